From an optimization exercise on the open Yosys and OpenROAD flow, aimed at small area, a short achievable clock period and few clock cycles per item; shortcuts taken in it are not production practice. RTL that was checked went through simulation tests only; none was proved equivalent to the original. The runs stand in the order in which they began. Some may have run side by side, so a run need not build on the results above it, and the first need not be the original design. Not every run is shown, and edits may drop behaviour that the tests do not exercise. For runs 3, 4, 8, 9, 13 and 14, only the layout was checked, not whether the RTL still works. Power figures rest on the tool's default switching activity, not on a simulated workload.

$ cat run.sh
#!/bin/bash
# synth_recipe.tcl (not shown) runs the flow's synth.tcl, then flattens the netlist and writes it again
# the make line also repeats each setting of config.mk as NAME=value (left out here)
make -C /OpenROAD-flow-scripts/flow DESIGN_CONFIG=/design/flow/config.mk WORK_HOME=/design/flow/orfs CLKGATE_MAP_FILE= SYNTH_SCRIPT=/design/flow/synth_recipe.tcl finish
$ cat config.mk
export PLATFORM = sky130hd
export DESIGN_NAME = tolerant_run_length_encoder_core
export DESIGN_NICKNAME = tolerant_run_length_encoder_core
export VERILOG_FILES = /design/flow/design.v
export SDC_FILE = /design/flow/constraint.sdc
export NUM_CORES = 4
export LEC_CHECK = 0
export CAP_MARGIN = 20
export CORE_MARGIN = 2
export CORE_UTILIZATION = 40
export SLEW_MARGIN = 20
$ cat constraint.sdc
create_clock -name core_clock -period 7.0 [get_ports {i_clk}]
set_input_delay 1.4000 -clock core_clock [delete_from_list [all_inputs] [get_ports {i_clk}]]
set_output_delay 1.4000 -clock core_clock [all_outputs]
set_load 0.01 [all_outputs]
$ cat design.v
`timescale 1ns / 1ps
package trle_pkg;
    localparam int SAMPLE_W  = 16;
    localparam int COUNT_W   = 16;
    localparam int TIME_W    = 32;
    localparam int MAXRUNS_W = 5;
    localparam int CFG_AW    = 2;
    localparam int CFG_DW    = 32;
    localparam int REM_STEPS = SAMPLE_W;
    localparam int STEP_W    = $clog2(REM_STEPS);
    localparam logic [CFG_AW-1:0] CFG_INTERVAL   = 2'd0;
    localparam logic [CFG_AW-1:0] CFG_RELATIVE   = 2'd1;
    localparam logic [CFG_AW-1:0] CFG_MAX_RUNS   = 2'd2;
    localparam logic [CFG_AW-1:0] CFG_ALIVE_TIME = 2'd3;
    localparam logic [SAMPLE_W-1:0]  RST_INTERVAL   = 16'd1;
    localparam logic [MAXRUNS_W-1:0] RST_MAX_RUNS   = 5'd16;
    localparam logic [TIME_W-1:0]    RST_ALIVE_TIME = 32'hFFFF_FFFF;
    localparam logic [COUNT_W-1:0] COUNT_MAX = 16'hFFFF;
    typedef struct packed {
        logic [COUNT_W-1:0]  count;
        logic [SAMPLE_W-1:0] value;
    } t_run_entry;
    typedef struct packed {
        logic busy;
        logic done;
    } t_rem_stat;
endpackage
`timescale 1ns / 1ps
module trle_store #(
    parameter int DEPTH = 16,
    parameter int AW    = $clog2(DEPTH)
) (
    input  logic                  i_clk,
    input  logic                  i_we,
    input  logic [AW-1:0]         i_waddr,
    input  trle_pkg::t_run_entry  i_wdata,
    input  logic                  i_re,
    input  logic [AW-1:0]         i_raddr,
    output trle_pkg::t_run_entry  o_rdata
);
    logic [trle_pkg::COUNT_W+trle_pkg::SAMPLE_W-1:0] r_mem [0:DEPTH-1];
    trle_pkg::t_run_entry r_rdata;
    always_ff @(posedge i_clk) begin
        if (i_we) begin
            r_mem[i_waddr] <= i_wdata;
        end
    end
    always_ff @(posedge i_clk) begin
        if (i_re) begin
            r_rdata <= r_mem[i_raddr];
        end
    end
    assign o_rdata = r_rdata;
endmodule
`timescale 1ns / 1ps
module trle_rem (
    input  logic                          i_clk,
    input  logic                          i_rst_n,
    input  logic                          i_start,
    input  logic [trle_pkg::SAMPLE_W-1:0] i_dividend,
    input  logic [trle_pkg::SAMPLE_W-1:0] i_divisor,
    output logic [trle_pkg::SAMPLE_W-1:0] o_rem,
    output trle_pkg::t_rem_stat           o_stat
);
    logic [trle_pkg::SAMPLE_W-1:0] r_rem, n_rem;
    logic [trle_pkg::SAMPLE_W-1:0] r_shf;
    logic [trle_pkg::SAMPLE_W-1:0] r_div;
    logic [trle_pkg::STEP_W-1:0]   r_cnt;
    logic                r_busy;
    logic                r_done;
    logic [trle_pkg::SAMPLE_W:0]   w_trial;
    logic [trle_pkg::SAMPLE_W:0]   w_diff;
    always_comb begin
        w_trial = {r_rem, r_shf[trle_pkg::SAMPLE_W-1]};
        w_diff  = w_trial - {1'b0, r_div};
        if (w_trial >= {1'b0, r_div}) begin
            n_rem = w_diff[trle_pkg::SAMPLE_W-1:0];
        end else begin
            n_rem = w_trial[trle_pkg::SAMPLE_W-1:0];
        end
    end
    always_ff @(posedge i_clk) begin
        if (!i_rst_n) begin
            r_busy <= 1'b0;
            r_done <= 1'b0;
            r_cnt  <= '0;
        end else begin
            r_done <= 1'b0;
            if (i_start) begin
                r_busy <= 1'b1;
                r_cnt  <= '0;
            end else if (r_busy) begin
                r_cnt <= r_cnt + trle_pkg::STEP_W'(1);
                if (r_cnt == trle_pkg::STEP_W'(trle_pkg::REM_STEPS - 1)) begin
                    r_busy <= 1'b0;
                    r_done <= 1'b1;
                end
            end
        end
    end
    always_ff @(posedge i_clk) begin
        if (i_start) begin
            r_rem <= '0;
            r_shf <= i_dividend;
            r_div <= i_divisor;
        end else if (r_busy) begin
            r_rem <= n_rem;
            r_shf <= {r_shf[trle_pkg::SAMPLE_W-2:0], 1'b0};
        end
    end
    assign o_rem       = r_rem;
    assign o_stat.busy = r_busy;
    assign o_stat.done = r_done;
endmodule
`timescale 1ns / 1ps
module tolerant_run_length_encoder_core #(
    parameter int RUN_DEPTH = 16
) (
    input  logic                          i_clk,
    input  logic                          i_rst_n,
    input  logic                          i_s_tvalid,
    output logic                          o_s_tready,
    input  logic [47:0]                   i_s_tdata,
    output logic                          o_m_tvalid,
    input  logic                          i_m_tready,
    output logic [31:0]                   o_m_tdata,
    output logic                          o_m_tlast,
    input  logic                          i_cfg_we,
    input  logic [trle_pkg::CFG_AW-1:0]   i_cfg_addr,
    input  logic [trle_pkg::CFG_DW-1:0]   i_cfg_wdata
);
    localparam int AW = $clog2(RUN_DEPTH);
    localparam int TW = $clog2(RUN_DEPTH + 1);
    localparam int CW = (TW > trle_pkg::MAXRUNS_W) ? TW : trle_pkg::MAXRUNS_W;
    localparam logic [2:0] S_IDLE     = 3'd0;
    localparam logic [2:0] S_CHECK    = 3'd1;
    localparam logic [2:0] S_FLUSH_RD = 3'd2;
    localparam logic [2:0] S_FLUSH_WR = 3'd3;
    localparam logic [2:0] S_PREP     = 3'd4;
    localparam logic [2:0] S_DIV      = 3'd5;
    localparam logic [2:0] S_JOIN     = 3'd6;
    localparam logic [2:0] S_UPD      = 3'd7;
    logic [trle_pkg::SAMPLE_W-1:0]  r_interval;
    logic                 r_relative;
    logic [trle_pkg::MAXRUNS_W-1:0] r_max_runs;
    logic [trle_pkg::TIME_W-1:0]    r_alive;
    logic [2:0]           r_state;
    logic [TW-1:0]        r_total;
    logic [trle_pkg::TIME_W-1:0]    r_flush_time;
    logic [AW-1:0]        r_k;
    logic                 r_post;
    logic                 r_join;
    logic [trle_pkg::SAMPLE_W-1:0]  r_sample;
    logic [trle_pkg::TIME_W-1:0]    r_now;
    logic                 r_out_valid;
    trle_pkg::t_run_entry           r_out_data;
    logic                 r_out_last;
    logic                 w_we;
    logic [AW-1:0]        w_waddr;
    trle_pkg::t_run_entry           w_wdata;
    logic                 w_re;
    logic [AW-1:0]        w_raddr;
    trle_pkg::t_run_entry           w_rdata;
    logic                 w_rem_start;
    logic [trle_pkg::SAMPLE_W-1:0]  w_rem;
    trle_pkg::t_rem_stat            w_rem_stat;
    logic                 w_slot_free;
    logic                 w_out_load;
    logic [trle_pkg::TIME_W-1:0]    w_elapsed;
    logic [trle_pkg::SAMPLE_W-1:0]  w_iv_eff;
    logic [CW-1:0]        w_lim;
    logic [trle_pkg::SAMPLE_W:0]    w_rel_hi;
    logic [trle_pkg::SAMPLE_W:0]    w_rel_lo_s;
    logic [trle_pkg::SAMPLE_W-1:0]  w_bkt_lo;
    logic [trle_pkg::SAMPLE_W:0]    w_bkt_hi;
    logic                 w_join;
    logic [TW-1:0]        w_last_idx;
    logic                 w_fl_last;
    logic [TW-1:0]        w_new_total;
    trle_store #(
        .DEPTH (RUN_DEPTH),
        .AW    (AW)
    ) u_store (
        .i_clk   (i_clk),
        .i_we    (w_we),
        .i_waddr (w_waddr),
        .i_wdata (w_wdata),
        .i_re    (w_re),
        .i_raddr (w_raddr),
        .o_rdata (w_rdata)
    );
    trle_rem u_rem (
        .i_clk      (i_clk),
        .i_rst_n    (i_rst_n),
        .i_start    (w_rem_start),
        .i_dividend (r_sample),
        .i_divisor  (w_iv_eff),
        .o_rem      (w_rem),
        .o_stat     (w_rem_stat)
    );
    assign o_s_tready  = (r_state == S_IDLE);
    assign o_m_tvalid  = r_out_valid;
    assign o_m_tdata   = r_out_data;
    assign o_m_tlast   = r_out_last;
    assign w_slot_free = !r_out_valid || i_m_tready;
    assign w_out_load  = w_slot_free &&
                         (((r_state == S_FLUSH_RD) && (r_total == '0)) ||
                          (r_state == S_FLUSH_WR));
    always_comb begin
        if (r_max_runs == '0) begin
            w_lim = CW'(1);
        end else if (CW'(r_max_runs) > CW'(RUN_DEPTH)) begin
            w_lim = CW'(RUN_DEPTH);
        end else begin
            w_lim = CW'(r_max_runs);
        end
    end
    assign w_elapsed  = r_now - r_flush_time;
    assign w_iv_eff   = (r_interval == '0) ? trle_pkg::SAMPLE_W'(1) : r_interval;
    assign w_last_idx = r_total - TW'(1);
    always_comb begin
        w_rel_hi   = {1'b0, w_rdata.value} + {1'b0, r_interval};
        w_rel_lo_s = {1'b0, r_sample} + {1'b0, r_interval};
        w_bkt_lo   = r_sample - w_rem;
        w_bkt_hi   = {1'b0, w_bkt_lo} + {1'b0, w_iv_eff} - (trle_pkg::SAMPLE_W+1)'(1);
        if (r_relative) begin
            w_join = (w_rel_hi >= {1'b0, r_sample}) &&
                     ({1'b0, w_rdata.value} <= w_rel_lo_s);
        end else begin
            w_join = (w_rdata.value >= w_bkt_lo) &&
                     ({1'b0, w_rdata.value} <= w_bkt_hi);
        end
    end
    assign w_fl_last   = (TW'(r_k) + TW'(1)) == r_total;
    assign w_new_total = (!r_join && (r_total < TW'(RUN_DEPTH))) ?
                         r_total + TW'(1) : r_total;
    always_comb begin
        w_we        = 1'b0;
        w_waddr     = r_total[AW-1:0];
        w_wdata     = '0;
        w_re        = 1'b0;
        w_raddr     = r_k;
        w_rem_start = 1'b0;
        case (r_state)
            S_FLUSH_RD: begin
                w_re    = (r_total != '0);
                w_raddr = r_k;
            end
            S_PREP: begin
                w_re        = (r_total != '0);
                w_raddr     = w_last_idx[AW-1:0];
                w_rem_start = !r_relative;
            end
            S_UPD: begin
                if (r_join) begin
                    w_we          = 1'b1;
                    w_waddr       = w_last_idx[AW-1:0];
                    w_wdata.value = w_rdata.value;
                    w_wdata.count = (w_rdata.count == trle_pkg::COUNT_MAX) ?
                                    w_rdata.count : w_rdata.count + trle_pkg::COUNT_W'(1);
                end else if (r_total < TW'(RUN_DEPTH)) begin
                    w_we          = 1'b1;
                    w_waddr       = r_total[AW-1:0];
                    w_wdata.value = r_sample;
                    w_wdata.count = trle_pkg::COUNT_W'(1);
                end
            end
            default: begin
            end
        endcase
    end
    always_ff @(posedge i_clk) begin
        if (!i_rst_n) begin
            r_interval <= trle_pkg::RST_INTERVAL;
            r_relative <= 1'b0;
            r_max_runs <= trle_pkg::RST_MAX_RUNS;
            r_alive    <= trle_pkg::RST_ALIVE_TIME;
        end else if (i_cfg_we) begin
            case (i_cfg_addr)
                trle_pkg::CFG_INTERVAL:   r_interval <= i_cfg_wdata[trle_pkg::SAMPLE_W-1:0];
                trle_pkg::CFG_RELATIVE:   r_relative <= i_cfg_wdata[0];
                trle_pkg::CFG_MAX_RUNS:   r_max_runs <= i_cfg_wdata[trle_pkg::MAXRUNS_W-1:0];
                trle_pkg::CFG_ALIVE_TIME: r_alive    <= i_cfg_wdata[trle_pkg::TIME_W-1:0];
                default: begin
                end
            endcase
        end
    end
    always_ff @(posedge i_clk) begin
        if (o_s_tready && i_s_tvalid) begin
            r_sample <= i_s_tdata[trle_pkg::SAMPLE_W-1:0];
            r_now    <= i_s_tdata[trle_pkg::SAMPLE_W +: trle_pkg::TIME_W];
        end
    end
    always_ff @(posedge i_clk) begin
        if (!i_rst_n) begin
            r_state      <= S_IDLE;
            r_total      <= '0;
            r_flush_time <= '0;
            r_k          <= '0;
            r_post       <= 1'b0;
            r_join       <= 1'b0;
            r_out_valid  <= 1'b0;
        end else begin
            if (r_out_valid && i_m_tready && !w_out_load) begin
                r_out_valid <= 1'b0;
            end
            case (r_state)
                S_IDLE: begin
                    if (i_s_tvalid) begin
                        r_state <= S_CHECK;
                    end
                end
                S_CHECK: begin
                    r_k    <= '0;
                    r_post <= 1'b0;
                    if (w_elapsed > r_alive) begin
                        r_state <= S_FLUSH_RD;
                    end else begin
                        r_state <= S_PREP;
                    end
                end
                S_FLUSH_RD: begin
                    if (r_total != '0) begin
                        r_state <= S_FLUSH_WR;
                    end else if (w_slot_free) begin
                        r_out_valid      <= 1'b1;
                        r_out_data       <= '0;
                        r_out_last       <= 1'b1;
                        r_total          <= '0;
                        r_flush_time     <= r_now;
                        r_state          <= r_post ? S_IDLE : S_PREP;
                    end
                end
                S_FLUSH_WR: begin
                    if (w_slot_free) begin
                        r_out_valid <= 1'b1;
                        r_out_data  <= w_rdata;
                        r_out_last  <= w_fl_last;
                        if (w_fl_last) begin
                            r_total      <= '0;
                            r_flush_time <= r_now;
                            r_state      <= r_post ? S_IDLE : S_PREP;
                        end else begin
                            r_k     <= r_k + AW'(1);
                            r_state <= S_FLUSH_RD;
                        end
                    end
                end
                S_PREP: begin
                    r_state <= S_DIV;
                end
                S_DIV: begin
                    if (r_relative || w_rem_stat.done) begin
                        r_state <= S_JOIN;
                    end
                end
                S_JOIN: begin
                    r_join  <= (r_total != '0) && w_join;
                    r_state <= S_UPD;
                end
                S_UPD: begin
                    r_total <= w_new_total;
                    if (CW'(w_new_total) >= w_lim) begin
                        r_k     <= '0;
                        r_post  <= 1'b1;
                        r_state <= S_FLUSH_RD;
                    end else begin
                        r_state <= S_IDLE;
                    end
                end
                default: begin
                    r_state <= S_IDLE;
                end
            endcase
        end
    end
endmodule
==> results of run 1 <==
## sequential cells by signal (all words and copies together) (netlist names), 3 cells and up
name,count
r_k,4
r_alive,32
u_rem.r_div,16
u_store.r_mem,512
r_total,5
r_out_data,32
r_state,3
r_flush_time,32
u_rem.r_shf,16
r_max_runs,5
r_now,32
u_store.r_rdata,32
u_rem.r_rem,16
r_interval,16
r_sample,16
u_rem.r_cnt,4
## how the worst min path moves through the flow
stage                                      from                      end  cells past startpoint
CTS                 u_rem.r_cnt[3]$_SDFFE_PP0P_  u_rem.r_done$_SDFF_PP0_                      2
global route        u_rem.r_cnt[3]$_SDFFE_PP0P_  u_rem.r_done$_SDFF_PP0_                      2
detailed placement  u_rem.r_cnt[3]$_SDFFE_PP0P_  u_rem.r_done$_SDFF_PP0_                      2
global placement    u_rem.r_cnt[3]$_SDFFE_PP0P_  u_rem.r_done$_SDFF_PP0_                      2
floorplan           u_rem.r_cnt[3]$_SDFFE_PP0P_  u_rem.r_done$_SDFF_PP0_                      2
finish              u_rem.r_cnt[3]$_SDFFE_PP0P_  u_rem.r_done$_SDFF_PP0_                      2
## stage by stage
step / utilization, % / hold WS (ns) / power [W] / setup slack (ns) / instance area [µm²]
3_3_place_gp: 43.4 / 0.453 / 0.00956 / 0.607 / 40500
6_report: 46.4 / 0.471 / 0.0140 / 0.577 / 43300
3_5_place_dp: 43.4 / 0.459 / 0.00962 / 0.574 / 40500
2_1_floorplan: - / 0.439 / 0.00870 / 1.24 / 37700
5_1_grt: 46.4 / 0.508 / 0.0149 / 0.0277 / 43300
4_1_cts: 46.4 / 0.471 / 0.0141 / 0.529 / 43300
## critical path, delay by kind of cell, from the launching register on
kind                       cells  cell delay (ns)
and+or+nand+nor               12             1.86
adders and majority gates      4             1.06
AOI/OAI and AO/OA             11             2.77
buffers and inverters          2             0.19
DFF                            1             0.47
## repair_timing
item,in CTS,in global routing
hold buffers,0,0
setup buffers,0,0
endpoints found under the setup margin,0,1
resized for setup,0,2
## final cells by class
class / count / area (µm²) / share of cell area [%]
multi-input combinational: 1731 / 14500 / 33.6
timing repair buffer: 163 / 1550 / 3.57
antenna: 2 / 5.00 / 0.0116
tap: 1254 / 1570 / 3.62
inverter: 183 / 687 / 1.59
clock buffer: 105 / 2210 / 5.11
clock inverter: 47 / 552 / 1.27
sequential: 780 / 22200 / 51.2
## cells by family (layout without fill, tap and decap cells)
kind of cell,after synthesis,in the layout,share of synthesized area (%)
buffers and inverters,302,498,3.22
adders and majority gates,225,225,7.58
and+or+nand+nor,639,639,8.50
other,0,2,0
xor gates and xnor gates,116,116,2.69
AOI/OAI and AO/OA,541,541,9.34
DFF,780,780,58.8
muxes,210,210,9.83
## cells in the mapped netlist, types with 32 or more instances
library cell  number  area [µm²]
a211oi_1          47         353
a21o_1            53         398
a21oi_1          160         801
and2_1            37         231
clkbuf_1          83         312
dfxtp_1          123        2460
edfxtp_1         657       19700
ha_1             218        2730
inv_1            181         679
mux2i_1           79         791
mux4_2           128        2880
nand2_1          167         627
nand3_1           39         195
nand4_1           32         200
nor2_1           129         484
nor2b_1           93         582
nor3_1            44         220
o211ai_1          40         300
o21ai_0           89         445
xnor2_1           62         543
xor2_1            54         473
## per-layer routing
layer / share of wire [%] / GRT usage (%) / vias up
met5: 0 / 0 / -
met3: 4.4 / 2.57 / 143
met2: 49 / 32.6 / 572
li1: - / - / 10900
met4: 2.8 / 6.20 / 0
met1: 44 / 25.8 / 11800
## report_power, final
group	internal, W	switching [W]	total, W	leakage (nW)
logic	0.00196	0.00241	0.00437	7.22
clock network	0.00256	0.00187	0.00443	1.34
registers	0.00511	0.0000952	0.00521	7.30
total	0.00963	0.00438	0.0140	15.8
==> run_results.csv, run 1 <==
group,metric,value,unit
yosys,syn_area,37700,µm²
setup_path,crit_path_end,"r_join$_SDFFE_PN0P_",
placed_design,gp_congestion,0.888,
timing,rsz0062_at_grt,"false",
timing,relSlewSlack,27.0,%
pwr,leakagePower,15.8,nW
yosys,synth_fp_nets,3124,
floorplanning,core_area,93300,µm²
timing,period_share,91.8,%
grt,grt.overflow.total,0,
placed_design,place_inst,4111,
setup_path,r2r-start,"r_sample[0]$_DFFE_PP_",
yosys,synth_warnings,3,
routing,via_count,23400,
final_layout,nNetsFinal,3253,
setup_path,slowest_delay,0.48,ns
yosys,ys.flop_type,"edfxtp_1",
setup_path,critPathArrivalTime,7.00,ns
routing,dr.pass1.iters,8,
grt,antenna_found_initial,3,
grt,grt_usage,19.3,%
grt,grt_max_degree,129,
routing,route.detailed.wl_per_inst,21.9,µm
clock_network,cts_tree,"done",
yosys,ys_async_sr_fraction,0,%
setup_path,crit_start,"r_sample[0]$_DFFE_PP_",
routing,drtIter0Drc,1855,
clock_network,cts.sinks,780,
setup_path,critPathRequiredTime,7.58,ns
setup_path,rr_endpoint,"r_join$_SDFFE_PN0P_",
floorplanning,boundaryPins,122,
yosys,syn_area_per_cell,13.4,µm²
yosys,synth_edf_count,657,
routing,antenna_left,0,
pwr,irDropWorstVdd,235,µV
floorplanning,dieHeight,311,µm
setup_path,path_class,"reg -> reg",
grt,grt_pass1_wl,144,mm
pwr,p_per_area,324,nW/µm²
clock_network,htreeDepth,3,
setup_path,end_kind,"flop",
clock_network,numCtsBuffers,83,
floorplanning,dieWidth,311,µm
floorplanning,num_rows,112,
min_path,min_path_type,"reg -> reg",
timing,finalSetupViolCount,0,
final_layout,drive_gt1_share,11.9,%
setup_path,crit_slowest_cell,"a2111oi_0",
final_layout,fin_cells,4265,
yosys,synth-seq-area-share,58.8,%
routing,vias_per_cell,5.49,
timing,hold_viol,0,
setup_path,worstRegToRegCells,29,
timing,period_needed,6.42,ns
final_layout,fillers,8262,
timing,fmax,156,MHz
setup_path,r2r_slack,0.58,ns
timing,fin_tns_setup,0,ns
yosys,syn_inst,2813,
final_layout,final_common_cell,"edfxtp_1",
floorplanning,die_area,96800,µm²
clock_network,clkSlewWorstSetupHoldPaths,0.06,ns
yosys,ys_seq_elements,780,
setup_path,cp_max_fo,4,
routing,wirelength,93.4,mm
final_layout,area_delta_synth_final,14.8,%
grt,grt_pass1_vias,24000,
placed_design,hpwl,59.8,mm
timing,finalMaxSlewViolations,0,
yosys,synthDistinctLibCells,80,
clock_network,root_buffer,"clkbuf_16",
placed_design,portBuffers,121,
final_layout,final_cell_mix,"edfxtp_1, ha_1, inv_1",
clock_network,cts_buffer_depth,3,
setup_path,critPathLaunchType,"flop",
timing,tightest_slew,1.09,ns
floorplanning,start_util,40.4,%
timing,skew,0.0512,ns
run,drv_cap,0,
routing,post-route-drc-count,0,
outcome,status,"finished clean",
clock_network,clock_latency,0.66,ns
Testbench counts, summed over its fixed seeds: cycles 183,726, words 12,800.
==> inputs of run 2 (changes only) <==
==> design.v (replaced) <==
`timescale 1ns / 1ps
package trle_pkg;
    localparam int SAMPLE_W  = 16;
    localparam int COUNT_W   = 16;
    localparam int TIME_W    = 32;
    localparam int MAXRUNS_W = 5;
    localparam int CFG_AW    = 2;
    localparam int CFG_DW    = 32;
    localparam int REM_STEPS = SAMPLE_W;
    localparam int STEP_W    = $clog2(REM_STEPS);
    localparam logic [CFG_AW-1:0] CFG_INTERVAL   = 2'd0;
    localparam logic [CFG_AW-1:0] CFG_RELATIVE   = 2'd1;
    localparam logic [CFG_AW-1:0] CFG_MAX_RUNS   = 2'd2;
    localparam logic [CFG_AW-1:0] CFG_ALIVE_TIME = 2'd3;
    localparam logic [SAMPLE_W-1:0]  RST_INTERVAL   = 16'd1;
    localparam logic [MAXRUNS_W-1:0] RST_MAX_RUNS   = 5'd16;
    localparam logic [TIME_W-1:0]    RST_ALIVE_TIME = 32'hFFFF_FFFF;
    localparam logic [COUNT_W-1:0] COUNT_MAX = 16'hFFFF;
endpackage
`timescale 1ns / 1ps
module trle_store #(
    parameter int DEPTH = 16,
    parameter int AW    = $clog2(DEPTH)
) (
    input  logic                          i_clk,
    input  logic                          i_vwe,
    input  logic                          i_cwe,
    input  logic [AW-1:0]                 i_waddr,
    input  logic [trle_pkg::SAMPLE_W-1:0] i_wvalue,
    input  logic [trle_pkg::COUNT_W-1:0]  i_wcount,
    input  logic [AW-1:0]                 i_raddr,
    output logic [trle_pkg::SAMPLE_W-1:0] o_rvalue,
    output logic [trle_pkg::COUNT_W-1:0]  o_rcount
);
    logic [trle_pkg::SAMPLE_W-1:0] r_val [0:DEPTH-1];
    logic [trle_pkg::COUNT_W-1:0]  r_cnt [0:DEPTH-1];
    always_ff @(posedge i_clk) begin
        if (i_vwe) begin
            r_val[i_waddr] <= i_wvalue;
        end
        if (i_cwe) begin
            r_cnt[i_waddr] <= i_wcount;
        end
    end
    assign o_rvalue = r_val[i_raddr];
    assign o_rcount = r_cnt[i_raddr];
endmodule
`timescale 1ns / 1ps
module trle_rem (
    input  logic                          i_clk,
    input  logic                          i_rst_n,
    input  logic                          i_start,
    input  logic                          i_abort,
    input  logic [trle_pkg::SAMPLE_W-1:0] i_dividend,
    input  logic [trle_pkg::SAMPLE_W-1:0] i_divisor,
    output logic [trle_pkg::SAMPLE_W-1:0] o_rem,
    output logic                          o_busy,
    output logic                          o_done
);
    logic [trle_pkg::SAMPLE_W-1:0] r_rem;
    logic [trle_pkg::STEP_W-1:0]   r_idx;
    logic                          r_busy;
    logic                          r_done;
    logic [trle_pkg::SAMPLE_W:0]   w_trial;
    logic [trle_pkg::SAMPLE_W:0]   w_diff;
    assign w_trial = {r_rem, i_dividend[r_idx]};
    assign w_diff  = w_trial - {1'b0, i_divisor};
    always_ff @(posedge i_clk) begin
        if (!i_rst_n) begin
            r_busy <= 1'b0;
            r_done <= 1'b0;
            r_idx  <= '0;
        end else begin
            r_done <= 1'b0;
            if (i_start) begin
                r_busy <= 1'b1;
                r_idx  <= trle_pkg::STEP_W'(trle_pkg::REM_STEPS - 1);
            end else if (i_abort) begin
                r_busy <= 1'b0;
            end else if (r_busy) begin
                r_idx <= r_idx - trle_pkg::STEP_W'(1);
                if (r_idx == '0) begin
                    r_busy <= 1'b0;
                    r_done <= 1'b1;
                end
            end
        end
    end
    always_ff @(posedge i_clk) begin
        if (i_start) begin
            r_rem <= '0;
        end else if (r_busy) begin
            r_rem <= w_diff[trle_pkg::SAMPLE_W] ? w_trial[trle_pkg::SAMPLE_W-1:0]
                                                : w_diff[trle_pkg::SAMPLE_W-1:0];
        end
    end
    assign o_rem  = r_rem;
    assign o_busy = r_busy;
    assign o_done = r_done;
endmodule
`timescale 1ns / 1ps
module tolerant_run_length_encoder_core #(
    parameter int RUN_DEPTH = 16
) (
    input  logic                          i_clk,
    input  logic                          i_rst_n,
    input  logic                          i_s_tvalid,
    output logic                          o_s_tready,
    input  logic [47:0]                   i_s_tdata,
    output logic                          o_m_tvalid,
    input  logic                          i_m_tready,
    output logic [31:0]                   o_m_tdata,
    output logic                          o_m_tlast,
    input  logic                          i_cfg_we,
    input  logic [trle_pkg::CFG_AW-1:0]   i_cfg_addr,
    input  logic [trle_pkg::CFG_DW-1:0]   i_cfg_wdata
);
    localparam int SW = trle_pkg::SAMPLE_W;
    localparam int CW = trle_pkg::COUNT_W;
    localparam int TW = trle_pkg::TIME_W;
    localparam int AW = $clog2(RUN_DEPTH);
    localparam int PW = AW + 1;
    logic [SW-1:0]   r_iv;         
    logic            r_rel;        
    logic [AW-1:0]   r_limm1;      
    logic [TW-1:0]   r_alive;
    logic            r_ib_v;
    logic [SW-1:0]   r_s;
    logic [TW-1:0]   r_now;
    logic [AW-1:0]   r_T;          
    logic [PW-1:0]   r_tail;       
    logic [PW-1:0]   r_commit;     
    logic [PW-1:0]   r_head;       
    logic [TW-1:0]   r_F;          
    logic [CW-1:0]   r_cnt;        
    logic [SW-1:0]   r_v;          
    logic [SW-1:0]   r_lo;         
    logic [SW:0]     r_hp;
    logic            r_bv;         
    logic            r_rcq;        
    logic            r_fix;        
    logic [RUN_DEPTH-1:0] r_last;
    logic [RUN_DEPTH-1:0] r_zero;
    logic            r_ov;
    logic [31:0]     r_od;
    logic            r_ol;
    logic [SW-1:0]   w_d;
    logic [PW-1:0]   w_occ;
    logic            w_room;
    logic            w_go;
    logic            w_acc;
    assign w_d    = {r_iv[SW-1:1], r_iv[0] | (r_iv == '0)};
    assign w_occ  = r_tail - r_head;
    assign w_room = (w_occ < PW'(RUN_DEPTH - 1)) ||
                    ((w_occ == PW'(RUN_DEPTH - 1)) && (r_T != '0));
    assign w_go   = r_ib_v && r_bv && w_room;
    assign o_s_tready = !r_ib_v || w_go;
    assign w_acc      = o_s_tready && i_s_tvalid;
    logic [TW-1:0]   w_nf, w_na, w_csx;
    logic [TW:0]     w_csy;
    logic [TW+1:0]   w_sum;
    logic            w_ge;
    logic            w_age;
    assign w_nf  = ~r_F;
    assign w_na  = ~r_alive;
    assign w_csx = r_now ^ w_nf ^ w_na;
    assign w_csy = {(r_now & w_nf) | (r_now & w_na) | (w_nf & w_na), 1'b0};
    assign w_sum = {2'b00, w_csx} + {1'b0, w_csy} + (TW+2)'(1);
    assign w_ge  = (r_now >= r_F);
    assign w_age = w_ge ? w_sum[TW+1] : (w_sum[TW+1] | w_sum[TW]);
    logic            w_tz;
    logic            w_in_lo, w_in_hi, w_in;
    logic [SW+1:0]   w_hpd;
    logic [SW:0]     w_lod;
    logic            w_up, w_dn;
    logic            w_join, w_zrec, w_agel, w_app;
    logic [PW-1:0]   w_Tn;
    logic            w_cfl;
    logic [PW-1:0]   w_pos;
    logic [PW-1:0]   w_tailm1;
    logic [PW-1:0]   w_tail_n;
    logic [CW-1:0]   w_cnt_n;
    assign w_tz    = (r_T == '0);
    assign w_in_lo = (r_s >= r_lo);
    assign w_in_hi = ({1'b0, r_s} < r_hp);
    assign w_in    = w_in_lo && w_in_hi;
    assign w_hpd   = {1'b0, r_hp} + {2'b00, w_d};
    assign w_lod   = {1'b0, r_lo} - {1'b0, w_d};
    assign w_up    = !w_in_hi && ({2'b00, r_s} < w_hpd);
    assign w_dn    = !w_in_lo && (w_lod[SW] || (r_s >= w_lod[SW-1:0]));
    assign w_join  = !w_age && !w_tz && w_in;
    assign w_zrec  = w_age && w_tz;
    assign w_agel  = w_age && !w_tz;
    assign w_app   = !w_join;
    assign w_Tn    = w_join ? PW'(r_T) : (w_age ? PW'(1) : PW'(r_T) + PW'(1));
    assign w_cfl   = (w_Tn > PW'(r_limm1));
    assign w_tailm1 = r_tail - PW'(1);
    assign w_pos   = w_join ? w_tailm1 : (w_zrec ? r_tail + PW'(1) : r_tail);
    assign w_tail_n = r_tail + PW'(w_app) + PW'(w_zrec);
    assign w_cnt_n = !w_join ? CW'(1) :
                     (r_cnt == trle_pkg::COUNT_MAX) ? r_cnt : r_cnt + CW'(1);
    logic            w_rc;         
    logic [SW-1:0]   w_src;
    logic [SW:0]     w_rsub;
    logic [SW-1:0]   w_rlo;
    logic [SW:0]     w_rhp;
    assign w_rc   = r_rcq;
    assign w_src  = w_rc ? r_v : r_s;
    assign w_rsub = {1'b0, w_src} - {1'b0, r_iv};
    assign w_rlo  = w_rsub[SW] ? '0 : w_rsub[SW-1:0];
    assign w_rhp  = {1'b0, w_src} + {1'b0, r_iv} + (SW+1)'(1);
    logic            w_div_start;
    logic            w_div_abort;
    logic [SW-1:0]   w_rem;
    logic            w_div_busy;
    logic            w_div_done;
    assign w_div_start = w_rc && !r_rel;
    assign w_div_abort = w_rc && r_rel;
    trle_rem u_rem (
        .i_clk      (i_clk),
        .i_rst_n    (i_rst_n),
        .i_start    (w_div_start),
        .i_abort    (w_div_abort),
        .i_dividend (r_v),
        .i_divisor  (w_d),
        .o_rem      (w_rem),
        .o_busy     (w_div_busy),
        .o_done     (w_div_done)
    );
    logic [SW-1:0]   w_rvalue;
    logic [CW-1:0]   w_rcount;
    trle_store #(
        .DEPTH (RUN_DEPTH),
        .AW    (AW)
    ) u_store (
        .i_clk    (i_clk),
        .i_vwe    (w_go && w_app),
        .i_cwe    (w_go),
        .i_waddr  (w_pos[AW-1:0]),
        .i_wvalue (r_s),
        .i_wcount (w_cnt_n),
        .i_raddr  (r_head[AW-1:0]),
        .o_rvalue (w_rvalue),
        .o_rcount (w_rcount)
    );
    always_ff @(posedge i_clk) begin
        if (!i_rst_n) begin
            r_iv    <= trle_pkg::RST_INTERVAL;
            r_rel   <= 1'b0;
            r_limm1 <= AW'(RUN_DEPTH - 1);
            r_alive <= trle_pkg::RST_ALIVE_TIME;
        end else if (i_cfg_we) begin
            case (i_cfg_addr)
                trle_pkg::CFG_INTERVAL: r_iv  <= i_cfg_wdata[SW-1:0];
                trle_pkg::CFG_RELATIVE: r_rel <= i_cfg_wdata[0];
                trle_pkg::CFG_MAX_RUNS: begin
                    if (i_cfg_wdata[trle_pkg::MAXRUNS_W-1:0] == '0) begin
                        r_limm1 <= '0;
                    end else if (i_cfg_wdata[trle_pkg::MAXRUNS_W-1:0] >= trle_pkg::MAXRUNS_W'(RUN_DEPTH)) begin
                        r_limm1 <= AW'(RUN_DEPTH - 1);
                    end else begin
                        r_limm1 <= AW'(i_cfg_wdata[trle_pkg::MAXRUNS_W-1:0] - trle_pkg::MAXRUNS_W'(1));
                    end
                end
                trle_pkg::CFG_ALIVE_TIME: r_alive <= i_cfg_wdata;
                default: begin
                end
            endcase
        end
    end
    always_ff @(posedge i_clk) begin
        if (w_acc) begin
            r_s   <= i_s_tdata[SW-1:0];
            r_now <= i_s_tdata[SW +: TW];
        end
    end
    always_ff @(posedge i_clk) begin
        if (!i_rst_n) begin
            r_ib_v <= 1'b0;
        end else if (w_acc) begin
            r_ib_v <= 1'b1;
        end else if (w_go) begin
            r_ib_v <= 1'b0;
        end
    end
    always_ff @(posedge i_clk) begin
        if (!i_rst_n) begin
            r_T      <= '0;
            r_tail   <= '0;
            r_commit <= '0;
            r_F      <= '0;
        end else if (w_go) begin
            r_T      <= w_cfl ? '0 : w_Tn[AW-1:0];
            r_tail   <= w_tail_n;
            if (w_cfl) begin
                r_commit <= w_tail_n;
            end else if (w_age) begin
                r_commit <= r_tail + PW'(w_zrec);
            end
            if (w_age || w_cfl) begin
                r_F <= r_now;
            end
        end
    end
    always_ff @(posedge i_clk) begin
        if (w_go) begin
            r_cnt <= w_cnt_n;
        end
    end
    always_ff @(posedge i_clk) begin
        if (!i_rst_n) begin
            r_v   <= '0;
            r_lo  <= '0;
            r_hp  <= (SW+1)'(1);
            r_bv  <= 1'b1;
            r_rcq <= 1'b0;
            r_fix <= 1'b0;
        end else begin
            if (w_go && w_app) begin
                r_v <= r_s;
                if (r_rel) begin
                    r_lo <= w_rlo;
                    r_hp <= w_rhp;
                end else if (w_in) begin
                end else if (w_up) begin
                    r_lo <= r_hp[SW-1:0];
                    r_hp <= w_hpd[SW:0];
                end else if (w_dn) begin
                    r_lo <= w_lod[SW-1:0];
                    r_hp <= {1'b0, r_lo};
                end else begin
                    r_bv  <= 1'b0;
                    r_rcq <= 1'b1;
                end
            end
            if (r_rcq) begin
                r_rcq <= 1'b0;
                r_fix <= 1'b0;
                if (r_rel) begin
                    r_lo <= w_rlo;
                    r_hp <= w_rhp;
                    r_bv <= 1'b1;
                end
            end else if (w_div_done) begin
                r_hp  <= {1'b0, r_v - w_rem};
                r_fix <= 1'b1;
            end else if (r_fix) begin
                r_lo  <= r_hp[SW-1:0];
                r_hp  <= w_hpd[SW:0];
                r_bv  <= 1'b1;
                r_fix <= 1'b0;
            end
            if (i_cfg_we && ((i_cfg_addr == trle_pkg::CFG_INTERVAL) ||
                             (i_cfg_addr == trle_pkg::CFG_RELATIVE))) begin
                r_bv  <= 1'b0;
                r_rcq <= 1'b1;
                r_fix <= 1'b0;
            end
        end
    end
    always_ff @(posedge i_clk) begin
        for (int k = 0; k < RUN_DEPTH; k++) begin
            if (w_go) begin
                if (w_app && (w_pos[AW-1:0] == AW'(k))) begin
                    r_last[k] <= w_cfl;
                    r_zero[k] <= 1'b0;
                end else begin
                    if (((w_agel || (w_join && w_cfl)) && (w_tailm1[AW-1:0] == AW'(k))) ||
                        (w_zrec && (r_tail[AW-1:0] == AW'(k)))) begin
                        r_last[k] <= 1'b1;
                    end
                    if (w_zrec && (r_tail[AW-1:0] == AW'(k))) begin
                        r_zero[k] <= 1'b1;
                    end
                end
            end
        end
    end
    logic w_ld;
    assign w_ld = (r_head != r_commit) && (!r_ov || i_m_tready);
    always_ff @(posedge i_clk) begin
        if (!i_rst_n) begin
            r_head <= '0;
            r_ov   <= 1'b0;
        end else if (w_ld) begin
            r_head <= r_head + PW'(1);
            r_ov   <= 1'b1;
        end else if (i_m_tready) begin
            r_ov   <= 1'b0;
        end
    end
    always_ff @(posedge i_clk) begin
        if (w_ld) begin
            r_od <= r_zero[r_head[AW-1:0]] ? 32'h0 : {w_rcount, w_rvalue};
            r_ol <= r_last[r_head[AW-1:0]];
        end
    end
    assign o_m_tvalid = r_ov;
    assign o_m_tdata  = r_od;
    assign o_m_tlast  = r_ol;
endmodule
==> run_results.csv, run 2 <==
group,metric,value,unit
floorplanning,num_rows,119,
final_layout,area_delta_synth_final,14.3,%
grt,grt_max_degree,74,
final_layout,final_area,48200,µm²
setup_path,critPathArrivalTime,6.97,ns
clock_network,cts_setup_buffers,0,
yosys,syn_area_per_cell,12.6,µm²
yosys,syn_inst,3338,
final_layout,top_regs,"u_store.r_cnt (256), u_store.r_val (256)",
setup_path,crit_top_cell,"o21ai_0",
routing,wirelength,115,mm
clock_network,cts_resized,0,
yosys,yosys.area_share.adder,9.15,%
clock_network,cts_tree,"done",
timing,fin_tns_setup,0,ns
yosys,yosysTopAreaCell,"edfxtp_1",
routing,via_count,27900,
final_layout,fillers,9471,
clock_network,htreeDepth,3,
routing,dr.pass1.iters,6,
floorplanning,core_area,105000,µm²
final_layout,nNetsFinal,3843,
placed_design,hpwl,78.1,mm
yosys,ys_async_sr_fraction,0,%
yosys,synth-compound-area-share,11.2,%
routing,drtIter0Drc,2405,
setup_path,critPathRequiredTime,7.57,ns
clock_network,clock_latency,0.68,ns
timing,relSlewSlack,22.6,%
floorplanning,dieWidth,329,µm
yosys,synthDistinctLibCells,99,
clock_network,cts.sinks,821,
final_layout,drive_gt1_share,13.3,%
yosys,synth_xor_area_share,2.33,%
placed_design,pre_cts_ws,0.739,ns
clock_network,numCtsBuffers,90,
timing,hold_viol,0,
yosys,synth_fp_nets,3709,
yosys,synth.top_cell.area_share,45.7,%
yosys,ys_seq_elements,821,
setup_path,path_class,"reg -> reg",
final_layout,diodes,0,
floorplanning,die_area,108000,µm²
placed_design,placed_area,45000,µm²
yosys,synth_warnings,3,
grt,grt_pass1_vias,27900,
run,drv_cap,0,
timing,rsz0062_at_grt,"false",
yosys,synth_common_cells,"edfxtp_1, nand2_1, ha_1",
timing,tightest_slew,1.16,ns
timing,finalMaxSlewViolations,0,
floorplanning,dieHeight,329,µm
setup_path,crit_slowest_cell,"o31ai_1",
timing,hold_slack,0.454,ns
yosys,ys.flop_type,"edfxtp_1",
pwr,irDropWorstVdd,242,µV
yosys,yosys.area_share.simple,9.37,%
min_path,holdPathEnd,"r_F[16]$_SDFFE_PN0P_",
setup_path,r2r_slack,0.60,ns
routing,post-route-drc-count,0,
clock_network,root_buffer,"clkbuf_16",
floorplanning,boundaryPins,122,
min_path,min_path_type,"reg -> reg",
setup_path,slowest_delay,0.72,ns
placed_design,portBuffers,121,
yosys,synth_area_leaders,"edfxtp_1, mux4_2, dfxtp_1",
timing,fmax,156,MHz
routing,vias_per_cell,5.66,
grt,grt_usage,21.3,%
pwr,p_per_area,348,nW/µm²
clock_network,clkSlewWorstSetupHoldPaths,0.06,ns
floorplanning,start_util,40.2,%
setup_path,r2r-start,"r_iv[8]$_SDFFE_PN0P_",
grt,grt_pass1_wl,174,mm
setup_path,rr_endpoint,"r_hp[5]$_SDFF_PN0_",
clock_network,hold_buffers,0,
pwr,leakagePower,17.1,nW
setup_path,end_kind,"flop",
setup_path,worstRegToRegCells,21,
clock_network,cts_buffer_depth,3,
yosys,synth-seq-area-share,54.2,%
grt,grt.overflow.total,0,
yosys,synth_edf_count,641,
setup_path,crit_start,"r_iv[8]$_SDFFE_PN0P_",
yosys,synth_mux_area_share,10.4,%
yosys,synth_most_common_cell,"edfxtp_1",
routing,route.detailed.wl_per_inst,23.3,µm
grt,antenna_found_initial,1,
timing,period_needed,6.40,ns
routing,antenna_left,0,
timing,fin_ws,0.598,ns
setup_path,cp_max_fo,9,
setup_path,critPathLaunchType,"flop",
min_path,hold_depth,2,
final_layout,final_cell_mix,"edfxtp_1, nand2_1, ha_1",
yosys,synth_comb_area_leader,"compound AO/OA/AOI/OAI gates",
yosys,syn_area,42100,µm²
timing,finalSetupViolCount,0,
final_layout,final_common_cell,"edfxtp_1",
timing,skew,0.0506,ns
timing,period_share,91.5,%
outcome,status,"finished clean",
placed_design,gp_congestion,0.961,
min_path,min_from,"r_F[16]$_SDFFE_PN0P_",
setup_path,worstPathCellList,"nor4_1 > a41o_1 > ha_1 > nor2b_1 > o21ai_0 > a21boi_0 > o31ai_1 > o211ai_1 > a21oi_1 > xor2_1 > ha_1 > a2111oi_0 > o21ai_0 > o21ai_0 > o21ai_0 > a211oi_1 > or2_1 > nand2_2 > nand3_1 > a221oi_1 > o311a_1",
-- run 2: cell count changes after synthesis, sizes merged, moves of 39 or more --
cell / before / now
mux2i: 79 / 24
a21oi: 163 / 218
nand2: 167 / 340
nor2b: 93 / 48
dfxtp: 123 / 180
mux4: 128 / 175
nand3: 39 / 78
-- run 2: critical path, delay by kind of cell (launching register included) --
kind,cells,cell delay (ns)
AO/OA/AOI/OAI,13,3.55
AND/OR/NAND/NOR,5,1.66
adder cells (fa/ha/maj),2,0.50
flip-flops,1,0.35
XOR/XNOR,1,0.25
-- run 2: worst max-delay path by stage --
stage	to	slack, ns	cells past startpoint
finish	r_hp[5]$_SDFF_PN0_	0.60	21
global route	r_hp[5]$_SDFF_PN0_	0.14	21
CTS	r_hp[5]$_SDFF_PN0_	0.71	21
detailed placement	r_hp[5]$_SDFF_PN0_	0.74	21
global placement	r_hp[5]$_SDFF_PN0_	0.78	21
floorplan	r_hp[2]$_SDFF_PN0_	2.21	25
-- run 2: final cells by class --
| class | count | area, µm² | share of cell area, % |
|---|---|---|---|
| timing repair buffer | 191 | 1740 | 3.61 |
| clock buffer | 110 | 2390 | 4.96 |
| multi-input combinational | 2156 | 17900 | 37.2 |
| sequential | 821 | 22900 | 47.5 |
| inverter | 212 | 801 | 1.66 |
| tap | 1391 | 1740 | 3.61 |
| clock inverter | 57 | 717 | 1.49 |
-- run 2: cell families after synthesis --
logic type / Yosys count
and+or+nand+nor: 834
DFF: 821
AOI/OAI and AO/OA: 712
buffers and inverters: 361
adders and majority gates: 284
muxes: 215
xor gates and xnor gates: 111
-- run 2: per-layer routing --
layer  track usage [%]  wire, µm  vias up
met4              6.36      2970        0
met1              30.4     51100    13900
li1                  -         -    12900
met2              34.1     53200     1001
met5                 0         0        -
met3              2.78      7580      173
-- run 2: stage by stage --
stage               cells  util, %  power, W
CTS                  4936     45.9    0.0169
detailed placement   4769     43.0    0.0119
global placement     4769     43.0    0.0119
finish               4938     46.0    0.0168
floorplan            3338        -    0.0102
global route         4938     46.0    0.0177
-- run 2: power breakdown --
part           switching (W)  internal (W)
combinational        0.00321       0.00248
sequential          0.000379       0.00576
clock                0.00202       0.00293
Testbench counts for the RTL of run 2, summed over its fixed seeds: cycles 15,726, words 12,800.
==> inputs of run 3 (changes only) <==
--- a/design.v
+++ b/design.v
@@ -23,8 +23,7 @@
     parameter int AW    = $clog2(DEPTH)
 ) (
     input  logic                          i_clk,
-    input  logic                          i_vwe,
-    input  logic                          i_cwe,
+    input  logic                          i_we,
     input  logic [AW-1:0]                 i_waddr,
     input  logic [trle_pkg::SAMPLE_W-1:0] i_wvalue,
     input  logic [trle_pkg::COUNT_W-1:0]  i_wcount,
@@ -35,10 +34,8 @@
     logic [trle_pkg::SAMPLE_W-1:0] r_val [0:DEPTH-1];
     logic [trle_pkg::COUNT_W-1:0]  r_cnt [0:DEPTH-1];
     always_ff @(posedge i_clk) begin
-        if (i_vwe) begin
+        if (i_we) begin
             r_val[i_waddr] <= i_wvalue;
-        end
-        if (i_cwe) begin
             r_cnt[i_waddr] <= i_wcount;
         end
     end
@@ -53,18 +50,36 @@
     input  logic                          i_abort,
     input  logic [trle_pkg::SAMPLE_W-1:0] i_dividend,
     input  logic [trle_pkg::SAMPLE_W-1:0] i_divisor,
+    input  logic [trle_pkg::SAMPLE_W+1:0] i_divisor3,
     output logic [trle_pkg::SAMPLE_W-1:0] o_rem,
-    output logic                          o_busy,
     output logic                          o_done
 );
-    logic [trle_pkg::SAMPLE_W-1:0] r_rem;
-    logic [trle_pkg::STEP_W-1:0]   r_idx;
-    logic                          r_busy;
-    logic                          r_done;
-    logic [trle_pkg::SAMPLE_W:0]   w_trial;
-    logic [trle_pkg::SAMPLE_W:0]   w_diff;
-    assign w_trial = {r_rem, i_dividend[r_idx]};
-    assign w_diff  = w_trial - {1'b0, i_divisor};
+    localparam int SW = trle_pkg::SAMPLE_W;
+    localparam int IW = $clog2(SW / 2);
+    logic [SW-1:0] r_rem;
+    logic [IW-1:0] r_idx;
+    logic          r_busy;
+    logic          r_done;
+    logic [1:0]    w_bits;
+    logic [SW+1:0] w_trial;
+    logic [SW+2:0] w_t1, w_t2, w_t3;
+    logic [SW-1:0] w_next;
+    assign w_bits  = i_dividend[{r_idx, 1'b0} +: 2];
+    assign w_trial = {r_rem, w_bits};
+    assign w_t1    = {1'b0, w_trial} - {3'b000, i_divisor};
+    assign w_t2    = {1'b0, w_trial} - {2'b00, i_divisor, 1'b0};
+    assign w_t3    = {1'b0, w_trial} - {1'b0, i_divisor3};
+    always_comb begin
+        if (!w_t3[SW+2]) begin
+            w_next = w_t3[SW-1:0];
+        end else if (!w_t2[SW+2]) begin
+            w_next = w_t2[SW-1:0];
+        end else if (!w_t1[SW+2]) begin
+            w_next = w_t1[SW-1:0];
+        end else begin
+            w_next = w_trial[SW-1:0];
+        end
+    end
     always_ff @(posedge i_clk) begin
         if (!i_rst_n) begin
             r_busy <= 1'b0;
@@ -74,11 +89,11 @@
             r_done <= 1'b0;
             if (i_start) begin
                 r_busy <= 1'b1;
-                r_idx  <= trle_pkg::STEP_W'(trle_pkg::REM_STEPS - 1);
+                r_idx  <= IW'(SW / 2 - 1);
             end else if (i_abort) begin
                 r_busy <= 1'b0;
             end else if (r_busy) begin
-                r_idx <= r_idx - trle_pkg::STEP_W'(1);
+                r_idx <= r_idx - IW'(1);
                 if (r_idx == '0) begin
                     r_busy <= 1'b0;
                     r_done <= 1'b1;
@@ -90,12 +105,10 @@
         if (i_start) begin
             r_rem <= '0;
         end else if (r_busy) begin
-            r_rem <= w_diff[trle_pkg::SAMPLE_W] ? w_trial[trle_pkg::SAMPLE_W-1:0]
-                                                : w_diff[trle_pkg::SAMPLE_W-1:0];
+            r_rem <= w_next;
         end
     end
     assign o_rem  = r_rem;
-    assign o_busy = r_busy;
     assign o_done = r_done;
 endmodule
 `timescale 1ns / 1ps
@@ -121,53 +134,51 @@
     localparam int AW = $clog2(RUN_DEPTH);
     localparam int PW = AW + 1;
     logic [SW-1:0]   r_iv;         
+    logic            r_dz;         
     logic            r_rel;        
     logic [AW-1:0]   r_limm1;      
     logic [TW-1:0]   r_alive;
+    logic [SW+1:0]   r_d3;         
     logic            r_ib_v;
     logic [SW-1:0]   r_s;
     logic [TW-1:0]   r_now;
     logic [AW-1:0]   r_T;          
     logic [PW-1:0]   r_tail;       
     logic [PW-1:0]   r_commit;     
+    logic [PW-1:0]   r_commit_d;   
     logic [PW-1:0]   r_head;       
+    logic            r_room2;      
+    logic            r_room1;      
     logic [TW-1:0]   r_F;          
+    logic [TW:0]     r_G;          
+    logic            r_gdirty;     
     logic [CW-1:0]   r_cnt;        
     logic [SW-1:0]   r_v;          
     logic [SW-1:0]   r_lo;         
     logic [SW:0]     r_hp;
     logic            r_bv;         
     logic            r_rcq;        
-    logic            r_fix;        
+    logic            r_wen;
+    logic [AW-1:0]   r_wpos;
     logic [RUN_DEPTH-1:0] r_last;
     logic [RUN_DEPTH-1:0] r_zero;
     logic            r_ov;
     logic [31:0]     r_od;
     logic            r_ol;
     logic [SW-1:0]   w_d;
-    logic [PW-1:0]   w_occ;
-    logic            w_room;
     logic            w_go;
-    logic            w_acc;
-    assign w_d    = {r_iv[SW-1:1], r_iv[0] | (r_iv == '0)};
-    assign w_occ  = r_tail - r_head;
-    assign w_room = (w_occ < PW'(RUN_DEPTH - 1)) ||
-                    ((w_occ == PW'(RUN_DEPTH - 1)) && (r_T != '0));
-    assign w_go   = r_ib_v && r_bv && w_room;
+    logic            w_ld;
+    assign w_d  = {r_iv[SW-1:1], r_iv[0] | r_dz};
+    assign w_go = r_ib_v && r_bv && !r_gdirty && (r_room2 || (r_room1 && (r_T != '0)));
     assign o_s_tready = !r_ib_v || w_go;
-    assign w_acc      = o_s_tready && i_s_tvalid;
-    logic [TW-1:0]   w_nf, w_na, w_csx;
-    logic [TW:0]     w_csy;
-    logic [TW+1:0]   w_sum;
-    logic            w_ge;
-    logic            w_age;
-    assign w_nf  = ~r_F;
-    assign w_na  = ~r_alive;
-    assign w_csx = r_now ^ w_nf ^ w_na;
-    assign w_csy = {(r_now & w_nf) | (r_now & w_na) | (w_nf & w_na), 1'b0};
-    assign w_sum = {2'b00, w_csx} + {1'b0, w_csy} + (TW+2)'(1);
-    assign w_ge  = (r_now >= r_F);
-    assign w_age = w_ge ? w_sum[TW+1] : (w_sum[TW+1] | w_sum[TW]);
+    logic            w_ge_f, w_ge_g, w_age;
+    assign w_ge_f = (r_now >= r_F);
+    assign w_ge_g = (r_now >= r_G[TW-1:0]);
+    assign w_age  = w_ge_f ? (!r_G[TW] && w_ge_g) : (!r_G[TW] || w_ge_g);
+    logic [TW-1:0]   w_gx;
+    logic [TW:0]     w_gsum;
+    assign w_gx   = r_gdirty ? r_F : r_now;
+    assign w_gsum = {1'b0, w_gx} + {1'b0, r_alive} + (TW+1)'(1);
     logic            w_tz;
     logic            w_in_lo, w_in_hi, w_in;
     logic [SW+1:0]   w_hpd;
@@ -180,6 +191,7 @@
     logic [PW-1:0]   w_tailm1;
     logic [PW-1:0]   w_tail_n;
     logic [CW-1:0]   w_cnt_n;
+    logic            w_far;
     assign w_tz    = (r_T == '0);
     assign w_in_lo = (r_s >= r_lo);
     assign w_in_hi = ({1'b0, r_s} < r_hp);
@@ -193,40 +205,44 @@
     assign w_agel  = w_age && !w_tz;
     assign w_app   = !w_join;
     assign w_Tn    = w_join ? PW'(r_T) : (w_age ? PW'(1) : PW'(r_T) + PW'(1));
-    assign w_cfl   = (w_Tn > PW'(r_limm1));
+    assign w_cfl   = w_join ? (r_T > r_limm1) :
+                     w_age  ? (r_limm1 == '0) : (r_T >= r_limm1);
     assign w_tailm1 = r_tail - PW'(1);
     assign w_pos   = w_join ? w_tailm1 : (w_zrec ? r_tail + PW'(1) : r_tail);
     assign w_tail_n = r_tail + PW'(w_app) + PW'(w_zrec);
     assign w_cnt_n = !w_join ? CW'(1) :
                      (r_cnt == trle_pkg::COUNT_MAX) ? r_cnt : r_cnt + CW'(1);
-    logic            w_rc;         
+    assign w_far   = !r_rel && !w_in && !w_up && !w_dn;
     logic [SW-1:0]   w_src;
     logic [SW:0]     w_rsub;
     logic [SW-1:0]   w_rlo;
     logic [SW:0]     w_rhp;
-    assign w_rc   = r_rcq;
-    assign w_src  = w_rc ? r_v : r_s;
+    assign w_src  = r_rcq ? r_v : r_s;
     assign w_rsub = {1'b0, w_src} - {1'b0, r_iv};
     assign w_rlo  = w_rsub[SW] ? '0 : w_rsub[SW-1:0];
     assign w_rhp  = {1'b0, w_src} + {1'b0, r_iv} + (SW+1)'(1);
     logic            w_div_start;
-    logic            w_div_abort;
     logic [SW-1:0]   w_rem;
-    logic            w_div_busy;
     logic            w_div_done;
-    assign w_div_start = w_rc && !r_rel;
-    assign w_div_abort = w_rc && r_rel;
+    logic [SW-1:0]   w_base;
+    logic [SW:0]     w_bx, w_by, w_bhp;
+    assign w_div_start = (w_go && w_app && w_far) || (r_rcq && !r_rel);
     trle_rem u_rem (
         .i_clk      (i_clk),
         .i_rst_n    (i_rst_n),
         .i_start    (w_div_start),
-        .i_abort    (w_div_abort),
+        .i_abort    (r_rcq && r_rel),
         .i_dividend (r_v),
         .i_divisor  (w_d),
+        .i_divisor3 (r_d3),
         .o_rem      (w_rem),
-        .o_busy     (w_div_busy),
         .o_done     (w_div_done)
     );
+    assign w_base = r_v - w_rem;
+    assign w_bx   = {1'b0, r_v} ^ {1'b0, w_d} ^ ~{1'b0, w_rem};
+    assign w_by   = {({1'b0, r_v} & {1'b0, w_d}) | ({1'b0, r_v} & ~{1'b0, w_rem}) |
+                     ({1'b0, w_d} & ~{1'b0, w_rem})} << 1;
+    assign w_bhp  = w_bx + w_by + (SW+1)'(1);
     logic [SW-1:0]   w_rvalue;
     logic [CW-1:0]   w_rcount;
     trle_store #(
@@ -234,11 +250,10 @@
         .AW    (AW)
     ) u_store (
         .i_clk    (i_clk),
-        .i_vwe    (w_go && w_app),
-        .i_cwe    (w_go),
-        .i_waddr  (w_pos[AW-1:0]),
-        .i_wvalue (r_s),
-        .i_wcount (w_cnt_n),
+        .i_we     (r_wen),
+        .i_waddr  (r_wpos),
+        .i_wvalue (r_v),
+        .i_wcount (r_cnt),
         .i_raddr  (r_head[AW-1:0]),
         .o_rvalue (w_rvalue),
         .o_rcount (w_rcount)
@@ -246,12 +261,16 @@
     always_ff @(posedge i_clk) begin
         if (!i_rst_n) begin
             r_iv    <= trle_pkg::RST_INTERVAL;
+            r_dz    <= 1'b0;
             r_rel   <= 1'b0;
             r_limm1 <= AW'(RUN_DEPTH - 1);
             r_alive <= trle_pkg::RST_ALIVE_TIME;
         end else if (i_cfg_we) begin
             case (i_cfg_addr)
-                trle_pkg::CFG_INTERVAL: r_iv  <= i_cfg_wdata[SW-1:0];
+                trle_pkg::CFG_INTERVAL: begin
+                    r_iv <= i_cfg_wdata[SW-1:0];
+                    r_dz <= (i_cfg_wdata[SW-1:0] == '0);
+                end
                 trle_pkg::CFG_RELATIVE: r_rel <= i_cfg_wdata[0];
                 trle_pkg::CFG_MAX_RUNS: begin
                     if (i_cfg_wdata[trle_pkg::MAXRUNS_W-1:0] == '0) begin
@@ -269,7 +288,7 @@
         end
     end
     always_ff @(posedge i_clk) begin
-        if (w_acc) begin
+        if (o_s_tready) begin
             r_s   <= i_s_tdata[SW-1:0];
             r_now <= i_s_tdata[SW +: TW];
         end
@@ -277,34 +296,60 @@
     always_ff @(posedge i_clk) begin
         if (!i_rst_n) begin
             r_ib_v <= 1'b0;
-        end else if (w_acc) begin
-            r_ib_v <= 1'b1;
-        end else if (w_go) begin
-            r_ib_v <= 1'b0;
+        end else if (o_s_tready) begin
+            r_ib_v <= i_s_tvalid;
         end
     end
     always_ff @(posedge i_clk) begin
         if (!i_rst_n) begin
-            r_T      <= '0;
-            r_tail   <= '0;
-            r_commit <= '0;
-            r_F      <= '0;
-        end else if (w_go) begin
-            r_T      <= w_cfl ? '0 : w_Tn[AW-1:0];
-            r_tail   <= w_tail_n;
-            if (w_cfl) begin
-                r_commit <= w_tail_n;
-            end else if (w_age) begin
-                r_commit <= r_tail + PW'(w_zrec);
+            r_T        <= '0;
+            r_tail     <= '0;
+            r_commit   <= '0;
+            r_commit_d <= '0;
+            r_F        <= '0;
+            r_G        <= {1'b1, TW'(0)};
+            r_gdirty   <= 1'b0;
+            r_wen      <= 1'b0;
+        end else begin
+            r_commit_d <= r_commit;
+            r_wen      <= w_go;
+            if (w_go) begin
+                r_T    <= w_cfl ? '0 : w_Tn[AW-1:0];
+                r_tail <= w_tail_n;
+                if (w_cfl) begin
+                    r_commit <= w_tail_n;
+                end else if (w_age) begin
+                    r_commit <= r_tail + PW'(w_zrec);
+                end
+                if (w_age || w_cfl) begin
+                    r_F <= r_now;
+                    r_G <= w_gsum;
+                end
             end
-            if (w_age || w_cfl) begin
-                r_F <= r_now;
+            if (r_gdirty) begin
+                r_G      <= w_gsum;
+                r_gdirty <= 1'b0;
+            end
+            if (i_cfg_we && (i_cfg_addr == trle_pkg::CFG_ALIVE_TIME)) begin
+                r_gdirty <= 1'b1;
             end
         end
     end
     always_ff @(posedge i_clk) begin
         if (w_go) begin
-            r_cnt <= w_cnt_n;
+            r_cnt  <= w_cnt_n;
+        end
+        r_wpos <= w_pos[AW-1:0];
+    end
+    logic [PW:0] w_occ_p;
+    assign w_occ_p = {1'b0, r_tail - r_head} + (w_go ? (PW+1)'(2) : '0) - (w_ld ? (PW+1)'(1) : '0);
+    always_ff @(posedge i_clk) begin
+        if (!i_rst_n) begin
+            r_room2 <= 1'b1;
+            r_room1 <= 1'b1;
+        end else begin
+            r_room2 <= (w_occ_p <= (PW+1)'(RUN_DEPTH - 2));
+            r_room1 <= (w_occ_p <= (PW+1)'(RUN_DEPTH - 1));
         end
     end
     always_ff @(posedge i_clk) begin
@@ -314,7 +359,7 @@
             r_hp  <= (SW+1)'(1);
             r_bv  <= 1'b1;
             r_rcq <= 1'b0;
-            r_fix <= 1'b0;
+            r_d3  <= (SW+2)'(3);
         end else begin
             if (w_go && w_app) begin
                 r_v <= r_s;
@@ -329,32 +374,26 @@
                     r_lo <= w_lod[SW-1:0];
                     r_hp <= {1'b0, r_lo};
                 end else begin
-                    r_bv  <= 1'b0;
-                    r_rcq <= 1'b1;
+                    r_bv <= 1'b0;
                 end
             end
             if (r_rcq) begin
                 r_rcq <= 1'b0;
-                r_fix <= 1'b0;
+                r_d3  <= {2'b00, w_d} + {1'b0, w_d, 1'b0};
                 if (r_rel) begin
                     r_lo <= w_rlo;
                     r_hp <= w_rhp;
                     r_bv <= 1'b1;
                 end
             end else if (w_div_done) begin
-                r_hp  <= {1'b0, r_v - w_rem};
-                r_fix <= 1'b1;
-            end else if (r_fix) begin
-                r_lo  <= r_hp[SW-1:0];
-                r_hp  <= w_hpd[SW:0];
-                r_bv  <= 1'b1;
-                r_fix <= 1'b0;
+                r_lo <= w_base;
+                r_hp <= w_bhp;
+                r_bv <= 1'b1;
             end
             if (i_cfg_we && ((i_cfg_addr == trle_pkg::CFG_INTERVAL) ||
                              (i_cfg_addr == trle_pkg::CFG_RELATIVE))) begin
                 r_bv  <= 1'b0;
                 r_rcq <= 1'b1;
-                r_fix <= 1'b0;
             end
         end
     end
@@ -376,8 +415,7 @@
             end
         end
     end
-    logic w_ld;
-    assign w_ld = (r_head != r_commit) && (!r_ov || i_m_tready);
+    assign w_ld = (r_head != r_commit_d) && (!r_ov || i_m_tready);
     always_ff @(posedge i_clk) begin
         if (!i_rst_n) begin
             r_head <= '0;
--- a/config.mk
+++ b/config.mk
@@ -8,4 +8,5 @@
 export CAP_MARGIN = 20
 export CORE_MARGIN = 2
 export CORE_UTILIZATION = 40
+export SETUP_SLACK_MARGIN = 3.5
 export SLEW_MARGIN = 20
==> run_results.csv, run 3 <==
group,metric,value,unit
grt,antenna_found_initial,2,
yosys,synth_common_cells,"edfxtp_1, nand2_1, ha_1",
final_layout,final_cell_mix,"edfxtp_1, nand2_1, ha_1",
floorplanning,start_util,40.2,%
timing,period_share,66.9,%
final_layout,area_delta_synth_final,23.3,%
final_layout,top_regs,"u_store.r_cnt (256), u_store.r_val (256), r_G (33)",
pwr,p_seq_share,32.3,%
clock_network,numCtsBuffers,96,
clock_network,cts_buffer_depth,3,
timing,relSlewSlack,26.0,%
routing,vias_per_cell,5.72,
placed_design,hpwl,89.7,mm
yosys,synth.top_cell.area_share,39.4,%
placed_design,pre_cts_ws,1.53,ns
floorplanning,die_area,125000,µm²
yosys,synth-seq-area-share,49.4,%
yosys,synth_edf_count,641,
yosys,synthDistinctLibCells,91,
yosys,ys_async_sr_fraction,0,%
timing,skew,0.0474,ns
yosys,synth_warnings,3,
yosys,ys_seq_elements,884,
yosys,yosysTopAreaCell,"edfxtp_1",
final_layout,nNetsFinal,5077,
timing,fmax,214,MHz
yosys,syn_area,48800,µm²
grt,grt_usage,22.1,%
timing,fin_ws,2.32,ns
pwr,irDropWorstVdd,227,µV
setup_path,critPathArrivalTime,5.29,ns
pwr,intPower,0.0128,W
routing,via_count,36100,
pwr,swShare,35.9,%
routing,dr.pass1.iters,6,
placed_design,portBuffers,121,
floorplanning,dieHeight,353,µm
pwr,leakagePower,21.4,nW
setup_path,critPathLaunchType,"flop",
pwr,p_clk_share,25.5,%
timing,rsz0062_at_grt,"true",
setup_path,critPathRequiredTime,7.60,ns
grt,grt_max_degree,99,
clock_network,clkSlewWorstSetupHoldPaths,0.07,ns
clock_network,clock_latency,0.71,ns
timing,fin_tns_setup,0,ns
setup_path,end_kind,"flop",
outcome,status,"finished clean",
pwr,combPwrFrac,42.3,%
yosys,syn_area_per_cell,11.5,µm²
placed_design,gp_congestion,0.928,
timing,hold_viol,0,
clock_network,root_buffer,"clkbuf_16",
yosys,synth_most_common_cell,"edfxtp_1",
routing,wirelength,143,mm
pwr,p_per_area,333,nW/µm²
min_path,min_path_type,"reg -> reg",
routing,post-route-drc-count,0,
floorplanning,num_rows,128,
clock_network,cts_tree,"done",
routing,antenna_left,0,
grt,grt.overflow.total,0,
setup_path,cp_max_fo,7,
yosys,syn_inst,4252,
final_layout,drive_gt1_share,22.9,%
yosys,synth_area_leaders,"edfxtp_1, dfxtp_1, ha_1",
floorplanning,boundaryPins,122,
run,drv_cap,0,
clock_network,cts.sinks,884,
yosys,synth_fp_nets,4720,
timing,finalMaxSlewViolations,0,
timing,tightest_slew,1.11,ns
setup_path,path_class,"reg -> reg",
final_layout,fillers,10700,
floorplanning,dieWidth,353,µm
timing,finalSetupViolCount,0,
final_layout,final_common_cell,"edfxtp_1",
grt,grt_pass1_wl,213,mm
clock_network,htreeDepth,3,
pwr,power_switching,0.00720,W
grt,grt_pass1_vias,35200,
yosys,ys.flop_type,"edfxtp_1",
routing,drtIter0Drc,3301,
routing,route.detailed.wl_per_inst,22.7,µm
timing,period_needed,4.68,ns
floorplanning,core_area,121000,µm²
## run 3: cell types whose count changed in the layout (fill, tap and decap cells not counted), moves of 42 or more
| cell | before | now |
|---|---|---|
| a21oi_2 | 3 | 61 |
| buf_4 | 69 | 204 |
| buf_6 | 0 | 50 |
| dfxtp_1 | 174 | 227 |
| ha_1 | 244 | 338 |
| inv_1 | 206 | 253 |
| nand2_1 | 339 | 381 |
| nor2_1 | 140 | 215 |
## run 3: what timing repair did
action                                  in CTS  in global routing
gates resized for setup                    277                246
setup buffers                              150                 62
hold buffers                                 0                  0
endpoints found under the hold margin        0                  0
pin swaps                                  133                159
endpoints found under the setup margin     269                255
gates cloned                                19                  4
## run 3: final cells by class
| type | instances | area [µm²] | share of cell area (%) |
|---|---|---|---|
| Multi-Input combinational cell | 2922 | 25100 | 41.7 |
| Sequential cell | 884 | 24200 | 40.1 |
| Timing Repair Buffer | 434 | 4630 | 7.70 |
| Clock buffer | 126 | 2630 | 4.37 |
| Tap cell | 1625 | 2030 | 3.38 |
| Inverter | 270 | 1060 | 1.77 |
| Clock inverter | 52 | 536 | 0.890 |
| Timing Repair inverter | 1 | 7.51 | 0.0125 |
| Antenna cell | 2 | 5.00 | 0.00832 |
## run 3: logic make-up (layout without fill, tap and decap cells)
logic type	after synthesis	in the layout	synth area share, %
buffers and inverters	449	883	3.52
adder cells (fa/ha/maj)	381	381	10.2
AO/OA/AOI/OAI	928	929	12.5
multiplexers	263	263	9.99
XOR/XNOR	176	176	3.16
AND/OR/NAND/NOR	1171	1173	11.2
other	0	2	0
flip-flops	884	884	49.4
## run 3: worst max-delay path: stages, from the launching register on
cell,delay [ns]
dfxtp_2,0.32
or2_4,0.27
ha_4,0.17
inv_2,0.05
fa_2,0.22
nor2b_2,0.05
o31a_1,0.24
o41a_1,0.37
a21o_1,0.23
a21o_1,0.17
a21oi_2,0.14
xor2_1,0.24
ha_1,0.29
and4_4,0.18
a21oi_4,0.13
a32oi_2,0.12
buf_6,0.15
a21oi_4,0.20
buf_6,0.14
o21ai_4,0.05
buf_12,0.15
nor2_4,0.12
buf_12,0.13
buf_12,0.11
a221oi_4,0.05
a221oi_1,0.32
## run 3: routing by layer
layer  wire (µm)  track usage (%)  vias up
met5           0                0        -
met4        4680             7.40        0
met3        9640             2.89      282
met2       67000             35.7     1306
met1       62100             30.8    17900
li1            -                -    16700
## run 3: per-stage QoR
stage / cells / utilization (%) / hold slack [ns] / power, W / instance area, µm²
finish: 6316 / 49.6 / 0.458 / 0.0200 / 60200
global route: 6314 / 49.6 / 0.474 / 0.0211 / 60200
CTS: 6248 / 48.2 / 0.454 / 0.0195 / 58500
detailed placement: 5901 / 43.3 / 0.441 / 0.0135 / 52500
global placement: 5901 / 43.3 / 0.435 / 0.0134 / 52500
floorplan: 4252 / - / 0.420 / 0.0116 / 49300
## run 3: worst paths after layout
path	cells past startpoint	slack, ns	end	start
worst max-delay path	25	2.32	r_lo[1]$_SDFF_PN0_	r_iv[0]$_SDFFE_PN1P_
worst min-delay path	2	0.46	r_G[18]$_SDFFE_PN0P_	r_G[18]$_SDFFE_PN0P_
worst max register to register	25	2.32	r_lo[1]$_SDFF_PN0_	r_iv[0]$_SDFFE_PN1P_
worst min register to register	2	0.46	r_G[18]$_SDFFE_PN0P_	r_G[18]$_SDFFE_PN0P_
## run 3: power groups by stage
stage / Clock, W / Combinational, W / Sequential [W]
detailed placement: 0 / 0.00691 / 0.00660
global route: 0.00540 / 0.00916 / 0.00651
floorplan: 0 / 0.00514 / 0.00644
CTS: 0.00521 / 0.00786 / 0.00647
global placement: 0 / 0.00684 / 0.00660
finish: 0.00511 / 0.00847 / 0.00647
==> inputs of run 4 (changes only) <==
--- a/config.mk
+++ b/config.mk
@@ -8,5 +8,4 @@
 export CAP_MARGIN = 20
 export CORE_MARGIN = 2
 export CORE_UTILIZATION = 40
-export SETUP_SLACK_MARGIN = 3.5
 export SLEW_MARGIN = 20
==> run_results.csv, run 4 <==
group,metric,value,unit
grt,grt_pass1_wl,206,mm
timing,finalSetupViolCount,0,
floorplanning,core_area,121000,µm²
clock_network,hold_buffers,0,
floorplanning,dieWidth,353,µm
timing,rsz0062_at_grt,"false",
min_path,min_from,"r_commit[3]$_SDFFE_PN0P_",
yosys,syn_area,48800,µm²
yosys,synth_area_leaders,"edfxtp_1, dfxtp_1, ha_1",
pwr,swShare,35.3,%
placed_design,placed_area,52200,µm²
pwr,leakagePower,19.6,nW
timing,period_share,85.3,%
grt,antenna_found_initial,1,
yosys,synth_edf_count,641,
clock_network,cts.sinks,884,
clock_network,numCtsBuffers,96,
pwr,intPower,0.0120,W
yosys,synth_fp_nets,4720,
final_layout,diodes,0,
final_layout,top_regs,"u_store.r_cnt (256), u_store.r_val (256), r_G (33)",
outcome,status,"finished clean",
timing,period_needed,5.97,ns
floorplanning,die_area,125000,µm²
setup_path,critPathArrivalTime,6.57,ns
pwr,p_clk_share,28.0,%
final_layout,drive_gt1_share,11.8,%
yosys,synth_warnings,3,
min_path,min_path_type,"reg -> reg",
routing,route.detailed.wl_per_inst,22.2,µm
yosys,syn_area_per_cell,11.5,µm²
pwr,irDropWorstVdd,199,µV
clock_network,clkSlewWorstSetupHoldPaths,0.06,ns
clock_network,htreeDepth,3,
placed_design,hpwl,90.6,mm
final_layout,final_area,55500,µm²
final_layout,final-seq-area,24100,µm²
final_layout,area_delta_synth_final,13.6,%
clock_network,cts_resized,0,
final_layout,fin_cells,6088,
setup_path,critPathRequiredTime,7.60,ns
clock_network,cts_setup_buffers,0,
yosys,synthDistinctLibCells,91,
setup_path,end_kind,"flop",
grt,grt_pass1_vias,34100,
routing,post-route-drc-count,0,
pwr,p_per_area,334,nW/µm²
timing,finalMaxSlewViolations,0,
run,drv_cap,0,
timing,skew,0.0253,ns
routing,wirelength,135,mm
final_layout,fillers,11200,
floorplanning,boundaryPins,122,
setup_path,critPathLaunchType,"flop",
grt,grt.overflow.total,0,
setup_path,crit_start,"r_iv[1]$_SDFFE_PN0P_",
pwr,p_seq_share,34.9,%
pwr,combPwrFrac,37.1,%
final_layout,multi_input_area,23200,µm²
clock_network,root_buffer,"clkbuf_16",
placed_design,pre_cts_ws,1.21,ns
floorplanning,dieHeight,353,µm
timing,fmax,167,MHz
grt,grt_usage,21.4,%
timing,hold_viol,0,
timing,relSlewSlack,30.7,%
timing,tightest_slew,1.03,ns
placed_design,place_inst,5908,
yosys,ys_seq_elements,884,
yosys,synth_common_cells,"edfxtp_1, nand2_1, ha_1",
setup_path,r2r-start,"r_iv[1]$_SDFFE_PN0P_",
final_layout,final_common_cell,"edfxtp_1",
pwr,power_switching,0.00654,W
yosys,synth.top_cell.area_share,39.4,%
routing,vias_per_cell,5.67,
final_layout,final_cell_mix,"edfxtp_1, nand2_1, ha_1",
setup_path,path_class,"reg -> reg",
yosys,ys_async_sr_fraction,0,%
floorplanning,start_util,40.2,%
grt,grt_max_degree,79,
routing,via_count,34500,
yosys,synth-seq-area-share,49.4,%
setup_path,cp_max_fo,18,
routing,antenna_left,0,
clock_network,cts_tree,"done",
placed_design,portBuffers,121,
final_layout,post-route-util,45.7,%
clock_network,clock_latency,0.70,ns
timing,fin_ws,1.03,ns
yosys,synth_most_common_cell,"edfxtp_1",
yosys,yosysTopAreaCell,"edfxtp_1",
floorplanning,num_rows,128,
timing,fin_tns_setup,0,ns
yosys,syn_inst,4252,
routing,dr.pass1.iters,5,
placed_design,gp_congestion,0.925,
final_layout,nNetsFinal,4849,
yosys,ys.flop_type,"edfxtp_1",
clock_network,cts_buffer_depth,3,
routing,drtIter0Drc,3032,
## run 4: layout make-up
type                    count  share of cell area [%]
clock inverters            60                    1.25
well taps                1625                    3.67
clock buffers             120                    4.59
repair buffers            210                    3.43
multi-input cells        2919                    41.7
inverters                 270                    1.83
flip-flops and latches    884                    43.5
## run 4: cells by family (layout without fill, tap and decap cells)
group / Yosys count / in the layout / synth area share (%)
fa+ha+maj: 381 / 381 / 10.2
compound gates: 928 / 928 / 12.5
buf+inv: 449 / 660 / 3.52
xor+xnor: 176 / 176 / 3.16
mux: 263 / 263 / 9.99
simple gates: 1171 / 1171 / 11.2
flops: 884 / 884 / 49.4
## run 4: power groups by stage
stage	clock network, W	registers (W)	logic [W]
5_1_grt	0.00552	0.00652	0.00759
4_1_cts	0.00531	0.00646	0.00686
3_3_place_gp	0	0.00657	0.00676
2_1_floorplan	0	0.00645	0.00495
3_5_place_dp	0	0.00657	0.00681
6_report	0.00520	0.00647	0.00688
## run 4: final timing paths
kind	endpoint	slack, ns	cells after the start
hold / removal	r_commit_d[3]$_SDFF_PN0_	0.45	1
setup / recovery	r_hp[5]$_SDFF_PN0_	1.03	21
hold reg to reg	r_commit_d[3]$_SDFF_PN0_	0.45	1
setup reg to reg	r_hp[5]$_SDFF_PN0_	1.03	21
## run 4: layer usage
layer / part of all wire, % / GRT usage [%] / wire (µm) / vias up
met2: 47 / 34.6 / 63000 / 1068
li1: - / - / - / 16200
met5: 0 / 0 / 0 / -
met1: 45 / 29.8 / 60200 / 17100
met3: 6.3 / 3.50 / 8440 / 191
met4: 2.4 / 5.50 / 3280 / 0
## run 4: through the flow
| step | hold WS (ns) | total power (W) |
|---|---|---|
| 5_1_grt | 0.466 | 0.0196 |
| 6_report | 0.449 | 0.0186 |
| 3_5_place_dp | 0.439 | 0.0134 |
| 3_3_place_gp | 0.432 | 0.0133 |
| 4_1_cts | 0.451 | 0.0186 |
| 2_1_floorplan | 0.420 | 0.0114 |
## run 4: worst max-delay path, stage by stage, from the launching register on
cell	delay (ns)
dfxtp_1	0.29
buf_4	0.19
inv_1	0.40
ha_1	0.31
nor2b_1	0.14
o31a_1	0.28
o31ai_1	0.41
a21oi_1	0.19
a21o_1	0.21
a21oi_1	0.17
xor2_1	0.22
ha_1	0.29
a21oi_1	0.15
o21ai_0	0.10
a21o_1	0.18
a211oi_1	0.24
a2bb2oi_1	0.33
a21oi_2	0.29
or2_1	0.47
o21ai_2	0.59
a2111oi_0	0.23
nor3_1	0.19
==> inputs of run 5 (changes only) <==
--- a/design.v
+++ b/design.v
@@ -49,6 +49,8 @@
     input  logic                          i_start,
     input  logic                          i_abort,
     input  logic [trle_pkg::SAMPLE_W-1:0] i_dividend,
+    input  logic [trle_pkg::SAMPLE_W-1:0] i_dividend_alt,
+    input  logic                          i_use_alt,
     input  logic [trle_pkg::SAMPLE_W-1:0] i_divisor,
     input  logic [trle_pkg::SAMPLE_W+1:0] i_divisor3,
     output logic [trle_pkg::SAMPLE_W-1:0] o_rem,
@@ -60,12 +62,11 @@
     logic [IW-1:0] r_idx;
     logic          r_busy;
     logic          r_done;
-    logic [1:0]    w_bits;
+    logic [1:0]    r_bits;       
     logic [SW+1:0] w_trial;
     logic [SW+2:0] w_t1, w_t2, w_t3;
     logic [SW-1:0] w_next;
-    assign w_bits  = i_dividend[{r_idx, 1'b0} +: 2];
-    assign w_trial = {r_rem, w_bits};
+    assign w_trial = {r_rem, r_bits};
     assign w_t1    = {1'b0, w_trial} - {3'b000, i_divisor};
     assign w_t2    = {1'b0, w_trial} - {2'b00, i_divisor, 1'b0};
     assign w_t3    = {1'b0, w_trial} - {1'b0, i_divisor3};
@@ -108,6 +109,15 @@
             r_rem <= w_next;
         end
     end
+    logic [IW-1:0] w_nidx;
+    assign w_nidx = r_idx - IW'(1);
+    always_ff @(posedge i_clk) begin
+        if (i_start) begin
+            r_bits <= i_use_alt ? i_dividend_alt[SW-1 -: 2] : i_dividend[SW-1 -: 2];
+        end else begin
+            r_bits <= i_dividend[{w_nidx, 1'b0} +: 2];
+        end
+    end
     assign o_rem  = r_rem;
     assign o_done = r_done;
 endmodule
@@ -145,7 +155,6 @@
     logic [AW-1:0]   r_T;          
     logic [PW-1:0]   r_tail;       
     logic [PW-1:0]   r_commit;     
-    logic [PW-1:0]   r_commit_d;   
     logic [PW-1:0]   r_head;       
     logic            r_room2;      
     logic            r_room1;      
@@ -156,6 +165,10 @@
     logic [SW-1:0]   r_v;          
     logic [SW-1:0]   r_lo;         
     logic [SW:0]     r_hp;
+    logic [SW+1:0]   r_hpd;        
+    logic [SW:0]     r_lod;        
+    logic            r_fixa;       
+    logic            r_fixb;       
     logic            r_bv;         
     logic            r_rcq;        
     logic            r_wen;
@@ -163,6 +176,7 @@
     logic [RUN_DEPTH-1:0] r_last;
     logic [RUN_DEPTH-1:0] r_zero;
     logic            r_ov;
+    logic            r_avail;      
     logic [31:0]     r_od;
     logic            r_ol;
     logic [SW-1:0]   w_d;
@@ -196,10 +210,10 @@
     assign w_in_lo = (r_s >= r_lo);
     assign w_in_hi = ({1'b0, r_s} < r_hp);
     assign w_in    = w_in_lo && w_in_hi;
-    assign w_hpd   = {1'b0, r_hp} + {2'b00, w_d};
-    assign w_lod   = {1'b0, r_lo} - {1'b0, w_d};
-    assign w_up    = !w_in_hi && ({2'b00, r_s} < w_hpd);
-    assign w_dn    = !w_in_lo && (w_lod[SW] || (r_s >= w_lod[SW-1:0]));
+    assign w_hpd   = r_hpd + {2'b00, w_d};
+    assign w_lod   = r_lod - {1'b0, w_d};
+    assign w_up    = !w_in_hi && ({2'b00, r_s} < r_hpd);
+    assign w_dn    = !w_in_lo && (r_lod[SW] || (r_s >= r_lod[SW-1:0]));
     assign w_join  = !w_age && !w_tz && w_in;
     assign w_zrec  = w_age && w_tz;
     assign w_agel  = w_age && !w_tz;
@@ -225,7 +239,6 @@
     logic [SW-1:0]   w_rem;
     logic            w_div_done;
     logic [SW-1:0]   w_base;
-    logic [SW:0]     w_bx, w_by, w_bhp;
     assign w_div_start = (w_go && w_app && w_far) || (r_rcq && !r_rel);
     trle_rem u_rem (
         .i_clk      (i_clk),
@@ -233,16 +246,14 @@
         .i_start    (w_div_start),
         .i_abort    (r_rcq && r_rel),
         .i_dividend (r_v),
+        .i_dividend_alt (r_s),
+        .i_use_alt  (w_go && w_app),
         .i_divisor  (w_d),
         .i_divisor3 (r_d3),
         .o_rem      (w_rem),
         .o_done     (w_div_done)
     );
     assign w_base = r_v - w_rem;
-    assign w_bx   = {1'b0, r_v} ^ {1'b0, w_d} ^ ~{1'b0, w_rem};
-    assign w_by   = {({1'b0, r_v} & {1'b0, w_d}) | ({1'b0, r_v} & ~{1'b0, w_rem}) |
-                     ({1'b0, w_d} & ~{1'b0, w_rem})} << 1;
-    assign w_bhp  = w_bx + w_by + (SW+1)'(1);
     logic [SW-1:0]   w_rvalue;
     logic [CW-1:0]   w_rcount;
     trle_store #(
@@ -305,13 +316,11 @@
             r_T        <= '0;
             r_tail     <= '0;
             r_commit   <= '0;
-            r_commit_d <= '0;
             r_F        <= '0;
             r_G        <= {1'b1, TW'(0)};
             r_gdirty   <= 1'b0;
             r_wen      <= 1'b0;
         end else begin
-            r_commit_d <= r_commit;
             r_wen      <= w_go;
             if (w_go) begin
                 r_T    <= w_cfl ? '0 : w_Tn[AW-1:0];
@@ -341,15 +350,21 @@
         end
         r_wpos <= w_pos[AW-1:0];
     end
-    logic [PW:0] w_occ_p;
-    assign w_occ_p = {1'b0, r_tail - r_head} + (w_go ? (PW+1)'(2) : '0) - (w_ld ? (PW+1)'(1) : '0);
+    logic [PW-1:0] w_occ;
+    logic [PW:0]   w_occ_p;
+    logic          w_le14, w_le15, w_le16;
+    assign w_occ   = r_tail - r_head;
+    assign w_occ_p = {1'b0, w_occ} + (w_go ? (PW+1)'(2) : '0);
+    assign w_le14  = (w_occ_p <= (PW+1)'(RUN_DEPTH - 2));
+    assign w_le15  = (w_occ_p <= (PW+1)'(RUN_DEPTH - 1));
+    assign w_le16  = (w_occ_p <= (PW+1)'(RUN_DEPTH));
     always_ff @(posedge i_clk) begin
         if (!i_rst_n) begin
             r_room2 <= 1'b1;
             r_room1 <= 1'b1;
         end else begin
-            r_room2 <= (w_occ_p <= (PW+1)'(RUN_DEPTH - 2));
-            r_room1 <= (w_occ_p <= (PW+1)'(RUN_DEPTH - 1));
+            r_room2 <= w_ld ? w_le15 : w_le14;
+            r_room1 <= w_ld ? w_le16 : w_le15;
         end
     end
     always_ff @(posedge i_clk) begin
@@ -357,10 +372,18 @@
             r_v   <= '0;
             r_lo  <= '0;
             r_hp  <= (SW+1)'(1);
+            r_hpd <= (SW+2)'(2);
+            r_lod <= '1;
+            r_fixa <= 1'b0;
+            r_fixb <= 1'b0;
             r_bv  <= 1'b1;
             r_rcq <= 1'b0;
             r_d3  <= (SW+2)'(3);
         end else begin
+            r_fixb <= 1'b0;
+            if (r_fixb) begin
+                r_hpd <= w_hpd;
+            end
             if (w_go && w_app) begin
                 r_v <= r_s;
                 if (r_rel) begin
@@ -368,32 +391,48 @@
                     r_hp <= w_rhp;
                 end else if (w_in) begin
                 end else if (w_up) begin
-                    r_lo <= r_hp[SW-1:0];
-                    r_hp <= w_hpd[SW:0];
+                    r_lo  <= r_hp[SW-1:0];
+                    r_hp  <= r_hpd[SW:0];
+                    r_hpd <= w_hpd;
+                    r_lod <= {1'b0, r_lo};
                 end else if (w_dn) begin
-                    r_lo <= w_lod[SW-1:0];
-                    r_hp <= {1'b0, r_lo};
+                    r_lo  <= r_lod[SW-1:0];
+                    r_hp  <= {1'b0, r_lo};
+                    r_hpd <= {1'b0, r_hp};
+                    r_lod <= w_lod;
                 end else begin
                     r_bv <= 1'b0;
                 end
             end
             if (r_rcq) begin
-                r_rcq <= 1'b0;
-                r_d3  <= {2'b00, w_d} + {1'b0, w_d, 1'b0};
+                r_rcq  <= 1'b0;
+                r_fixa <= 1'b0;
+                r_fixb <= 1'b0;
+                r_d3   <= {2'b00, w_d} + {1'b0, w_d, 1'b0};
                 if (r_rel) begin
                     r_lo <= w_rlo;
                     r_hp <= w_rhp;
                     r_bv <= 1'b1;
                 end
             end else if (w_div_done) begin
-                r_lo <= w_base;
-                r_hp <= w_bhp;
-                r_bv <= 1'b1;
+                r_lo   <= w_base;
+                r_hpd  <= {2'b00, w_base};
+                r_lod  <= {1'b0, w_base};
+                r_fixa <= 1'b1;
+            end else if (r_fixa) begin
+                r_hp   <= w_hpd[SW:0];
+                r_hpd  <= w_hpd;
+                r_lod  <= w_lod;
+                r_fixa <= 1'b0;
+                r_fixb <= 1'b1;
+                r_bv   <= 1'b1;
             end
             if (i_cfg_we && ((i_cfg_addr == trle_pkg::CFG_INTERVAL) ||
                              (i_cfg_addr == trle_pkg::CFG_RELATIVE))) begin
-                r_bv  <= 1'b0;
-                r_rcq <= 1'b1;
+                r_bv   <= 1'b0;
+                r_rcq  <= 1'b1;
+                r_fixa <= 1'b0;
+                r_fixb <= 1'b0;
             end
         end
     end
@@ -415,7 +454,7 @@
             end
         end
     end
-    assign w_ld = (r_head != r_commit_d) && (!r_ov || i_m_tready);
+    assign w_ld = r_avail && (!r_ov || i_m_tready);
     always_ff @(posedge i_clk) begin
         if (!i_rst_n) begin
             r_head <= '0;
@@ -428,6 +467,13 @@
         end
     end
     always_ff @(posedge i_clk) begin
+        if (!i_rst_n) begin
+            r_avail <= 1'b0;
+        end else begin
+            r_avail <= w_ld ? (r_commit != r_head + PW'(1)) : (r_commit != r_head);
+        end
+    end
+    always_ff @(posedge i_clk) begin
         if (w_ld) begin
             r_od <= r_zero[r_head[AW-1:0]] ? 32'h0 : {w_rcount, w_rvalue};
             r_ol <= r_last[r_head[AW-1:0]];
--- a/config.mk
+++ b/config.mk
@@ -8,4 +8,5 @@
 export CAP_MARGIN = 20
 export CORE_MARGIN = 2
 export CORE_UTILIZATION = 40
+export SETUP_SLACK_MARGIN = 4.5
 export SLEW_MARGIN = 20
==> run_results.csv, run 5 <==
group,metric,value,unit
outcome,status,"finished clean",
clock_network,cts.sinks,919,
grt,grt_usage,26.2,%
timing,hold_viol,0,
setup_path,critPathLaunchType,"flop",
routing,via_count,39800,
yosys,yosysTopAreaCell,"edfxtp_1",
pwr,leakagePower,23.6,nW
yosys,synth_common_cells,"edfxtp_1, nand2_1, ha_1",
floorplanning,dieWidth,357,µm
floorplanning,boundaryPins,122,
min_path,holdPathEnd,"r_G[19]$_SDFFE_PN0P_",
routing,post-route-drc-count,0,
final_layout,final_common_cell,"edfxtp_1",
setup_path,critPathRequiredTime,7.37,ns
yosys,ys_seq_elements,919,
floorplanning,core_area,124000,µm²
routing,dr.pass1.iters,8,
timing,period_share,53.3,%
min_path,min_path_type,"reg -> reg",
grt,grt_pass1_vias,39000,
timing,fmax,268,MHz
clock_network,hold_buffers,0,
placed_design,gp_congestion,0.923,
clock_network,htreeDepth,3,
routing,drtIter0Drc,4019,
min_path,hold_depth,2,
floorplanning,dieHeight,357,µm
yosys,syn_area,49800,µm²
yosys,synth_most_common_cell,"edfxtp_1",
grt,antenna_found_initial,3,
placed_design,portBuffers,121,
setup_path,worstRegToRegCells,10,
yosys,syn_inst,4397,
setup_path,critPathArrivalTime,4.10,ns
floorplanning,num_rows,129,
timing,finalMaxSlewViolations,0,
timing,finalSetupViolCount,0,
setup_path,crit_slowest_cell,"or4b_4",
clock_network,cts_tree,"done",
timing,tightest_slew,1.25,ns
setup_path,path_class,"reg -> reg",
yosys,synthDistinctLibCells,106,
timing,period_needed,3.73,ns
pwr,irDropWorstVdd,268,µV
clock_network,root_buffer,"clkbuf_16",
grt,grt.overflow.total,0,
final_layout,fillers,10400,
setup_path,slowest_delay,0.61,ns
grt,grt_max_degree,75,
min_path,min_from,"r_G[19]$_SDFFE_PN0P_",
final_layout,drive_gt1_share,33.0,%
clock_network,cts_buffer_depth,3,
final_layout,area_delta_synth_final,32.6,%
yosys,synth-seq-area-share,49.8,%
timing,fin_tns_setup,0,ns
setup_path,rr_endpoint,"r_last[9]$_SDFFCE_PP1P_",
yosys,synth_edf_count,641,
final_layout,multi_input_area,27800,µm²
placed_design,place_inst,6015,
clock_network,clkSlewWorstSetupHoldPaths,0.06,ns
timing,hold_slack,0.457,ns
pwr,p_per_area,321,nW/µm²
final_layout,final-seq-area,24900,µm²
grt,grt_pass1_wl,251,mm
placed_design,hpwl,97.6,mm
setup_path,cp_max_fo,8,
run,drv_cap,0,
timing,relSlewSlack,15.7,%
floorplanning,start_util,40.3,%
yosys,ys.flop_type,"edfxtp_1",
final_layout,fin_cells,6646,
yosys,synth_fp_nets,4825,
yosys,synth_area_leaders,"edfxtp_1, dfxtp_1, ha_1",
timing,rsz0062_at_grt,"true",
floorplanning,die_area,127000,µm²
yosys,syn_area_per_cell,11.3,µm²
timing,skew,0.0507,ns
yosys,synth.top_cell.area_share,38.7,%
final_layout,final_cell_mix,"edfxtp_1, nand2_1, ha_1",
setup_path,r2r_slack,3.27,ns
yosys,synth_warnings,3,
routing,antenna_left,0,
routing,vias_per_cell,5.99,
routing,wirelength,172,mm
final_layout,top_regs,"u_store.r_cnt (256), u_store.r_val (256), r_G (33)",
final_layout,diodes,0,
clock_network,clock_latency,0.72,ns
yosys,ys_async_sr_fraction,0,%
clock_network,numCtsBuffers,101,
setup_path,end_kind,"flop",
routing,route.detailed.wl_per_inst,25.9,µm
setup_path,r2r-start,"r_now[19]$_DFFE_PP_",
final_layout,nNetsFinal,5349,
setup_path,worstPathCellList,"buf_4 > ha_1 > nand4_1 > or4b_4 > o21a_1 > maj3_4 > and4_4 > xnor2_4 > or3_4 > o221ai_2",
-- run 5: changes by cell type after synthesis, sizes merged, moves of 13 or more --
| cell | previous run | this run |
|---|---|---|
| fa | 30 | 11 |
| o221ai | 7 | 27 |
| a22oi | 6 | 30 |
| o22ai | 6 | 54 |
| clkbuf | 122 | 137 |
| nand4 | 38 | 25 |
| ha | 351 | 330 |
| inv | 270 | 256 |
| xor2 | 78 | 49 |
| a21oi | 299 | 323 |
| buf | 57 | 70 |
| nand2 | 431 | 466 |
| dfxtp | 243 | 278 |
-- run 5: how the worst max path moves through the flow --
stage                              startpoint                 endpoint  slack, ns  depth (start not counted)
after global placement     r_now[0]$_DFFE_PP_  r_last[9]$_SDFFCE_PP1P_       2.63                         12
after floorplan              r_rcq$_SDFF_PN0_      r_hp[16]$_SDFF_PN0_       3.63                         17
after global routing      r_now[20]$_DFFE_PP_  r_last[4]$_SDFFCE_PP1P_       3.14                         12
after CTS                  r_now[0]$_DFFE_PP_  r_last[9]$_SDFFCE_PP1P_       3.32                         12
after detailed placement     r_s[2]$_DFFE_PP_     r_G[30]$_SDFFE_PN0P_       2.61                         13
final                     r_now[19]$_DFFE_PP_  r_last[9]$_SDFFCE_PP1P_       3.27                         10
-- run 5: kinds of logic after synthesis --
group,synth area share (%)
multiplexers,9.79
XOR/XNOR,2.78
flip-flops,49.8
adder cells (fa/ha/maj),8.79
AND/OR/NAND/NOR,11.3
AO/OA/AOI/OAI,13.9
buffers and inverters,3.62
-- run 5: cell type report --
class	instances	share of cell area, %
timing repair buffer	613	10.4
clock inverter	61	0.952
multi-input combinational	3027	42.1
inverter	258	1.54
clock buffer	130	4.12
tap	1637	3.10
sequential	919	37.8
timing repair inverter	1	0.0133
-- run 5: through the flow --
| step | cell area (µm²) | power (W) | util, % | setup WS, ns |
|---|---|---|---|---|
| finish | 66000 | 0.0212 | 53.4 | 3.27 |
| global route | 66000 | 0.0221 | 53.4 | 3.14 |
| CTS | 63800 | 0.0203 | 51.6 | 3.32 |
| detailed placement | 54200 | 0.0130 | 43.8 | 2.61 |
| global placement | 54100 | 0.0130 | 43.8 | 2.63 |
| floorplan | 51600 | 0.0115 | - | 3.63 |
-- run 5: power by group --
part	switching [W]	leakage (nW)	internal, W
logic	0.00476	13.7	0.00426
clock network	0.00231	1.63	0.00312
registers	0.000463	8.25	0.00626
-- run 5: worst max-delay path, delay by kind of cell, from the launching register on --
kind | cells | cell delay (ns)
xor+xnor | 1 | 0.18
fa+ha+maj | 2 | 0.70
flops | 1 | 0.47
buf+inv | 1 | 0.18
simple gates | 4 | 1.49
compound gates | 2 | 0.37
-- run 5: timing repair --
item                                    4_1_cts  5_1_grt
resized for setup                           790      285
setup buffers                               298       92
pin swaps                                   277      231
gates cloned                                 45        5
endpoints found under the setup margin      499      391
-- run 5: metal layers --
layer	part of all wire, %	global-route usage (%)
met3	7.7	4.31
met2	46	41.2
met1	41	35.2
met4	5.6	12.5
met5	0.0076	0
Testbench counts for the RTL of run 5, summed over its fixed seeds: cycles 14,731, words 12,800.
==> inputs of run 6 (changes only) <==
--- a/config.mk
+++ b/config.mk
@@ -8,5 +8,5 @@
 export CAP_MARGIN = 20
 export CORE_MARGIN = 2
 export CORE_UTILIZATION = 40
-export SETUP_SLACK_MARGIN = 4.5
+export SETUP_SLACK_MARGIN = 3.5
 export SLEW_MARGIN = 20
==> run_results.csv, run 6 <==
group,metric,value,unit
setup_path,crit_path_end,"r_last[13]$_SDFFCE_PP1P_",
yosys,synth_edf_count,641,
grt,grt_usage,22.8,%
yosys,synthDistinctLibCells,106,
timing,fmax,270,MHz
floorplanning,start_util,40.3,%
pwr,p_total,0.0193,W
clock_network,cts_tree,"done",
routing,vias_per_cell,5.83,
pwr,p_clk_share,28.4,%
clock_network,clkSlewWorstSetupHoldPaths,0.06,ns
setup_path,crit_slowest_cell,"edfxtp_1",
floorplanning,core_area,124000,µm²
timing,rsz0062_at_grt,"true",
yosys,syn_area,49800,µm²
yosys,synth_area_leaders,"edfxtp_1, dfxtp_1, ha_1",
final_layout,final_cell_mix,"edfxtp_1, nand2_1, ha_1",
pwr,p_seq_share,34.8,%
yosys,synth_mux_area_share,9.79,%
routing,drtIter0Drc,3777,
timing,tightest_slew,1.30,ns
placed_design,hpwl,94.8,mm
floorplanning,dieHeight,357,µm
yosys,syn_inst,4397,
yosys,syn_area_per_cell,11.3,µm²
final_layout,drive_gt1_share,21.7,%
grt,antenna_found_initial,1,
pwr,leakagePower,21.3,nW
final_layout,nNetsFinal,5125,
setup_path,cpLargestDelayFamily,"compound AO/OA/AOI/OAI gates",
yosys,synth_xor_area_share,2.78,%
grt,grt_max_degree,75,
routing,post-route-drc-count,0,
setup_path,rr_endpoint,"r_last[13]$_SDFFCE_PP1P_",
routing,route.detailed.wl_per_inst,23.5,µm
yosys,synth-compound-area-share,13.9,%
min_path,min_from,"r_G[3]$_SDFFE_PN0P_",
setup_path,end_kind,"flop",
floorplanning,dieWidth,357,µm
floorplanning,boundaryPins,122,
placed_design,portBuffers,121,
yosys,yosys.area_share.adder,8.79,%
yosys,synth_warnings,3,
final_layout,fillers,11000,
setup_path,path_buf_inv,2,
placed_design,pre_cts_ws,2.24,ns
timing,relSlewSlack,12.5,%
clock_network,cts.sinks,919,
timing,fin_ws,3.29,ns
grt,grt_pass1_wl,222,mm
setup_path,r2r-start,"r_s[2]$_DFFE_PP_",
yosys,synth.top_cell.area_share,38.7,%
timing,skew,0.0359,ns
setup_path,critPathRequiredTime,7.40,ns
clock_network,cts_buffer_depth,3,
setup_path,r2r_slack,3.29,ns
final_layout,top_regs,"u_store.r_cnt (256), u_store.r_val (256), r_G (33)",
setup_path,worstPathCellList,"buf_4 > ha_1 > o21ai_0 > o21ai_1 > a21oi_2 > o31ai_4 > o21a_2 > and2_4 > a31oi_1 > a221oi_4 > nand3b_1 > buf_6 > o221ai_2",
pwr,swShare,34.4,%
setup_path,slowest_delay,0.51,ns
yosys,synth_most_common_cell,"edfxtp_1",
floorplanning,die_area,127000,µm²
clock_network,numCtsBuffers,97,
routing,antenna_left,0,
grt,grt_pass1_vias,35800,
setup_path,worstRegToRegCells,13,
setup_path,critPathArrivalTime,4.11,ns
outcome,status,"finished clean",
yosys,synth_common_cells,"edfxtp_1, nand2_1, ha_1",
setup_path,path_class,"reg -> reg",
clock_network,clock_latency,0.72,ns
pwr,power_switching,0.00666,W
timing,finalSetupViolCount,0,
pwr,combPwrFrac,36.8,%
setup_path,crit_start,"r_s[2]$_DFFE_PP_",
floorplanning,num_rows,129,
final_layout,fin_cells,6418,
yosys,yosys.area_share.simple,11.3,%
setup_path,critPathLaunchType,"flop",
timing,finalMaxSlewViolations,0,
yosys,ys_async_sr_fraction,0,%
grt,grt.overflow.total,0,
routing,dr.pass1.iters,8,
clock_network,root_buffer,"clkbuf_16",
setup_path,cp_max_fo,8,
timing,hold_viol,0,
yosys,ys.flop_type,"edfxtp_1",
final_layout,area_delta_synth_final,21.9,%
setup_path,cp.depth,13,
final_layout,final_common_cell,"edfxtp_1",
yosys,synth-seq-area-share,49.8,%
routing,wirelength,151,mm
min_path,min_path_type,"reg -> reg",
yosys,synth_fp_nets,4825,
timing,fin_tns_setup,0,ns
routing,via_count,37400,
yosys,ys_seq_elements,919,
pwr,intPower,0.0127,W
yosys,synth_comb_area_leader,"compound AO/OA/AOI/OAI gates",
run,drv_cap,0,
pwr,p_per_area,319,nW/µm²
placed_design,place_inst,6025,
placed_design,gp_congestion,0.926,
yosys,yosysTopAreaCell,"edfxtp_1",
clock_network,hold_buffers,0,
timing,hold_slack,0.453,ns
timing,period_needed,3.71,ns
pwr,irDropWorstVdd,199,µV
final_layout,diodes,0,
timing,period_share,53.0,%
clock_network,htreeDepth,3,
## run 6: cell counts after synthesis
No cell type changed its count.
## run 6: kinds of logic after synthesis
family | after synthesis
compound gates | 1050
xor+xnor | 157
fa+ha+maj | 343
buf+inv | 465
flops | 919
mux | 263
simple gates | 1200
## run 6: power by group through the flow
stage / sequential, W / combinational (W) / clock (W)
after floorplan: 0.00663 / 0.00445 / 0
after global placement: 0.00681 / 0.00586 / 0
after detailed placement: 0.00682 / 0.00590 / 0
after CTS: 0.00670 / 0.00654 / 0.00558
after global routing: 0.00676 / 0.00771 / 0.00578
final: 0.00672 / 0.00712 / 0.00550
## run 6: routing by layer
metal  vias up  share of wire, %  track usage, %
met4         2               3.4            7.28
li1      17200                 -               -
met5         -            0.0073               0
met2      1442                47            36.7
met3       288               7.1            3.55
met1     18500                43            31.6
## run 6: worst min path at each step
stage                                 to  slack, ns  cells past startpoint
CTS                  r_G[3]$_SDFFE_PN0P_       0.46                      2
global placement    r_G[23]$_SDFFE_PN0P_       0.44                      2
floorplan              r_ov$_SDFFE_PN0P_       0.42                      2
detailed placement   r_G[3]$_SDFFE_PN0P_       0.45                      2
global route         r_G[9]$_SDFFE_PN0P_       0.47                      2
finish               r_G[3]$_SDFFE_PN0P_       0.45                      2
## run 6: worst min-delay path, cell delays in order, from the launching register on
cell,delay [ns]
dfxtp_1,0.31
nand2_1,0.05
a21oi_1,0.05
## run 6: per-stage QoR
step | cell area [µm²] | utilization, %
6_report | 60700 | 49.1
2_1_floorplan | 49900 | -
3_3_place_gp | 53000 | 42.9
4_1_cts | 58800 | 47.6
5_1_grt | 60700 | 49.1
3_5_place_dp | 53000 | 42.9
## run 6: layout make-up
cell class	count	area [µm²]	share of cell area [%]
multi-input combinational	3023	25500	42.1
sequential	919	24900	41.0
timing repair buffer	398	3800	6.26
clock buffer	119	2590	4.27
tap	1637	2050	3.38
inverter	258	995	1.64
clock inverter	64	818	1.35
## run 6: what timing repair did
item,in CTS,in global routing
endpoints found under the setup margin,298,243
setup buffers,115,79
pin swaps,90,131
resized for setup,274,241
endpoints found under the hold margin,0,0
gates cloned,10,6
==> inputs of run 7 (changes only) <==
--- a/config.mk
+++ b/config.mk
@@ -7,6 +7,6 @@
 export LEC_CHECK = 0
 export CAP_MARGIN = 20
 export CORE_MARGIN = 2
-export CORE_UTILIZATION = 40
+export CORE_UTILIZATION = 65
 export SETUP_SLACK_MARGIN = 3.5
 export SLEW_MARGIN = 20
==> run_results.csv, run 7 <==
group,metric,value,unit
outcome,status,"finished clean",
routing,wirelength,162,mm
grt,antenna_found_initial,12,
pwr,p_per_area,325,nW/µm²
final_layout,post-route-util,79.9,%
timing,rsz0062_at_grt,"true",
timing,period_share,53.2,%
final_layout,final_area,60700,µm²
placed_design,gp_congestion,0.978,
routing,vias_per_cell,6.80,
yosys,synthDistinctLibCells,106,
clock_network,clkSlewWorstSetupHoldPaths,0.06,ns
grt,grt_pass1_vias,37600,
clock_network,cts.sinks,919,
setup_path,cp_max_fo,8,
timing,skew,0.0376,ns
grt,grt_usage,38.9,%
timing,tightest_slew,1.27,ns
run,drv_cap,0,
floorplanning,num_rows,101,
final_layout,final-seq-area,24900,µm²
yosys,synth_common_cells,"edfxtp_1, nand2_1, ha_1",
final_layout,drive_gt1_share,23.1,%
yosys,yosys.area_share.adder,8.79,%
setup_path,critPathRequiredTime,7.37,ns
routing,antenna_left,0,
final_layout,final_common_cell,"edfxtp_1",
routing,post-route-drc-count,0,
yosys,synth_fp_nets,4825,
timing,hold_slack,0.453,ns
setup_path,r2r-start,"r_now[13]$_DFFE_PP_",
placed_design,placed_area,52300,µm²
yosys,synth_comb_area_leader,"compound AO/OA/AOI/OAI gates",
placed_design,portBuffers,121,
floorplanning,core_area,75900,µm²
yosys,yosysTopAreaCell,"edfxtp_1",
min_path,min_path_type,"reg -> reg",
yosys,ys_seq_elements,919,
timing,finalMaxSlewViolations,0,
yosys,synth_mux_area_share,9.79,%
timing,hold_viol,0,
routing,dr.pass1.iters,9,
clock_network,cts_buffer_depth,3,
floorplanning,dieWidth,281,µm
grt,grt_use_met1,51.2,%
yosys,synth.top_cell.area_share,38.7,%
grt,grt_pass1_wl,230,mm
final_layout,nNetsFinal,5195,
yosys,synth_warnings,3,
grt,globalRouteMet2Util,62.7,%
clock_network,numCtsBuffers,94,
grt,grt.overflow.total,0,
yosys,syn_area,49800,µm²
floorplanning,start_util,65.6,%
setup_path,r2r_slack,3.27,ns
routing,route.detailed.wl_per_inst,27.6,µm
clock_network,cts_tree,"done",
timing,finalSetupViolCount,0,
yosys,synth_xor_area_share,2.78,%
clock_network,root_buffer,"clkbuf_16",
yosys,yosys.area_share.simple,11.3,%
grt,met3_usage,7.78,%
timing,fmax,268,MHz
setup_path,worstRegToRegCells,12,
setup_path,crit_start,"r_now[13]$_DFFE_PP_",
pwr,leakagePower,21.6,nW
final_layout,top_regs,"u_store.r_cnt (256), u_store.r_val (256), r_G (33)",
timing,relSlewSlack,14.4,%
clock_network,clock_latency,0.68,ns
setup_path,end_kind,"flop",
floorplanning,dieHeight,281,µm
grt,grt-busiest-layer,"met2",
final_layout,fillers,4440,
yosys,syn_inst,4397,
floorplanning,boundaryPins,122,
yosys,synth-compound-area-share,13.9,%
final_layout,fin_cells,5881,
yosys,synth_edf_count,641,
min_path,hold_depth,2,
min_path,min_from,"r_G[6]$_SDFFE_PN0P_",
grt,grt_max_degree,95,
final_layout,multi_input_area,25800,µm²
setup_path,critPathArrivalTime,4.10,ns
placed_design,place_inst,5417,
yosys,synth_most_common_cell,"edfxtp_1",
routing,via_count,40000,
setup_path,path_class,"reg -> reg",
clock_network,htreeDepth,3,
placed_design,hpwl,93.0,mm
final_layout,final_cell_mix,"edfxtp_1, nand2_1, ha_1",
timing,fin_tns_setup,0,ns
setup_path,critPathLaunchType,"flop",
pwr,irDropWorstVdd,358,µV
yosys,synth-seq-area-share,49.8,%
yosys,ys.flop_type,"edfxtp_1",
timing,period_needed,3.73,ns
clock_network,hold_buffers,0,
floorplanning,die_area,78800,µm²
final_layout,area_delta_synth_final,21.8,%
yosys,synth_area_leaders,"edfxtp_1, dfxtp_1, ha_1",
routing,drtIter0Drc,5210,
yosys,ys_async_sr_fraction,0,%
yosys,syn_area_per_cell,11.3,µm²
## run 7: repair_timing
action	in CTS	in global routing
setup buffers	128	132
cloned	16	8
resized for setup	282	289
endpoints found under the setup margin	288	235
pin swaps	108	171
## run 7: power breakdown
| group | leakage, nW | switching (W) | internal [W] | total (W) |
|---|---|---|---|---|
| sequential | 8.24 | 0.000489 | 0.00626 | 0.00675 |
| clock | 1.55 | 0.00225 | 0.00295 | 0.00520 |
| combinational | 11.8 | 0.00429 | 0.00349 | 0.00778 |
## run 7: final cells by class
class	instances	area share [%]
Clock inverter	58	1.07
Antenna cell	7	0.0289
Multi-Input combinational cell	3026	42.5
Tap cell	1030	2.12
Sequential cell	919	41.0
Clock buffer	115	4.14
Timing Repair Buffer	468	7.48
Inverter	258	1.63
## run 7: critical path, cell delays in order (launching register included)
cell,delay (ns)
edfxtp_1,0.45
ha_1,0.36
nand4_1,0.15
inv_1,0.10
a221oi_4,0.32
nand3_4,0.15
a2111o_1,0.39
maj3_4,0.39
and4_4,0.23
buf_12,0.14
xnor2_4,0.28
nand3b_4,0.23
o211ai_1,0.26
## run 7: logic make-up (layout without fill, tap and decap cells)
group           count (synthesis)  in the layout
compound gates               1050           1057
xor+xnor                      157            158
fa+ha+maj                     343            343
buf+inv                       465            899
flops                         919            919
mux                           263            263
other cells                     0              7
simple gates                 1200           1205
## run 7: per-stage QoR
step	setup slack, ns	total power [W]
after detailed placement	2.30	0.0127
after CTS	3.29	0.0186
after floorplan	3.45	0.0111
after global routing	3.19	0.0205
after global placement	2.37	0.0126
final	3.27	0.0197
## run 7: final timing paths
path / endpoint
setup / recovery: r_last[1]$_SDFFCE_PP1P_
hold / removal: r_G[6]$_SDFFE_PN0P_
setup reg to reg: r_last[1]$_SDFFCE_PP1P_
hold reg to reg: r_G[6]$_SDFFE_PN0P_
## run 7: layer usage
| layer | up-vias | wire length (µm) |
|---|---|---|
| met5 | - | 48 |
| met4 | 8 | 9180 |
| met3 | 673 | 17900 |
| met2 | 2699 | 75700 |
| met1 | 19300 | 59300 |
| li1 | 17300 | - |
==> inputs of run 8 (changes only) <==
--- a/design.v
+++ b/design.v
@@ -181,22 +181,25 @@
     logic            r_ol;
     logic [SW-1:0]   w_d;
     logic            w_go;
+    logic            r_fv;         
+    logic            w_redo;       
+    logic            w_event;      
     logic            w_ld;
     assign w_d  = {r_iv[SW-1:1], r_iv[0] | r_dz};
-    assign w_go = r_ib_v && r_bv && !r_gdirty && (r_room2 || (r_room1 && (r_T != '0)));
+    assign w_go = r_ib_v && r_fv && r_bv && (r_room2 || (r_room1 && (r_T != '0)));
     assign o_s_tready = !r_ib_v || w_go;
-    logic            w_ge_f, w_ge_g, w_age;
-    assign w_ge_f = (r_now >= r_F);
-    assign w_ge_g = (r_now >= r_G[TW-1:0]);
-    assign w_age  = w_ge_f ? (!r_G[TW] && w_ge_g) : (!r_G[TW] || w_ge_g);
+    logic            r_c1, r_c2, r_c3, r_c4;   
+    logic            r_rin;        
+    logic            r_a0;         
+    logic            r_oup, r_odn, r_orel;
+    logic            w_age;
     logic [TW-1:0]   w_gx;
     logic [TW:0]     w_gsum;
     assign w_gx   = r_gdirty ? r_F : r_now;
     assign w_gsum = {1'b0, w_gx} + {1'b0, r_alive} + (TW+1)'(1);
     logic            w_tz;
-    logic            w_in_lo, w_in_hi, w_in;
+    logic            w_in;
     logic [SW+1:0]   w_hpd;
-    logic [SW:0]     w_lod;
     logic            w_up, w_dn;
     logic            w_join, w_zrec, w_agel, w_app;
     logic [PW-1:0]   w_Tn;
@@ -207,13 +210,15 @@
     logic [CW-1:0]   w_cnt_n;
     logic            w_far;
     assign w_tz    = (r_T == '0);
-    assign w_in_lo = (r_s >= r_lo);
-    assign w_in_hi = ({1'b0, r_s} < r_hp);
-    assign w_in    = w_in_lo && w_in_hi;
     assign w_hpd   = r_hpd + {2'b00, w_d};
-    assign w_lod   = r_lod - {1'b0, w_d};
-    assign w_up    = !w_in_hi && ({2'b00, r_s} < r_hpd);
-    assign w_dn    = !w_in_lo && (r_lod[SW] || (r_s >= r_lod[SW-1:0]));
+    assign w_in    = r_orel ? r_rin :
+                     r_oup  ? (r_c3 && !r_c4) :
+                     r_odn  ? (r_c1 && !r_c2) : (r_c2 && !r_c3);
+    assign w_up    = r_oup  ? 1'b0 :
+                     r_odn  ? (r_c2 && !r_c3) : (r_c3 && !r_c4);
+    assign w_dn    = r_oup  ? (r_c2 && !r_c3) :
+                     r_odn  ? 1'b0 : (r_c1 && !r_c2);
+    assign w_age   = r_a0;
     assign w_join  = !w_age && !w_tz && w_in;
     assign w_zrec  = w_age && w_tz;
     assign w_agel  = w_age && !w_tz;
@@ -231,10 +236,55 @@
     logic [SW:0]     w_rsub;
     logic [SW-1:0]   w_rlo;
     logic [SW:0]     w_rhp;
-    assign w_src  = r_rcq ? r_v : r_s;
+    assign w_src  = r_s;
     assign w_rsub = {1'b0, w_src} - {1'b0, r_iv};
     assign w_rlo  = w_rsub[SW] ? '0 : w_rsub[SW-1:0];
     assign w_rhp  = {1'b0, w_src} + {1'b0, r_iv} + (SW+1)'(1);
+    logic            w_rsel;
+    logic [SW-1:0]   w_cs;
+    logic [TW-1:0]   w_cnow;
+    logic [SW+1:0]   w_lodd;       
+    logic            w_ge_f0, w_ge_g0;
+    assign w_rsel  = r_ib_v && !r_fv;
+    assign w_cs    = w_rsel ? r_s   : i_s_tdata[SW-1:0];
+    assign w_cnow  = w_rsel ? r_now : i_s_tdata[SW +: TW];
+    assign w_lodd  = {r_lod[SW], r_lod} - {2'b00, w_d};
+    assign w_ge_f0 = (w_cnow >= r_F);
+    assign w_ge_g0 = (w_cnow >= r_G[TW-1:0]);
+    assign w_event = r_rcq || w_div_done || r_fixa || r_gdirty;
+    assign w_redo  = r_ib_v && !r_fv && r_bv;
+    always_ff @(posedge i_clk) begin
+        if (o_s_tready || w_redo) begin
+            r_c1  <= r_lod[SW] || (w_cs >= r_lod[SW-1:0]);
+            r_c2  <= (w_cs >= r_lo);
+            r_c3  <= ({1'b0, w_cs} >= r_hp);
+            r_c4  <= ({2'b00, w_cs} >= r_hpd);
+            r_rin <= (w_cs >= w_rlo) && ({1'b0, w_cs} < w_rhp);
+            r_a0  <= w_ge_f0 ? (!r_G[TW] && w_ge_g0) : (!r_G[TW] || w_ge_g0);
+        end
+    end
+    always_ff @(posedge i_clk) begin
+        if (!i_rst_n) begin
+            r_fv   <= 1'b0;
+            r_oup  <= 1'b0;
+            r_odn  <= 1'b0;
+            r_orel <= 1'b0;
+        end else begin
+            if (o_s_tready) begin
+                r_fv   <= !w_event && !(w_go && ((w_app && w_far) || w_age || w_cfl));
+                r_oup  <= w_go && w_app && !r_rel && !w_in && w_up;
+                r_odn  <= w_go && w_app && !r_rel && !w_in && !w_up && w_dn;
+                r_orel <= w_go && w_app && r_rel;
+            end else if (w_redo) begin
+                r_fv   <= !w_event;
+                r_oup  <= 1'b0;
+                r_odn  <= 1'b0;
+                r_orel <= 1'b0;
+            end else if (w_event) begin
+                r_fv   <= 1'b0;
+            end
+        end
+    end
     logic            w_div_start;
     logic [SW-1:0]   w_rem;
     logic            w_div_done;
@@ -300,7 +350,11 @@
     end
     always_ff @(posedge i_clk) begin
         if (o_s_tready) begin
-            r_s   <= i_s_tdata[SW-1:0];
+            if (i_s_tvalid) begin
+                r_s <= i_s_tdata[SW-1:0];
+            end else if (!(w_go && w_app)) begin
+                r_s <= r_v;
+            end
             r_now <= i_s_tdata[SW +: TW];
         end
     end
@@ -399,7 +453,7 @@
                     r_lo  <= r_lod[SW-1:0];
                     r_hp  <= {1'b0, r_lo};
                     r_hpd <= {1'b0, r_hp};
-                    r_lod <= w_lod;
+                    r_lod <= w_lodd[SW:0];
                 end else begin
                     r_bv <= 1'b0;
                 end
@@ -422,7 +476,7 @@
             end else if (r_fixa) begin
                 r_hp   <= w_hpd[SW:0];
                 r_hpd  <= w_hpd;
-                r_lod  <= w_lod;
+                r_lod  <= w_lodd[SW:0];
                 r_fixa <= 1'b0;
                 r_fixb <= 1'b1;
                 r_bv   <= 1'b1;
@@ -436,20 +490,36 @@
             end
         end
     end
+    logic            r_f_app;      
+    logic            r_f_cfl;      
+    logic            r_f_setm1;    
+    logic            r_f_zrec;     
+    logic [AW-1:0]   r_f_tail;
+    always_ff @(posedge i_clk) begin
+        if (!i_rst_n) begin
+            r_f_app   <= 1'b0;
+            r_f_setm1 <= 1'b0;
+            r_f_zrec  <= 1'b0;
+        end else begin
+            r_f_app   <= w_go && w_app;
+            r_f_setm1 <= w_go && (w_agel || (w_join && w_cfl));
+            r_f_zrec  <= w_go && w_zrec;
+        end
+        r_f_cfl  <= w_cfl;
+        r_f_tail <= r_tail[AW-1:0];
+    end
     always_ff @(posedge i_clk) begin
         for (int k = 0; k < RUN_DEPTH; k++) begin
-            if (w_go) begin
-                if (w_app && (w_pos[AW-1:0] == AW'(k))) begin
-                    r_last[k] <= w_cfl;
-                    r_zero[k] <= 1'b0;
-                end else begin
-                    if (((w_agel || (w_join && w_cfl)) && (w_tailm1[AW-1:0] == AW'(k))) ||
-                        (w_zrec && (r_tail[AW-1:0] == AW'(k)))) begin
-                        r_last[k] <= 1'b1;
-                    end
-                    if (w_zrec && (r_tail[AW-1:0] == AW'(k))) begin
-                        r_zero[k] <= 1'b1;
-                    end
+            if (r_f_app && ((r_f_zrec ? r_f_tail + AW'(1) : r_f_tail) == AW'(k))) begin
+                r_last[k] <= r_f_cfl;
+                r_zero[k] <= 1'b0;
+            end else begin
+                if ((r_f_setm1 && ((r_f_tail - AW'(1)) == AW'(k))) ||
+                    (r_f_zrec && (r_f_tail == AW'(k)))) begin
+                    r_last[k] <= 1'b1;
+                end
+                if (r_f_zrec && (r_f_tail == AW'(k))) begin
+                    r_zero[k] <= 1'b1;
                 end
             end
         end
--- a/config.mk
+++ b/config.mk
@@ -7,6 +7,6 @@
 export LEC_CHECK = 0
 export CAP_MARGIN = 20
 export CORE_MARGIN = 2
-export CORE_UTILIZATION = 65
-export SETUP_SLACK_MARGIN = 3.5
+export CORE_UTILIZATION = 40
+export SETUP_SLACK_MARGIN = 4.0
 export SLEW_MARGIN = 20
==> run_results.csv, run 8 <==
group,metric,value,unit
yosys,synth-seq-area-share,48.8,%
min_path,min_path_type,"reg -> reg",
floorplanning,dieHeight,362,µm
floorplanning,core_area,128000,µm²
final_layout,drive_gt1_share,28.0,%
routing,vias_per_cell,6.06,
yosys,synth_area_leaders,"edfxtp_1, dfxtp_1, ha_1",
setup_path,critPathRequiredTime,7.48,ns
yosys,synth-compound-area-share,14.2,%
clock_network,htreeDepth,3,
yosys,synth.top_cell.area_share,36.9,%
pwr,leakagePower,23.9,nW
pwr,p_total,0.0192,W
timing,tightest_slew,1.19,ns
yosys,synth_comb_area_leader,"compound AO/OA/AOI/OAI gates",
setup_path,path_class,"reg -> reg",
clock_network,cts_buffer_depth,3,
yosys,synth_edf_count,631,
timing,period_share,54.5,%
routing,dr.pass1.iters,8,
clock_network,cts.sinks,937,
routing,post-route-drc-count,0,
timing,finalSetupViolCount,0,
timing,rsz0062_at_grt,"true",
final_layout,nNetsFinal,5515,
timing,period_needed,3.82,ns
routing,via_count,41200,
routing,antenna_left,0,
final_layout,final_common_cell,"edfxtp_1",
run,drv_cap,0,
setup_path,r2r_slack,3.18,ns
timing,hold_viol,0,
timing,fin_tns_setup,0,ns
placed_design,gp_congestion,0.954,
yosys,syn_inst,4614,
timing,fmax,262,MHz
yosys,ys_seq_elements,937,
min_path,min_from,"r_G[10]$_SDFFE_PN0P_",
final_layout,fillers,11000,
setup_path,crit_start,"r_s[0]$_DFFE_PP_",
final_layout,final_cell_mix,"edfxtp_1, nand2_1, ha_1",
grt,grt_max_degree,121,
setup_path,end_kind,"flop",
routing,drtIter0Drc,4184,
grt,grt_usage,26.1,%
setup_path,cp_max_fo,7,
grt,grt_use_met1,35.1,%
final_layout,fin_cells,6803,
grt,grt_pass1_vias,39300,
floorplanning,die_area,131000,µm²
pwr,p_clk_share,29.2,%
pwr,p_per_area,292,nW/µm²
yosys,synth_fp_nets,5079,
floorplanning,num_rows,131,
setup_path,critPathArrivalTime,4.29,ns
floorplanning,boundaryPins,122,
pwr,p_seq_share,34.4,%
yosys,ys.flop_type,"edfxtp_1",
floorplanning,start_util,40.3,%
final_layout,area_delta_synth_final,28.0,%
clock_network,numCtsBuffers,102,
grt,grt.overflow.total,0,
routing,wirelength,180,mm
grt,globalRouteMet2Util,40.6,%
routing,route.detailed.wl_per_inst,26.5,µm
clock_network,clock_latency,0.75,ns
yosys,ys_async_sr_fraction,0,%
pwr,swShare,34.8,%
pwr,intPower,0.0125,W
setup_path,critPathLaunchType,"flop",
yosys,synth_most_common_cell,"edfxtp_1",
setup_path,r2r-start,"r_s[0]$_DFFE_PP_",
clock_network,hold_buffers,0,
yosys,synth_common_cells,"edfxtp_1, nand2_1, ha_1",
grt,grt_pass1_wl,257,mm
yosys,yosys.area_share.adder,9.39,%
yosys,synth_warnings,3,
pwr,power_switching,0.00669,W
outcome,status,"finished clean",
pwr,combPwrFrac,36.4,%
yosys,syn_area_per_cell,11.1,µm²
placed_design,place_inst,6266,
yosys,syn_area,51400,µm²
timing,finalMaxSlewViolations,0,
grt,met3_usage,5.37,%
timing,skew,0.0494,ns
clock_network,clkSlewWorstSetupHoldPaths,0.07,ns
placed_design,hpwl,111,mm
timing,relSlewSlack,20.1,%
clock_network,root_buffer,"clkbuf_16",
placed_design,portBuffers,121,
yosys,yosys.area_share.simple,11.1,%
grt,antenna_found_initial,3,
yosys,synthDistinctLibCells,95,
yosys,yosysTopAreaCell,"edfxtp_1",
pwr,irDropWorstVdd,235,µV
yosys,synth_xor_area_share,2.76,%
clock_network,cts_tree,"done",
grt,grt-busiest-layer,"met2",
yosys,synth_mux_area_share,10.2,%
floorplanning,dieWidth,362,µm
final_layout,top_regs,"u_store.r_cnt (256), u_store.r_val (256), r_G (33)",
## run 8: logic make-up (layout without fill, tap and decap cells)
kind of cell	count (synthesis)	count (layout)
AO/OA/AOI/OAI	1128	1131
XOR/XNOR	162	162
adder cells (fa/ha/maj)	379	379
buffers and inverters	482	997
flip-flops	937	937
multiplexers	296	297
other	0	2
AND/OR/NAND/NOR	1230	1236
## run 8: final timing paths
| kind | to | cells past startpoint |
|---|---|---|
| worst max register to register | r_rin$_DFFE_PP_ | 22 |
| worst max-delay path | r_rin$_DFFE_PP_ | 22 |
| worst min register to register | r_G[10]$_SDFFE_PN0P_ | 2 |
| worst min-delay path | r_G[10]$_SDFFE_PN0P_ | 2 |
## run 8: cell type report
type | instances | area, µm² | share of cell area (%)
clock inverters | 76 | 781 | 1.19
flip-flops and latches | 937 | 25200 | 38.2
multi-input cells | 3205 | 28300 | 43.0
diodes | 2 | 5.00 | 0.00761
well taps | 1662 | 2080 | 3.16
inverters | 272 | 1050 | 1.60
clock buffers | 117 | 2700 | 4.11
repair buffers | 532 | 5720 | 8.69
## run 8: timing repair
| item | CTS | global route |
|---|---|---|
| endpoints found under the setup margin | 297 | 215 |
| pin swaps | 170 | 252 |
| resized for setup | 575 | 515 |
| gates cloned | 21 | 11 |
| setup buffers | 211 | 99 |
## run 8: power groups by stage
stage	Sequential [W]	Combinational [W]	Clock, W
floorplan	0.00651	0.00401	0
global placement	0.00672	0.00551	0
detailed placement	0.00672	0.00550	0
CTS	0.00657	0.00646	0.00569
global route	0.00663	0.00748	0.00592
finish	0.00660	0.00699	0.00561
## run 8: stage by stage
stage | instance area, µm² | hold slack [ns] | util, % | setup WS [ns]
3_3_place_gp | 54900 | 0.440 | 43.0 | 2.45
2_1_floorplan | 51700 | 0.354 | - | 3.42
3_5_place_dp | 54900 | 0.446 | 43.0 | 2.45
6_report | 65800 | 0.456 | 51.6 | 3.18
5_1_grt | 65800 | 0.473 | 51.6 | 3.02
4_1_cts | 62600 | 0.452 | 49.1 | 3.24
## run 8: layer usage
| layer | up-vias | wire length [µm] |
|---|---|---|
| met5 | - | 13 |
| met4 | 2 | 9360 |
| met3 | 527 | 15500 |
| met2 | 1982 | 81200 |
| met1 | 20500 | 74100 |
| li1 | 18300 | - |
## run 8: critical path, cell delays in order, from the launching register on
cell,delay [ns]
edfxtp_1,0.40
inv_2,0.10
ha_4,0.14
inv_2,0.04
fa_2,0.37
a211oi_4,0.27
o21ai_2,0.10
and3b_1,0.21
nor4_2,0.17
nor2_2,0.09
buf_12,0.15
nand2_4,0.06
inv_2,0.05
ha_4,0.20
nand2b_4,0.13
a21o_1,0.15
a21o_1,0.18
a211oi_2,0.18
o21bai_1,0.11
a31oi_2,0.20
o21ai_1,0.10
nand3_1,0.08
a2bb2oi_1,0.06
==> inputs of run 9 (changes only) <==
--- a/design.v
+++ b/design.v
@@ -165,10 +165,7 @@
     logic [SW-1:0]   r_v;          
     logic [SW-1:0]   r_lo;         
     logic [SW:0]     r_hp;
-    logic [SW+1:0]   r_hpd;        
-    logic [SW:0]     r_lod;        
     logic            r_fixa;       
-    logic            r_fixb;       
     logic            r_bv;         
     logic            r_rcq;        
     logic            r_wen;
@@ -210,7 +207,7 @@
     logic [CW-1:0]   w_cnt_n;
     logic            w_far;
     assign w_tz    = (r_T == '0);
-    assign w_hpd   = r_hpd + {2'b00, w_d};
+    assign w_hpd   = {1'b0, r_hp} + {2'b00, w_d};
     assign w_in    = r_orel ? r_rin :
                      r_oup  ? (r_c3 && !r_c4) :
                      r_odn  ? (r_c1 && !r_c2) : (r_c2 && !r_c3);
@@ -243,22 +240,22 @@
     logic            w_rsel;
     logic [SW-1:0]   w_cs;
     logic [TW-1:0]   w_cnow;
-    logic [SW+1:0]   w_lodd;       
+    logic [SW:0]     w_lodd;       
     logic            w_ge_f0, w_ge_g0;
     assign w_rsel  = r_ib_v && !r_fv;
     assign w_cs    = w_rsel ? r_s   : i_s_tdata[SW-1:0];
     assign w_cnow  = w_rsel ? r_now : i_s_tdata[SW +: TW];
-    assign w_lodd  = {r_lod[SW], r_lod} - {2'b00, w_d};
+    assign w_lodd  = {1'b0, r_lo} - {1'b0, w_d};
     assign w_ge_f0 = (w_cnow >= r_F);
     assign w_ge_g0 = (w_cnow >= r_G[TW-1:0]);
     assign w_event = r_rcq || w_div_done || r_fixa || r_gdirty;
     assign w_redo  = r_ib_v && !r_fv && r_bv;
     always_ff @(posedge i_clk) begin
         if (o_s_tready || w_redo) begin
-            r_c1  <= r_lod[SW] || (w_cs >= r_lod[SW-1:0]);
+            r_c1  <= w_lodd[SW] || (w_cs >= w_lodd[SW-1:0]);
             r_c2  <= (w_cs >= r_lo);
             r_c3  <= ({1'b0, w_cs} >= r_hp);
-            r_c4  <= ({2'b00, w_cs} >= r_hpd);
+            r_c4  <= ({2'b00, w_cs} >= w_hpd);
             r_rin <= (w_cs >= w_rlo) && ({1'b0, w_cs} < w_rhp);
             r_a0  <= w_ge_f0 ? (!r_G[TW] && w_ge_g0) : (!r_G[TW] || w_ge_g0);
         end
@@ -423,21 +420,14 @@
     end
     always_ff @(posedge i_clk) begin
         if (!i_rst_n) begin
-            r_v   <= '0;
-            r_lo  <= '0;
-            r_hp  <= (SW+1)'(1);
-            r_hpd <= (SW+2)'(2);
-            r_lod <= '1;
+            r_v    <= '0;
+            r_lo   <= '0;
+            r_hp   <= (SW+1)'(1);
             r_fixa <= 1'b0;
-            r_fixb <= 1'b0;
-            r_bv  <= 1'b1;
-            r_rcq <= 1'b0;
-            r_d3  <= (SW+2)'(3);
+            r_bv   <= 1'b1;
+            r_rcq  <= 1'b0;
+            r_d3   <= (SW+2)'(3);
         end else begin
-            r_fixb <= 1'b0;
-            if (r_fixb) begin
-                r_hpd <= w_hpd;
-            end
             if (w_go && w_app) begin
                 r_v <= r_s;
                 if (r_rel) begin
@@ -445,15 +435,11 @@
                     r_hp <= w_rhp;
                 end else if (w_in) begin
                 end else if (w_up) begin
-                    r_lo  <= r_hp[SW-1:0];
-                    r_hp  <= r_hpd[SW:0];
-                    r_hpd <= w_hpd;
-                    r_lod <= {1'b0, r_lo};
+                    r_lo <= r_hp[SW-1:0];
+                    r_hp <= w_hpd[SW:0];
                 end else if (w_dn) begin
-                    r_lo  <= r_lod[SW-1:0];
-                    r_hp  <= {1'b0, r_lo};
-                    r_hpd <= {1'b0, r_hp};
-                    r_lod <= w_lodd[SW:0];
+                    r_lo <= w_lodd[SW-1:0];
+                    r_hp <= {1'b0, r_lo};
                 end else begin
                     r_bv <= 1'b0;
                 end
@@ -461,7 +447,6 @@
             if (r_rcq) begin
                 r_rcq  <= 1'b0;
                 r_fixa <= 1'b0;
-                r_fixb <= 1'b0;
                 r_d3   <= {2'b00, w_d} + {1'b0, w_d, 1'b0};
                 if (r_rel) begin
                     r_lo <= w_rlo;
@@ -470,15 +455,11 @@
                 end
             end else if (w_div_done) begin
                 r_lo   <= w_base;
-                r_hpd  <= {2'b00, w_base};
-                r_lod  <= {1'b0, w_base};
+                r_hp   <= {1'b0, w_base};
                 r_fixa <= 1'b1;
             end else if (r_fixa) begin
                 r_hp   <= w_hpd[SW:0];
-                r_hpd  <= w_hpd;
-                r_lod  <= w_lodd[SW:0];
                 r_fixa <= 1'b0;
-                r_fixb <= 1'b1;
                 r_bv   <= 1'b1;
             end
             if (i_cfg_we && ((i_cfg_addr == trle_pkg::CFG_INTERVAL) ||
@@ -486,7 +467,6 @@
                 r_bv   <= 1'b0;
                 r_rcq  <= 1'b1;
                 r_fixa <= 1'b0;
-                r_fixb <= 1'b0;
             end
         end
     end
==> run_results.csv, run 9 <==
group,metric,value,unit
outcome,status,"finished clean",
final_layout,drive_gt1_share,22.5,%
yosys,synth_common_cells,"edfxtp_1, nand2_1, ha_1",
timing,skew,0.0341,ns
routing,via_count,35800,
setup_path,critPathLaunchType,"flop",
floorplanning,dieWidth,355,µm
grt,grt_usage,22.8,%
setup_path,path_class,"reg -> reg",
routing,post-route-drc-count,0,
yosys,synthDistinctLibCells,96,
grt,antenna_found_initial,3,
placed_design,hpwl,94.5,mm
run,drv_cap,0,
setup_path,r2r_slack,2.74,ns
floorplanning,num_rows,128,
yosys,synth_edf_count,631,
yosys,synth.top_cell.area_share,38.5,%
yosys,synth-seq-area-share,49.5,%
routing,drtIter0Drc,2973,
final_layout,area_delta_synth_final,21.7,%
floorplanning,dieHeight,355,µm
clock_network,cts_tree,"done",
placed_design,placed_area,52500,µm²
floorplanning,core_area,122000,µm²
placed_design,portBuffers,121,
yosys,syn_area,49200,µm²
grt,grt_pass1_vias,34900,
setup_path,critPathArrivalTime,4.68,ns
floorplanning,die_area,126000,µm²
floorplanning,boundaryPins,122,
grt,grt_pass1_wl,218,mm
final_layout,top_regs,"u_store.r_cnt (256), u_store.r_val (256), r_G (33)",
clock_network,clock_latency,0.70,ns
pwr,p_per_area,311,nW/µm²
yosys,syn_inst,4249,
timing,period_share,60.8,%
routing,antenna_left,0,
timing,relSlewSlack,23.3,%
final_layout,post-route-util,49.1,%
pwr,irDropWorstVdd,215,µV
grt,grt.overflow.total,0,
setup_path,rr_endpoint,"r_rin$_DFFE_PP_",
routing,dr.pass1.iters,5,
grt,grt_max_degree,90,
routing,wirelength,147,mm
yosys,yosysTopAreaCell,"edfxtp_1",
yosys,syn_area_per_cell,11.6,µm²
timing,finalMaxSlewViolations,0,
timing,tightest_slew,1.15,ns
yosys,ys_async_sr_fraction,0,%
setup_path,end_kind,"flop",
final_layout,final_area,59900,µm²
setup_path,critPathRequiredTime,7.42,ns
routing,vias_per_cell,5.74,
yosys,synth_fp_nets,4714,
timing,fin_tns_setup,0,ns
min_path,min_path_type,"reg -> reg",
timing,period_needed,4.26,ns
placed_design,gp_congestion,0.956,
clock_network,hold_buffers,0,
clock_network,clkSlewWorstSetupHoldPaths,0.06,ns
timing,hold_viol,0,
final_layout,final_common_cell,"edfxtp_1",
final_layout,nNetsFinal,4999,
final_layout,diodes,0,
clock_network,cts_buffer_depth,3,
yosys,synth_warnings,3,
clock_network,root_buffer,"clkbuf_16",
setup_path,cp_max_fo,3,
setup_path,crit_start,"r_s[0]$_DFFE_PP_",
floorplanning,start_util,40.4,%
setup_path,worstRegToRegCells,21,
timing,rsz0062_at_grt,"true",
yosys,synth_most_common_cell,"edfxtp_1",
yosys,synth_area_leaders,"edfxtp_1, dfxtp_1, ha_1",
setup_path,r2r-start,"r_s[0]$_DFFE_PP_",
timing,finalSetupViolCount,0,
clock_network,cts.sinks,901,
final_layout,final_cell_mix,"edfxtp_1, nand2_1, ha_1",
clock_network,htreeDepth,3,
setup_path,crit_path_end,"r_rin$_DFFE_PP_",
yosys,ys_seq_elements,901,
yosys,ys.flop_type,"edfxtp_1",
timing,fmax,235,MHz
clock_network,numCtsBuffers,97,
pwr,leakagePower,21.6,nW
routing,route.detailed.wl_per_inst,23.6,µm
timing,hold_slack,0.455,ns
==> run 9: cell types whose count changed in the layout (fill, tap and decap cells not counted), sizes merged, moves of 28 or more <==
cell	before	now
nor2	328	271
inv	269	237
buf	407	255
clkdlybuf4s50	58	89
a21oi	352	301
dfxtp	306	270
nand2	413	384
nor3	91	57
nand3	122	94
==> run 9: power breakdown <==
group	internal, W	leakage, nW	switching (W)
clock	0.00297	1.56	0.00222
combinational	0.00327	12.0	0.00376
sequential	0.00602	8.07	0.000355
==> run 9: layout make-up <==
cell class	count	area, µm²
fillers	10700	62000
repair inverters	1	5.00
clock inverters	50	523
well taps	1625	2030
repair buffers	376	3710
flip-flops and latches	901	24400
inverters	235	911
clock buffers	131	2680
multi-input cells	2922	25600
==> run 9: what timing repair did <==
action	4_1_cts	5_1_grt
endpoints found under the setup margin	195	95
setup buffers	112	75
pin swaps	131	170
gates cloned	6	1
hold endpoints to repair	0	0
resized for setup	344	261
==> run 9: logic make-up after synthesis <==
kind of cell / Yosys count / synth area share (%)
xor gates and xnor gates: 174 / 3.10
adders and majority gates: 379 / 9.82
AOI/OAI and AO/OA: 983 / 13.1
DFF: 901 / 49.5
muxes: 309 / 10.9
and+or+nand+nor: 1075 / 10.1
buffers and inverters: 428 / 3.47
==> run 9: routing by layer <==
layer  wire length [µm]  part of all wire [%]  GRT usage [%]
met5                 18                 0.012              0
met4               6800                   4.6           10.2
met3               9860                   6.7           4.20
met2              67900                    46           36.0
met1              62900                    43           30.5
==> run 9: how the worst min path moves through the flow <==
stage	startpoint	to	slack, ns	depth (start not counted)
global route	r_d3[16]$_SDFFE_PN0P_	r_d3[16]$_SDFFE_PN0P_	0.48	2
global placement	r_G[5]$_SDFFE_PN0P_	r_G[5]$_SDFFE_PN0P_	0.44	2
floorplan	r_tail[3]$_SDFFE_PN0P_	r_f_tail[3]$_DFF_P_	0.35	0
CTS	r_G[21]$_SDFFE_PN0P_	r_G[21]$_SDFFE_PN0P_	0.45	2
finish	r_G[19]$_SDFFE_PN0P_	r_G[19]$_SDFFE_PN0P_	0.45	2
detailed placement	r_G[21]$_SDFFE_PN0P_	r_G[21]$_SDFFE_PN0P_	0.45	2
==> run 9: per-stage QoR <==
| stage | std cells | power, W | setup slack [ns] |
|---|---|---|---|
| after detailed placement | 5866 | 0.0121 | 2.27 |
| final | 6241 | 0.0186 | 2.74 |
| after floorplan | 4249 | 0.0106 | 3.27 |
| after global placement | 5865 | 0.0121 | 2.24 |
| after CTS | 6165 | 0.0180 | 2.80 |
| after global routing | 6241 | 0.0195 | 2.63 |
==> run 9: worst max-delay path, cell delays in order, from the launching register on <==
cell	delay, ns
edfxtp_1	0.41
inv_2	0.10
ha_4	0.14
inv_2	0.04
fa_2	0.36
a211o_1	0.31
a21o_1	0.25
o2111a_1	0.28
o21ai_2	0.16
a21oi_2	0.09
a31o_4	0.28
and2_4	0.16
ha_4	0.20
nand2b_4	0.13
a21o_1	0.15
a21o_1	0.17
a21oi_2	0.12
o21ai_1	0.07
o211ai_1	0.19
a21oi_2	0.12
o21ai_1	0.13
a21oi_1	0.09
==> inputs of run 10 (changes only) <==
--- a/design.v
+++ b/design.v
@@ -165,7 +165,10 @@
     logic [SW-1:0]   r_v;          
     logic [SW-1:0]   r_lo;         
     logic [SW:0]     r_hp;
+    logic [SW+1:0]   r_hpd;        
+    logic [SW:0]     r_lod;        
     logic            r_fixa;       
+    logic            r_fixb;       
     logic            r_bv;         
     logic            r_rcq;        
     logic            r_wen;
@@ -178,25 +181,22 @@
     logic            r_ol;
     logic [SW-1:0]   w_d;
     logic            w_go;
-    logic            r_fv;         
-    logic            w_redo;       
-    logic            w_event;      
     logic            w_ld;
     assign w_d  = {r_iv[SW-1:1], r_iv[0] | r_dz};
-    assign w_go = r_ib_v && r_fv && r_bv && (r_room2 || (r_room1 && (r_T != '0)));
+    assign w_go = r_ib_v && r_bv && !r_gdirty && (r_room2 || (r_room1 && (r_T != '0)));
     assign o_s_tready = !r_ib_v || w_go;
-    logic            r_c1, r_c2, r_c3, r_c4;   
-    logic            r_rin;        
-    logic            r_a0;         
-    logic            r_oup, r_odn, r_orel;
-    logic            w_age;
+    logic            w_ge_f, w_ge_g, w_age;
+    assign w_ge_f = (r_now >= r_F);
+    assign w_ge_g = (r_now >= r_G[TW-1:0]);
+    assign w_age  = w_ge_f ? (!r_G[TW] && w_ge_g) : (!r_G[TW] || w_ge_g);
     logic [TW-1:0]   w_gx;
     logic [TW:0]     w_gsum;
     assign w_gx   = r_gdirty ? r_F : r_now;
     assign w_gsum = {1'b0, w_gx} + {1'b0, r_alive} + (TW+1)'(1);
     logic            w_tz;
-    logic            w_in;
+    logic            w_in_lo, w_in_hi, w_in;
     logic [SW+1:0]   w_hpd;
+    logic [SW:0]     w_lod;
     logic            w_up, w_dn;
     logic            w_join, w_zrec, w_agel, w_app;
     logic [PW-1:0]   w_Tn;
@@ -207,15 +207,13 @@
     logic [CW-1:0]   w_cnt_n;
     logic            w_far;
     assign w_tz    = (r_T == '0);
-    assign w_hpd   = {1'b0, r_hp} + {2'b00, w_d};
-    assign w_in    = r_orel ? r_rin :
-                     r_oup  ? (r_c3 && !r_c4) :
-                     r_odn  ? (r_c1 && !r_c2) : (r_c2 && !r_c3);
-    assign w_up    = r_oup  ? 1'b0 :
-                     r_odn  ? (r_c2 && !r_c3) : (r_c3 && !r_c4);
-    assign w_dn    = r_oup  ? (r_c2 && !r_c3) :
-                     r_odn  ? 1'b0 : (r_c1 && !r_c2);
-    assign w_age   = r_a0;
+    assign w_in_lo = (r_s >= r_lo);
+    assign w_in_hi = ({1'b0, r_s} < r_hp);
+    assign w_in    = w_in_lo && w_in_hi;
+    assign w_hpd   = r_hpd + {2'b00, w_d};
+    assign w_lod   = r_lod - {1'b0, w_d};
+    assign w_up    = !w_in_hi && ({2'b00, r_s} < r_hpd);
+    assign w_dn    = !w_in_lo && (r_lod[SW] || (r_s >= r_lod[SW-1:0]));
     assign w_join  = !w_age && !w_tz && w_in;
     assign w_zrec  = w_age && w_tz;
     assign w_agel  = w_age && !w_tz;
@@ -233,55 +231,10 @@
     logic [SW:0]     w_rsub;
     logic [SW-1:0]   w_rlo;
     logic [SW:0]     w_rhp;
-    assign w_src  = r_s;
+    assign w_src  = r_rcq ? r_v : r_s;
     assign w_rsub = {1'b0, w_src} - {1'b0, r_iv};
     assign w_rlo  = w_rsub[SW] ? '0 : w_rsub[SW-1:0];
     assign w_rhp  = {1'b0, w_src} + {1'b0, r_iv} + (SW+1)'(1);
-    logic            w_rsel;
-    logic [SW-1:0]   w_cs;
-    logic [TW-1:0]   w_cnow;
-    logic [SW:0]     w_lodd;       
-    logic            w_ge_f0, w_ge_g0;
-    assign w_rsel  = r_ib_v && !r_fv;
-    assign w_cs    = w_rsel ? r_s   : i_s_tdata[SW-1:0];
-    assign w_cnow  = w_rsel ? r_now : i_s_tdata[SW +: TW];
-    assign w_lodd  = {1'b0, r_lo} - {1'b0, w_d};
-    assign w_ge_f0 = (w_cnow >= r_F);
-    assign w_ge_g0 = (w_cnow >= r_G[TW-1:0]);
-    assign w_event = r_rcq || w_div_done || r_fixa || r_gdirty;
-    assign w_redo  = r_ib_v && !r_fv && r_bv;
-    always_ff @(posedge i_clk) begin
-        if (o_s_tready || w_redo) begin
-            r_c1  <= w_lodd[SW] || (w_cs >= w_lodd[SW-1:0]);
-            r_c2  <= (w_cs >= r_lo);
-            r_c3  <= ({1'b0, w_cs} >= r_hp);
-            r_c4  <= ({2'b00, w_cs} >= w_hpd);
-            r_rin <= (w_cs >= w_rlo) && ({1'b0, w_cs} < w_rhp);
-            r_a0  <= w_ge_f0 ? (!r_G[TW] && w_ge_g0) : (!r_G[TW] || w_ge_g0);
-        end
-    end
-    always_ff @(posedge i_clk) begin
-        if (!i_rst_n) begin
-            r_fv   <= 1'b0;
-            r_oup  <= 1'b0;
-            r_odn  <= 1'b0;
-            r_orel <= 1'b0;
-        end else begin
-            if (o_s_tready) begin
-                r_fv   <= !w_event && !(w_go && ((w_app && w_far) || w_age || w_cfl));
-                r_oup  <= w_go && w_app && !r_rel && !w_in && w_up;
-                r_odn  <= w_go && w_app && !r_rel && !w_in && !w_up && w_dn;
-                r_orel <= w_go && w_app && r_rel;
-            end else if (w_redo) begin
-                r_fv   <= !w_event;
-                r_oup  <= 1'b0;
-                r_odn  <= 1'b0;
-                r_orel <= 1'b0;
-            end else if (w_event) begin
-                r_fv   <= 1'b0;
-            end
-        end
-    end
     logic            w_div_start;
     logic [SW-1:0]   w_rem;
     logic            w_div_done;
@@ -347,11 +300,7 @@
     end
     always_ff @(posedge i_clk) begin
         if (o_s_tready) begin
-            if (i_s_tvalid) begin
-                r_s <= i_s_tdata[SW-1:0];
-            end else if (!(w_go && w_app)) begin
-                r_s <= r_v;
-            end
+            r_s   <= i_s_tdata[SW-1:0];
             r_now <= i_s_tdata[SW +: TW];
         end
     end
@@ -420,14 +369,21 @@
     end
     always_ff @(posedge i_clk) begin
         if (!i_rst_n) begin
-            r_v    <= '0;
-            r_lo   <= '0;
-            r_hp   <= (SW+1)'(1);
+            r_v   <= '0;
+            r_lo  <= '0;
+            r_hp  <= (SW+1)'(1);
+            r_hpd <= (SW+2)'(2);
+            r_lod <= '1;
             r_fixa <= 1'b0;
-            r_bv   <= 1'b1;
-            r_rcq  <= 1'b0;
-            r_d3   <= (SW+2)'(3);
+            r_fixb <= 1'b0;
+            r_bv  <= 1'b1;
+            r_rcq <= 1'b0;
+            r_d3  <= (SW+2)'(3);
         end else begin
+            r_fixb <= 1'b0;
+            if (r_fixb) begin
+                r_hpd <= w_hpd;
+            end
             if (w_go && w_app) begin
                 r_v <= r_s;
                 if (r_rel) begin
@@ -435,11 +391,15 @@
                     r_hp <= w_rhp;
                 end else if (w_in) begin
                 end else if (w_up) begin
-                    r_lo <= r_hp[SW-1:0];
-                    r_hp <= w_hpd[SW:0];
+                    r_lo  <= r_hp[SW-1:0];
+                    r_hp  <= r_hpd[SW:0];
+                    r_hpd <= w_hpd;
+                    r_lod <= {1'b0, r_lo};
                 end else if (w_dn) begin
-                    r_lo <= w_lodd[SW-1:0];
-                    r_hp <= {1'b0, r_lo};
+                    r_lo  <= r_lod[SW-1:0];
+                    r_hp  <= {1'b0, r_lo};
+                    r_hpd <= {1'b0, r_hp};
+                    r_lod <= w_lod;
                 end else begin
                     r_bv <= 1'b0;
                 end
@@ -447,6 +407,7 @@
             if (r_rcq) begin
                 r_rcq  <= 1'b0;
                 r_fixa <= 1'b0;
+                r_fixb <= 1'b0;
                 r_d3   <= {2'b00, w_d} + {1'b0, w_d, 1'b0};
                 if (r_rel) begin
                     r_lo <= w_rlo;
@@ -455,11 +416,15 @@
                 end
             end else if (w_div_done) begin
                 r_lo   <= w_base;
-                r_hp   <= {1'b0, w_base};
+                r_hpd  <= {2'b00, w_base};
+                r_lod  <= {1'b0, w_base};
                 r_fixa <= 1'b1;
             end else if (r_fixa) begin
                 r_hp   <= w_hpd[SW:0];
+                r_hpd  <= w_hpd;
+                r_lod  <= w_lod;
                 r_fixa <= 1'b0;
+                r_fixb <= 1'b1;
                 r_bv   <= 1'b1;
             end
             if (i_cfg_we && ((i_cfg_addr == trle_pkg::CFG_INTERVAL) ||
@@ -467,6 +432,7 @@
                 r_bv   <= 1'b0;
                 r_rcq  <= 1'b1;
                 r_fixa <= 1'b0;
+                r_fixb <= 1'b0;
             end
         end
     end
--- a/config.mk
+++ b/config.mk
@@ -8,5 +8,7 @@
 export CAP_MARGIN = 20
 export CORE_MARGIN = 2
 export CORE_UTILIZATION = 40
-export SETUP_SLACK_MARGIN = 4.0
+export CTS_BUF_LIST = sky130_fd_sc_hd__clkbuf_8
+export CTS_CLUSTER_SIZE = 24
+export SETUP_SLACK_MARGIN = 3.5
 export SLEW_MARGIN = 20
==> run_results.csv, run 10 <==
group,metric,value,unit
run,drv_cap,0,
timing,fmax,278,MHz
grt,grt_pass1_vias,35800,
clock_network,htreeDepth,4,
setup_path,cp_max_fo,2,
clock_network,clkSlewWorstSetupHoldPaths,0.06,ns
min_path,hold_depth,2,
clock_network,clock_latency,0.89,ns
routing,wirelength,151,mm
yosys,synth_comb_area_leader,"compound AO/OA/AOI/OAI gates",
grt,grt.overflow.total,0,
placed_design,pre_cts_ws,2.25,ns
floorplanning,num_rows,128,
setup_path,slowest_delay,0.35,ns
timing,hold_slack,0.451,ns
setup_path,critPathRequiredTime,5.60,ns
yosys,yosysTopAreaCell,"edfxtp_1",
grt,grt_max_degree,83,
setup_path,cpLargestDelayFamily,"simple AND/OR/NAND/NOR gates",
timing,skew,0.0665,ns
yosys,synth-seq-area-share,50.5,%
timing,finalSetupViolCount,0,
yosys,synth-compound-area-share,13.1,%
timing,finalMaxSlewViolations,0,
setup_path,path_class,"reg -> out",
setup_path,crit_slowest_cell,"dfxtp_2",
setup_path,rr_endpoint,"r_hp[14]$_SDFF_PN0_",
grt,grt_pass1_wl,222,mm
clock_network,numCtsBuffers,162,
setup_path,critPathArrivalTime,2.20,ns
final_layout,area_delta_synth_final,20.4,%
yosys,ys_async_sr_fraction,0,%
min_path,min_from,"r_G[28]$_SDFFE_PN0P_",
yosys,synth_mux_area_share,9.64,%
final_layout,final_common_cell,"edfxtp_1",
timing,period_needed,3.60,ns
yosys,yosys.area_share.simple,11.2,%
yosys,synth_common_cells,"edfxtp_1, nand2_1, a21oi_1",
timing,rsz0062_at_grt,"true",
pwr,leakagePower,21.3,nW
setup_path,r2r_slack,3.42,ns
floorplanning,dieWidth,354,µm
routing,dr.pass1.iters,6,
yosys,syn_inst,4371,
routing,route.detailed.wl_per_inst,23.3,µm
placed_design,hpwl,95.6,mm
outcome,status,"finished clean",
setup_path,path_buf_inv,3,
yosys,synth_most_common_cell,"edfxtp_1",
yosys,synth_warnings,3,
yosys,syn_area_per_cell,11.2,µm²
yosys,ys.flop_type,"edfxtp_1",
clock_network,cts_tree,"done",
timing,period_share,51.4,%
clock_network,root_buffer,"clkbuf_8",
yosys,synth_edf_count,625,
yosys,synth_fp_nets,4803,
min_path,min_path_type,"reg -> reg",
placed_design,gp_congestion,0.981,
final_layout,nNetsFinal,5174,
routing,post-route-drc-count,0,
setup_path,end_kind,"output port",
timing,relSlewSlack,13.9,%
clock_network,cts.sinks,927,
setup_path,critPathLaunchType,"flop",
setup_path,worstPathCellList,"inv_4 > ha_4 > nand2_4 > a21oi_2 > or3_4 > buf_12 > nand2_8 > buf_6",
routing,vias_per_cell,5.75,
grt,grt_usage,23.2,%
final_layout,drive_gt1_share,20.7,%
floorplanning,boundaryPins,122,
yosys,syn_area,49100,µm²
yosys,synthDistinctLibCells,85,
clock_network,cts_buffer_depth,3,
pwr,irDropWorstVdd,206,µV
timing,hold_viol,0,
timing,fin_tns_setup,0,ns
routing,via_count,37400,
timing,fin_ws,3.40,ns
yosys,yosys.area_share.adder,9.02,%
final_layout,top_regs,"u_store.r_cnt (256), u_store.r_val (256), r_G (33)",
floorplanning,start_util,40.3,%
final_layout,fin_cells,6499,
grt,antenna_found_initial,5,
clock_network,hold_buffers,0,
pwr,p_per_area,309,nW/µm²
yosys,synth_area_leaders,"edfxtp_1, dfxtp_1, ha_1",
floorplanning,dieHeight,354,µm
floorplanning,core_area,122000,µm²
yosys,ys_seq_elements,927,
routing,drtIter0Drc,3648,
yosys,synth.top_cell.area_share,38.2,%
min_path,holdPathEnd,"r_G[28]$_SDFFE_PN0P_",
setup_path,worstRegToRegCells,15,
placed_design,portBuffers,121,
final_layout,final_cell_mix,"edfxtp_1, nand2_1, a21oi_1",
setup_path,r2r-start,"r_rcq$_SDFF_PN0_",
timing,tightest_slew,1.29,ns
routing,antenna_left,0,
yosys,synth_xor_area_share,3.00,%
placed_design,place_inst,6017,
floorplanning,die_area,126000,µm²
-- run 10: changes by cell type in the layout (fill, tap and decap cells not counted), moves of 41 or more --
| cell | before | now |
|---|---|---|
| nor2_1 | 245 | 314 |
| inv_1 | 221 | 304 |
| a21oi_1 | 255 | 321 |
| clkbuf_8 | 4 | 182 |
| nand2_1 | 361 | 425 |
| buf_4 | 175 | 216 |
| clkbuf_16 | 101 | 5 |
-- run 10: repair_timing --
item                       in CTS  in global routing
pin swaps                      54                 99
cloned                          8                  8
setup endpoints to repair     237                181
gates resized for setup       193                177
setup buffers                  88                 82
hold endpoints to repair        0                  0
-- run 10: cells by family after synthesis --
kind of cell,count (synthesis)
compound gates,1010
mux,248
flops,927
simple gates,1213
xor+xnor,168
fa+ha+maj,347
buf+inv,458
-- run 10: how the worst max path moves through the flow --
stage | startpoint | to | slack (ns) | cells past startpoint
floorplan | r_rcq$_SDFF_PN0_ | r_lo[13]$_SDFF_PN0_ | 3.43 | 17
CTS | r_T[0]$_SDFFE_PN0P_ | o_s_tready | 3.34 | 8
global placement | r_s[2]$_DFFE_PP_ | r_hp[8]$_SDFF_PN0_ | 2.28 | 12
finish | r_T[0]$_SDFFE_PN0P_ | o_s_tready | 3.40 | 8
detailed placement | r_s[12]$_DFFE_PP_ | r_commit[4]$_SDFFE_PN0P_ | 2.25 | 15
global route | r_s[3]$_DFFE_PP_ | r_hp[14]$_SDFF_PN0_ | 3.27 | 12
-- run 10: per-layer routing --
| layer | vias up | GRT usage (%) | share of wire [%] |
|---|---|---|---|
| met5 | - | 0 | 0 |
| met4 | 0 | 10.2 | 4.3 |
| met3 | 361 | 3.88 | 7.4 |
| met2 | 1567 | 36.2 | 45 |
| met1 | 18300 | 32.0 | 43 |
| li1 | 17100 | - | - |
-- run 10: worst min-delay path, delay by kind of cell (launching register included) --
| family | cells | cell delay, ns |
|---|---|---|
| simple gates | 1 | 0.05 |
| flops | 1 | 0.31 |
| compound gates | 1 | 0.05 |
-- run 10: area by class of cell --
class / instances / area (µm²)
diodes: 1 / 2.50
clock buffers: 182 / 2500
clock inverters: 113 / 748
fillers: 10900 / 62800
inverters: 277 / 1050
multi-input cells: 2991 / 24200
flip-flops and latches: 927 / 24900
well taps: 1625 / 2030
repair buffers: 383 / 3700
-- run 10: metrics by stage --
| step | cell area, µm² | util, % | total power, W |
|---|---|---|---|
| detailed placement | 52500 | 43.1 | 0.0126 |
| CTS | 57400 | 47.1 | 0.0179 |
| global placement | 52500 | 43.1 | 0.0125 |
| finish | 59100 | 48.5 | 0.0183 |
| global route | 59100 | 48.5 | 0.0192 |
| floorplan | 49200 | - | 0.0108 |
-- run 10: where the power goes --
part	switching, W	internal (W)
clock	0.00237	0.00264
sequential	0.000471	0.00631
combinational	0.00356	0.00292
total	0.00639	0.0119
Testbench counts for the RTL of run 10, summed over its fixed seeds: cycles 14,731, words 12,800.
==> inputs of run 11 (changes only) <==
--- a/config.mk
+++ b/config.mk
@@ -8,7 +8,6 @@
 export CAP_MARGIN = 20
 export CORE_MARGIN = 2
 export CORE_UTILIZATION = 40
-export CTS_BUF_LIST = sky130_fd_sc_hd__clkbuf_8
-export CTS_CLUSTER_SIZE = 24
 export SETUP_SLACK_MARGIN = 3.5
 export SLEW_MARGIN = 20
+export TNS_END_PERCENT = 5
==> run_results.csv, run 11 <==
group,metric,value,unit
final_layout,final_cell_mix,"edfxtp_1, nand2_1, a21oi_1",
timing,period_needed,3.68,ns
timing,skew,0.0604,ns
placed_design,gp_congestion,0.965,
setup_path,cp_max_fo,26,
floorplanning,num_rows,128,
setup_path,critPathArrivalTime,4.28,ns
timing,tightest_slew,1.17,ns
routing,post-route-drc-count,0,
routing,drt-met1-wl,63.7,mm
grt,grt_max_degree,98,
clock_network,hold_buffers,0,
yosys,ys.flop_type,"edfxtp_1",
yosys,ys_async_sr_fraction,0,%
setup_path,critPathLaunchType,"flop",
yosys,synth_common_cells,"edfxtp_1, nand2_1, a21oi_1",
final_layout,nNetsFinal,5019,
grt,grt.overflow.total,0,
pwr,irDropWorstVdd,218,µV
routing,via_count,36200,
clock_network,htreeDepth,3,
setup_path,end_kind,"flop",
routing,antenna_left,0,
routing,dr.pass1.iters,6,
placed_design,placed_area,52500,µm²
grt,grt_pass1_vias,34800,
routing,route.detailed.wl_per_inst,23.2,µm
yosys,synthDistinctLibCells,85,
min_path,hold_depth,2,
timing,finalMaxSlewViolations,0,
clock_network,clkSlewWorstSetupHoldPaths,0.06,ns
floorplanning,boundaryPins,122,
routing,met3WireLength,10.3,mm
yosys,synth.top_cell.area_share,38.2,%
yosys,yosysTopAreaCell,"edfxtp_1",
timing,finalSetupViolCount,0,
placed_design,portBuffers,121,
yosys,ys_seq_elements,927,
timing,fmax,272,MHz
timing,hold_viol,0,
grt,antenna_found_initial,3,
yosys,synth_fp_nets,4803,
floorplanning,die_area,126000,µm²
final_layout,fillers,11100,
routing,vias_per_cell,5.74,
final_layout,final_area,57600,µm²
final_layout,drive_gt1_share,15.9,%
yosys,syn_area_per_cell,11.2,µm²
timing,fin_tns_setup,0,ns
final_layout,final_common_cell,"edfxtp_1",
yosys,syn_inst,4371,
yosys,synth-seq-area-share,50.5,%
floorplanning,start_util,40.3,%
routing,drtIter0Drc,3634,
setup_path,path_class,"reg -> reg",
setup_path,critPathRequiredTime,7.60,ns
timing,relSlewSlack,21.6,%
pwr,leakagePower,20.4,nW
yosys,syn_area,49100,µm²
final_layout,top_regs,"u_store.r_cnt (256), u_store.r_val (256), r_G (33)",
yosys,synth_area_leaders,"edfxtp_1, dfxtp_1, ha_1",
clock_network,cts_tree,"done",
clock_network,root_buffer,"clkbuf_16",
grt,grt_usage,22.5,%
yosys,synth_most_common_cell,"edfxtp_1",
clock_network,clock_latency,0.71,ns
clock_network,cts_buffer_depth,3,
clock_network,cts.sinks,927,
run,drv_cap,0,
pwr,p_per_area,321,nW/µm²
routing,wirelength,146,mm
routing,routed.top_layer,"met5",
setup_path,worstRegToRegCells,13,
timing,rsz0062_at_grt,"true",
yosys,synth_warnings,3,
grt,grt_pass1_wl,217,mm
clock_network,numCtsBuffers,102,
timing,period_share,52.6,%
routing,wl_met2,65.8,mm
yosys,synth_edf_count,625,
final_layout,area_delta_synth_final,17.3,%
floorplanning,core_area,122000,µm²
floorplanning,dieHeight,354,µm
outcome,status,"finished clean",
placed_design,hpwl,95.2,mm
floorplanning,dieWidth,354,µm
min_path,min_path_type,"reg -> reg",
run 11: layer usage:
| metal | vias up | global-route usage [%] |
|---|---|---|
| met1 | 17600 | 31.1 |
| met4 | 4 | 9.52 |
| met5 | - | 0 |
| li1 | 16800 | - |
| met3 | 359 | 3.81 |
| met2 | 1387 | 35.1 |
run 11: stage by stage:
stage          utilization, %  setup WS, ns  power (W)  hold WS [ns]  instances
2_1_floorplan               -          3.33     0.0108         0.354       4371
3_3_place_gp             43.1          2.44     0.0124         0.438       6017
3_5_place_dp             43.1          2.40     0.0125         0.439       6017
4_1_cts                  46.6          3.33     0.0183         0.447       6257
5_1_grt                  47.3          3.23     0.0194         0.465       6297
6_report                 47.3          3.32     0.0185         0.448       6299
run 11: cells by family (layout without fill, tap and decap cells):
kind of cell | count (synthesis) | count (layout) | share of synthesized area [%]
other | 0 | 2 | 0
adder cells (fa/ha/maj) | 347 | 347 | 9.02
AO/OA/AOI/OAI | 1010 | 1011 | 13.1
XOR/XNOR | 168 | 168 | 3.00
multiplexers | 248 | 248 | 9.64
buffers and inverters | 458 | 756 | 3.57
flip-flops | 927 | 927 | 50.5
AND/OR/NAND/NOR | 1213 | 1215 | 11.2
run 11: timing repair:
| item | in CTS | in global routing |
|---|---|---|
| gates resized for setup | 110 | 107 |
| setup buffers | 50 | 35 |
| setup endpoints to repair | 205 | 181 |
| pin swaps | 28 | 37 |
| cloned | 1 | 5 |
run 11: area by class of cell:
cell class                 instances  area [µm²]  area share [%]
multi-input combinational       2989       23500            40.8
clock buffer                     126        2680            4.66
antenna                            2        5.00         0.00869
inverter                         277        1060            1.84
timing repair buffer             290        2680            4.65
sequential                       927       24900            43.1
tap                             1625        2030            3.53
clock inverter                    63         774            1.34
run 11: power breakdown:
part / switching, W / internal [W]
Clock: 0.00237 / 0.00320
Combinational: 0.00339 / 0.00275
Sequential: 0.000490 / 0.00630
Total: 0.00625 / 0.0123
run 11: critical path: stages, from the launching register on:
cell	delay (ns)
edfxtp_1	0.54
buf_4	0.21
ha_1	0.28
and4_1	0.25
o21ai_0	0.19
o22ai_4	0.27
a21oi_1	0.08
buf_4	0.21
nand2_2	0.19
o21ai_2	0.09
buf_8	0.21
nor2_4	0.39
a221oi_1	0.13
or4_1	0.47
run 11: worst paths after layout:
kind,start,end,slack [ns]
hold / removal,r_zero[2]$_SDFFE_PP0P_,r_zero[2]$_SDFFE_PP0P_,0.45
setup reg to reg,r_s[14]$_DFFE_PP_,r_hp[14]$_SDFF_PN0_,3.32
hold reg to reg,r_zero[2]$_SDFFE_PP0P_,r_zero[2]$_SDFFE_PP0P_,0.45
setup / recovery,r_s[14]$_DFFE_PP_,r_hp[14]$_SDFF_PN0_,3.32
==> inputs of run 12 (changes only) <==
--- a/config.mk
+++ b/config.mk
@@ -8,6 +8,5 @@
 export CAP_MARGIN = 20
 export CORE_MARGIN = 2
 export CORE_UTILIZATION = 40
-export SETUP_SLACK_MARGIN = 3.5
+export SETUP_SLACK_MARGIN = 3.0
 export SLEW_MARGIN = 20
-export TNS_END_PERCENT = 5
==> run_results.csv, run 12 <==
group,metric,value,unit
pwr,p_total,0.0180,W
pwr,p_seq_share,37.5,%
routing,post-route-drc-count,0,
routing,met3WireLength,10.0,mm
clock_network,cts_tree,"done",
clock_network,root_buffer,"clkbuf_16",
routing,wl_met2,65.2,mm
final_layout,final_common_cell,"edfxtp_1",
clock_network,cts.sinks,927,
yosys,synth_fp_nets,4803,
yosys,synth-seq-area-share,50.5,%
pwr,p_per_area,319,nW/µm²
setup_path,r2r-start,"r_s[15]$_DFFE_PP_",
setup_path,critPathArrivalTime,4.49,ns
outcome,status,"finished clean",
yosys,ys_async_sr_fraction,0,%
yosys,synth_edf_count,625,
final_layout,top_regs,"u_store.r_cnt (256), u_store.r_val (256), r_G (33)",
setup_path,path_class,"reg -> reg",
clock_network,clock_latency,0.69,ns
setup_path,crit_start,"r_s[15]$_DFFE_PP_",
placed_design,pre_cts_ws,2.11,ns
routing,routed.top_layer,"met5",
timing,rsz0062_at_grt,"true",
setup_path,critPathLaunchType,"flop",
timing,finalMaxSlewViolations,0,
floorplanning,num_rows,128,
grt,grt_pass1_wl,214,mm
final_layout,fin_cells,6238,
setup_path,rr_endpoint,"r_hp[5]$_SDFF_PN0_",
floorplanning,core_area,122000,µm²
floorplanning,dieHeight,354,µm
setup_path,end_kind,"flop",
floorplanning,die_area,126000,µm²
timing,fin_ws,3.07,ns
yosys,syn_inst,4371,
timing,hold_viol,0,
routing,vias_per_cell,5.71,
yosys,synth_common_cells,"edfxtp_1, nand2_1, a21oi_1",
routing,route.detailed.wl_per_inst,22.8,µm
placed_design,portBuffers,121,
setup_path,cp_max_fo,14,
yosys,ys.flop_type,"edfxtp_1",
yosys,synth_warnings,3,
yosys,synth_area_leaders,"edfxtp_1, dfxtp_1, ha_1",
clock_network,htreeDepth,3,
pwr,p_clk_share,30.1,%
timing,period_share,56.1,%
routing,drtIter0Drc,3804,
routing,drt-met1-wl,61.7,mm
yosys,synth_most_common_cell,"edfxtp_1",
routing,antenna_left,0,
run,drv_cap,0,
timing,finalSetupViolCount,0,
timing,tightest_slew,1.08,ns
pwr,irDropWorstVdd,230,µV
final_layout,drive_gt1_share,13.1,%
routing,dr.pass1.iters,6,
pwr,combPwrFrac,32.4,%
clock_network,clkSlewWorstSetupHoldPaths,0.06,ns
timing,period_needed,3.93,ns
yosys,yosysTopAreaCell,"edfxtp_1",
pwr,intPower,0.0121,W
pwr,leakagePower,20.0,nW
grt,grt_usage,22.2,%
routing,wirelength,142,mm
floorplanning,start_util,40.3,%
grt,grt.overflow.total,0,
timing,fmax,255,MHz
min_path,min_path_type,"reg -> reg",
yosys,synth.top_cell.area_share,38.2,%
yosys,syn_area,49100,µm²
yosys,syn_area_per_cell,11.2,µm²
yosys,ys_seq_elements,927,
timing,hold_slack,0.447,ns
min_path,min_from,"r_zero[1]$_SDFFE_PP0P_",
clock_network,numCtsBuffers,100,
timing,fin_tns_setup,0,ns
clock_network,cts_buffer_depth,3,
floorplanning,boundaryPins,122,
placed_design,place_inst,6019,
final_layout,nNetsFinal,4960,
min_path,hold_depth,2,
min_path,holdPathEnd,"r_zero[1]$_SDFFE_PP0P_",
setup_path,worstRegToRegCells,11,
floorplanning,dieWidth,354,µm
setup_path,critPathRequiredTime,7.56,ns
placed_design,hpwl,94.5,mm
final_layout,final_cell_mix,"edfxtp_1, nand2_1, a21oi_1",
pwr,swShare,33.0,%
yosys,synthDistinctLibCells,85,
placed_design,gp_congestion,0.959,
grt,grt_pass1_vias,34300,
timing,relSlewSlack,27.9,%
routing,via_count,35600,
grt,grt_max_degree,86,
pwr,power_switching,0.00595,W
grt,antenna_found_initial,3,
timing,skew,0.0282,ns
setup_path,r2r_slack,3.07,ns
final_layout,area_delta_synth_final,15.0,%
==> run 12: worst max path at each step <==
stage,end,slack [ns],cells past startpoint
after floorplan,r_lo[13]$_SDFF_PN0_,3.10,17
after global placement,r_commit[4]$_SDFFE_PN0P_,2.15,15
after global routing,r_commit[4]$_SDFFE_PN0P_,2.87,15
after detailed placement,r_commit[4]$_SDFFE_PN0P_,2.11,15
final,r_hp[5]$_SDFF_PN0_,3.07,11
after CTS,r_commit[4]$_SDFFE_PN0P_,2.73,15
==> run 12: area by class of cell <==
class,instances,area (µm²)
Multi-Input combinational cell,2986,23000
Antenna cell,1,2.50
Inverter,277,1050
Timing Repair Buffer,236,2160
Clock buffer,140,2860
Sequential cell,927,24800
Tap cell,1625,2030
Fill cell,11000,65400
Clock inverter,46,520
==> run 12: cell families after synthesis <==
kind of cell | after synthesis | synth area share [%]
adders and majority gates | 347 | 9.02
and+or+nand+nor | 1213 | 11.2
DFF | 927 | 50.5
buffers and inverters | 458 | 3.57
AOI/OAI and AO/OA | 1010 | 13.1
xor gates and xnor gates | 168 | 3.00
muxes | 248 | 9.64
==> run 12: critical path: stages (launching register included) <==
cell and delay (ns):
edfxtp_1 0.58, ha_1 0.42, nand4_1 0.15, nor3_1 0.37, o221ai_1 0.32, o211ai_1 0.30, buf_4 0.22, nand2b_2 0.42
o22ai_1 0.25, a221oi_1 0.31, a211oi_1 0.08, or3_1 0.40
==> run 12: repair_timing <==
action                     in CTS  in global routing
resized for setup              28                 53
cloned                          0                  1
setup buffers                  13                 18
pin swaps                       6                 12
setup endpoints to repair     148                122
hold buffers                    0                  0
==> run 12: metal layers <==
metal / up-vias / track usage [%]
li1: 16600 / -
met1: 17400 / 30.8
met2: 1318 / 35.6
met3: 297 / 3.24
met4: 4 / 7.75
met5: - / 0
==> run 12: power by group through the flow <==
stage / Clock [W] / Sequential (W) / Combinational [W]
finish: 0.00542 / 0.00675 / 0.00583
global route: 0.00575 / 0.00680 / 0.00641
CTS: 0.00554 / 0.00675 / 0.00573
detailed placement: 0 / 0.00687 / 0.00565
global placement: 0 / 0.00686 / 0.00559
floorplan: 0 / 0.00670 / 0.00414
==> run 12: per-stage QoR <==
step	util (%)	instance area, µm²
4_1_cts	46.0	56100
5_1_grt	46.3	56500
3_5_place_dp	43.1	52500
6_report	46.3	56500
3_3_place_gp	43.1	52500
2_1_floorplan	-	49100
==> inputs of run 13 (changes only) <==
--- a/design.v
+++ b/design.v
@@ -161,6 +161,7 @@
     logic [TW-1:0]   r_F;          
     logic [TW:0]     r_G;          
     logic            r_gdirty;     
+    logic            r_tnz;        
     logic [CW-1:0]   r_cnt;        
     logic [SW-1:0]   r_v;          
     logic [SW-1:0]   r_lo;         
@@ -183,7 +184,7 @@
     logic            w_go;
     logic            w_ld;
     assign w_d  = {r_iv[SW-1:1], r_iv[0] | r_dz};
-    assign w_go = r_ib_v && r_bv && !r_gdirty && (r_room2 || (r_room1 && (r_T != '0)));
+    assign w_go = r_ib_v && r_bv && !r_gdirty && (r_room2 || (r_room1 && r_tnz));
     assign o_s_tready = !r_ib_v || w_go;
     logic            w_ge_f, w_ge_g, w_age;
     assign w_ge_f = (r_now >= r_F);
@@ -317,13 +318,14 @@
             r_tail     <= '0;
             r_commit   <= '0;
             r_F        <= '0;
-            r_G        <= {1'b1, TW'(0)};
-            r_gdirty   <= 1'b0;
+            r_gdirty   <= 1'b1;
             r_wen      <= 1'b0;
+            r_tnz      <= 1'b0;
         end else begin
             r_wen      <= w_go;
             if (w_go) begin
                 r_T    <= w_cfl ? '0 : w_Tn[AW-1:0];
+                r_tnz  <= !w_cfl;
                 r_tail <= w_tail_n;
                 if (w_cfl) begin
                     r_commit <= w_tail_n;
@@ -332,11 +334,9 @@
                 end
                 if (w_age || w_cfl) begin
                     r_F <= r_now;
-                    r_G <= w_gsum;
                 end
             end
             if (r_gdirty) begin
-                r_G      <= w_gsum;
                 r_gdirty <= 1'b0;
             end
             if (i_cfg_we && (i_cfg_addr == trle_pkg::CFG_ALIVE_TIME)) begin
@@ -345,6 +345,11 @@
         end
     end
     always_ff @(posedge i_clk) begin
+        if (r_gdirty || (w_go && (w_age || w_cfl))) begin
+            r_G <= w_gsum;
+        end
+    end
+    always_ff @(posedge i_clk) begin
         if (w_go) begin
             r_cnt  <= w_cnt_n;
         end
@@ -369,66 +374,39 @@
     end
     always_ff @(posedge i_clk) begin
         if (!i_rst_n) begin
-            r_v   <= '0;
-            r_lo  <= '0;
-            r_hp  <= (SW+1)'(1);
-            r_hpd <= (SW+2)'(2);
-            r_lod <= '1;
+            r_v <= '0;
+        end else if (w_go && w_app) begin
+            r_v <= r_s;
+        end
+    end
+    logic w_cfg_rc;
+    assign w_cfg_rc = i_cfg_we && ((i_cfg_addr == trle_pkg::CFG_INTERVAL) ||
+                                   (i_cfg_addr == trle_pkg::CFG_RELATIVE));
+    always_ff @(posedge i_clk) begin
+        if (!i_rst_n) begin
             r_fixa <= 1'b0;
             r_fixb <= 1'b0;
-            r_bv  <= 1'b1;
-            r_rcq <= 1'b0;
-            r_d3  <= (SW+2)'(3);
+            r_bv   <= 1'b0;
+            r_rcq  <= 1'b1;
         end else begin
             r_fixb <= 1'b0;
-            if (r_fixb) begin
-                r_hpd <= w_hpd;
-            end
-            if (w_go && w_app) begin
-                r_v <= r_s;
-                if (r_rel) begin
-                    r_lo <= w_rlo;
-                    r_hp <= w_rhp;
-                end else if (w_in) begin
-                end else if (w_up) begin
-                    r_lo  <= r_hp[SW-1:0];
-                    r_hp  <= r_hpd[SW:0];
-                    r_hpd <= w_hpd;
-                    r_lod <= {1'b0, r_lo};
-                end else if (w_dn) begin
-                    r_lo  <= r_lod[SW-1:0];
-                    r_hp  <= {1'b0, r_lo};
-                    r_hpd <= {1'b0, r_hp};
-                    r_lod <= w_lod;
-                end else begin
-                    r_bv <= 1'b0;
-                end
+            if (w_go && w_app && !r_rel && !w_in && !w_up && !w_dn) begin
+                r_bv <= 1'b0;
             end
             if (r_rcq) begin
                 r_rcq  <= 1'b0;
                 r_fixa <= 1'b0;
-                r_fixb <= 1'b0;
-                r_d3   <= {2'b00, w_d} + {1'b0, w_d, 1'b0};
                 if (r_rel) begin
-                    r_lo <= w_rlo;
-                    r_hp <= w_rhp;
                     r_bv <= 1'b1;
                 end
             end else if (w_div_done) begin
-                r_lo   <= w_base;
-                r_hpd  <= {2'b00, w_base};
-                r_lod  <= {1'b0, w_base};
                 r_fixa <= 1'b1;
             end else if (r_fixa) begin
-                r_hp   <= w_hpd[SW:0];
-                r_hpd  <= w_hpd;
-                r_lod  <= w_lod;
                 r_fixa <= 1'b0;
                 r_fixb <= 1'b1;
                 r_bv   <= 1'b1;
             end
-            if (i_cfg_we && ((i_cfg_addr == trle_pkg::CFG_INTERVAL) ||
-                             (i_cfg_addr == trle_pkg::CFG_RELATIVE))) begin
+            if (w_cfg_rc) begin
                 r_bv   <= 1'b0;
                 r_rcq  <= 1'b1;
                 r_fixa <= 1'b0;
@@ -436,6 +414,43 @@
             end
         end
     end
+    always_ff @(posedge i_clk) begin
+        if (r_fixb) begin
+            r_hpd <= w_hpd;
+        end
+        if (w_go && w_app) begin
+            if (r_rel) begin
+                r_lo <= w_rlo;
+                r_hp <= w_rhp;
+            end else if (w_in) begin
+            end else if (w_up) begin
+                r_lo  <= r_hp[SW-1:0];
+                r_hp  <= r_hpd[SW:0];
+                r_hpd <= w_hpd;
+                r_lod <= {1'b0, r_lo};
+            end else if (w_dn) begin
+                r_lo  <= r_lod[SW-1:0];
+                r_hp  <= {1'b0, r_lo};
+                r_hpd <= {1'b0, r_hp};
+                r_lod <= w_lod;
+            end
+        end
+        if (r_rcq) begin
+            r_d3 <= {2'b00, w_d} + {1'b0, w_d, 1'b0};
+            if (r_rel) begin
+                r_lo <= w_rlo;
+                r_hp <= w_rhp;
+            end
+        end else if (w_div_done) begin
+            r_lo  <= w_base;
+            r_hpd <= {2'b00, w_base};
+            r_lod <= {1'b0, w_base};
+        end else if (r_fixa) begin
+            r_hp  <= w_hpd[SW:0];
+            r_hpd <= w_hpd;
+            r_lod <= w_lod;
+        end
+    end
     logic            r_f_app;      
     logic            r_f_cfl;      
     logic            r_f_setm1;    
--- a/config.mk
+++ b/config.mk
@@ -8,5 +8,5 @@
 export CAP_MARGIN = 20
 export CORE_MARGIN = 2
 export CORE_UTILIZATION = 40
-export SETUP_SLACK_MARGIN = 3.0
+export SETUP_SLACK_MARGIN = 3.5
 export SLEW_MARGIN = 20
==> run_results.csv, run 13 <==
group,metric,value,unit
outcome,status,"finished clean",
yosys,syn_area_per_cell,11.9,µm²
yosys,yosysTopAreaCell,"edfxtp_1",
yosys,ys.flop_type,"edfxtp_1",
grt,grt_usage,22.8,%
clock_network,cts.sinks,928,
timing,skew,0.0389,ns
setup_path,crit_top_cell,"ha_4",
setup_path,worstRegToRegCells,15,
grt,grt_max_degree,103,
setup_path,critPathRequiredTime,7.61,ns
setup_path,end_kind,"flop",
grt,grt_pass1_wl,218,mm
routing,drtIter0Drc,3569,
routing,vias_per_cell,5.76,
timing,fin_ws,3.28,ns
yosys,synth_warnings,3,
timing,fin_tns_setup,0,ns
yosys,ys_seq_elements,928,
setup_path,crit_slowest_cell,"or4b_1",
routing,route.detailed.wl_per_inst,24.3,µm
floorplanning,start_util,40.2,%
clock_network,numCtsBuffers,100,
floorplanning,boundaryPins,122,
clock_network,clkSlewWorstSetupHoldPaths,0.06,ns
yosys,ys_async_sr_fraction,0,%
clock_network,cts_buffer_depth,3,
routing,via_count,35200,
final_layout,nNetsFinal,4818,
yosys,syn_area,48800,µm²
floorplanning,die_area,125000,µm²
clock_network,clock_latency,0.70,ns
setup_path,critPathLaunchType,"flop",
min_path,hold_depth,2,
timing,rsz0062_at_grt,"true",
timing,hold_viol,0,
routing,wirelength,148,mm
yosys,synth.top_cell.area_share,41.6,%
final_layout,final_common_cell,"edfxtp_1",
yosys,synth_fp_nets,4520,
final_layout,top_regs,"u_store.r_cnt (256), u_store.r_val (256), r_G (33)",
placed_design,portBuffers,121,
setup_path,cp_max_fo,3,
final_layout,drive_gt1_share,18.9,%
timing,finalMaxSlewViolations,0,
yosys,synth_common_cells,"edfxtp_1, nand2_1, ha_1",
clock_network,hold_buffers,0,
placed_design,pre_cts_ws,2.26,ns
routing,post-route-drc-count,0,
timing,finalSetupViolCount,0,
pwr,leakagePower,21.0,nW
setup_path,critPathArrivalTime,4.34,ns
setup_path,path_class,"reg -> reg",
placed_design,hpwl,93.8,mm
clock_network,htreeDepth,3,
pwr,irDropWorstVdd,254,µV
setup_path,worstPathCellList,"inv_2 > ha_4 > nand2b_4 > a2111o_1 > o2111ai_2 > o2111a_2 > a21oi_2 > maj3_2 > nor2_4 > inv_8 > fa_2 > ha_4 > a21boi_4 > or4b_1 > o221ai_1",
grt,grt_pass1_vias,34200,
grt,antenna_found_initial,5,
min_path,min_path_type,"reg -> reg",
grt,grt.overflow.total,0,
routing,dr.pass1.iters,7,
yosys,synth_most_common_cell,"edfxtp_1",
yosys,synth_edf_count,676,
routing,antenna_left,0,
pwr,p_total,0.0169,W
timing,fmax,269,MHz
yosys,synth_area_leaders,"edfxtp_1, dfxtp_1, ha_1",
timing,period_needed,3.72,ns
timing,tightest_slew,1.15,ns
yosys,synthDistinctLibCells,85,
timing,hold_slack,0.450,ns
clock_network,root_buffer,"clkbuf_16",
yosys,synth-seq-area-share,52.0,%
run,drv_cap,0,
floorplanning,num_rows,128,
floorplanning,core_area,121000,µm²
pwr,p_per_area,290,nW/µm²
floorplanning,dieWidth,353,µm
final_layout,area_delta_synth_final,19.6,%
timing,period_share,53.2,%
placed_design,gp_congestion,0.966,
timing,relSlewSlack,22.6,%
setup_path,slowest_delay,0.46,ns
yosys,syn_inst,4088,
final_layout,final_cell_mix,"edfxtp_1, nand2_1, ha_1",
floorplanning,dieHeight,353,µm
clock_network,cts_tree,"done",
==> run 13: changes by cell type after synthesis, moves of 14 or more <==
cell | before | now
edfxtp_1 | 625 | 676
o21ai_0 | 176 | 141
a21oi_1 | 346 | 223
dfxtp_1 | 302 | 252
clkbuf_1 | 134 | 116
nor2_1 | 339 | 289
a221oi_1 | 29 | 14
nand2_1 | 438 | 335
o22ai_1 | 53 | 32
o21bai_1 | 12 | 26
a22oi_1 | 16 | 41
mux2i_1 | 23 | 55
==> run 13: routing by layer <==
layer	GRT usage (%)	vias to the layer above	wire length, µm
li1	-	16100	-
met1	31.4	17300	62500
met2	36.1	1440	67300
met3	3.62	387	11600
met4	9.14	2	6570
met5	0	-	13
==> run 13: logic make-up after synthesis <==
logic type	synth area share [%]
flip-flops	52.0
AND/OR/NAND/NOR	10.3
multiplexers	10.4
adder cells (fa/ha/maj)	9.08
XOR/XNOR	2.96
AO/OA/AOI/OAI	12.1
buffers and inverters	3.26
==> run 13: final cells by class <==
class / instances / area (µm²)
repair buffers: 345 / 3320
inverters: 263 / 1010
fillers: 10900 / 63100
diodes: 2 / 5.00
repair inverters: 1 / 6.26
well taps: 1625 / 2030
flip-flops and latches: 928 / 25400
clock buffers: 144 / 2810
clock inverters: 44 / 432
multi-input cells: 2747 / 23300
==> run 13: path summary, 6_finish.rpt <==
kind | start | end | slack [ns]
worst max-delay path | r_now[0]$_DFFE_PP_ | r_commit[2]$_SDFFE_PN0P_ | 3.28
worst min-delay path | r_zero[2]$_SDFFE_PP0P_ | r_zero[2]$_SDFFE_PP0P_ | 0.45
worst max register to register | r_now[0]$_DFFE_PP_ | r_commit[2]$_SDFFE_PN0P_ | 3.28
worst min register to register | r_zero[2]$_SDFFE_PP0P_ | r_zero[2]$_SDFFE_PP0P_ | 0.45
==> run 13: worst max-delay path, delay by kind of cell, from the launching register on <==
| kind | cells | cell delay [ns] |
|---|---|---|
| AND/OR/NAND/NOR | 3 | 0.80 |
| flip-flops | 1 | 0.44 |
| buffers and inverters | 2 | 0.16 |
| AO/OA/AOI/OAI | 6 | 1.12 |
| adder cells (fa/ha/maj) | 4 | 1.12 |
==> run 13: where the power goes <==
group / internal (W) / switching (W) / total [W]
Sequential: 0.00618 / 0.000335 / 0.00652
Combinational: 0.00239 / 0.00274 / 0.00513
Clock: 0.00296 / 0.00228 / 0.00524
==> run 13: what timing repair did <==
| action | CTS | global route |
|---|---|---|
| gates cloned | 7 | 9 |
| pin swaps | 32 | 71 |
| setup buffers | 63 | 78 |
| setup endpoints to repair | 242 | 198 |
| resized for setup | 164 | 170 |
==> run 13: through the flow <==
step | utilization [%] | std cells | area [µm²]
4_1_cts | 46.8 | 6010 | 56800
3_3_place_gp | 43.0 | 5751 | 52200
6_report | 48.0 | 6099 | 58300
3_5_place_dp | 43.0 | 5752 | 52200
2_1_floorplan | - | 4088 | 48900
5_1_grt | 48.0 | 6099 | 58300
==> inputs of run 14 (changes only) <==
--- a/config.mk
+++ b/config.mk
@@ -8,5 +8,6 @@
 export CAP_MARGIN = 20
 export CORE_MARGIN = 2
 export CORE_UTILIZATION = 40
-export SETUP_SLACK_MARGIN = 3.5
+export SETUP_SLACK_MARGIN = 3.75
 export SLEW_MARGIN = 20
+export TNS_END_PERCENT = 5
==> run_results.csv, run 14 <==
group,metric,value,unit
final_layout,final_common_cell,"edfxtp_1",
setup_path,path_class,"reg -> reg",
final_layout,drive_gt1_share,19.3,%
yosys,synth_fp_nets,4520,
setup_path,path_buf_inv,0,
routing,dr.pass1.iters,6,
setup_path,crit_slowest_cell,"nor2_1",
placed_design,portBuffers,121,
floorplanning,core_area,121000,µm²
final_layout,nNetsFinal,4826,
clock_network,clock_latency,0.71,ns
floorplanning,die_area,125000,µm²
run,drv_cap,0,
pwr,irDropWorstVdd,292,µV
final_layout,final-seq-area,25400,µm²
clock_network,cts.sinks,928,
timing,fin_tns_setup,0,ns
grt,grt_pass1_vias,34600,
routing,via_count,35400,
grt,grt_usage,22.8,%
routing,drtIter0Drc,3419,
yosys,synth-seq-area-share,52.0,%
timing,relSlewSlack,31.4,%
floorplanning,dieWidth,353,µm
final_layout,final_cell_mix,"edfxtp_1, nand2_1, ha_1",
yosys,synth_warnings,3,
routing,post-route-drc-count,0,
routing,route.detailed.wl_per_inst,24.1,µm
yosys,yosysTopAreaCell,"edfxtp_1",
final_layout,multi_input_area,23200,µm²
timing,period_needed,3.83,ns
min_path,hold_depth,2,
yosys,synth_common_cells,"edfxtp_1, nand2_1, ha_1",
yosys,syn_area,48800,µm²
yosys,synth_most_common_cell,"edfxtp_1",
timing,skew,0.0451,ns
min_path,min_path_type,"reg -> reg",
timing,tightest_slew,1.03,ns
timing,period_share,54.7,%
timing,hold_viol,0,
setup_path,worstRegToRegCells,10,
setup_path,critPathArrivalTime,4.44,ns
setup_path,cp_max_fo,14,
setup_path,critPathRequiredTime,7.61,ns
floorplanning,start_util,40.2,%
yosys,synth_edf_count,676,
floorplanning,dieHeight,353,µm
setup_path,cpLargestDelayFamily,"compound AO/OA/AOI/OAI gates",
clock_network,numCtsBuffers,101,
pwr,p_per_area,292,nW/µm²
yosys,synthDistinctLibCells,85,
routing,vias_per_cell,5.80,
final_layout,post-route-util,48.2,%
clock_network,cts_buffer_depth,3,
pwr,leakagePower,21.2,nW
final_layout,top_regs,"u_store.r_cnt (256), u_store.r_val (256), r_G (33)",
yosys,synth.top_cell.area_share,41.6,%
clock_network,htreeDepth,3,
setup_path,worstPathCellList,"ha_1 > o21ai_0 > a211o_1 > o211ai_1 > a21oi_4 > o22ai_1 > nand2_1 > nor2_1 > a22oi_1 > o211ai_1",
placed_design,gp_congestion,0.958,
timing,fmax,261,MHz
setup_path,slowest_delay,0.74,ns
setup_path,crit_top_cell,"o211ai_1",
setup_path,cp.depth,10,
grt,antenna_found_initial,5,
grt,grt_max_degree,109,
timing,rsz0062_at_grt,"true",
timing,finalSetupViolCount,0,
yosys,synth_area_leaders,"edfxtp_1, dfxtp_1, ha_1",
clock_network,cts_tree,"done",
placed_design,hpwl,94.7,mm
final_layout,area_delta_synth_final,20.0,%
setup_path,end_kind,"flop",
floorplanning,num_rows,128,
setup_path,critPathLaunchType,"flop",
timing,finalMaxSlewViolations,0,
yosys,syn_area_per_cell,11.9,µm²
outcome,status,"finished clean",
clock_network,clkSlewWorstSetupHoldPaths,0.06,ns
final_layout,fillers,10800,
clock_network,hold_buffers,0,
yosys,syn_inst,4088,
yosys,ys_seq_elements,928,
yosys,ys_async_sr_fraction,0,%
grt,grt.overflow.total,0,
yosys,ys.flop_type,"edfxtp_1",
clock_network,root_buffer,"clkbuf_16",
grt,grt_pass1_wl,217,mm
routing,wirelength,147,mm
routing,antenna_left,0,
floorplanning,boundaryPins,122,
[run 14: cell counts after synthesis]
No cell type changed its count.
[run 14: power by group]
| group | switching (W) | leakage (nW) | internal (W) | total [W] |
|---|---|---|---|---|
| logic | 0.00272 | 11.2 | 0.00236 | 0.00508 |
| registers | 0.000337 | 8.32 | 0.00618 | 0.00652 |
| clock network | 0.00232 | 1.66 | 0.00315 | 0.00547 |
| total | 0.00538 | 21.2 | 0.0117 | 0.0171 |
[run 14: final cells by class]
| cell class | instances | area share (%) |
|---|---|---|
| inverters | 263 | 1.76 |
| diodes | 2 | 0.00855 |
| flip-flops and latches | 928 | 43.4 |
| multi-input cells | 2746 | 39.7 |
| repair inverters | 1 | 0.0107 |
| clock inverters | 52 | 1.00 |
| repair buffers | 353 | 5.80 |
| well taps | 1625 | 3.47 |
| clock buffers | 140 | 4.85 |
[run 14: repair_timing]
item | 4_1_cts | 5_1_grt
gates cloned | 10 | 5
pin swaps | 58 | 47
gates resized for setup | 188 | 131
endpoints found under the hold margin | 0 | 0
setup buffers | 95 | 50
setup endpoints to repair | 281 | 258
[run 14: final timing paths]
check | slack (ns) | end | from
min | 0.44 | r_ov$_SDFFE_PN0P_ | r_avail$_SDFF_PN0_
max | 3.17 | r_hp[5]$_DFF_P_ | r_s[1]$_DFFE_PP_
max reg2reg | 3.17 | r_hp[5]$_DFF_P_ | r_s[1]$_DFFE_PP_
min reg2reg | 0.44 | r_ov$_SDFFE_PN0P_ | r_avail$_SDFF_PN0_
[run 14: cell families after synthesis]
logic type / synth area share, %
AND/OR/NAND/NOR: 10.3
flip-flops: 52.0
AO/OA/AOI/OAI: 12.1
buffers and inverters: 3.26
adder cells (fa/ha/maj): 9.08
multiplexers: 10.4
XOR/XNOR: 2.96
[run 14: worst min-delay path: stages (launching register included)]
cell	delay, ns
dfxtp_1	0.30
inv_1	0.04
a21oi_1	0.05
[run 14: per-layer routing]
| layer | share of wire (%) | up-vias | global-route usage, % |
|---|---|---|---|
| li1 | - | 16100 | - |
| met1 | 42 | 17600 | 31.0 |
| met2 | 46 | 1429 | 35.9 |
| met3 | 7.8 | 330 | 4.20 |
| met4 | 4.3 | 0 | 9.19 |
| met5 | 0 | - | 0 |
[run 14: through the flow]
stage / total power, W / cell area (µm²) / std cells / setup WS [ns] / hold WS [ns]
detailed placement: 0.0110 / 52400 / 5756 / 2.31 / 0.441
global placement: 0.0110 / 52400 / 5755 / 2.38 / 0.436
floorplan: 0.00976 / 49000 / 4088 / 3.17 / 0.354
finish: 0.0171 / 58500 / 6110 / 3.17 / 0.440
CTS: 0.0167 / 57600 / 6053 / 3.26 / 0.448
global route: 0.0178 / 58500 / 6110 / 3.20 / 0.464
==> inputs of run 15 (changes only) <==
==> design.v: back to that of run 10 <==
--- a/config.mk
+++ b/config.mk
@@ -8,6 +8,5 @@
 export CAP_MARGIN = 20
 export CORE_MARGIN = 2
 export CORE_UTILIZATION = 40
-export SETUP_SLACK_MARGIN = 3.75
+export SETUP_SLACK_MARGIN = 3.5
 export SLEW_MARGIN = 20
-export TNS_END_PERCENT = 5
==> run_results.csv, run 15 <==
group,metric,value,unit
floorplanning,boundaryPins,122,
placed_design,hpwl,95.6,mm
pwr,leakagePower,21.0,nW
setup_path,cp_max_fo,24,
yosys,ys_async_sr_fraction,0,%
final_layout,nNetsFinal,5088,
timing,hold_slack,0.450,ns
yosys,ys_seq_elements,927,
grt,grt.overflow.total,0,
clock_network,cts_buffer_depth,3,
yosys,ys.flop_type,"edfxtp_1",
floorplanning,core_area,122000,µm²
clock_network,clkSlewWorstSetupHoldPaths,0.06,ns
pwr,p_seq_share,36.9,%
pwr,irDropWorstVdd,259,µV
timing,hold_viol,0,
pwr,p_per_area,313,nW/µm²
routing,dr.pass1.iters,7,
grt,grt_max_degree,83,
timing,tightest_slew,1.35,ns
clock_network,cts.sinks,927,
clock_network,cts_tree,"done",
yosys,yosysTopAreaCell,"edfxtp_1",
grt,grt_pass1_wl,220,mm
clock_network,numCtsBuffers,101,
timing,fmax,274,MHz
setup_path,critPathRequiredTime,7.60,ns
yosys,synth-seq-area-share,50.5,%
grt,grt_pass1_vias,35400,
run,drv_cap,0,
timing,skew,0.0401,ns
final_layout,top_regs,"u_store.r_cnt (256), u_store.r_val (256), r_G (33)",
yosys,synth_edf_count,625,
final_layout,final_common_cell,"edfxtp_1",
yosys,syn_inst,4371,
pwr,swShare,34.2,%
grt,grt_usage,23.0,%
timing,rsz0062_at_grt,"true",
floorplanning,dieHeight,354,µm
pwr,intPower,0.0121,W
floorplanning,num_rows,128,
pwr,p_clk_share,28.3,%
pwr,combPwrFrac,34.9,%
timing,finalSetupViolCount,0,
setup_path,path_class,"in -> reg",
floorplanning,die_area,126000,µm²
timing,fin_tns_setup,0,ns
setup_path,critPathLaunchType,"input port",
final_layout,final_cell_mix,"edfxtp_1, nand2_1, a21oi_1",
routing,route.detailed.wl_per_inst,23.5,µm
yosys,syn_area,49100,µm²
pwr,power_switching,0.00630,W
yosys,synth_warnings,3,
clock_network,clock_latency,0.71,ns
setup_path,critPathArrivalTime,4.25,ns
routing,post-route-drc-count,0,
placed_design,portBuffers,121,
min_path,min_path_type,"reg -> reg",
yosys,synth_common_cells,"edfxtp_1, nand2_1, a21oi_1",
floorplanning,dieWidth,354,µm
outcome,status,"finished clean",
yosys,synth.top_cell.area_share,38.2,%
timing,period_needed,3.65,ns
yosys,synthDistinctLibCells,85,
yosys,synth_most_common_cell,"edfxtp_1",
clock_network,hold_buffers,0,
setup_path,end_kind,"flop",
final_layout,drive_gt1_share,18.6,%
yosys,syn_area_per_cell,11.2,µm²
timing,period_share,52.1,%
floorplanning,start_util,40.3,%
clock_network,htreeDepth,3,
timing,finalMaxSlewViolations,0,
routing,via_count,36900,
yosys,synth_area_leaders,"edfxtp_1, dfxtp_1, ha_1",
final_layout,post-route-util,48.2,%
routing,wirelength,150,mm
clock_network,root_buffer,"clkbuf_16",
grt,antenna_found_initial,5,
timing,relSlewSlack,9.53,%
final_layout,area_delta_synth_final,19.7,%
yosys,synth_fp_nets,4803,
routing,antenna_left,0,
placed_design,gp_congestion,0.981,
routing,drtIter0Drc,3415,
routing,vias_per_cell,5.80,
[run 15: cell types whose count changed after synthesis, sizes merged, moves of 31 or more]
cell    previous run  this run
a21oi            223       347
dfxtp            252       302
edfxtp           676       625
mux2i             55        24
nand2            335       438
nor2             291       339
o21ai            146       186
[run 15: layout make-up]
type	count	area, µm²
Clock inverter	59	536
Clock buffer	130	2710
Sequential cell	927	24900
Antenna cell	1	2.50
Timing Repair Buffer	358	3470
Inverter	277	1060
Fill cell	10900	63100
Tap cell	1625	2030
Multi-Input combinational cell	2991	24100
[run 15: power groups by stage]
| stage | clock network, W | logic [W] | registers (W) |
|---|---|---|---|
| 6_report | 0.00520 | 0.00641 | 0.00678 |
| 5_1_grt | 0.00552 | 0.00698 | 0.00683 |
| 4_1_cts | 0.00531 | 0.00604 | 0.00677 |
| 3_5_place_dp | 0 | 0.00566 | 0.00690 |
| 3_3_place_gp | 0 | 0.00560 | 0.00689 |
| 2_1_floorplan | 0 | 0.00415 | 0.00670 |
[run 15: per-layer routing]
metal | vias up | GRT usage (%) | wire length (µm)
met1 | 18200 | 32.0 | 65600
met4 | 2 | 9.53 | 6560
met2 | 1481 | 36.3 | 67500
li1 | 16900 | - | -
met5 | - | 0 | 13
met3 | 355 | 3.16 | 9930
[run 15: cells by family after synthesis]
| kind of cell | after synthesis | synth area share, % |
|---|---|---|
| XOR/XNOR | 168 | 3.00 |
| AO/OA/AOI/OAI | 1010 | 13.1 |
| multiplexers | 248 | 9.64 |
| adder cells (fa/ha/maj) | 347 | 9.02 |
| flip-flops | 927 | 50.5 |
| AND/OR/NAND/NOR | 1213 | 11.2 |
| buffers and inverters | 458 | 3.57 |
[run 15: path summary, 6_finish.rpt]
path / start / endpoint / slack [ns] / depth (start not counted)
max reg2reg: r_rcq$_SDFF_PN0_ / r_hp[16]$_SDFF_PN0_ / 3.40 / 14
min: r_G[3]$_SDFFE_PN0P_ / r_G[3]$_SDFFE_PN0P_ / 0.45 / 2
max: i_rst_n / r_hp[10]$_SDFF_PN0_ / 3.35 / 8
min reg2reg: r_G[3]$_SDFFE_PN0P_ / r_G[3]$_SDFFE_PN0P_ / 0.45 / 2
[run 15: critical path: stages]
cell       delay, ns
buf_2           0.08
buf_4           0.35
inv_4           0.05
nor2_1          1.01
nand2_1         0.65
a21o_1          0.32
a221o_1         0.25
o2111ai_1       0.10
[run 15: stage by stage]
stage	power (W)	instance area (µm²)	setup slack (ns)	instances
after floorplan	0.0108	49200	3.43	4371
after global placement	0.0125	52500	2.28	6017
after detailed placement	0.0126	52500	2.25	6017
after CTS	0.0181	57500	3.41	6305
after global routing	0.0193	58800	3.31	6367
final	0.0184	58800	3.35	6368
[run 15: timing repair]
item	4_1_cts	5_1_grt
cloned	8	5
setup buffers	91	57
pin swaps	59	66
endpoints found under the setup margin	236	149
resized for setup	206	142
Testbench counts for the RTL of run 15, summed over its fixed seeds: cycles 14,731, words 12,800.
==> inputs of run 16 (changes only) <==
--- a/config.mk
+++ b/config.mk
@@ -8,5 +8,6 @@
 export CAP_MARGIN = 20
 export CORE_MARGIN = 2
 export CORE_UTILIZATION = 40
+export PLACE_DENSITY = 0.75
 export SETUP_SLACK_MARGIN = 3.5
 export SLEW_MARGIN = 20
==> run_results.csv, run 16 <==
group,metric,value,unit
final_layout,post-route-util,48.1,%
clock_network,htreeDepth,3,
setup_path,slowest_delay,0.44,ns
routing,route.detailed.wl_per_inst,23.8,µm
yosys,ys_seq_elements,927,
placed_design,gp_congestion,0.991,
clock_network,clock_latency,0.72,ns
yosys,synthDistinctLibCells,85,
setup_path,critPathArrivalTime,4.21,ns
timing,tightest_slew,1.26,ns
pwr,irDropWorstVdd,201,µV
setup_path,rr_endpoint,"r_lo[13]$_SDFF_PN0_",
setup_path,r2r-start,"r_rcq$_SDFF_PN0_",
run,drv_cap,0,
yosys,ys_async_sr_fraction,0,%
setup_path,crit_path_end,"r_lo[13]$_SDFF_PN0_",
grt,grt_pass1_vias,35900,
setup_path,cp.depth,15,
grt,antenna_found_initial,6,
floorplanning,dieWidth,354,µm
yosys,synth_most_common_cell,"edfxtp_1",
pwr,leakagePower,20.8,nW
setup_path,critPathRequiredTime,7.57,ns
final_layout,drive_gt1_share,18.3,%
routing,via_count,37800,
timing,rsz0062_at_grt,"true",
clock_network,hold_buffers,0,
timing,hold_viol,0,
grt,grt_usage,22.9,%
setup_path,cpLargestDelayFamily,"compound AO/OA/AOI/OAI gates",
clock_network,cts_buffer_depth,3,
setup_path,path_class,"reg -> reg",
clock_network,clkSlewWorstSetupHoldPaths,0.06,ns
floorplanning,die_area,126000,µm²
timing,period_share,52.0,%
routing,vias_per_cell,5.96,
clock_network,cts.sinks,927,
routing,antenna_left,0,
setup_path,worstRegToRegCells,15,
min_path,min_path_type,"reg -> reg",
timing,finalSetupViolCount,0,
routing,wirelength,151,mm
timing,relSlewSlack,15.6,%
final_layout,area_delta_synth_final,19.4,%
yosys,syn_area,49100,µm²
setup_path,end_kind,"flop",
timing,fin_tns_setup,0,ns
setup_path,crit_slowest_cell,"dfxtp_4",
yosys,syn_area_per_cell,11.2,µm²
setup_path,crit_start,"r_rcq$_SDFF_PN0_",
floorplanning,start_util,40.3,%
yosys,synth_common_cells,"edfxtp_1, nand2_1, a21oi_1",
floorplanning,dieHeight,354,µm
setup_path,worstPathCellList,"buf_12 > mux2i_4 > ha_4 > inv_2 > fa_2 > a211o_4 > a21oi_4 > nor3_4 > o31ai_4 > a21oi_2 > o31a_1 > and2_4 > and2_4 > o31ai_4 > o211ai_1",
yosys,synth_area_leaders,"edfxtp_1, dfxtp_1, ha_1",
grt,grt.overflow.total,0,
clock_network,cts_tree,"done",
yosys,synth_fp_nets,4803,
clock_network,root_buffer,"clkbuf_16",
pwr,p_per_area,314,nW/µm²
setup_path,r2r_slack,3.36,ns
timing,period_needed,3.64,ns
placed_design,hpwl,96.4,mm
grt,grt_max_degree,90,
floorplanning,num_rows,128,
routing,post-route-drc-count,0,
yosys,yosysTopAreaCell,"edfxtp_1",
yosys,ys.flop_type,"edfxtp_1",
yosys,synth_warnings,3,
outcome,status,"finished clean",
timing,finalMaxSlewViolations,0,
routing,dr.pass1.iters,8,
final_layout,nNetsFinal,5061,
placed_design,portBuffers,121,
clock_network,numCtsBuffers,97,
floorplanning,boundaryPins,122,
timing,skew,0.0402,ns
yosys,synth.top_cell.area_share,38.2,%
final_layout,top_regs,"u_store.r_cnt (256), u_store.r_val (256), r_G (33)",
setup_path,cp_max_fo,4,
routing,drtIter0Drc,4403,
timing,fmax,275,MHz
floorplanning,core_area,122000,µm²
final_layout,final_cell_mix,"edfxtp_1, nand2_1, a21oi_1",
yosys,synth_edf_count,625,
final_layout,fillers,10500,
final_layout,final_common_cell,"edfxtp_1",
yosys,syn_inst,4371,
grt,grt_pass1_wl,222,mm
yosys,synth-seq-area-share,50.5,%
setup_path,path_buf_inv,2,
setup_path,critPathLaunchType,"flop",
==> run 16: worst register-to-register path: cells and delay by family, from the launching register on <==
| family | cells | cell delay [ns] |
|---|---|---|
| multiplexers | 1 | 0.32 |
| AND/OR/NAND/NOR | 3 | 0.43 |
| flip-flops | 1 | 0.44 |
| buffers and inverters | 2 | 0.17 |
| adder cells (fa/ha/maj) | 2 | 0.56 |
| AO/OA/AOI/OAI | 7 | 1.61 |
==> run 16: per-stage QoR <==
| stage | area, µm² | power, W | hold slack, ns | instances | worst slack, ns |
|---|---|---|---|---|---|
| final | 58700 | 0.0184 | 0.454 | 6337 | 3.36 |
| after global routing | 58700 | 0.0193 | 0.462 | 6336 | 3.26 |
| after CTS | 57200 | 0.0181 | 0.453 | 6264 | 3.36 |
| after detailed placement | 52500 | 0.0125 | 0.445 | 6017 | 2.25 |
| after global placement | 52500 | 0.0124 | 0.435 | 6017 | 2.26 |
| after floorplan | 49200 | 0.0108 | 0.354 | 4371 | 3.43 |
==> run 16: kinds of logic (layout without fill, tap and decap cells) <==
family                   count (synthesis)  count (layout)  share of synthesized area (%)
AND/OR/NAND/NOR                       1213            1213                           11.2
buffers and inverters                  458             797                           3.57
adder cells (fa/ha/maj)                347             347                           9.02
multiplexers                           248             248                           9.64
flip-flops                             927             927                           50.5
other                                    0               1                              0
AO/OA/AOI/OAI                         1010            1011                           13.1
XOR/XNOR                               168             168                           3.00
==> run 16: worst min-delay path by stage <==
| stage | from | endpoint | slack [ns] | cells past startpoint |
|---|---|---|---|---|
| after detailed placement | r_zero[1]$_SDFFE_PP0P_ | r_zero[1]$_SDFFE_PP0P_ | 0.45 | 2 |
| after CTS | r_G[3]$_SDFFE_PN0P_ | r_G[3]$_SDFFE_PN0P_ | 0.45 | 2 |
| after global placement | r_zero[1]$_SDFFE_PP0P_ | r_zero[1]$_SDFFE_PP0P_ | 0.44 | 2 |
| after floorplan | r_tail[2]$_SDFFE_PN0P_ | r_f_tail[2]$_DFF_P_ | 0.35 | 0 |
| final | r_zero[1]$_SDFFE_PP0P_ | r_zero[1]$_SDFFE_PP0P_ | 0.45 | 2 |
| after global routing | r_G[11]$_SDFFE_PN0P_ | r_G[11]$_SDFFE_PN0P_ | 0.46 | 2 |
==> run 16: what timing repair did <==
item / in CTS / in global routing
gates resized for setup: 205 / 162
hold endpoints to repair: 0 / 0
pin swaps: 59 / 85
setup buffers: 64 / 64
endpoints found under the setup margin: 213 / 169
cloned: 2 / 8
==> run 16: final cells by class <==
type,count,area (µm²),share of cell area [%]
clock inverters,54,632,1.08
clock buffers,127,2650,4.52
repair buffers,339,3300,5.62
flip-flops and latches,927,24900,42.4
diodes,1,2.50,0.00427
multi-input cells,2987,24100,41.1
inverters,277,1060,1.81
well taps,1625,2030,3.47
==> run 16: metal layers <==
metal | global-route usage (%) | routed length (µm)
met1 | 31.2 | 61600
met2 | 36.4 | 68900
met3 | 4.02 | 13500
met4 | 9.12 | 6960
met5 | 0 | 7
==> run 16: where the power goes <==
group          total [W]  internal [W]  switching, W  leakage (nW)
clock network    0.00531       0.00303       0.00228          1.59
registers        0.00679       0.00631      0.000482          8.27
logic            0.00634       0.00283       0.00351          10.9
total             0.0184        0.0122       0.00627          20.8
==> inputs of run 17 (changes only) <==
--- a/config.mk
+++ b/config.mk
@@ -8,6 +8,5 @@
 export CAP_MARGIN = 20
 export CORE_MARGIN = 2
 export CORE_UTILIZATION = 40
-export PLACE_DENSITY = 0.75
-export SETUP_SLACK_MARGIN = 3.5
+export SETUP_SLACK_MARGIN = 3.75
 export SLEW_MARGIN = 20
==> run_results.csv, run 17 <==
group,metric,value,unit
timing,fmax,273,MHz
final_layout,area_delta_synth_final,26.0,%
yosys,syn_inst,4371,
setup_path,critPathLaunchType,"flop",
routing,vias_per_cell,5.86,
timing,tightest_slew,1.16,ns
pwr,power_switching,0.00687,W
routing,wl_met2,71.3,mm
final_layout,final_common_cell,"edfxtp_1",
setup_path,worstPathCellList,"buf_6 > mux2_4 > ha_4 > nand2b_4 > a221oi_4 > o41a_1 > nand3b_1 > a31o_2 > o31a_1 > xnor2_2 > nor2_1 > or4_1",
floorplanning,boundaryPins,122,
setup_path,cp.depth,12,
setup_path,critPathArrivalTime,4.22,ns
setup_path,crit_start,"r_rcq$_SDFF_PN0_",
yosys,synth_edf_count,625,
clock_network,numCtsBuffers,101,
placed_design,portBuffers,121,
placed_design,hpwl,98.1,mm
routing,routed.top_layer,"met4",
yosys,syn_area,49100,µm²
setup_path,crit_path_end,"r_hp[14]$_SDFF_PN0_",
timing,relSlewSlack,22.7,%
grt,grt_pass1_vias,36100,
grt,grt_pass1_wl,229,mm
setup_path,critPathRequiredTime,7.56,ns
final_layout,final_cell_mix,"edfxtp_1, nand2_1, ha_1",
placed_design,gp_congestion,1.04,
setup_path,worstRegToRegCells,12,
min_path,min_path_type,"reg -> reg",
yosys,synth.top_cell.area_share,38.2,%
pwr,leakagePower,22.2,nW
yosys,synth_most_common_cell,"edfxtp_1",
routing,route.detailed.wl_per_inst,24.6,µm
floorplanning,dieWidth,354,µm
setup_path,crit_slowest_cell,"or4_1",
pwr,swShare,34.8,%
timing,finalSetupViolCount,0,
yosys,ys_async_sr_fraction,0,%
setup_path,cpLargestDelayFamily,"compound AO/OA/AOI/OAI gates",
setup_path,path_buf_inv,1,
floorplanning,num_rows,128,
outcome,status,"finished clean",
yosys,yosysTopAreaCell,"edfxtp_1",
yosys,ys_seq_elements,927,
clock_network,cts.sinks,927,
routing,via_count,38100,
final_layout,final_area,61900,µm²
timing,rsz0062_at_grt,"true",
final_layout,drive_gt1_share,25.9,%
timing,period_needed,3.66,ns
grt,grt_usage,24.0,%
final_layout,top_regs,"u_store.r_cnt (256), u_store.r_val (256), r_G (33)",
floorplanning,dieHeight,354,µm
yosys,synth_fp_nets,4803,
yosys,synth_area_leaders,"edfxtp_1, dfxtp_1, ha_1",
setup_path,r2r-start,"r_rcq$_SDFF_PN0_",
routing,wirelength,160,mm
run,drv_cap,0,
routing,antenna_left,0,
clock_network,htreeDepth,3,
routing,post-route-drc-count,0,
yosys,synth_common_cells,"edfxtp_1, nand2_1, a21oi_1",
timing,fin_tns_setup,0,ns
floorplanning,core_area,122000,µm²
timing,fin_ws,3.34,ns
clock_network,cts_tree,"done",
routing,drt-met1-wl,67.9,mm
routing,dr.pass1.iters,9,
clock_network,hold_buffers,0,
timing,hold_viol,0,
routing,drtIter0Drc,4121,
setup_path,path_class,"reg -> reg",
yosys,synth-seq-area-share,50.5,%
yosys,ys.flop_type,"edfxtp_1",
clock_network,root_buffer,"clkbuf_16",
routing,met3WireLength,12.4,mm
pwr,combPwrFrac,38.2,%
clock_network,clkSlewWorstSetupHoldPaths,0.06,ns
yosys,synth_warnings,3,
timing,finalMaxSlewViolations,0,
pwr,p_seq_share,34.1,%
floorplanning,die_area,126000,µm²
setup_path,rr_endpoint,"r_hp[14]$_SDFF_PN0_",
timing,period_share,52.3,%
placed_design,pre_cts_ws,2.31,ns
yosys,synthDistinctLibCells,85,
pwr,p_clk_share,27.7,%
setup_path,end_kind,"flop",
clock_network,clock_latency,0.72,ns
grt,antenna_found_initial,4,
timing,skew,0.0403,ns
clock_network,cts_buffer_depth,3,
setup_path,slowest_delay,0.49,ns
final_layout,nNetsFinal,5216,
placed_design,placed_area,52700,µm²
pwr,irDropWorstVdd,236,µV
pwr,p_per_area,319,nW/µm²
grt,grt.overflow.total,0,
setup_path,r2r_slack,3.34,ns
setup_path,cp_max_fo,6,
yosys,syn_area_per_cell,11.2,µm²
pwr,intPower,0.0129,W
floorplanning,start_util,40.3,%
grt,grt_max_degree,75,
[run 17: tightest hold or removal path, stage by stage, from the launching register on]
cell	delay, ns
dfxtp_1	0.31
inv_1	0.05
a21oi_1	0.05
[run 17: what timing repair did]
action	CTS	global route
cloned	12	19
hold endpoints to repair	0	0
setup endpoints to repair	238	211
pin swaps	104	245
resized for setup	296	441
setup buffers	137	124
[run 17: how the worst min path moves through the flow]
stage,start,end,slack (ns),cells past startpoint
2_1_floorplan,r_tail[2]$_SDFFE_PN0P_,r_f_tail[2]$_DFF_P_,0.35,0
3_3_place_gp,r_zero[2]$_SDFFE_PP0P_,r_zero[2]$_SDFFE_PP0P_,0.44,2
3_5_place_dp,r_tail[0]$_SDFFE_PN0P_,r_f_tail[0]$_DFF_P_,0.45,0
4_1_cts,r_tail[0]$_SDFFE_PN0P_,r_f_tail[0]$_DFF_P_,0.45,0
5_1_grt,r_zero[1]$_SDFFE_PP0P_,r_zero[1]$_SDFFE_PP0P_,0.47,2
6_report,r_zero[0]$_SDFFE_PP0P_,r_zero[0]$_SDFFE_PP0P_,0.46,2
[run 17: metal layers]
metal / vias to the layer above / GRT usage, %
li1: 17200 / -
met1: 18800 / 33.0
met2: 1649 / 37.5
met3: 450 / 4.14
met4: 0 / 10.2
met5: - / 0
[run 17: power by group through the flow]
stage | sequential, W | combinational, W | clock [W]
finish | 0.00675 | 0.00754 | 0.00547
global route | 0.00678 | 0.00810 | 0.00578
CTS | 0.00673 | 0.00634 | 0.00557
detailed placement | 0.00685 | 0.00572 | 0
global placement | 0.00684 | 0.00569 | 0
floorplan | 0.00670 | 0.00418 | 0
[run 17: layout make-up]
cell class / instances / area [µm²]
clock inverter: 69 / 721
inverter: 277 / 1080
sequential: 927 / 24900
tap: 1625 / 2030
clock buffer: 121 / 2670
fill: 10600 / 60000
antenna: 2 / 5.00
timing repair buffer: 484 / 4930
multi-input combinational: 2993 / 25600
[run 17: kinds of logic (layout without fill, tap and decap cells)]
logic type,count (synthesis),count (layout),synth area share [%]
flops,927,927,50.5
compound gates,1010,1012,13.1
xor+xnor,168,168,3.00
buf+inv,458,951,3.57
mux,248,248,9.64
fa+ha+maj,347,347,9.02
other cells,0,2,0
simple gates,1213,1218,11.2
[run 17: stage by stage]
stage                     total power (W)  util [%]  hold slack [ns]  cells
after floorplan                    0.0109         -            0.354   4371
after global placement             0.0125      43.2            0.435   6013
after detailed placement           0.0126      43.2            0.445   6014
after CTS                          0.0186      48.1            0.454   6353
after global routing               0.0207      50.8            0.475   6497
final                              0.0198      50.8            0.457   6498
==> inputs of run 18 (changes only) <==
--- a/config.mk
+++ b/config.mk
@@ -8,5 +8,7 @@
 export CAP_MARGIN = 20
 export CORE_MARGIN = 2
 export CORE_UTILIZATION = 40
-export SETUP_SLACK_MARGIN = 3.75
+export CTS_CLUSTER_DIAMETER = 60
+export CTS_CLUSTER_SIZE = 40
+export SETUP_SLACK_MARGIN = 3.5
 export SLEW_MARGIN = 20
==> run_results.csv, run 18 <==
group,metric,value,unit
outcome,status,"finished clean",
yosys,synth_fp_nets,4803,
pwr,p_per_area,314,nW/µm²
clock_network,clkSlewWorstSetupHoldPaths,0.07,ns
setup_path,rr_endpoint,"r_hp[16]$_SDFF_PN0_",
yosys,syn_area,49100,µm²
min_path,min_path_type,"reg -> reg",
routing,drtIter0Drc,3480,
grt,grt_pass1_vias,35200,
yosys,syn_area_per_cell,11.2,µm²
grt,grt_usage,23.0,%
grt,grt_pass1_wl,220,mm
grt,grt_max_degree,83,
pwr,irDropWorstVdd,202,µV
final_layout,fin_cells,6362,
clock_network,cts_buffer_depth,3,
routing,dr.pass1.iters,6,
final_layout,post-route-util,48.3,%
min_path,min_from,"r_G[3]$_SDFFE_PN0P_",
floorplanning,die_area,126000,µm²
yosys,synthDistinctLibCells,85,
setup_path,critPathLaunchType,"flop",
final_layout,fillers,10900,
setup_path,worstRegToRegCells,12,
clock_network,cts.sinks,927,
setup_path,critPathArrivalTime,4.21,ns
timing,finalSetupViolCount,0,
timing,skew,0.0441,ns
final_layout,area_delta_synth_final,19.9,%
routing,antenna_left,0,
clock_network,numCtsBuffers,89,
floorplanning,dieHeight,354,µm
clock_network,root_buffer,"clkbuf_16",
final_layout,drive_gt1_share,19.3,%
placed_design,pre_cts_ws,2.25,ns
final_layout,top_regs,"u_store.r_cnt (256), u_store.r_val (256), r_G (33)",
yosys,yosysTopAreaCell,"edfxtp_1",
routing,via_count,36800,
run,drv_cap,0,
yosys,synth_edf_count,625,
clock_network,cts_tree,"done",
setup_path,path_class,"reg -> reg",
setup_path,slowest_delay,0.50,ns
timing,fin_ws,3.40,ns
min_path,holdPathEnd,"r_G[3]$_SDFFE_PN0P_",
setup_path,crit_slowest_cell,"o41ai_4",
routing,post-route-drc-count,0,
min_path,hold_depth,2,
setup_path,worstPathCellList,"buf_8 > mux2_2 > ha_2 > a221oi_4 > o41a_1 > nand3b_1 > a31o_4 > o31a_1 > o41ai_4 > a31oi_2 > a2bb2oi_2 > o221ai_1",
routing,route.detailed.wl_per_inst,23.5,µm
timing,relSlewSlack,14.5,%
yosys,synth_most_common_cell,"edfxtp_1",
setup_path,r2r-start,"r_rcq$_SDFF_PN0_",
clock_network,htreeDepth,3,
yosys,ys.flop_type,"edfxtp_1",
placed_design,place_inst,6017,
final_layout,final_cell_mix,"edfxtp_1, nand2_1, a21oi_1",
floorplanning,dieWidth,354,µm
routing,wirelength,150,mm
floorplanning,core_area,122000,µm²
timing,rsz0062_at_grt,"true",
timing,period_share,51.5,%
floorplanning,boundaryPins,122,
final_layout,nNetsFinal,5094,
setup_path,end_kind,"flop",
timing,period_needed,3.60,ns
floorplanning,num_rows,128,
timing,finalMaxSlewViolations,0,
yosys,synth-seq-area-share,50.5,%
final_layout,final_common_cell,"edfxtp_1",
setup_path,cp_max_fo,6,
placed_design,gp_congestion,0.981,
placed_design,hpwl,95.6,mm
yosys,synth_area_leaders,"edfxtp_1, dfxtp_1, ha_1",
pwr,leakagePower,21.0,nW
yosys,ys_async_sr_fraction,0,%
timing,fmax,277,MHz
timing,tightest_slew,1.28,ns
grt,antenna_found_initial,6,
setup_path,r2r_slack,3.40,ns
clock_network,clock_latency,0.69,ns
routing,vias_per_cell,5.78,
placed_design,portBuffers,121,
yosys,synth_common_cells,"edfxtp_1, nand2_1, a21oi_1",
grt,grt.overflow.total,0,
floorplanning,start_util,40.3,%
yosys,ys_seq_elements,927,
yosys,syn_inst,4371,
timing,hold_viol,0,
setup_path,critPathRequiredTime,7.60,ns
timing,fin_tns_setup,0,ns
yosys,synth.top_cell.area_share,38.2,%
yosys,synth_warnings,3,
==> run 18: cell count changes in the layout (fill, tap and decap cells not counted), sizes merged, moves of 3 or more <==
| cell | previous run | this run |
|---|---|---|
| inv | 275 | 314 |
| nand2 | 442 | 439 |
| clkinv | 51 | 26 |
| bufbuf | 1 | 5 |
| bufinv | 11 | 2 |
| clkbuf | 134 | 98 |
| buf | 351 | 246 |
==> run 18: area by class of cell <==
type | instances | area, µm² | share of cell area [%]
sequential | 927 | 24900 | 42.2
multi-input combinational | 2992 | 24100 | 40.9
timing repair buffer | 375 | 3600 | 6.12
clock buffer | 93 | 2260 | 3.84
tap | 1625 | 2030 | 3.45
inverter | 277 | 1060 | 1.79
clock inverter | 72 | 971 | 1.65
antenna | 1 | 2.50 | 0.00425
==> run 18: how the worst max path moves through the flow <==
stage                         from                       end  slack (ns)  cells after the start
2_1_floorplan     r_rcq$_SDFF_PN0_       r_lo[13]$_SDFF_PN0_        3.43                     17
3_3_place_gp      r_s[2]$_DFFE_PP_        r_hp[8]$_SDFF_PN0_        2.28                     12
3_5_place_dp     r_s[12]$_DFFE_PP_  r_commit[4]$_SDFFE_PN0P_        2.25                     15
4_1_cts        r_now[30]$_DFFE_PP_  r_commit[4]$_SDFFE_PN0P_        3.42                     16
5_1_grt           r_s[2]$_DFFE_PP_       r_hp[16]$_SDFF_PN0_        3.34                     13
6_report          r_rcq$_SDFF_PN0_       r_hp[16]$_SDFF_PN0_        3.40                     12
==> run 18: timing repair <==
item / in CTS / in global routing
pin swaps: 57 / 87
gates resized for setup: 194 / 155
endpoints found under the setup margin: 236 / 145
setup buffers: 91 / 74
gates cloned: 8 / 6
hold buffers: 0 / 0
==> run 18: cells by family (layout without fill, tap and decap cells) <==
family / Yosys count / in the layout / share of synthesized area (%)
xor gates and xnor gates: 168 / 168 / 3.00
muxes: 248 / 248 / 9.64
buffers and inverters: 458 / 817 / 3.57
adders and majority gates: 347 / 347 / 9.02
DFF: 927 / 927 / 50.5
and+or+nand+nor: 1213 / 1215 / 11.2
other: 0 / 1 / 0
AOI/OAI and AO/OA: 1010 / 1014 / 13.1
==> run 18: critical path: cells and delay by family, from the launching register on <==
kind | cells | cell delay, ns
flip-flops | 1 | 0.41
multiplexers | 1 | 0.37
adder cells (fa/ha/maj) | 1 | 0.35
AO/OA/AOI/OAI | 8 | 2.09
AND/OR/NAND/NOR | 1 | 0.16
buffers and inverters | 1 | 0.16
==> run 18: routing by layer <==
metal | part of all wire, % | global-route usage (%)
met3 | 7.2 | 3.10
met2 | 45 | 36.4
met1 | 43 | 32.0
met5 | 0 | 0
met4 | 4.3 | 9.23
==> run 18: metrics by stage <==
step	total power, W	instance area (µm²)	hold WS [ns]
after CTS	0.0181	57400	0.454
after detailed placement	0.0126	52500	0.443
after floorplan	0.0108	49200	0.354
after global placement	0.0125	52500	0.437
after global routing	0.0194	58900	0.481
final	0.0185	58900	0.450
==> run 18: report_power, final <==
group          leakage, nW  total [W]  switching (W)  internal [W]
sequential            8.27    0.00677       0.000472       0.00630
combinational         11.2    0.00643        0.00353       0.00290
clock                 1.55    0.00527        0.00261       0.00266
total                 21.0     0.0185        0.00661        0.0119

what the ideal ports hide:
The flow's constraints put no driver on any port. The routed layouts listed below were extracted and timed again, unchanged, in two steps. Step 1 (the two cells are an assumption about what drives the block):
set clk [get_ports {i_clk}]
set_driving_cell -lib_cell sky130_fd_sc_hd__clkbuf_16 $clk
set_driving_cell -lib_cell sky130_fd_sc_hd__buf_2 [delete_from_list [all_inputs] $clk]
Step 2, shift: input delay + t, output delay - t, t = (earliest + latest rising clock arrival at the registers) / 2. This alone moves slack from input paths to output paths. a / b / c = ideal / step 1 / step 2; a / b = the first two.
run | shift t [ns] | slack for setup (ns) | worst hold slack (ns) | cell pins on the clock port's net
run 1 | 0.705 | 0.577 / 0.577 / 0.577 | 0.471 / 0.471 / 0.471 | 1
run 2 | 0.726 | 0.598 / 0.598 / 0.598 | 0.454 / 0.454 / 0.454 | 1
run 3 | 0.764 | 2.317 / 2.317 / 2.317 | 0.458 / 0.458 / 0.458 | 1
run 4 | 0.758 | 1.028 / 1.028 / 1.028 | 0.449 / 0.449 / 0.449 | 1
run 5 | 0.764 | 3.272 / 3.272 / 3.272 | 0.457 / 0.457 / 0.457 | 1
run 6 | 0.773 | 3.291 / 3.291 / 2.919 | 0.453 / 0.453 / 0.453 | 1
run 7 | 0.738 | 3.273 / 3.273 / 2.981 | 0.453 / 0.453 / 0.453 | 1
run 8 | 0.793 | 3.184 / 3.184 / 2.931 | 0.456 / 0.456 / 0.456 | 1
run 9 | 0.765 | 2.742 / 2.742 / 2.742 | 0.455 / 0.455 / 0.455 | 1
run 10 | 0.925 | 3.404 / 3.334 / 2.651 | 0.451 / 0.451 / 0.451 | 1
run 11 | 0.770 | 3.320 / 3.320 / 2.844 | 0.448 / 0.448 / 0.448 | 1
run 12 | 0.749 | 3.073 / 3.073 / 2.858 | 0.447 / 0.447 / 0.447 | 1
run 13 | 0.756 | 3.278 / 3.278 / 3.261 | 0.450 / 0.450 / 0.450 | 1
run 14 | 0.767 | 3.172 / 3.172 / 3.161 | 0.440 / 0.440 / 0.440 | 1
run 15 | 0.766 | 3.353 / 3.403 / 2.639 | 0.450 / 0.450 / 0.450 | 1
run 16 | 0.770 | 3.359 / 3.359 / 2.877 | 0.454 / 0.454 / 0.454 | 1
run 17 | 0.780 | 3.336 / 3.336 / 2.843 | 0.457 / 0.457 / 0.457 | 1
run 18 | 0.747 | 3.396 / 3.396 / 2.747 | 0.450 / 0.450 / 0.450 | 1
After both steps setup and hold are still met in every run listed. For run 10, which loses most, drivers alone change the setup slack by -0.070 ns; drivers and shift together by -0.753 ns.
